This design comes from an exercise in tuning for small area on the open sky130 flow, not from production work. At most, simulation tests tie the RTL to the original design; equivalence was not proved. The runs stand in the order in which they began. Some may have run side by side, so a run need not build on the results above it, and the first need not be the original design. The series may have gaps, and a smaller design here may also do less where the tests do not look. No functional check of the RTL was part of run 6.

==> design/flow/design.v <==
`default_nettype none
package nn_pkg;
  localparam int n_in  = 4;
  localparam int n_hid = 3;
  localparam int n_w1  = n_in * n_hid;
  localparam int step_w = 3;
  localparam logic [step_w-1:0] relu_step = 3'd4;
  localparam logic [step_w-1:0] out_step  = 3'd5;
  typedef enum logic [1:0] {
    st_idle,
    st_load,
    st_calc,
    st_out
  } ctrl_state_t;
endpackage
`default_nettype wire
`timescale 1ns/1ps
`default_nettype none
module nn_top #(
  parameter int data_w = 16,
  parameter int frac_w = 8
) (
  input  wire                clk,
  input  wire                rst_n,
  input  wire                in_valid_w1,
  input  wire                in_valid_w2,
  input  wire                in_valid_d,
  input  wire  [data_w-1:0]  weight1,
  input  wire  [data_w-1:0]  weight2,
  input  wire  [data_w-1:0]  data_point,
  output logic               out_valid,
  output logic [data_w-1:0]  out
);
  logic [15:0] w1 [0:11];
  logic [15:0] w2 [0:2];
  logic [15:0] d  [0:3];
  logic [3:0]  n_w1;
  logic [1:0]  n_w2;
  logic [2:0]  n_d;
  logic [3:0]  st;
  logic [15:0] acc_a, acc_b;
  wire s1 = (st == 4'd1);
  wire c1 = s1 & ~in_valid_d;
  wire c2 = (st == 4'd2);
  wire c3 = (st == 4'd3);
  wire c4 = (st == 4'd4);
  wire c5 = (st == 4'd5);
  wire c6 = (st == 4'd6);
  wire c7 = (st == 4'd7);
  wire c8 = (st == 4'd8);
  always_ff @(posedge clk or negedge rst_n) begin
    if (!rst_n) begin
      st <= 4'd0;
    end else if (in_valid_d) begin
      st <= 4'd1;
    end else if (st == 4'd0 || st == 4'd8) begin
      st <= 4'd0;
    end else begin
      st <= st + 4'd1;
    end
  end
  always_ff @(posedge clk or negedge rst_n) begin
    if (!rst_n) begin
      n_w1 <= 4'd0;
      n_w2 <= 2'd0;
      n_d  <= 3'd0;
    end else begin
      if (in_valid_w1 && n_w1 != 4'd12) n_w1 <= n_w1 + 4'd1;
      if (in_valid_w2 && n_w2 != 2'd3)  n_w2 <= n_w2 + 2'd1;
      if (in_valid_d  && n_d  != 3'd4)  n_d  <= n_d + 3'd1;
    end
  end
  wire rot_w = c1 | c2 | c3 | c4 | c6 | c7;
  wire rot_d = c1 | c2 | c3 | c6;
  always_ff @(posedge clk) begin
    if (in_valid_w1 | rot_w) begin
      for (int i = 0; i < 11; i++) begin
        if (i != 5) w1[i] <= w1[i+1];
      end
      w1[5]  <= rot_w ? w1[0] : w1[6];
      w1[11] <= rot_w ? w1[6] : weight1;
    end
  end
  always_ff @(posedge clk) begin
    if (in_valid_w2) begin
      w2[0] <= w2[1];
      w2[1] <= w2[2];
      w2[2] <= weight2;
    end
  end
  always_ff @(posedge clk) begin
    if (in_valid_d | rot_d) begin
      d[0] <= d[1];
      d[1] <= d[2];
      d[2] <= d[3];
      d[3] <= in_valid_d ? data_point : d[0];
    end
  end
  wire vd0 = (n_d >= 3'd4);
  wire vd1 = (n_d >= 3'd3);
  wire vd2 = (n_d >= 3'd2);
  wire vd3 = (n_d != 3'd0);
  wire va = (s1 | c8) ? (n_w1 >= 4'd12) :      
            c2 ? (n_w1 >= 4'd11) :            
            c3 ? (n_w1 >= 4'd10) :            
            c4 ? (n_w1 >= 4'd9)  :            
            c7 ? (n_w1 >= 4'd7)  :            
                 (n_w1 >= 4'd8);              
  wire vb = s1 ? (n_w1 >= 4'd4) :             
            c2 ? (n_w1 >= 4'd3) :             
            c3 ? (n_w1 >= 4'd2) :             
            c4 ? (n_w1 != 4'd0) :             
            c7 ? (n_w1 >= 4'd5) :             
                 (n_w1 >= 4'd6);              
  wire vdc = s1 ? vd0 : c2 ? vd1 : c3 ? vd2 : vd3;    
  wire sa_d0 = (s1 | c2 | c3 | c4) & va & vdc;
  wire sa_d1 = (c6 & vd0 | c7 & vd1) & va;
  wire sa_h  = c5 & ~acc_a[15] & (n_w2 == 2'd3);
  wire sb_d0 = (s1 | c2 | c3 | c4) & vb & vdc;
  wire sb_d3 = (c6 & vd2 | c7 & vd3) & vb;
  wire sb_h  = ~acc_b[15] & (c5 & (n_w2 != 2'd0) | c8 & (n_w2 >= 2'd2));
  wire [15:0] xa = ({16{sa_d0}} & d[0]) | ({16{sa_d1}} & d[1]) | ({16{sa_h}} & {1'b0, acc_a[14:0]});
  wire [15:0] xb = ({16{sb_d0}} & d[0]) | ({16{sb_d3}} & d[3]) | ({16{sb_h}} & {1'b0, acc_b[14:0]});
  wire [15:0] ya = c5 ? w2[0] : w1[0];
  wire [15:0] yb = c5 ? w2[2] : c8 ? w2[1] : w1[8];
  wire [15:0] add_a = ({16{c2 | c3 | c4 | c8}} & acc_a) | ({16{c7}} & acc_b);
  wire [15:0] sum_a;
  wire [15:0] add_b;
  wire [15:0] sum_b;
  assign add_b = ({16{c2 | c3 | c4}} & acc_b) | ({16{c5 | c6 | c7 | c8}} & sum_a);
  wire la_0, la_1, la_2, la_3, la_4, la_5, la_6, la_7, la_8, la_9, la_10, la_11, la_12, la_13, la_14, la_15, la_16, la_17, la_18, la_19, la_20, la_21, la_22, la_23, la_24, la_25, la_26, la_27, la_28, la_29, la_30, la_31, la_32, la_33, la_34, la_35, la_36, la_37, la_38, la_39, la_40, la_41, la_42, la_43, la_44, la_45, la_46, la_47, la_48, la_49, la_50, la_51, la_52, la_53, la_54, la_55, la_56, la_57, la_58, la_59, la_60, la_61, la_62, la_63, la_64, la_65, la_66, la_67, la_68, la_69, la_70, la_71, la_72, la_73, la_74, la_75, la_76, la_77, la_78, la_79, la_80, la_81, la_82, la_83, la_84, la_85, la_86, la_87, la_88, la_89, la_90, la_91, la_92, la_93, la_94, la_95, la_96, la_97, la_98, la_99, la_100, la_101, la_102, la_103, la_104, la_105, la_106, la_107, la_108, la_109, la_110, la_111, la_112, la_113, la_114, la_115, la_116, la_117, la_118, la_119, la_120, la_121, la_122, la_123, la_124, la_125, la_126, la_127, la_128, la_129, la_130, la_131, la_132, la_133, la_134, la_135, la_136, la_137, la_138, la_139, la_140, la_141, la_142, la_143, la_144, la_145, la_146, la_147, la_148, la_149, la_150, la_151, la_152, la_153, la_154, la_155, la_156, la_157, la_158, la_159, la_160, la_161, la_162, la_163, la_164, la_165, la_166, la_167, la_168, la_169, la_170, la_171, la_172, la_173, la_174, la_175, la_176, la_177, la_178, la_179, la_180, la_181, la_182, la_183, la_184, la_185, la_186, la_187, la_188, la_189, la_190, la_191, la_192, la_193, la_194, la_195, la_196, la_197, la_198, la_199, la_200, la_201, la_202, la_203, la_204, la_205, la_206, la_207, la_208, la_209, la_210, la_211, la_212, la_213, la_214, la_215, la_216, la_217, la_218, la_219, la_220, la_221, la_222, la_223, la_224, la_225, la_226, la_227, la_228, la_229, la_230, la_231, la_232, la_233, la_234, la_235, la_236, la_237, la_238, la_239, la_240, la_241, la_242, la_243, la_244, la_245, la_246, la_247, la_248, la_249, la_250, la_251, la_252, la_253, la_254, la_255, la_256, la_257, la_258, la_259, la_260, la_261, la_262, la_263, la_264, la_265, la_266, la_267, la_268, la_269, la_270, la_271, la_272, la_273, la_274, la_275, la_276, la_277, la_278, la_279, la_280, la_281, la_282, la_283, la_284, la_285, la_286, la_287, la_288, la_289, la_290, la_291, la_292, la_293, la_294, la_295, la_296, la_297, la_298, la_299, la_300, la_301, la_302, la_303, la_304, la_305, la_306, la_307, la_308, la_309, la_310, la_311, la_312, la_313, la_314, la_315, la_316, la_317, la_318, la_319, la_320, la_321, la_322, la_323, la_324, la_325, la_326, la_327, la_328, la_329, la_330, la_331, la_332, la_333, la_334, la_335, la_336, la_337, la_338, la_339, la_340, la_341, la_342, la_343, la_344, la_345, la_346, la_347, la_348, la_349, la_350, la_351, la_352, la_353, la_354, la_355, la_356, la_357, la_358, la_359, la_360, la_361, la_362, la_363, la_364, la_365, la_366, la_367, la_368, la_369, la_370, la_371, la_372, la_373, la_374, la_375, la_376, la_377, la_378, la_379, la_380, la_381, la_382, la_383, la_384, la_385, la_386, la_387, la_388, la_389, la_390, la_391, la_392, la_393, la_394, la_395, la_396, la_397, la_398, la_399, la_400, la_401, la_402, la_403, la_404, la_405, la_406, la_407, la_408, la_409, la_410, la_411, la_412, la_413, la_414, la_415, la_416, la_417, la_418, la_419, la_420, la_421, la_422, la_423, la_424, la_425, la_426, la_427, la_428, la_429, la_430, la_431, la_432, la_433, la_434, la_435, la_436, la_437, la_438, la_439, la_440, la_441, la_442, la_443, la_444, la_445, la_446, la_447, la_448, la_449, la_450, la_451, la_452, la_453, la_454, la_455, la_456, la_457, la_458, la_459, la_460, la_461, la_462, la_463, la_464, la_465, la_466, la_467, la_468, la_469, la_470, la_471, la_472, la_473, la_474, la_475, la_476, la_477, la_478, la_479, la_480, la_481, la_482, la_483, la_484, la_485, la_486, la_487, la_488, la_489, la_490, la_491, la_492, la_493, la_494, la_495, la_496, la_497, la_498, la_499, la_500, la_501, la_502, la_503, la_504, la_505, la_506, la_507, la_508, la_509, la_510, la_511, la_512, la_513, la_514, la_515, la_516, la_517, la_518, la_519, la_520, la_521, la_522, la_523, la_524, la_525, la_526, la_527, la_528, la_529, la_530, la_531, la_532, la_533, la_534, la_535, la_536, la_537, la_538, la_539, la_540, la_541, la_542, la_543, la_544, la_545, la_546, la_547, la_548, la_549, la_550, la_551, la_552, la_553, la_554, la_555, la_556, la_557, la_558, la_559, la_560, la_561, la_562, la_563, la_564, la_565, la_566, la_567, la_568, la_569, la_570, la_571, la_572, la_573, la_574, la_575, la_576, la_577, la_578, la_579, la_580, la_581, la_582, la_583, la_584, la_585, la_586, la_587, la_588, la_589, la_590, la_591, la_592, la_593, la_594, la_595, la_596, la_597, la_598, la_599, la_600, la_601, la_602, la_603, la_604, la_605, la_606, la_607, la_608, la_609, la_610, la_611, la_612, la_613, la_614, la_615, la_616, la_617, la_618, la_619, la_620, la_621, la_622, la_623, la_624, la_625, la_626, la_627, la_628, la_629, la_630, la_631, la_632, la_633, la_634, la_635, la_636, la_637, la_638, la_639, la_640, la_641, la_642, la_643, la_644, la_645, la_646, la_647, la_648, la_649, la_650, la_651, la_652, la_653, la_654, la_655, la_656, la_657, la_658, la_659, la_660, la_661, la_662, la_663, la_664, la_665, la_666, la_667, la_668, la_669, la_670, la_671, la_672, la_673, la_674, la_675, la_676, la_677, la_678, la_679, la_680, la_681, la_682, la_683, la_684, la_685, la_686, la_687, la_688, la_689, la_690, la_691, la_692, la_693, la_694, la_695, la_696, la_697, la_698, la_699, la_700, la_701, la_702, la_703, la_704, la_705, la_706, la_707, la_708, la_709, la_710, la_711, la_712, la_713, la_714, la_715, la_716, la_717, la_718, la_719, la_720, la_721, la_722, la_723, la_724, la_725, la_726, la_727, la_728, la_729, la_730, la_731, la_732, la_733, la_734, la_735, la_736, la_737, la_738, la_739;
  assign la_0 = ~xa[0];
  assign la_1 = xa[1] & la_0;
  assign la_2 = ~xa[1];
  assign la_3 = xa[0] & ya[0];
  assign la_4 = la_3 ^ xa[1];
  assign la_5 = xa[0] & ya[1];
  assign la_6 = la_1 & ya[0];
  assign la_7 = la_5 | la_6;
  assign la_8 = la_7 ^ xa[1];
  assign la_9 = xa[0] & ya[2];
  assign la_10 = la_1 & ya[1];
  assign la_11 = la_9 | la_10;
  assign la_12 = la_11 ^ xa[1];
  assign la_13 = xa[0] & ya[3];
  assign la_14 = la_1 & ya[2];
  assign la_15 = la_13 | la_14;
  assign la_16 = la_15 ^ xa[1];
  assign la_17 = xa[0] & ya[4];
  assign la_18 = la_1 & ya[3];
  assign la_19 = la_17 | la_18;
  assign la_20 = la_19 ^ xa[1];
  assign la_21 = xa[0] & ya[5];
  assign la_22 = la_1 & ya[4];
  assign la_23 = la_21 | la_22;
  assign la_24 = la_23 ^ xa[1];
  assign la_25 = xa[0] & ya[6];
  assign la_26 = la_1 & ya[5];
  assign la_27 = la_25 | la_26;
  assign la_28 = la_27 ^ xa[1];
  assign la_29 = xa[0] & ya[7];
  assign la_30 = la_1 & ya[6];
  assign la_31 = la_29 | la_30;
  assign la_32 = la_31 ^ xa[1];
  assign la_33 = xa[0] & ya[8];
  assign la_34 = la_1 & ya[7];
  assign la_35 = la_33 | la_34;
  assign la_36 = la_35 ^ xa[1];
  assign la_37 = xa[0] & ya[9];
  assign la_38 = la_1 & ya[8];
  assign la_39 = la_37 | la_38;
  assign la_40 = la_39 ^ xa[1];
  assign la_41 = xa[0] & ya[10];
  assign la_42 = la_1 & ya[9];
  assign la_43 = la_41 | la_42;
  assign la_44 = la_43 ^ xa[1];
  assign la_45 = xa[0] & ya[11];
  assign la_46 = la_1 & ya[10];
  assign la_47 = la_45 | la_46;
  assign la_48 = la_47 ^ xa[1];
  assign la_49 = xa[0] & ya[12];
  assign la_50 = la_1 & ya[11];
  assign la_51 = la_49 | la_50;
  assign la_52 = la_51 ^ xa[1];
  assign la_53 = xa[0] & ya[13];
  assign la_54 = la_1 & ya[12];
  assign la_55 = la_53 | la_54;
  assign la_56 = la_55 ^ xa[1];
  assign la_57 = xa[0] & ya[14];
  assign la_58 = la_1 & ya[13];
  assign la_59 = la_57 | la_58;
  assign la_60 = la_59 ^ xa[1];
  assign la_61 = xa[0] & ya[15];
  assign la_62 = la_1 & ya[14];
  assign la_63 = la_61 | la_62;
  assign la_64 = la_63 ^ xa[1];
  assign la_65 = xa[0] & ya[15];
  assign la_66 = la_1 & ya[15];
  assign la_67 = la_65 | la_66;
  assign la_68 = la_67 ^ xa[1];
  assign la_69 = ~la_68;
  assign la_70 = xa[2] ^ xa[1];
  assign la_71 = (xa[3] & ~xa[2] & ~xa[1]) | (~xa[3] & xa[2] & xa[1]);
  assign la_72 = la_70 & ya[0];
  assign la_73 = la_72 ^ xa[3];
  assign la_74 = la_70 & ya[1];
  assign la_75 = la_71 & ya[0];
  assign la_76 = la_74 | la_75;
  assign la_77 = la_76 ^ xa[3];
  assign la_78 = la_70 & ya[2];
  assign la_79 = la_71 & ya[1];
  assign la_80 = la_78 | la_79;
  assign la_81 = la_80 ^ xa[3];
  assign la_82 = la_70 & ya[3];
  assign la_83 = la_71 & ya[2];
  assign la_84 = la_82 | la_83;
  assign la_85 = la_84 ^ xa[3];
  assign la_86 = la_70 & ya[4];
  assign la_87 = la_71 & ya[3];
  assign la_88 = la_86 | la_87;
  assign la_89 = la_88 ^ xa[3];
  assign la_90 = la_70 & ya[5];
  assign la_91 = la_71 & ya[4];
  assign la_92 = la_90 | la_91;
  assign la_93 = la_92 ^ xa[3];
  assign la_94 = la_70 & ya[6];
  assign la_95 = la_71 & ya[5];
  assign la_96 = la_94 | la_95;
  assign la_97 = la_96 ^ xa[3];
  assign la_98 = la_70 & ya[7];
  assign la_99 = la_71 & ya[6];
  assign la_100 = la_98 | la_99;
  assign la_101 = la_100 ^ xa[3];
  assign la_102 = la_70 & ya[8];
  assign la_103 = la_71 & ya[7];
  assign la_104 = la_102 | la_103;
  assign la_105 = la_104 ^ xa[3];
  assign la_106 = la_70 & ya[9];
  assign la_107 = la_71 & ya[8];
  assign la_108 = la_106 | la_107;
  assign la_109 = la_108 ^ xa[3];
  assign la_110 = la_70 & ya[10];
  assign la_111 = la_71 & ya[9];
  assign la_112 = la_110 | la_111;
  assign la_113 = la_112 ^ xa[3];
  assign la_114 = la_70 & ya[11];
  assign la_115 = la_71 & ya[10];
  assign la_116 = la_114 | la_115;
  assign la_117 = la_116 ^ xa[3];
  assign la_118 = la_70 & ya[12];
  assign la_119 = la_71 & ya[11];
  assign la_120 = la_118 | la_119;
  assign la_121 = la_120 ^ xa[3];
  assign la_122 = la_70 & ya[13];
  assign la_123 = la_71 & ya[12];
  assign la_124 = la_122 | la_123;
  assign la_125 = la_124 ^ xa[3];
  assign la_126 = la_70 & ya[14];
  assign la_127 = la_71 & ya[13];
  assign la_128 = la_126 | la_127;
  assign la_129 = la_128 ^ xa[3];
  assign la_130 = la_70 & ya[15];
  assign la_131 = la_71 & ya[14];
  assign la_132 = la_130 | la_131;
  assign la_133 = la_132 ^ xa[3];
  assign la_134 = la_70 & ya[15];
  assign la_135 = la_71 & ya[15];
  assign la_136 = la_134 | la_135;
  assign la_137 = la_136 ^ xa[3];
  assign la_138 = ~la_137;
  assign la_139 = xa[4] ^ xa[3];
  assign la_140 = (xa[5] & ~xa[4] & ~xa[3]) | (~xa[5] & xa[4] & xa[3]);
  assign la_141 = la_139 & ya[0];
  assign la_142 = la_141 ^ xa[5];
  assign la_143 = la_139 & ya[1];
  assign la_144 = la_140 & ya[0];
  assign la_145 = la_143 | la_144;
  assign la_146 = la_145 ^ xa[5];
  assign la_147 = la_139 & ya[2];
  assign la_148 = la_140 & ya[1];
  assign la_149 = la_147 | la_148;
  assign la_150 = la_149 ^ xa[5];
  assign la_151 = la_139 & ya[3];
  assign la_152 = la_140 & ya[2];
  assign la_153 = la_151 | la_152;
  assign la_154 = la_153 ^ xa[5];
  assign la_155 = la_139 & ya[4];
  assign la_156 = la_140 & ya[3];
  assign la_157 = la_155 | la_156;
  assign la_158 = la_157 ^ xa[5];
  assign la_159 = la_139 & ya[5];
  assign la_160 = la_140 & ya[4];
  assign la_161 = la_159 | la_160;
  assign la_162 = la_161 ^ xa[5];
  assign la_163 = la_139 & ya[6];
  assign la_164 = la_140 & ya[5];
  assign la_165 = la_163 | la_164;
  assign la_166 = la_165 ^ xa[5];
  assign la_167 = la_139 & ya[7];
  assign la_168 = la_140 & ya[6];
  assign la_169 = la_167 | la_168;
  assign la_170 = la_169 ^ xa[5];
  assign la_171 = la_139 & ya[8];
  assign la_172 = la_140 & ya[7];
  assign la_173 = la_171 | la_172;
  assign la_174 = la_173 ^ xa[5];
  assign la_175 = la_139 & ya[9];
  assign la_176 = la_140 & ya[8];
  assign la_177 = la_175 | la_176;
  assign la_178 = la_177 ^ xa[5];
  assign la_179 = la_139 & ya[10];
  assign la_180 = la_140 & ya[9];
  assign la_181 = la_179 | la_180;
  assign la_182 = la_181 ^ xa[5];
  assign la_183 = la_139 & ya[11];
  assign la_184 = la_140 & ya[10];
  assign la_185 = la_183 | la_184;
  assign la_186 = la_185 ^ xa[5];
  assign la_187 = la_139 & ya[12];
  assign la_188 = la_140 & ya[11];
  assign la_189 = la_187 | la_188;
  assign la_190 = la_189 ^ xa[5];
  assign la_191 = la_139 & ya[13];
  assign la_192 = la_140 & ya[12];
  assign la_193 = la_191 | la_192;
  assign la_194 = la_193 ^ xa[5];
  assign la_195 = la_139 & ya[14];
  assign la_196 = la_140 & ya[13];
  assign la_197 = la_195 | la_196;
  assign la_198 = la_197 ^ xa[5];
  assign la_199 = la_139 & ya[15];
  assign la_200 = la_140 & ya[14];
  assign la_201 = la_199 | la_200;
  assign la_202 = la_201 ^ xa[5];
  assign la_203 = la_139 & ya[15];
  assign la_204 = la_140 & ya[15];
  assign la_205 = la_203 | la_204;
  assign la_206 = la_205 ^ xa[5];
  assign la_207 = ~la_206;
  assign la_208 = xa[6] ^ xa[5];
  assign la_209 = (xa[7] & ~xa[6] & ~xa[5]) | (~xa[7] & xa[6] & xa[5]);
  assign la_210 = la_208 & ya[0];
  assign la_211 = la_210 ^ xa[7];
  assign la_212 = la_208 & ya[1];
  assign la_213 = la_209 & ya[0];
  assign la_214 = la_212 | la_213;
  assign la_215 = la_214 ^ xa[7];
  assign la_216 = la_208 & ya[2];
  assign la_217 = la_209 & ya[1];
  assign la_218 = la_216 | la_217;
  assign la_219 = la_218 ^ xa[7];
  assign la_220 = la_208 & ya[3];
  assign la_221 = la_209 & ya[2];
  assign la_222 = la_220 | la_221;
  assign la_223 = la_222 ^ xa[7];
  assign la_224 = la_208 & ya[4];
  assign la_225 = la_209 & ya[3];
  assign la_226 = la_224 | la_225;
  assign la_227 = la_226 ^ xa[7];
  assign la_228 = la_208 & ya[5];
  assign la_229 = la_209 & ya[4];
  assign la_230 = la_228 | la_229;
  assign la_231 = la_230 ^ xa[7];
  assign la_232 = la_208 & ya[6];
  assign la_233 = la_209 & ya[5];
  assign la_234 = la_232 | la_233;
  assign la_235 = la_234 ^ xa[7];
  assign la_236 = la_208 & ya[7];
  assign la_237 = la_209 & ya[6];
  assign la_238 = la_236 | la_237;
  assign la_239 = la_238 ^ xa[7];
  assign la_240 = la_208 & ya[8];
  assign la_241 = la_209 & ya[7];
  assign la_242 = la_240 | la_241;
  assign la_243 = la_242 ^ xa[7];
  assign la_244 = la_208 & ya[9];
  assign la_245 = la_209 & ya[8];
  assign la_246 = la_244 | la_245;
  assign la_247 = la_246 ^ xa[7];
  assign la_248 = la_208 & ya[10];
  assign la_249 = la_209 & ya[9];
  assign la_250 = la_248 | la_249;
  assign la_251 = la_250 ^ xa[7];
  assign la_252 = la_208 & ya[11];
  assign la_253 = la_209 & ya[10];
  assign la_254 = la_252 | la_253;
  assign la_255 = la_254 ^ xa[7];
  assign la_256 = la_208 & ya[12];
  assign la_257 = la_209 & ya[11];
  assign la_258 = la_256 | la_257;
  assign la_259 = la_258 ^ xa[7];
  assign la_260 = la_208 & ya[13];
  assign la_261 = la_209 & ya[12];
  assign la_262 = la_260 | la_261;
  assign la_263 = la_262 ^ xa[7];
  assign la_264 = la_208 & ya[14];
  assign la_265 = la_209 & ya[13];
  assign la_266 = la_264 | la_265;
  assign la_267 = la_266 ^ xa[7];
  assign la_268 = la_208 & ya[15];
  assign la_269 = la_209 & ya[14];
  assign la_270 = la_268 | la_269;
  assign la_271 = la_270 ^ xa[7];
  assign la_272 = la_208 & ya[15];
  assign la_273 = la_209 & ya[15];
  assign la_274 = la_272 | la_273;
  assign la_275 = la_274 ^ xa[7];
  assign la_276 = ~la_275;
  assign la_277 = xa[8] ^ xa[7];
  assign la_278 = (xa[9] & ~xa[8] & ~xa[7]) | (~xa[9] & xa[8] & xa[7]);
  assign la_279 = la_277 & ya[0];
  assign la_280 = la_279 ^ xa[9];
  assign la_281 = la_277 & ya[1];
  assign la_282 = la_278 & ya[0];
  assign la_283 = la_281 | la_282;
  assign la_284 = la_283 ^ xa[9];
  assign la_285 = la_277 & ya[2];
  assign la_286 = la_278 & ya[1];
  assign la_287 = la_285 | la_286;
  assign la_288 = la_287 ^ xa[9];
  assign la_289 = la_277 & ya[3];
  assign la_290 = la_278 & ya[2];
  assign la_291 = la_289 | la_290;
  assign la_292 = la_291 ^ xa[9];
  assign la_293 = la_277 & ya[4];
  assign la_294 = la_278 & ya[3];
  assign la_295 = la_293 | la_294;
  assign la_296 = la_295 ^ xa[9];
  assign la_297 = la_277 & ya[5];
  assign la_298 = la_278 & ya[4];
  assign la_299 = la_297 | la_298;
  assign la_300 = la_299 ^ xa[9];
  assign la_301 = la_277 & ya[6];
  assign la_302 = la_278 & ya[5];
  assign la_303 = la_301 | la_302;
  assign la_304 = la_303 ^ xa[9];
  assign la_305 = la_277 & ya[7];
  assign la_306 = la_278 & ya[6];
  assign la_307 = la_305 | la_306;
  assign la_308 = la_307 ^ xa[9];
  assign la_309 = la_277 & ya[8];
  assign la_310 = la_278 & ya[7];
  assign la_311 = la_309 | la_310;
  assign la_312 = la_311 ^ xa[9];
  assign la_313 = la_277 & ya[9];
  assign la_314 = la_278 & ya[8];
  assign la_315 = la_313 | la_314;
  assign la_316 = la_315 ^ xa[9];
  assign la_317 = la_277 & ya[10];
  assign la_318 = la_278 & ya[9];
  assign la_319 = la_317 | la_318;
  assign la_320 = la_319 ^ xa[9];
  assign la_321 = la_277 & ya[11];
  assign la_322 = la_278 & ya[10];
  assign la_323 = la_321 | la_322;
  assign la_324 = la_323 ^ xa[9];
  assign la_325 = la_277 & ya[12];
  assign la_326 = la_278 & ya[11];
  assign la_327 = la_325 | la_326;
  assign la_328 = la_327 ^ xa[9];
  assign la_329 = la_277 & ya[13];
  assign la_330 = la_278 & ya[12];
  assign la_331 = la_329 | la_330;
  assign la_332 = la_331 ^ xa[9];
  assign la_333 = la_277 & ya[14];
  assign la_334 = la_278 & ya[13];
  assign la_335 = la_333 | la_334;
  assign la_336 = la_335 ^ xa[9];
  assign la_337 = la_277 & ya[15];
  assign la_338 = la_278 & ya[14];
  assign la_339 = la_337 | la_338;
  assign la_340 = la_339 ^ xa[9];
  assign la_341 = xa[10] ^ xa[9];
  assign la_342 = (xa[11] & ~xa[10] & ~xa[9]) | (~xa[11] & xa[10] & xa[9]);
  assign la_343 = la_341 & ya[0];
  assign la_344 = la_343 ^ xa[11];
  assign la_345 = la_341 & ya[1];
  assign la_346 = la_342 & ya[0];
  assign la_347 = la_345 | la_346;
  assign la_348 = la_347 ^ xa[11];
  assign la_349 = la_341 & ya[2];
  assign la_350 = la_342 & ya[1];
  assign la_351 = la_349 | la_350;
  assign la_352 = la_351 ^ xa[11];
  assign la_353 = la_341 & ya[3];
  assign la_354 = la_342 & ya[2];
  assign la_355 = la_353 | la_354;
  assign la_356 = la_355 ^ xa[11];
  assign la_357 = la_341 & ya[4];
  assign la_358 = la_342 & ya[3];
  assign la_359 = la_357 | la_358;
  assign la_360 = la_359 ^ xa[11];
  assign la_361 = la_341 & ya[5];
  assign la_362 = la_342 & ya[4];
  assign la_363 = la_361 | la_362;
  assign la_364 = la_363 ^ xa[11];
  assign la_365 = la_341 & ya[6];
  assign la_366 = la_342 & ya[5];
  assign la_367 = la_365 | la_366;
  assign la_368 = la_367 ^ xa[11];
  assign la_369 = la_341 & ya[7];
  assign la_370 = la_342 & ya[6];
  assign la_371 = la_369 | la_370;
  assign la_372 = la_371 ^ xa[11];
  assign la_373 = la_341 & ya[8];
  assign la_374 = la_342 & ya[7];
  assign la_375 = la_373 | la_374;
  assign la_376 = la_375 ^ xa[11];
  assign la_377 = la_341 & ya[9];
  assign la_378 = la_342 & ya[8];
  assign la_379 = la_377 | la_378;
  assign la_380 = la_379 ^ xa[11];
  assign la_381 = la_341 & ya[10];
  assign la_382 = la_342 & ya[9];
  assign la_383 = la_381 | la_382;
  assign la_384 = la_383 ^ xa[11];
  assign la_385 = la_341 & ya[11];
  assign la_386 = la_342 & ya[10];
  assign la_387 = la_385 | la_386;
  assign la_388 = la_387 ^ xa[11];
  assign la_389 = la_341 & ya[12];
  assign la_390 = la_342 & ya[11];
  assign la_391 = la_389 | la_390;
  assign la_392 = la_391 ^ xa[11];
  assign la_393 = la_341 & ya[13];
  assign la_394 = la_342 & ya[12];
  assign la_395 = la_393 | la_394;
  assign la_396 = la_395 ^ xa[11];
  assign la_397 = xa[12] ^ xa[11];
  assign la_398 = (xa[13] & ~xa[12] & ~xa[11]) | (~xa[13] & xa[12] & xa[11]);
  assign la_399 = la_397 & ya[0];
  assign la_400 = la_399 ^ xa[13];
  assign la_401 = la_397 & ya[1];
  assign la_402 = la_398 & ya[0];
  assign la_403 = la_401 | la_402;
  assign la_404 = la_403 ^ xa[13];
  assign la_405 = la_397 & ya[2];
  assign la_406 = la_398 & ya[1];
  assign la_407 = la_405 | la_406;
  assign la_408 = la_407 ^ xa[13];
  assign la_409 = la_397 & ya[3];
  assign la_410 = la_398 & ya[2];
  assign la_411 = la_409 | la_410;
  assign la_412 = la_411 ^ xa[13];
  assign la_413 = la_397 & ya[4];
  assign la_414 = la_398 & ya[3];
  assign la_415 = la_413 | la_414;
  assign la_416 = la_415 ^ xa[13];
  assign la_417 = la_397 & ya[5];
  assign la_418 = la_398 & ya[4];
  assign la_419 = la_417 | la_418;
  assign la_420 = la_419 ^ xa[13];
  assign la_421 = la_397 & ya[6];
  assign la_422 = la_398 & ya[5];
  assign la_423 = la_421 | la_422;
  assign la_424 = la_423 ^ xa[13];
  assign la_425 = la_397 & ya[7];
  assign la_426 = la_398 & ya[6];
  assign la_427 = la_425 | la_426;
  assign la_428 = la_427 ^ xa[13];
  assign la_429 = la_397 & ya[8];
  assign la_430 = la_398 & ya[7];
  assign la_431 = la_429 | la_430;
  assign la_432 = la_431 ^ xa[13];
  assign la_433 = la_397 & ya[9];
  assign la_434 = la_398 & ya[8];
  assign la_435 = la_433 | la_434;
  assign la_436 = la_435 ^ xa[13];
  assign la_437 = la_397 & ya[10];
  assign la_438 = la_398 & ya[9];
  assign la_439 = la_437 | la_438;
  assign la_440 = la_439 ^ xa[13];
  assign la_441 = la_397 & ya[11];
  assign la_442 = la_398 & ya[10];
  assign la_443 = la_441 | la_442;
  assign la_444 = la_443 ^ xa[13];
  assign la_445 = xa[14] ^ xa[13];
  assign la_446 = (xa[15] & ~xa[14] & ~xa[13]) | (~xa[15] & xa[14] & xa[13]);
  assign la_447 = la_445 & ya[0];
  assign la_448 = la_447 ^ xa[15];
  assign la_449 = la_445 & ya[1];
  assign la_450 = la_446 & ya[0];
  assign la_451 = la_449 | la_450;
  assign la_452 = la_451 ^ xa[15];
  assign la_453 = la_445 & ya[2];
  assign la_454 = la_446 & ya[1];
  assign la_455 = la_453 | la_454;
  assign la_456 = la_455 ^ xa[15];
  assign la_457 = la_445 & ya[3];
  assign la_458 = la_446 & ya[2];
  assign la_459 = la_457 | la_458;
  assign la_460 = la_459 ^ xa[15];
  assign la_461 = la_445 & ya[4];
  assign la_462 = la_446 & ya[3];
  assign la_463 = la_461 | la_462;
  assign la_464 = la_463 ^ xa[15];
  assign la_465 = la_445 & ya[5];
  assign la_466 = la_446 & ya[4];
  assign la_467 = la_465 | la_466;
  assign la_468 = la_467 ^ xa[15];
  assign la_469 = la_445 & ya[6];
  assign la_470 = la_446 & ya[5];
  assign la_471 = la_469 | la_470;
  assign la_472 = la_471 ^ xa[15];
  assign la_473 = la_445 & ya[7];
  assign la_474 = la_446 & ya[6];
  assign la_475 = la_473 | la_474;
  assign la_476 = la_475 ^ xa[15];
  assign la_477 = la_445 & ya[8];
  assign la_478 = la_446 & ya[7];
  assign la_479 = la_477 | la_478;
  assign la_480 = la_479 ^ xa[15];
  assign la_481 = la_445 & ya[9];
  assign la_482 = la_446 & ya[8];
  assign la_483 = la_481 | la_482;
  assign la_484 = la_483 ^ xa[15];
  assign la_485 = la_4 & xa[1];
  assign la_486 = la_8 & la_485;
  assign la_487 = la_12 ^ la_73 ^ xa[3];
  assign la_488 = (la_12 & la_73) | (la_12 & xa[3]) | (la_73 & xa[3]);
  assign la_489 = la_487 & la_486;
  assign la_490 = la_16 ^ la_77 ^ la_488;
  assign la_491 = (la_16 & la_77) | (la_16 & la_488) | (la_77 & la_488);
  assign la_492 = la_489 & la_490;
  assign la_493 = la_20 ^ la_81 ^ la_142;
  assign la_494 = (la_20 & la_81) | (la_20 & la_142) | (la_81 & la_142);
  assign la_495 = xa[5] ^ la_493 ^ la_491;
  assign la_496 = (xa[5] & la_493) | (xa[5] & la_491) | (la_493 & la_491);
  assign la_497 = la_492 & la_495;
  assign la_498 = la_24 ^ la_85 ^ la_146;
  assign la_499 = (la_24 & la_85) | (la_24 & la_146) | (la_85 & la_146);
  assign la_500 = la_494 ^ la_498 ^ la_496;
  assign la_501 = (la_494 & la_498) | (la_494 & la_496) | (la_498 & la_496);
  assign la_502 = la_497 & la_500;
  assign la_503 = la_28 ^ la_89 ^ la_150;
  assign la_504 = (la_28 & la_89) | (la_28 & la_150) | (la_89 & la_150);
  assign la_505 = la_211 ^ xa[7] ^ la_499;
  assign la_506 = (la_211 & xa[7]) | (la_211 & la_499) | (xa[7] & la_499);
  assign la_507 = la_503 ^ la_505 ^ la_501;
  assign la_508 = (la_503 & la_505) | (la_503 & la_501) | (la_505 & la_501);
  assign la_509 = la_502 & la_507;
  assign la_510 = la_32 ^ la_93 ^ la_154;
  assign la_511 = (la_32 & la_93) | (la_32 & la_154) | (la_93 & la_154);
  assign la_512 = la_215 ^ la_504 ^ la_510;
  assign la_513 = (la_215 & la_504) | (la_215 & la_510) | (la_504 & la_510);
  assign la_514 = la_506 ^ la_512 ^ la_508;
  assign la_515 = (la_506 & la_512) | (la_506 & la_508) | (la_512 & la_508);
  assign la_516 = la_509 & la_514;
  assign la_517 = la_36 ^ la_97 ^ la_158;
  assign la_518 = (la_36 & la_97) | (la_36 & la_158) | (la_97 & la_158);
  assign la_519 = la_219 ^ la_280 ^ xa[9];
  assign la_520 = (la_219 & la_280) | (la_219 & xa[9]) | (la_280 & xa[9]);
  assign la_521 = add_a[0] ^ la_511 ^ la_517;
  assign la_522 = (add_a[0] & la_511) | (add_a[0] & la_517) | (la_511 & la_517);
  assign la_523 = la_519 ^ la_513 ^ la_521;
  assign la_524 = (la_519 & la_513) | (la_519 & la_521) | (la_513 & la_521);
  assign la_525 = la_523 ^ la_515 ^ la_516;
  assign la_526 = (la_523 & la_515) | (la_523 & la_516) | (la_515 & la_516);
  assign la_527 = la_40 ^ la_101 ^ la_162;
  assign la_528 = (la_40 & la_101) | (la_40 & la_162) | (la_101 & la_162);
  assign la_529 = la_223 ^ la_284 ^ add_a[1];
  assign la_530 = (la_223 & la_284) | (la_223 & add_a[1]) | (la_284 & add_a[1]);
  assign la_531 = la_518 ^ la_520 ^ la_527;
  assign la_532 = (la_518 & la_520) | (la_518 & la_527) | (la_520 & la_527);
  assign la_533 = la_529 ^ la_522 ^ la_531;
  assign la_534 = (la_529 & la_522) | (la_529 & la_531) | (la_522 & la_531);
  assign la_535 = la_524 ^ la_533 ^ la_526;
  assign la_536 = (la_524 & la_533) | (la_524 & la_526) | (la_533 & la_526);
  assign la_537 = la_44 ^ la_105 ^ la_166;
  assign la_538 = (la_44 & la_105) | (la_44 & la_166) | (la_105 & la_166);
  assign la_539 = la_227 ^ la_288 ^ la_344;
  assign la_540 = (la_227 & la_288) | (la_227 & la_344) | (la_288 & la_344);
  assign la_541 = xa[11] ^ add_a[2] ^ la_528;
  assign la_542 = (xa[11] & add_a[2]) | (xa[11] & la_528) | (add_a[2] & la_528);
  assign la_543 = la_530 ^ la_537 ^ la_539;
  assign la_544 = (la_530 & la_537) | (la_530 & la_539) | (la_537 & la_539);
  assign la_545 = la_532 ^ la_541 ^ la_543;
  assign la_546 = (la_532 & la_541) | (la_532 & la_543) | (la_541 & la_543);
  assign la_547 = la_534 ^ la_545 ^ la_536;
  assign la_548 = (la_534 & la_545) | (la_534 & la_536) | (la_545 & la_536);
  assign la_549 = la_48 ^ la_109 ^ la_170;
  assign la_550 = (la_48 & la_109) | (la_48 & la_170) | (la_109 & la_170);
  assign la_551 = la_231 ^ la_292 ^ la_348;
  assign la_552 = (la_231 & la_292) | (la_231 & la_348) | (la_292 & la_348);
  assign la_553 = add_a[3] ^ la_538 ^ la_540;
  assign la_554 = (add_a[3] & la_538) | (add_a[3] & la_540) | (la_538 & la_540);
  assign la_555 = la_549 ^ la_551 ^ la_542;
  assign la_556 = (la_549 & la_551) | (la_549 & la_542) | (la_551 & la_542);
  assign la_557 = la_544 ^ la_553 ^ la_546;
  assign la_558 = (la_544 & la_553) | (la_544 & la_546) | (la_553 & la_546);
  assign la_559 = la_555 ^ la_557 ^ la_548;
  assign la_560 = (la_555 & la_557) | (la_555 & la_548) | (la_557 & la_548);
  assign la_561 = la_52 ^ la_113 ^ la_174;
  assign la_562 = (la_52 & la_113) | (la_52 & la_174) | (la_113 & la_174);
  assign la_563 = la_235 ^ la_296 ^ la_352;
  assign la_564 = (la_235 & la_296) | (la_235 & la_352) | (la_296 & la_352);
  assign la_565 = la_400 ^ xa[13] ^ add_a[4];
  assign la_566 = (la_400 & xa[13]) | (la_400 & add_a[4]) | (xa[13] & add_a[4]);
  assign la_567 = la_550 ^ la_552 ^ la_561;
  assign la_568 = (la_550 & la_552) | (la_550 & la_561) | (la_552 & la_561);
  assign la_569 = la_563 ^ la_565 ^ la_554;
  assign la_570 = (la_563 & la_565) | (la_563 & la_554) | (la_565 & la_554);
  assign la_571 = la_567 ^ la_556 ^ la_569;
  assign la_572 = (la_567 & la_556) | (la_567 & la_569) | (la_556 & la_569);
  assign la_573 = la_558 ^ la_571 ^ la_560;
  assign la_574 = (la_558 & la_571) | (la_558 & la_560) | (la_571 & la_560);
  assign la_575 = la_56 ^ la_117 ^ la_178;
  assign la_576 = (la_56 & la_117) | (la_56 & la_178) | (la_117 & la_178);
  assign la_577 = la_239 ^ la_300 ^ la_356;
  assign la_578 = (la_239 & la_300) | (la_239 & la_356) | (la_300 & la_356);
  assign la_579 = la_404 ^ add_a[5] ^ la_562;
  assign la_580 = (la_404 & add_a[5]) | (la_404 & la_562) | (add_a[5] & la_562);
  assign la_581 = la_564 ^ la_566 ^ la_575;
  assign la_582 = (la_564 & la_566) | (la_564 & la_575) | (la_566 & la_575);
  assign la_583 = la_577 ^ la_568 ^ la_579;
  assign la_584 = (la_577 & la_568) | (la_577 & la_579) | (la_568 & la_579);
  assign la_585 = la_581 ^ la_570 ^ la_583;
  assign la_586 = (la_581 & la_570) | (la_581 & la_583) | (la_570 & la_583);
  assign la_587 = la_572 ^ la_585 ^ la_574;
  assign la_588 = (la_572 & la_585) | (la_572 & la_574) | (la_585 & la_574);
  assign la_589 = la_60 ^ la_121 ^ la_182;
  assign la_590 = (la_60 & la_121) | (la_60 & la_182) | (la_121 & la_182);
  assign la_591 = la_243 ^ la_304 ^ la_360;
  assign la_592 = (la_243 & la_304) | (la_243 & la_360) | (la_304 & la_360);
  assign la_593 = la_408 ^ la_448 ^ xa[15];
  assign la_594 = (la_408 & la_448) | (la_408 & xa[15]) | (la_448 & xa[15]);
  assign la_595 = add_a[6] ^ la_576 ^ la_578;
  assign la_596 = (add_a[6] & la_576) | (add_a[6] & la_578) | (la_576 & la_578);
  assign la_597 = la_589 ^ la_591 ^ la_593;
  assign la_598 = (la_589 & la_591) | (la_589 & la_593) | (la_591 & la_593);
  assign la_599 = la_580 ^ la_582 ^ la_595;
  assign la_600 = (la_580 & la_582) | (la_580 & la_595) | (la_582 & la_595);
  assign la_601 = la_597 ^ la_584 ^ la_599;
  assign la_602 = (la_597 & la_584) | (la_597 & la_599) | (la_584 & la_599);
  assign la_603 = la_586 ^ la_601 ^ la_588;
  assign la_604 = (la_586 & la_601) | (la_586 & la_588) | (la_601 & la_588);
  assign la_605 = la_64 ^ la_125 ^ la_186;
  assign la_606 = (la_64 & la_125) | (la_64 & la_186) | (la_125 & la_186);
  assign la_607 = la_247 ^ la_308 ^ la_364;
  assign la_608 = (la_247 & la_308) | (la_247 & la_364) | (la_308 & la_364);
  assign la_609 = la_412 ^ la_452 ^ add_a[7];
  assign la_610 = (la_412 & la_452) | (la_412 & add_a[7]) | (la_452 & add_a[7]);
  assign la_611 = la_590 ^ la_592 ^ la_594;
  assign la_612 = (la_590 & la_592) | (la_590 & la_594) | (la_592 & la_594);
  assign la_613 = la_605 ^ la_607 ^ la_609;
  assign la_614 = (la_605 & la_607) | (la_605 & la_609) | (la_607 & la_609);
  assign la_615 = la_596 ^ la_598 ^ la_611;
  assign la_616 = (la_596 & la_598) | (la_596 & la_611) | (la_598 & la_611);
  assign la_617 = la_613 ^ la_600 ^ la_615;
  assign la_618 = (la_613 & la_600) | (la_613 & la_615) | (la_600 & la_615);
  assign la_619 = la_602 ^ la_617 ^ la_604;
  assign la_620 = (la_602 & la_617) | (la_602 & la_604) | (la_617 & la_604);
  assign la_621 = la_69 ^ la_129 ^ la_190;
  assign la_622 = (la_69 & la_129) | (la_69 & la_190) | (la_129 & la_190);
  assign la_623 = la_251 ^ la_312 ^ la_368;
  assign la_624 = (la_251 & la_312) | (la_251 & la_368) | (la_312 & la_368);
  assign la_625 = la_416 ^ la_456 ^ add_a[8];
  assign la_626 = (la_416 & la_456) | (la_416 & add_a[8]) | (la_456 & add_a[8]);
  assign la_627 = ~la_606;
  assign la_628 = la_627 ^ la_608;
  assign la_629 = la_606 | la_608;
  assign la_630 = la_610 ^ la_621 ^ la_623;
  assign la_631 = (la_610 & la_621) | (la_610 & la_623) | (la_621 & la_623);
  assign la_632 = la_625 ^ la_612 ^ la_614;
  assign la_633 = (la_625 & la_612) | (la_625 & la_614) | (la_612 & la_614);
  assign la_634 = la_628 ^ la_630 ^ la_616;
  assign la_635 = (la_628 & la_630) | (la_628 & la_616) | (la_630 & la_616);
  assign la_636 = la_632 ^ la_618 ^ la_634;
  assign la_637 = (la_632 & la_618) | (la_632 & la_634) | (la_618 & la_634);
  assign la_638 = la_636 ^ la_620;
  assign la_639 = la_636 & la_620;
  assign la_640 = la_133 ^ la_194 ^ la_255;
  assign la_641 = (la_133 & la_194) | (la_133 & la_255) | (la_194 & la_255);
  assign la_642 = la_316 ^ la_372 ^ la_420;
  assign la_643 = (la_316 & la_372) | (la_316 & la_420) | (la_372 & la_420);
  assign la_644 = ~la_460;
  assign la_645 = la_644 ^ add_a[9];
  assign la_646 = la_460 | add_a[9];
  assign la_647 = la_622 ^ la_624 ^ la_626;
  assign la_648 = (la_622 & la_624) | (la_622 & la_626) | (la_624 & la_626);
  assign la_649 = la_640 ^ la_642 ^ la_645;
  assign la_650 = (la_640 & la_642) | (la_640 & la_645) | (la_642 & la_645);
  assign la_651 = la_629 ^ la_631 ^ la_647;
  assign la_652 = (la_629 & la_631) | (la_629 & la_647) | (la_631 & la_647);
  assign la_653 = la_649 ^ la_633 ^ la_651;
  assign la_654 = (la_649 & la_633) | (la_649 & la_651) | (la_633 & la_651);
  assign la_655 = la_635 ^ la_653 ^ la_637;
  assign la_656 = (la_635 & la_653) | (la_635 & la_637) | (la_653 & la_637);
  assign la_657 = la_655 ^ la_639;
  assign la_658 = la_655 & la_639;
  assign la_659 = la_138 ^ la_198 ^ la_259;
  assign la_660 = (la_138 & la_198) | (la_138 & la_259) | (la_198 & la_259);
  assign la_661 = la_320 ^ la_376 ^ la_424;
  assign la_662 = (la_320 & la_376) | (la_320 & la_424) | (la_376 & la_424);
  assign la_663 = la_464 ^ add_a[10] ^ la_641;
  assign la_664 = (la_464 & add_a[10]) | (la_464 & la_641) | (add_a[10] & la_641);
  assign la_665 = la_643 ^ la_646 ^ la_659;
  assign la_666 = (la_643 & la_646) | (la_643 & la_659) | (la_646 & la_659);
  assign la_667 = la_661 ^ la_648 ^ la_650;
  assign la_668 = (la_661 & la_648) | (la_661 & la_650) | (la_648 & la_650);
  assign la_669 = la_663 ^ la_665 ^ la_652;
  assign la_670 = (la_663 & la_665) | (la_663 & la_652) | (la_665 & la_652);
  assign la_671 = la_667 ^ la_654 ^ la_669;
  assign la_672 = (la_667 & la_654) | (la_667 & la_669) | (la_654 & la_669);
  assign la_673 = la_671 ^ la_656 ^ la_658;
  assign la_674 = (la_671 & la_656) | (la_671 & la_658) | (la_656 & la_658);
  assign la_675 = la_202 ^ la_263 ^ la_324;
  assign la_676 = (la_202 & la_263) | (la_202 & la_324) | (la_263 & la_324);
  assign la_677 = la_380 ^ la_428 ^ la_468;
  assign la_678 = (la_380 & la_428) | (la_380 & la_468) | (la_428 & la_468);
  assign la_679 = ~add_a[11];
  assign la_680 = la_679 ^ la_660;
  assign la_681 = add_a[11] | la_660;
  assign la_682 = la_662 ^ la_675 ^ la_677;
  assign la_683 = (la_662 & la_675) | (la_662 & la_677) | (la_675 & la_677);
  assign la_684 = la_664 ^ la_666 ^ la_680;
  assign la_685 = (la_664 & la_666) | (la_664 & la_680) | (la_666 & la_680);
  assign la_686 = la_682 ^ la_668 ^ la_684;
  assign la_687 = (la_682 & la_668) | (la_682 & la_684) | (la_668 & la_684);
  assign la_688 = la_670 ^ la_686 ^ la_672;
  assign la_689 = (la_670 & la_686) | (la_670 & la_672) | (la_686 & la_672);
  assign la_690 = la_688 ^ la_674;
  assign la_691 = la_688 & la_674;
  assign la_692 = la_207 ^ la_267 ^ la_328;
  assign la_693 = (la_207 & la_267) | (la_207 & la_328) | (la_267 & la_328);
  assign la_694 = la_384 ^ la_432 ^ la_472;
  assign la_695 = (la_384 & la_432) | (la_384 & la_472) | (la_432 & la_472);
  assign la_696 = add_a[12] ^ la_676 ^ la_678;
  assign la_697 = (add_a[12] & la_676) | (add_a[12] & la_678) | (la_676 & la_678);
  assign la_698 = la_692 ^ la_694 ^ la_681;
  assign la_699 = (la_692 & la_694) | (la_692 & la_681) | (la_694 & la_681);
  assign la_700 = la_683 ^ la_696 ^ la_685;
  assign la_701 = (la_683 & la_696) | (la_683 & la_685) | (la_696 & la_685);
  assign la_702 = la_698 ^ la_687 ^ la_700;
  assign la_703 = (la_698 & la_687) | (la_698 & la_700) | (la_687 & la_700);
  assign la_704 = la_702 ^ la_689 ^ la_691;
  assign la_705 = (la_702 & la_689) | (la_702 & la_691) | (la_689 & la_691);
  assign la_706 = la_271 ^ la_332 ^ la_388;
  assign la_707 = (la_271 & la_332) | (la_271 & la_388) | (la_332 & la_388);
  assign la_708 = la_436 ^ la_476 ^ add_a[13];
  assign la_709 = (la_436 & la_476) | (la_436 & add_a[13]) | (la_476 & add_a[13]);
  assign la_710 = ~la_693;
  assign la_711 = la_710 ^ la_695;
  assign la_712 = la_693 | la_695;
  assign la_713 = la_706 ^ la_708 ^ la_697;
  assign la_714 = (la_706 & la_708) | (la_706 & la_697) | (la_708 & la_697);
  assign la_715 = la_711 ^ la_699 ^ la_713;
  assign la_716 = (la_711 & la_699) | (la_711 & la_713) | (la_699 & la_713);
  assign la_717 = la_701 ^ la_715 ^ la_703;
  assign la_718 = (la_701 & la_715) | (la_701 & la_703) | (la_715 & la_703);
  assign la_719 = la_717 ^ la_705;
  assign la_720 = la_717 & la_705;
  assign la_721 = la_276 ^ la_336 ^ la_392;
  assign la_722 = (la_276 & la_336) | (la_276 & la_392) | (la_336 & la_392);
  assign la_723 = la_440 ^ la_480 ^ add_a[14];
  assign la_724 = (la_440 & la_480) | (la_440 & add_a[14]) | (la_480 & add_a[14]);
  assign la_725 = la_707 ^ la_709 ^ la_721;
  assign la_726 = (la_707 & la_709) | (la_707 & la_721) | (la_709 & la_721);
  assign la_727 = la_723 ^ la_712 ^ la_725;
  assign la_728 = (la_723 & la_712) | (la_723 & la_725) | (la_712 & la_725);
  assign la_729 = la_714 ^ la_727 ^ la_716;
  assign la_730 = (la_714 & la_727) | (la_714 & la_716) | (la_727 & la_716);
  assign la_731 = la_729 ^ la_718 ^ la_720;
  assign la_732 = (la_729 & la_718) | (la_729 & la_720) | (la_718 & la_720);
  assign la_733 = la_340 ^ la_396 ^ la_444;
  assign la_734 = ~la_484;
  assign la_735 = la_734 ^ add_a[15];
  assign la_736 = la_722 ^ la_724 ^ la_733;
  assign la_737 = la_735 ^ la_726 ^ la_736;
  assign la_738 = la_728 ^ la_737 ^ la_730;
  assign la_739 = la_738 ^ la_732;
  wire lb_0, lb_1, lb_2, lb_3, lb_4, lb_5, lb_6, lb_7, lb_8, lb_9, lb_10, lb_11, lb_12, lb_13, lb_14, lb_15, lb_16, lb_17, lb_18, lb_19, lb_20, lb_21, lb_22, lb_23, lb_24, lb_25, lb_26, lb_27, lb_28, lb_29, lb_30, lb_31, lb_32, lb_33, lb_34, lb_35, lb_36, lb_37, lb_38, lb_39, lb_40, lb_41, lb_42, lb_43, lb_44, lb_45, lb_46, lb_47, lb_48, lb_49, lb_50, lb_51, lb_52, lb_53, lb_54, lb_55, lb_56, lb_57, lb_58, lb_59, lb_60, lb_61, lb_62, lb_63, lb_64, lb_65, lb_66, lb_67, lb_68, lb_69, lb_70, lb_71, lb_72, lb_73, lb_74, lb_75, lb_76, lb_77, lb_78, lb_79, lb_80, lb_81, lb_82, lb_83, lb_84, lb_85, lb_86, lb_87, lb_88, lb_89, lb_90, lb_91, lb_92, lb_93, lb_94, lb_95, lb_96, lb_97, lb_98, lb_99, lb_100, lb_101, lb_102, lb_103, lb_104, lb_105, lb_106, lb_107, lb_108, lb_109, lb_110, lb_111, lb_112, lb_113, lb_114, lb_115, lb_116, lb_117, lb_118, lb_119, lb_120, lb_121, lb_122, lb_123, lb_124, lb_125, lb_126, lb_127, lb_128, lb_129, lb_130, lb_131, lb_132, lb_133, lb_134, lb_135, lb_136, lb_137, lb_138, lb_139, lb_140, lb_141, lb_142, lb_143, lb_144, lb_145, lb_146, lb_147, lb_148, lb_149, lb_150, lb_151, lb_152, lb_153, lb_154, lb_155, lb_156, lb_157, lb_158, lb_159, lb_160, lb_161, lb_162, lb_163, lb_164, lb_165, lb_166, lb_167, lb_168, lb_169, lb_170, lb_171, lb_172, lb_173, lb_174, lb_175, lb_176, lb_177, lb_178, lb_179, lb_180, lb_181, lb_182, lb_183, lb_184, lb_185, lb_186, lb_187, lb_188, lb_189, lb_190, lb_191, lb_192, lb_193, lb_194, lb_195, lb_196, lb_197, lb_198, lb_199, lb_200, lb_201, lb_202, lb_203, lb_204, lb_205, lb_206, lb_207, lb_208, lb_209, lb_210, lb_211, lb_212, lb_213, lb_214, lb_215, lb_216, lb_217, lb_218, lb_219, lb_220, lb_221, lb_222, lb_223, lb_224, lb_225, lb_226, lb_227, lb_228, lb_229, lb_230, lb_231, lb_232, lb_233, lb_234, lb_235, lb_236, lb_237, lb_238, lb_239, lb_240, lb_241, lb_242, lb_243, lb_244, lb_245, lb_246, lb_247, lb_248, lb_249, lb_250, lb_251, lb_252, lb_253, lb_254, lb_255, lb_256, lb_257, lb_258, lb_259, lb_260, lb_261, lb_262, lb_263, lb_264, lb_265, lb_266, lb_267, lb_268, lb_269, lb_270, lb_271, lb_272, lb_273, lb_274, lb_275, lb_276, lb_277, lb_278, lb_279, lb_280, lb_281, lb_282, lb_283, lb_284, lb_285, lb_286, lb_287, lb_288, lb_289, lb_290, lb_291, lb_292, lb_293, lb_294, lb_295, lb_296, lb_297, lb_298, lb_299, lb_300, lb_301, lb_302, lb_303, lb_304, lb_305, lb_306, lb_307, lb_308, lb_309, lb_310, lb_311, lb_312, lb_313, lb_314, lb_315, lb_316, lb_317, lb_318, lb_319, lb_320, lb_321, lb_322, lb_323, lb_324, lb_325, lb_326, lb_327, lb_328, lb_329, lb_330, lb_331, lb_332, lb_333, lb_334, lb_335, lb_336, lb_337, lb_338, lb_339, lb_340, lb_341, lb_342, lb_343, lb_344, lb_345, lb_346, lb_347, lb_348, lb_349, lb_350, lb_351, lb_352, lb_353, lb_354, lb_355, lb_356, lb_357, lb_358, lb_359, lb_360, lb_361, lb_362, lb_363, lb_364, lb_365, lb_366, lb_367, lb_368, lb_369, lb_370, lb_371, lb_372, lb_373, lb_374, lb_375, lb_376, lb_377, lb_378, lb_379, lb_380, lb_381, lb_382, lb_383, lb_384, lb_385, lb_386, lb_387, lb_388, lb_389, lb_390, lb_391, lb_392, lb_393, lb_394, lb_395, lb_396, lb_397, lb_398, lb_399, lb_400, lb_401, lb_402, lb_403, lb_404, lb_405, lb_406, lb_407, lb_408, lb_409, lb_410, lb_411, lb_412, lb_413, lb_414, lb_415, lb_416, lb_417, lb_418, lb_419, lb_420, lb_421, lb_422, lb_423, lb_424, lb_425, lb_426, lb_427, lb_428, lb_429, lb_430, lb_431, lb_432, lb_433, lb_434, lb_435, lb_436, lb_437, lb_438, lb_439, lb_440, lb_441, lb_442, lb_443, lb_444, lb_445, lb_446, lb_447, lb_448, lb_449, lb_450, lb_451, lb_452, lb_453, lb_454, lb_455, lb_456, lb_457, lb_458, lb_459, lb_460, lb_461, lb_462, lb_463, lb_464, lb_465, lb_466, lb_467, lb_468, lb_469, lb_470, lb_471, lb_472, lb_473, lb_474, lb_475, lb_476, lb_477, lb_478, lb_479, lb_480, lb_481, lb_482, lb_483, lb_484, lb_485, lb_486, lb_487, lb_488, lb_489, lb_490, lb_491, lb_492, lb_493, lb_494, lb_495, lb_496, lb_497, lb_498, lb_499, lb_500, lb_501, lb_502, lb_503, lb_504, lb_505, lb_506, lb_507, lb_508, lb_509, lb_510, lb_511, lb_512, lb_513, lb_514, lb_515, lb_516, lb_517, lb_518, lb_519, lb_520, lb_521, lb_522, lb_523, lb_524, lb_525, lb_526, lb_527, lb_528, lb_529, lb_530, lb_531, lb_532, lb_533, lb_534, lb_535, lb_536, lb_537, lb_538, lb_539, lb_540, lb_541, lb_542, lb_543, lb_544, lb_545, lb_546, lb_547, lb_548, lb_549, lb_550, lb_551, lb_552, lb_553, lb_554, lb_555, lb_556, lb_557, lb_558, lb_559, lb_560, lb_561, lb_562, lb_563, lb_564, lb_565, lb_566, lb_567, lb_568, lb_569, lb_570, lb_571, lb_572, lb_573, lb_574, lb_575, lb_576, lb_577, lb_578, lb_579, lb_580, lb_581, lb_582, lb_583, lb_584, lb_585, lb_586, lb_587, lb_588, lb_589, lb_590, lb_591, lb_592, lb_593, lb_594, lb_595, lb_596, lb_597, lb_598, lb_599, lb_600, lb_601, lb_602, lb_603, lb_604, lb_605, lb_606, lb_607, lb_608, lb_609, lb_610, lb_611, lb_612, lb_613, lb_614, lb_615, lb_616, lb_617, lb_618, lb_619, lb_620, lb_621, lb_622, lb_623, lb_624, lb_625, lb_626, lb_627, lb_628, lb_629, lb_630, lb_631, lb_632, lb_633, lb_634, lb_635, lb_636, lb_637, lb_638, lb_639, lb_640, lb_641, lb_642, lb_643, lb_644, lb_645, lb_646, lb_647, lb_648, lb_649, lb_650, lb_651, lb_652, lb_653, lb_654, lb_655, lb_656, lb_657, lb_658, lb_659, lb_660, lb_661, lb_662, lb_663, lb_664, lb_665, lb_666, lb_667, lb_668, lb_669, lb_670, lb_671, lb_672, lb_673, lb_674, lb_675, lb_676, lb_677, lb_678, lb_679, lb_680, lb_681, lb_682, lb_683, lb_684, lb_685, lb_686, lb_687, lb_688, lb_689, lb_690, lb_691, lb_692, lb_693, lb_694, lb_695, lb_696, lb_697, lb_698, lb_699, lb_700, lb_701, lb_702, lb_703, lb_704, lb_705, lb_706, lb_707, lb_708, lb_709, lb_710, lb_711, lb_712, lb_713, lb_714, lb_715, lb_716, lb_717, lb_718, lb_719, lb_720, lb_721, lb_722, lb_723, lb_724, lb_725, lb_726, lb_727, lb_728, lb_729, lb_730, lb_731, lb_732, lb_733, lb_734, lb_735, lb_736, lb_737, lb_738, lb_739;
  assign lb_0 = ~xb[0];
  assign lb_1 = xb[1] & lb_0;
  assign lb_2 = ~xb[1];
  assign lb_3 = xb[0] & yb[0];
  assign lb_4 = lb_3 ^ xb[1];
  assign lb_5 = xb[0] & yb[1];
  assign lb_6 = lb_1 & yb[0];
  assign lb_7 = lb_5 | lb_6;
  assign lb_8 = lb_7 ^ xb[1];
  assign lb_9 = xb[0] & yb[2];
  assign lb_10 = lb_1 & yb[1];
  assign lb_11 = lb_9 | lb_10;
  assign lb_12 = lb_11 ^ xb[1];
  assign lb_13 = xb[0] & yb[3];
  assign lb_14 = lb_1 & yb[2];
  assign lb_15 = lb_13 | lb_14;
  assign lb_16 = lb_15 ^ xb[1];
  assign lb_17 = xb[0] & yb[4];
  assign lb_18 = lb_1 & yb[3];
  assign lb_19 = lb_17 | lb_18;
  assign lb_20 = lb_19 ^ xb[1];
  assign lb_21 = xb[0] & yb[5];
  assign lb_22 = lb_1 & yb[4];
  assign lb_23 = lb_21 | lb_22;
  assign lb_24 = lb_23 ^ xb[1];
  assign lb_25 = xb[0] & yb[6];
  assign lb_26 = lb_1 & yb[5];
  assign lb_27 = lb_25 | lb_26;
  assign lb_28 = lb_27 ^ xb[1];
  assign lb_29 = xb[0] & yb[7];
  assign lb_30 = lb_1 & yb[6];
  assign lb_31 = lb_29 | lb_30;
  assign lb_32 = lb_31 ^ xb[1];
  assign lb_33 = xb[0] & yb[8];
  assign lb_34 = lb_1 & yb[7];
  assign lb_35 = lb_33 | lb_34;
  assign lb_36 = lb_35 ^ xb[1];
  assign lb_37 = xb[0] & yb[9];
  assign lb_38 = lb_1 & yb[8];
  assign lb_39 = lb_37 | lb_38;
  assign lb_40 = lb_39 ^ xb[1];
  assign lb_41 = xb[0] & yb[10];
  assign lb_42 = lb_1 & yb[9];
  assign lb_43 = lb_41 | lb_42;
  assign lb_44 = lb_43 ^ xb[1];
  assign lb_45 = xb[0] & yb[11];
  assign lb_46 = lb_1 & yb[10];
  assign lb_47 = lb_45 | lb_46;
  assign lb_48 = lb_47 ^ xb[1];
  assign lb_49 = xb[0] & yb[12];
  assign lb_50 = lb_1 & yb[11];
  assign lb_51 = lb_49 | lb_50;
  assign lb_52 = lb_51 ^ xb[1];
  assign lb_53 = xb[0] & yb[13];
  assign lb_54 = lb_1 & yb[12];
  assign lb_55 = lb_53 | lb_54;
  assign lb_56 = lb_55 ^ xb[1];
  assign lb_57 = xb[0] & yb[14];
  assign lb_58 = lb_1 & yb[13];
  assign lb_59 = lb_57 | lb_58;
  assign lb_60 = lb_59 ^ xb[1];
  assign lb_61 = xb[0] & yb[15];
  assign lb_62 = lb_1 & yb[14];
  assign lb_63 = lb_61 | lb_62;
  assign lb_64 = lb_63 ^ xb[1];
  assign lb_65 = xb[0] & yb[15];
  assign lb_66 = lb_1 & yb[15];
  assign lb_67 = lb_65 | lb_66;
  assign lb_68 = lb_67 ^ xb[1];
  assign lb_69 = ~lb_68;
  assign lb_70 = xb[2] ^ xb[1];
  assign lb_71 = (xb[3] & ~xb[2] & ~xb[1]) | (~xb[3] & xb[2] & xb[1]);
  assign lb_72 = lb_70 & yb[0];
  assign lb_73 = lb_72 ^ xb[3];
  assign lb_74 = lb_70 & yb[1];
  assign lb_75 = lb_71 & yb[0];
  assign lb_76 = lb_74 | lb_75;
  assign lb_77 = lb_76 ^ xb[3];
  assign lb_78 = lb_70 & yb[2];
  assign lb_79 = lb_71 & yb[1];
  assign lb_80 = lb_78 | lb_79;
  assign lb_81 = lb_80 ^ xb[3];
  assign lb_82 = lb_70 & yb[3];
  assign lb_83 = lb_71 & yb[2];
  assign lb_84 = lb_82 | lb_83;
  assign lb_85 = lb_84 ^ xb[3];
  assign lb_86 = lb_70 & yb[4];
  assign lb_87 = lb_71 & yb[3];
  assign lb_88 = lb_86 | lb_87;
  assign lb_89 = lb_88 ^ xb[3];
  assign lb_90 = lb_70 & yb[5];
  assign lb_91 = lb_71 & yb[4];
  assign lb_92 = lb_90 | lb_91;
  assign lb_93 = lb_92 ^ xb[3];
  assign lb_94 = lb_70 & yb[6];
  assign lb_95 = lb_71 & yb[5];
  assign lb_96 = lb_94 | lb_95;
  assign lb_97 = lb_96 ^ xb[3];
  assign lb_98 = lb_70 & yb[7];
  assign lb_99 = lb_71 & yb[6];
  assign lb_100 = lb_98 | lb_99;
  assign lb_101 = lb_100 ^ xb[3];
  assign lb_102 = lb_70 & yb[8];
  assign lb_103 = lb_71 & yb[7];
  assign lb_104 = lb_102 | lb_103;
  assign lb_105 = lb_104 ^ xb[3];
  assign lb_106 = lb_70 & yb[9];
  assign lb_107 = lb_71 & yb[8];
  assign lb_108 = lb_106 | lb_107;
  assign lb_109 = lb_108 ^ xb[3];
  assign lb_110 = lb_70 & yb[10];
  assign lb_111 = lb_71 & yb[9];
  assign lb_112 = lb_110 | lb_111;
  assign lb_113 = lb_112 ^ xb[3];
  assign lb_114 = lb_70 & yb[11];
  assign lb_115 = lb_71 & yb[10];
  assign lb_116 = lb_114 | lb_115;
  assign lb_117 = lb_116 ^ xb[3];
  assign lb_118 = lb_70 & yb[12];
  assign lb_119 = lb_71 & yb[11];
  assign lb_120 = lb_118 | lb_119;
  assign lb_121 = lb_120 ^ xb[3];
  assign lb_122 = lb_70 & yb[13];
  assign lb_123 = lb_71 & yb[12];
  assign lb_124 = lb_122 | lb_123;
  assign lb_125 = lb_124 ^ xb[3];
  assign lb_126 = lb_70 & yb[14];
  assign lb_127 = lb_71 & yb[13];
  assign lb_128 = lb_126 | lb_127;
  assign lb_129 = lb_128 ^ xb[3];
  assign lb_130 = lb_70 & yb[15];
  assign lb_131 = lb_71 & yb[14];
  assign lb_132 = lb_130 | lb_131;
  assign lb_133 = lb_132 ^ xb[3];
  assign lb_134 = lb_70 & yb[15];
  assign lb_135 = lb_71 & yb[15];
  assign lb_136 = lb_134 | lb_135;
  assign lb_137 = lb_136 ^ xb[3];
  assign lb_138 = ~lb_137;
  assign lb_139 = xb[4] ^ xb[3];
  assign lb_140 = (xb[5] & ~xb[4] & ~xb[3]) | (~xb[5] & xb[4] & xb[3]);
  assign lb_141 = lb_139 & yb[0];
  assign lb_142 = lb_141 ^ xb[5];
  assign lb_143 = lb_139 & yb[1];
  assign lb_144 = lb_140 & yb[0];
  assign lb_145 = lb_143 | lb_144;
  assign lb_146 = lb_145 ^ xb[5];
  assign lb_147 = lb_139 & yb[2];
  assign lb_148 = lb_140 & yb[1];
  assign lb_149 = lb_147 | lb_148;
  assign lb_150 = lb_149 ^ xb[5];
  assign lb_151 = lb_139 & yb[3];
  assign lb_152 = lb_140 & yb[2];
  assign lb_153 = lb_151 | lb_152;
  assign lb_154 = lb_153 ^ xb[5];
  assign lb_155 = lb_139 & yb[4];
  assign lb_156 = lb_140 & yb[3];
  assign lb_157 = lb_155 | lb_156;
  assign lb_158 = lb_157 ^ xb[5];
  assign lb_159 = lb_139 & yb[5];
  assign lb_160 = lb_140 & yb[4];
  assign lb_161 = lb_159 | lb_160;
  assign lb_162 = lb_161 ^ xb[5];
  assign lb_163 = lb_139 & yb[6];
  assign lb_164 = lb_140 & yb[5];
  assign lb_165 = lb_163 | lb_164;
  assign lb_166 = lb_165 ^ xb[5];
  assign lb_167 = lb_139 & yb[7];
  assign lb_168 = lb_140 & yb[6];
  assign lb_169 = lb_167 | lb_168;
  assign lb_170 = lb_169 ^ xb[5];
  assign lb_171 = lb_139 & yb[8];
  assign lb_172 = lb_140 & yb[7];
  assign lb_173 = lb_171 | lb_172;
  assign lb_174 = lb_173 ^ xb[5];
  assign lb_175 = lb_139 & yb[9];
  assign lb_176 = lb_140 & yb[8];
  assign lb_177 = lb_175 | lb_176;
  assign lb_178 = lb_177 ^ xb[5];
  assign lb_179 = lb_139 & yb[10];
  assign lb_180 = lb_140 & yb[9];
  assign lb_181 = lb_179 | lb_180;
  assign lb_182 = lb_181 ^ xb[5];
  assign lb_183 = lb_139 & yb[11];
  assign lb_184 = lb_140 & yb[10];
  assign lb_185 = lb_183 | lb_184;
  assign lb_186 = lb_185 ^ xb[5];
  assign lb_187 = lb_139 & yb[12];
  assign lb_188 = lb_140 & yb[11];
  assign lb_189 = lb_187 | lb_188;
  assign lb_190 = lb_189 ^ xb[5];
  assign lb_191 = lb_139 & yb[13];
  assign lb_192 = lb_140 & yb[12];
  assign lb_193 = lb_191 | lb_192;
  assign lb_194 = lb_193 ^ xb[5];
  assign lb_195 = lb_139 & yb[14];
  assign lb_196 = lb_140 & yb[13];
  assign lb_197 = lb_195 | lb_196;
  assign lb_198 = lb_197 ^ xb[5];
  assign lb_199 = lb_139 & yb[15];
  assign lb_200 = lb_140 & yb[14];
  assign lb_201 = lb_199 | lb_200;
  assign lb_202 = lb_201 ^ xb[5];
  assign lb_203 = lb_139 & yb[15];
  assign lb_204 = lb_140 & yb[15];
  assign lb_205 = lb_203 | lb_204;
  assign lb_206 = lb_205 ^ xb[5];
  assign lb_207 = ~lb_206;
  assign lb_208 = xb[6] ^ xb[5];
  assign lb_209 = (xb[7] & ~xb[6] & ~xb[5]) | (~xb[7] & xb[6] & xb[5]);
  assign lb_210 = lb_208 & yb[0];
  assign lb_211 = lb_210 ^ xb[7];
  assign lb_212 = lb_208 & yb[1];
  assign lb_213 = lb_209 & yb[0];
  assign lb_214 = lb_212 | lb_213;
  assign lb_215 = lb_214 ^ xb[7];
  assign lb_216 = lb_208 & yb[2];
  assign lb_217 = lb_209 & yb[1];
  assign lb_218 = lb_216 | lb_217;
  assign lb_219 = lb_218 ^ xb[7];
  assign lb_220 = lb_208 & yb[3];
  assign lb_221 = lb_209 & yb[2];
  assign lb_222 = lb_220 | lb_221;
  assign lb_223 = lb_222 ^ xb[7];
  assign lb_224 = lb_208 & yb[4];
  assign lb_225 = lb_209 & yb[3];
  assign lb_226 = lb_224 | lb_225;
  assign lb_227 = lb_226 ^ xb[7];
  assign lb_228 = lb_208 & yb[5];
  assign lb_229 = lb_209 & yb[4];
  assign lb_230 = lb_228 | lb_229;
  assign lb_231 = lb_230 ^ xb[7];
  assign lb_232 = lb_208 & yb[6];
  assign lb_233 = lb_209 & yb[5];
  assign lb_234 = lb_232 | lb_233;
  assign lb_235 = lb_234 ^ xb[7];
  assign lb_236 = lb_208 & yb[7];
  assign lb_237 = lb_209 & yb[6];
  assign lb_238 = lb_236 | lb_237;
  assign lb_239 = lb_238 ^ xb[7];
  assign lb_240 = lb_208 & yb[8];
  assign lb_241 = lb_209 & yb[7];
  assign lb_242 = lb_240 | lb_241;
  assign lb_243 = lb_242 ^ xb[7];
  assign lb_244 = lb_208 & yb[9];
  assign lb_245 = lb_209 & yb[8];
  assign lb_246 = lb_244 | lb_245;
  assign lb_247 = lb_246 ^ xb[7];
  assign lb_248 = lb_208 & yb[10];
  assign lb_249 = lb_209 & yb[9];
  assign lb_250 = lb_248 | lb_249;
  assign lb_251 = lb_250 ^ xb[7];
  assign lb_252 = lb_208 & yb[11];
  assign lb_253 = lb_209 & yb[10];
  assign lb_254 = lb_252 | lb_253;
  assign lb_255 = lb_254 ^ xb[7];
  assign lb_256 = lb_208 & yb[12];
  assign lb_257 = lb_209 & yb[11];
  assign lb_258 = lb_256 | lb_257;
  assign lb_259 = lb_258 ^ xb[7];
  assign lb_260 = lb_208 & yb[13];
  assign lb_261 = lb_209 & yb[12];
  assign lb_262 = lb_260 | lb_261;
  assign lb_263 = lb_262 ^ xb[7];
  assign lb_264 = lb_208 & yb[14];
  assign lb_265 = lb_209 & yb[13];
  assign lb_266 = lb_264 | lb_265;
  assign lb_267 = lb_266 ^ xb[7];
  assign lb_268 = lb_208 & yb[15];
  assign lb_269 = lb_209 & yb[14];
  assign lb_270 = lb_268 | lb_269;
  assign lb_271 = lb_270 ^ xb[7];
  assign lb_272 = lb_208 & yb[15];
  assign lb_273 = lb_209 & yb[15];
  assign lb_274 = lb_272 | lb_273;
  assign lb_275 = lb_274 ^ xb[7];
  assign lb_276 = ~lb_275;
  assign lb_277 = xb[8] ^ xb[7];
  assign lb_278 = (xb[9] & ~xb[8] & ~xb[7]) | (~xb[9] & xb[8] & xb[7]);
  assign lb_279 = lb_277 & yb[0];
  assign lb_280 = lb_279 ^ xb[9];
  assign lb_281 = lb_277 & yb[1];
  assign lb_282 = lb_278 & yb[0];
  assign lb_283 = lb_281 | lb_282;
  assign lb_284 = lb_283 ^ xb[9];
  assign lb_285 = lb_277 & yb[2];
  assign lb_286 = lb_278 & yb[1];
  assign lb_287 = lb_285 | lb_286;
  assign lb_288 = lb_287 ^ xb[9];
  assign lb_289 = lb_277 & yb[3];
  assign lb_290 = lb_278 & yb[2];
  assign lb_291 = lb_289 | lb_290;
  assign lb_292 = lb_291 ^ xb[9];
  assign lb_293 = lb_277 & yb[4];
  assign lb_294 = lb_278 & yb[3];
  assign lb_295 = lb_293 | lb_294;
  assign lb_296 = lb_295 ^ xb[9];
  assign lb_297 = lb_277 & yb[5];
  assign lb_298 = lb_278 & yb[4];
  assign lb_299 = lb_297 | lb_298;
  assign lb_300 = lb_299 ^ xb[9];
  assign lb_301 = lb_277 & yb[6];
  assign lb_302 = lb_278 & yb[5];
  assign lb_303 = lb_301 | lb_302;
  assign lb_304 = lb_303 ^ xb[9];
  assign lb_305 = lb_277 & yb[7];
  assign lb_306 = lb_278 & yb[6];
  assign lb_307 = lb_305 | lb_306;
  assign lb_308 = lb_307 ^ xb[9];
  assign lb_309 = lb_277 & yb[8];
  assign lb_310 = lb_278 & yb[7];
  assign lb_311 = lb_309 | lb_310;
  assign lb_312 = lb_311 ^ xb[9];
  assign lb_313 = lb_277 & yb[9];
  assign lb_314 = lb_278 & yb[8];
  assign lb_315 = lb_313 | lb_314;
  assign lb_316 = lb_315 ^ xb[9];
  assign lb_317 = lb_277 & yb[10];
  assign lb_318 = lb_278 & yb[9];
  assign lb_319 = lb_317 | lb_318;
  assign lb_320 = lb_319 ^ xb[9];
  assign lb_321 = lb_277 & yb[11];
  assign lb_322 = lb_278 & yb[10];
  assign lb_323 = lb_321 | lb_322;
  assign lb_324 = lb_323 ^ xb[9];
  assign lb_325 = lb_277 & yb[12];
  assign lb_326 = lb_278 & yb[11];
  assign lb_327 = lb_325 | lb_326;
  assign lb_328 = lb_327 ^ xb[9];
  assign lb_329 = lb_277 & yb[13];
  assign lb_330 = lb_278 & yb[12];
  assign lb_331 = lb_329 | lb_330;
  assign lb_332 = lb_331 ^ xb[9];
  assign lb_333 = lb_277 & yb[14];
  assign lb_334 = lb_278 & yb[13];
  assign lb_335 = lb_333 | lb_334;
  assign lb_336 = lb_335 ^ xb[9];
  assign lb_337 = lb_277 & yb[15];
  assign lb_338 = lb_278 & yb[14];
  assign lb_339 = lb_337 | lb_338;
  assign lb_340 = lb_339 ^ xb[9];
  assign lb_341 = xb[10] ^ xb[9];
  assign lb_342 = (xb[11] & ~xb[10] & ~xb[9]) | (~xb[11] & xb[10] & xb[9]);
  assign lb_343 = lb_341 & yb[0];
  assign lb_344 = lb_343 ^ xb[11];
  assign lb_345 = lb_341 & yb[1];
  assign lb_346 = lb_342 & yb[0];
  assign lb_347 = lb_345 | lb_346;
  assign lb_348 = lb_347 ^ xb[11];
  assign lb_349 = lb_341 & yb[2];
  assign lb_350 = lb_342 & yb[1];
  assign lb_351 = lb_349 | lb_350;
  assign lb_352 = lb_351 ^ xb[11];
  assign lb_353 = lb_341 & yb[3];
  assign lb_354 = lb_342 & yb[2];
  assign lb_355 = lb_353 | lb_354;
  assign lb_356 = lb_355 ^ xb[11];
  assign lb_357 = lb_341 & yb[4];
  assign lb_358 = lb_342 & yb[3];
  assign lb_359 = lb_357 | lb_358;
  assign lb_360 = lb_359 ^ xb[11];
  assign lb_361 = lb_341 & yb[5];
  assign lb_362 = lb_342 & yb[4];
  assign lb_363 = lb_361 | lb_362;
  assign lb_364 = lb_363 ^ xb[11];
  assign lb_365 = lb_341 & yb[6];
  assign lb_366 = lb_342 & yb[5];
  assign lb_367 = lb_365 | lb_366;
  assign lb_368 = lb_367 ^ xb[11];
  assign lb_369 = lb_341 & yb[7];
  assign lb_370 = lb_342 & yb[6];
  assign lb_371 = lb_369 | lb_370;
  assign lb_372 = lb_371 ^ xb[11];
  assign lb_373 = lb_341 & yb[8];
  assign lb_374 = lb_342 & yb[7];
  assign lb_375 = lb_373 | lb_374;
  assign lb_376 = lb_375 ^ xb[11];
  assign lb_377 = lb_341 & yb[9];
  assign lb_378 = lb_342 & yb[8];
  assign lb_379 = lb_377 | lb_378;
  assign lb_380 = lb_379 ^ xb[11];
  assign lb_381 = lb_341 & yb[10];
  assign lb_382 = lb_342 & yb[9];
  assign lb_383 = lb_381 | lb_382;
  assign lb_384 = lb_383 ^ xb[11];
  assign lb_385 = lb_341 & yb[11];
  assign lb_386 = lb_342 & yb[10];
  assign lb_387 = lb_385 | lb_386;
  assign lb_388 = lb_387 ^ xb[11];
  assign lb_389 = lb_341 & yb[12];
  assign lb_390 = lb_342 & yb[11];
  assign lb_391 = lb_389 | lb_390;
  assign lb_392 = lb_391 ^ xb[11];
  assign lb_393 = lb_341 & yb[13];
  assign lb_394 = lb_342 & yb[12];
  assign lb_395 = lb_393 | lb_394;
  assign lb_396 = lb_395 ^ xb[11];
  assign lb_397 = xb[12] ^ xb[11];
  assign lb_398 = (xb[13] & ~xb[12] & ~xb[11]) | (~xb[13] & xb[12] & xb[11]);
  assign lb_399 = lb_397 & yb[0];
  assign lb_400 = lb_399 ^ xb[13];
  assign lb_401 = lb_397 & yb[1];
  assign lb_402 = lb_398 & yb[0];
  assign lb_403 = lb_401 | lb_402;
  assign lb_404 = lb_403 ^ xb[13];
  assign lb_405 = lb_397 & yb[2];
  assign lb_406 = lb_398 & yb[1];
  assign lb_407 = lb_405 | lb_406;
  assign lb_408 = lb_407 ^ xb[13];
  assign lb_409 = lb_397 & yb[3];
  assign lb_410 = lb_398 & yb[2];
  assign lb_411 = lb_409 | lb_410;
  assign lb_412 = lb_411 ^ xb[13];
  assign lb_413 = lb_397 & yb[4];
  assign lb_414 = lb_398 & yb[3];
  assign lb_415 = lb_413 | lb_414;
  assign lb_416 = lb_415 ^ xb[13];
  assign lb_417 = lb_397 & yb[5];
  assign lb_418 = lb_398 & yb[4];
  assign lb_419 = lb_417 | lb_418;
  assign lb_420 = lb_419 ^ xb[13];
  assign lb_421 = lb_397 & yb[6];
  assign lb_422 = lb_398 & yb[5];
  assign lb_423 = lb_421 | lb_422;
  assign lb_424 = lb_423 ^ xb[13];
  assign lb_425 = lb_397 & yb[7];
  assign lb_426 = lb_398 & yb[6];
  assign lb_427 = lb_425 | lb_426;
  assign lb_428 = lb_427 ^ xb[13];
  assign lb_429 = lb_397 & yb[8];
  assign lb_430 = lb_398 & yb[7];
  assign lb_431 = lb_429 | lb_430;
  assign lb_432 = lb_431 ^ xb[13];
  assign lb_433 = lb_397 & yb[9];
  assign lb_434 = lb_398 & yb[8];
  assign lb_435 = lb_433 | lb_434;
  assign lb_436 = lb_435 ^ xb[13];
  assign lb_437 = lb_397 & yb[10];
  assign lb_438 = lb_398 & yb[9];
  assign lb_439 = lb_437 | lb_438;
  assign lb_440 = lb_439 ^ xb[13];
  assign lb_441 = lb_397 & yb[11];
  assign lb_442 = lb_398 & yb[10];
  assign lb_443 = lb_441 | lb_442;
  assign lb_444 = lb_443 ^ xb[13];
  assign lb_445 = xb[14] ^ xb[13];
  assign lb_446 = (xb[15] & ~xb[14] & ~xb[13]) | (~xb[15] & xb[14] & xb[13]);
  assign lb_447 = lb_445 & yb[0];
  assign lb_448 = lb_447 ^ xb[15];
  assign lb_449 = lb_445 & yb[1];
  assign lb_450 = lb_446 & yb[0];
  assign lb_451 = lb_449 | lb_450;
  assign lb_452 = lb_451 ^ xb[15];
  assign lb_453 = lb_445 & yb[2];
  assign lb_454 = lb_446 & yb[1];
  assign lb_455 = lb_453 | lb_454;
  assign lb_456 = lb_455 ^ xb[15];
  assign lb_457 = lb_445 & yb[3];
  assign lb_458 = lb_446 & yb[2];
  assign lb_459 = lb_457 | lb_458;
  assign lb_460 = lb_459 ^ xb[15];
  assign lb_461 = lb_445 & yb[4];
  assign lb_462 = lb_446 & yb[3];
  assign lb_463 = lb_461 | lb_462;
  assign lb_464 = lb_463 ^ xb[15];
  assign lb_465 = lb_445 & yb[5];
  assign lb_466 = lb_446 & yb[4];
  assign lb_467 = lb_465 | lb_466;
  assign lb_468 = lb_467 ^ xb[15];
  assign lb_469 = lb_445 & yb[6];
  assign lb_470 = lb_446 & yb[5];
  assign lb_471 = lb_469 | lb_470;
  assign lb_472 = lb_471 ^ xb[15];
  assign lb_473 = lb_445 & yb[7];
  assign lb_474 = lb_446 & yb[6];
  assign lb_475 = lb_473 | lb_474;
  assign lb_476 = lb_475 ^ xb[15];
  assign lb_477 = lb_445 & yb[8];
  assign lb_478 = lb_446 & yb[7];
  assign lb_479 = lb_477 | lb_478;
  assign lb_480 = lb_479 ^ xb[15];
  assign lb_481 = lb_445 & yb[9];
  assign lb_482 = lb_446 & yb[8];
  assign lb_483 = lb_481 | lb_482;
  assign lb_484 = lb_483 ^ xb[15];
  assign lb_485 = lb_4 & xb[1];
  assign lb_486 = lb_8 & lb_485;
  assign lb_487 = lb_12 ^ lb_73 ^ xb[3];
  assign lb_488 = (lb_12 & lb_73) | (lb_12 & xb[3]) | (lb_73 & xb[3]);
  assign lb_489 = lb_487 & lb_486;
  assign lb_490 = lb_16 ^ lb_77 ^ lb_488;
  assign lb_491 = (lb_16 & lb_77) | (lb_16 & lb_488) | (lb_77 & lb_488);
  assign lb_492 = lb_489 & lb_490;
  assign lb_493 = lb_20 ^ lb_81 ^ lb_142;
  assign lb_494 = (lb_20 & lb_81) | (lb_20 & lb_142) | (lb_81 & lb_142);
  assign lb_495 = xb[5] ^ lb_493 ^ lb_491;
  assign lb_496 = (xb[5] & lb_493) | (xb[5] & lb_491) | (lb_493 & lb_491);
  assign lb_497 = lb_492 & lb_495;
  assign lb_498 = lb_24 ^ lb_85 ^ lb_146;
  assign lb_499 = (lb_24 & lb_85) | (lb_24 & lb_146) | (lb_85 & lb_146);
  assign lb_500 = lb_494 ^ lb_498 ^ lb_496;
  assign lb_501 = (lb_494 & lb_498) | (lb_494 & lb_496) | (lb_498 & lb_496);
  assign lb_502 = lb_497 & lb_500;
  assign lb_503 = lb_28 ^ lb_89 ^ lb_150;
  assign lb_504 = (lb_28 & lb_89) | (lb_28 & lb_150) | (lb_89 & lb_150);
  assign lb_505 = lb_211 ^ xb[7] ^ lb_499;
  assign lb_506 = (lb_211 & xb[7]) | (lb_211 & lb_499) | (xb[7] & lb_499);
  assign lb_507 = lb_503 ^ lb_505 ^ lb_501;
  assign lb_508 = (lb_503 & lb_505) | (lb_503 & lb_501) | (lb_505 & lb_501);
  assign lb_509 = lb_502 & lb_507;
  assign lb_510 = lb_32 ^ lb_93 ^ lb_154;
  assign lb_511 = (lb_32 & lb_93) | (lb_32 & lb_154) | (lb_93 & lb_154);
  assign lb_512 = lb_215 ^ lb_504 ^ lb_510;
  assign lb_513 = (lb_215 & lb_504) | (lb_215 & lb_510) | (lb_504 & lb_510);
  assign lb_514 = lb_506 ^ lb_512 ^ lb_508;
  assign lb_515 = (lb_506 & lb_512) | (lb_506 & lb_508) | (lb_512 & lb_508);
  assign lb_516 = lb_509 & lb_514;
  assign lb_517 = lb_36 ^ lb_97 ^ lb_158;
  assign lb_518 = (lb_36 & lb_97) | (lb_36 & lb_158) | (lb_97 & lb_158);
  assign lb_519 = lb_219 ^ lb_280 ^ xb[9];
  assign lb_520 = (lb_219 & lb_280) | (lb_219 & xb[9]) | (lb_280 & xb[9]);
  assign lb_521 = add_b[0] ^ lb_511 ^ lb_517;
  assign lb_522 = (add_b[0] & lb_511) | (add_b[0] & lb_517) | (lb_511 & lb_517);
  assign lb_523 = lb_519 ^ lb_513 ^ lb_521;
  assign lb_524 = (lb_519 & lb_513) | (lb_519 & lb_521) | (lb_513 & lb_521);
  assign lb_525 = lb_523 ^ lb_515 ^ lb_516;
  assign lb_526 = (lb_523 & lb_515) | (lb_523 & lb_516) | (lb_515 & lb_516);
  assign lb_527 = lb_40 ^ lb_101 ^ lb_162;
  assign lb_528 = (lb_40 & lb_101) | (lb_40 & lb_162) | (lb_101 & lb_162);
  assign lb_529 = lb_223 ^ lb_284 ^ add_b[1];
  assign lb_530 = (lb_223 & lb_284) | (lb_223 & add_b[1]) | (lb_284 & add_b[1]);
  assign lb_531 = lb_518 ^ lb_520 ^ lb_527;
  assign lb_532 = (lb_518 & lb_520) | (lb_518 & lb_527) | (lb_520 & lb_527);
  assign lb_533 = lb_529 ^ lb_522 ^ lb_531;
  assign lb_534 = (lb_529 & lb_522) | (lb_529 & lb_531) | (lb_522 & lb_531);
  assign lb_535 = lb_524 ^ lb_533 ^ lb_526;
  assign lb_536 = (lb_524 & lb_533) | (lb_524 & lb_526) | (lb_533 & lb_526);
  assign lb_537 = lb_44 ^ lb_105 ^ lb_166;
  assign lb_538 = (lb_44 & lb_105) | (lb_44 & lb_166) | (lb_105 & lb_166);
  assign lb_539 = lb_227 ^ lb_288 ^ lb_344;
  assign lb_540 = (lb_227 & lb_288) | (lb_227 & lb_344) | (lb_288 & lb_344);
  assign lb_541 = xb[11] ^ add_b[2] ^ lb_528;
  assign lb_542 = (xb[11] & add_b[2]) | (xb[11] & lb_528) | (add_b[2] & lb_528);
  assign lb_543 = lb_530 ^ lb_537 ^ lb_539;
  assign lb_544 = (lb_530 & lb_537) | (lb_530 & lb_539) | (lb_537 & lb_539);
  assign lb_545 = lb_532 ^ lb_541 ^ lb_543;
  assign lb_546 = (lb_532 & lb_541) | (lb_532 & lb_543) | (lb_541 & lb_543);
  assign lb_547 = lb_534 ^ lb_545 ^ lb_536;
  assign lb_548 = (lb_534 & lb_545) | (lb_534 & lb_536) | (lb_545 & lb_536);
  assign lb_549 = lb_48 ^ lb_109 ^ lb_170;
  assign lb_550 = (lb_48 & lb_109) | (lb_48 & lb_170) | (lb_109 & lb_170);
  assign lb_551 = lb_231 ^ lb_292 ^ lb_348;
  assign lb_552 = (lb_231 & lb_292) | (lb_231 & lb_348) | (lb_292 & lb_348);
  assign lb_553 = add_b[3] ^ lb_538 ^ lb_540;
  assign lb_554 = (add_b[3] & lb_538) | (add_b[3] & lb_540) | (lb_538 & lb_540);
  assign lb_555 = lb_549 ^ lb_551 ^ lb_542;
  assign lb_556 = (lb_549 & lb_551) | (lb_549 & lb_542) | (lb_551 & lb_542);
  assign lb_557 = lb_544 ^ lb_553 ^ lb_546;
  assign lb_558 = (lb_544 & lb_553) | (lb_544 & lb_546) | (lb_553 & lb_546);
  assign lb_559 = lb_555 ^ lb_557 ^ lb_548;
  assign lb_560 = (lb_555 & lb_557) | (lb_555 & lb_548) | (lb_557 & lb_548);
  assign lb_561 = lb_52 ^ lb_113 ^ lb_174;
  assign lb_562 = (lb_52 & lb_113) | (lb_52 & lb_174) | (lb_113 & lb_174);
  assign lb_563 = lb_235 ^ lb_296 ^ lb_352;
  assign lb_564 = (lb_235 & lb_296) | (lb_235 & lb_352) | (lb_296 & lb_352);
  assign lb_565 = lb_400 ^ xb[13] ^ add_b[4];
  assign lb_566 = (lb_400 & xb[13]) | (lb_400 & add_b[4]) | (xb[13] & add_b[4]);
  assign lb_567 = lb_550 ^ lb_552 ^ lb_561;
  assign lb_568 = (lb_550 & lb_552) | (lb_550 & lb_561) | (lb_552 & lb_561);
  assign lb_569 = lb_563 ^ lb_565 ^ lb_554;
  assign lb_570 = (lb_563 & lb_565) | (lb_563 & lb_554) | (lb_565 & lb_554);
  assign lb_571 = lb_567 ^ lb_556 ^ lb_569;
  assign lb_572 = (lb_567 & lb_556) | (lb_567 & lb_569) | (lb_556 & lb_569);
  assign lb_573 = lb_558 ^ lb_571 ^ lb_560;
  assign lb_574 = (lb_558 & lb_571) | (lb_558 & lb_560) | (lb_571 & lb_560);
  assign lb_575 = lb_56 ^ lb_117 ^ lb_178;
  assign lb_576 = (lb_56 & lb_117) | (lb_56 & lb_178) | (lb_117 & lb_178);
  assign lb_577 = lb_239 ^ lb_300 ^ lb_356;
  assign lb_578 = (lb_239 & lb_300) | (lb_239 & lb_356) | (lb_300 & lb_356);
  assign lb_579 = lb_404 ^ add_b[5] ^ lb_562;
  assign lb_580 = (lb_404 & add_b[5]) | (lb_404 & lb_562) | (add_b[5] & lb_562);
  assign lb_581 = lb_564 ^ lb_566 ^ lb_575;
  assign lb_582 = (lb_564 & lb_566) | (lb_564 & lb_575) | (lb_566 & lb_575);
  assign lb_583 = lb_577 ^ lb_568 ^ lb_579;
  assign lb_584 = (lb_577 & lb_568) | (lb_577 & lb_579) | (lb_568 & lb_579);
  assign lb_585 = lb_581 ^ lb_570 ^ lb_583;
  assign lb_586 = (lb_581 & lb_570) | (lb_581 & lb_583) | (lb_570 & lb_583);
  assign lb_587 = lb_572 ^ lb_585 ^ lb_574;
  assign lb_588 = (lb_572 & lb_585) | (lb_572 & lb_574) | (lb_585 & lb_574);
  assign lb_589 = lb_60 ^ lb_121 ^ lb_182;
  assign lb_590 = (lb_60 & lb_121) | (lb_60 & lb_182) | (lb_121 & lb_182);
  assign lb_591 = lb_243 ^ lb_304 ^ lb_360;
  assign lb_592 = (lb_243 & lb_304) | (lb_243 & lb_360) | (lb_304 & lb_360);
  assign lb_593 = lb_408 ^ lb_448 ^ xb[15];
  assign lb_594 = (lb_408 & lb_448) | (lb_408 & xb[15]) | (lb_448 & xb[15]);
  assign lb_595 = add_b[6] ^ lb_576 ^ lb_578;
  assign lb_596 = (add_b[6] & lb_576) | (add_b[6] & lb_578) | (lb_576 & lb_578);
  assign lb_597 = lb_589 ^ lb_591 ^ lb_593;
  assign lb_598 = (lb_589 & lb_591) | (lb_589 & lb_593) | (lb_591 & lb_593);
  assign lb_599 = lb_580 ^ lb_582 ^ lb_595;
  assign lb_600 = (lb_580 & lb_582) | (lb_580 & lb_595) | (lb_582 & lb_595);
  assign lb_601 = lb_597 ^ lb_584 ^ lb_599;
  assign lb_602 = (lb_597 & lb_584) | (lb_597 & lb_599) | (lb_584 & lb_599);
  assign lb_603 = lb_586 ^ lb_601 ^ lb_588;
  assign lb_604 = (lb_586 & lb_601) | (lb_586 & lb_588) | (lb_601 & lb_588);
  assign lb_605 = lb_64 ^ lb_125 ^ lb_186;
  assign lb_606 = (lb_64 & lb_125) | (lb_64 & lb_186) | (lb_125 & lb_186);
  assign lb_607 = lb_247 ^ lb_308 ^ lb_364;
  assign lb_608 = (lb_247 & lb_308) | (lb_247 & lb_364) | (lb_308 & lb_364);
  assign lb_609 = lb_412 ^ lb_452 ^ add_b[7];
  assign lb_610 = (lb_412 & lb_452) | (lb_412 & add_b[7]) | (lb_452 & add_b[7]);
  assign lb_611 = lb_590 ^ lb_592 ^ lb_594;
  assign lb_612 = (lb_590 & lb_592) | (lb_590 & lb_594) | (lb_592 & lb_594);
  assign lb_613 = lb_605 ^ lb_607 ^ lb_609;
  assign lb_614 = (lb_605 & lb_607) | (lb_605 & lb_609) | (lb_607 & lb_609);
  assign lb_615 = lb_596 ^ lb_598 ^ lb_611;
  assign lb_616 = (lb_596 & lb_598) | (lb_596 & lb_611) | (lb_598 & lb_611);
  assign lb_617 = lb_613 ^ lb_600 ^ lb_615;
  assign lb_618 = (lb_613 & lb_600) | (lb_613 & lb_615) | (lb_600 & lb_615);
  assign lb_619 = lb_602 ^ lb_617 ^ lb_604;
  assign lb_620 = (lb_602 & lb_617) | (lb_602 & lb_604) | (lb_617 & lb_604);
  assign lb_621 = lb_69 ^ lb_129 ^ lb_190;
  assign lb_622 = (lb_69 & lb_129) | (lb_69 & lb_190) | (lb_129 & lb_190);
  assign lb_623 = lb_251 ^ lb_312 ^ lb_368;
  assign lb_624 = (lb_251 & lb_312) | (lb_251 & lb_368) | (lb_312 & lb_368);
  assign lb_625 = lb_416 ^ lb_456 ^ add_b[8];
  assign lb_626 = (lb_416 & lb_456) | (lb_416 & add_b[8]) | (lb_456 & add_b[8]);
  assign lb_627 = ~lb_606;
  assign lb_628 = lb_627 ^ lb_608;
  assign lb_629 = lb_606 | lb_608;
  assign lb_630 = lb_610 ^ lb_621 ^ lb_623;
  assign lb_631 = (lb_610 & lb_621) | (lb_610 & lb_623) | (lb_621 & lb_623);
  assign lb_632 = lb_625 ^ lb_612 ^ lb_614;
  assign lb_633 = (lb_625 & lb_612) | (lb_625 & lb_614) | (lb_612 & lb_614);
  assign lb_634 = lb_628 ^ lb_630 ^ lb_616;
  assign lb_635 = (lb_628 & lb_630) | (lb_628 & lb_616) | (lb_630 & lb_616);
  assign lb_636 = lb_632 ^ lb_618 ^ lb_634;
  assign lb_637 = (lb_632 & lb_618) | (lb_632 & lb_634) | (lb_618 & lb_634);
  assign lb_638 = lb_636 ^ lb_620;
  assign lb_639 = lb_636 & lb_620;
  assign lb_640 = lb_133 ^ lb_194 ^ lb_255;
  assign lb_641 = (lb_133 & lb_194) | (lb_133 & lb_255) | (lb_194 & lb_255);
  assign lb_642 = lb_316 ^ lb_372 ^ lb_420;
  assign lb_643 = (lb_316 & lb_372) | (lb_316 & lb_420) | (lb_372 & lb_420);
  assign lb_644 = ~lb_460;
  assign lb_645 = lb_644 ^ add_b[9];
  assign lb_646 = lb_460 | add_b[9];
  assign lb_647 = lb_622 ^ lb_624 ^ lb_626;
  assign lb_648 = (lb_622 & lb_624) | (lb_622 & lb_626) | (lb_624 & lb_626);
  assign lb_649 = lb_640 ^ lb_642 ^ lb_645;
  assign lb_650 = (lb_640 & lb_642) | (lb_640 & lb_645) | (lb_642 & lb_645);
  assign lb_651 = lb_629 ^ lb_631 ^ lb_647;
  assign lb_652 = (lb_629 & lb_631) | (lb_629 & lb_647) | (lb_631 & lb_647);
  assign lb_653 = lb_649 ^ lb_633 ^ lb_651;
  assign lb_654 = (lb_649 & lb_633) | (lb_649 & lb_651) | (lb_633 & lb_651);
  assign lb_655 = lb_635 ^ lb_653 ^ lb_637;
  assign lb_656 = (lb_635 & lb_653) | (lb_635 & lb_637) | (lb_653 & lb_637);
  assign lb_657 = lb_655 ^ lb_639;
  assign lb_658 = lb_655 & lb_639;
  assign lb_659 = lb_138 ^ lb_198 ^ lb_259;
  assign lb_660 = (lb_138 & lb_198) | (lb_138 & lb_259) | (lb_198 & lb_259);
  assign lb_661 = lb_320 ^ lb_376 ^ lb_424;
  assign lb_662 = (lb_320 & lb_376) | (lb_320 & lb_424) | (lb_376 & lb_424);
  assign lb_663 = lb_464 ^ add_b[10] ^ lb_641;
  assign lb_664 = (lb_464 & add_b[10]) | (lb_464 & lb_641) | (add_b[10] & lb_641);
  assign lb_665 = lb_643 ^ lb_646 ^ lb_659;
  assign lb_666 = (lb_643 & lb_646) | (lb_643 & lb_659) | (lb_646 & lb_659);
  assign lb_667 = lb_661 ^ lb_648 ^ lb_650;
  assign lb_668 = (lb_661 & lb_648) | (lb_661 & lb_650) | (lb_648 & lb_650);
  assign lb_669 = lb_663 ^ lb_665 ^ lb_652;
  assign lb_670 = (lb_663 & lb_665) | (lb_663 & lb_652) | (lb_665 & lb_652);
  assign lb_671 = lb_667 ^ lb_654 ^ lb_669;
  assign lb_672 = (lb_667 & lb_654) | (lb_667 & lb_669) | (lb_654 & lb_669);
  assign lb_673 = lb_671 ^ lb_656 ^ lb_658;
  assign lb_674 = (lb_671 & lb_656) | (lb_671 & lb_658) | (lb_656 & lb_658);
  assign lb_675 = lb_202 ^ lb_263 ^ lb_324;
  assign lb_676 = (lb_202 & lb_263) | (lb_202 & lb_324) | (lb_263 & lb_324);
  assign lb_677 = lb_380 ^ lb_428 ^ lb_468;
  assign lb_678 = (lb_380 & lb_428) | (lb_380 & lb_468) | (lb_428 & lb_468);
  assign lb_679 = ~add_b[11];
  assign lb_680 = lb_679 ^ lb_660;
  assign lb_681 = add_b[11] | lb_660;
  assign lb_682 = lb_662 ^ lb_675 ^ lb_677;
  assign lb_683 = (lb_662 & lb_675) | (lb_662 & lb_677) | (lb_675 & lb_677);
  assign lb_684 = lb_664 ^ lb_666 ^ lb_680;
  assign lb_685 = (lb_664 & lb_666) | (lb_664 & lb_680) | (lb_666 & lb_680);
  assign lb_686 = lb_682 ^ lb_668 ^ lb_684;
  assign lb_687 = (lb_682 & lb_668) | (lb_682 & lb_684) | (lb_668 & lb_684);
  assign lb_688 = lb_670 ^ lb_686 ^ lb_672;
  assign lb_689 = (lb_670 & lb_686) | (lb_670 & lb_672) | (lb_686 & lb_672);
  assign lb_690 = lb_688 ^ lb_674;
  assign lb_691 = lb_688 & lb_674;
  assign lb_692 = lb_207 ^ lb_267 ^ lb_328;
  assign lb_693 = (lb_207 & lb_267) | (lb_207 & lb_328) | (lb_267 & lb_328);
  assign lb_694 = lb_384 ^ lb_432 ^ lb_472;
  assign lb_695 = (lb_384 & lb_432) | (lb_384 & lb_472) | (lb_432 & lb_472);
  assign lb_696 = add_b[12] ^ lb_676 ^ lb_678;
  assign lb_697 = (add_b[12] & lb_676) | (add_b[12] & lb_678) | (lb_676 & lb_678);
  assign lb_698 = lb_692 ^ lb_694 ^ lb_681;
  assign lb_699 = (lb_692 & lb_694) | (lb_692 & lb_681) | (lb_694 & lb_681);
  assign lb_700 = lb_683 ^ lb_696 ^ lb_685;
  assign lb_701 = (lb_683 & lb_696) | (lb_683 & lb_685) | (lb_696 & lb_685);
  assign lb_702 = lb_698 ^ lb_687 ^ lb_700;
  assign lb_703 = (lb_698 & lb_687) | (lb_698 & lb_700) | (lb_687 & lb_700);
  assign lb_704 = lb_702 ^ lb_689 ^ lb_691;
  assign lb_705 = (lb_702 & lb_689) | (lb_702 & lb_691) | (lb_689 & lb_691);
  assign lb_706 = lb_271 ^ lb_332 ^ lb_388;
  assign lb_707 = (lb_271 & lb_332) | (lb_271 & lb_388) | (lb_332 & lb_388);
  assign lb_708 = lb_436 ^ lb_476 ^ add_b[13];
  assign lb_709 = (lb_436 & lb_476) | (lb_436 & add_b[13]) | (lb_476 & add_b[13]);
  assign lb_710 = ~lb_693;
  assign lb_711 = lb_710 ^ lb_695;
  assign lb_712 = lb_693 | lb_695;
  assign lb_713 = lb_706 ^ lb_708 ^ lb_697;
  assign lb_714 = (lb_706 & lb_708) | (lb_706 & lb_697) | (lb_708 & lb_697);
  assign lb_715 = lb_711 ^ lb_699 ^ lb_713;
  assign lb_716 = (lb_711 & lb_699) | (lb_711 & lb_713) | (lb_699 & lb_713);
  assign lb_717 = lb_701 ^ lb_715 ^ lb_703;
  assign lb_718 = (lb_701 & lb_715) | (lb_701 & lb_703) | (lb_715 & lb_703);
  assign lb_719 = lb_717 ^ lb_705;
  assign lb_720 = lb_717 & lb_705;
  assign lb_721 = lb_276 ^ lb_336 ^ lb_392;
  assign lb_722 = (lb_276 & lb_336) | (lb_276 & lb_392) | (lb_336 & lb_392);
  assign lb_723 = lb_440 ^ lb_480 ^ add_b[14];
  assign lb_724 = (lb_440 & lb_480) | (lb_440 & add_b[14]) | (lb_480 & add_b[14]);
  assign lb_725 = lb_707 ^ lb_709 ^ lb_721;
  assign lb_726 = (lb_707 & lb_709) | (lb_707 & lb_721) | (lb_709 & lb_721);
  assign lb_727 = lb_723 ^ lb_712 ^ lb_725;
  assign lb_728 = (lb_723 & lb_712) | (lb_723 & lb_725) | (lb_712 & lb_725);
  assign lb_729 = lb_714 ^ lb_727 ^ lb_716;
  assign lb_730 = (lb_714 & lb_727) | (lb_714 & lb_716) | (lb_727 & lb_716);
  assign lb_731 = lb_729 ^ lb_718 ^ lb_720;
  assign lb_732 = (lb_729 & lb_718) | (lb_729 & lb_720) | (lb_718 & lb_720);
  assign lb_733 = lb_340 ^ lb_396 ^ lb_444;
  assign lb_734 = ~lb_484;
  assign lb_735 = lb_734 ^ add_b[15];
  assign lb_736 = lb_722 ^ lb_724 ^ lb_733;
  assign lb_737 = lb_735 ^ lb_726 ^ lb_736;
  assign lb_738 = lb_728 ^ lb_737 ^ lb_730;
  assign lb_739 = lb_738 ^ lb_732;
  assign sum_a = {la_739, la_731, la_719, la_704, la_690, la_673, la_657, la_638, la_619, la_603, la_587, la_573, la_559, la_547, la_535, la_525};
  assign sum_b = {lb_739, lb_731, lb_719, lb_704, lb_690, lb_673, lb_657, lb_638, lb_619, lb_603, lb_587, lb_573, lb_559, lb_547, lb_535, lb_525};
  always_ff @(posedge clk) begin
    if (!(c6 | c7)) acc_a <= c5 ? sum_b : sum_a;
    acc_b <= sum_b;
  end
  assign out_valid = c8;
  assign out = {16{c8}} & sum_b;
endmodule
`default_nettype wire
==> design/flow/run.sh <==
#!/bin/bash
# synth_recipe.tcl (not shown) runs the flow's synth.tcl, then flattens the netlist and writes it again
# the make line also repeats each setting of config.mk as NAME=value (left out here)
make -C /OpenROAD-flow-scripts/flow DESIGN_CONFIG=/design/flow/config.mk WORK_HOME=/design/flow/orfs CLKGATE_MAP_FILE= SYNTH_SCRIPT=/design/flow/synth_recipe.tcl finish
==> design/flow/config.mk <==
export PLATFORM = sky130hd
export DESIGN_NAME = nn_top
export DESIGN_NICKNAME = nn_top
export VERILOG_FILES = /design/flow/design.v
export SDC_FILE = /design/flow/constraint.sdc
export NUM_CORES = 4
export LEC_CHECK = 0
export CAP_MARGIN = 20
export CORE_MARGIN = 2
export CORE_UTILIZATION = 40
export SLEW_MARGIN = 20
==> design/flow/constraint.sdc <==
create_clock -name core_clock -period 12.0 [get_ports {clk}]
set_input_delay 2.4000 -clock core_clock [delete_from_list [all_inputs] [get_ports {clk}]]
set_output_delay 2.4000 -clock core_clock [all_outputs]
set_load 0.01 [all_outputs]
==> metrics.md, run 1 <==
| Metric | Value |
|---|---|
| Status | `failed layout checks` |
| SO Faults | `negative setup slack` |
| Register Area | `10300 um^2` |
| Kind of critical path | `reg2out` |
| Wirelength per Cell | `25.2 um` |
| Drt total wl | `104000 um` |
| Multi-input logic area | `15500 um^2` |
| Worst setup EP type | `output pin` |
| Yosys warnings | `4` |
| Worst slew pin tran | `972 ps` |
| Filler cells | `6108` |
| All-Layer GR Usage | `29.3%` |
| Area Growth Syn to Fin | `26.2%` |
| RSZ-0062 raised after global routing | `true` |
| Worst r2r src | `st[0]` |
| Placer Congestion | `1.05` |
| Crit-path max cell delay | `580 ps` |
| Critical path arrival | `14240 ps` |
| Relative slew slack | `35.2%` |
| Post-synth top area share | `35.3%` |
| Worst path slowest cell | `fa_1` |
| Post-synthesis average cell area | `9.73 um^2` |
| Sequential element share of the synthesized area | `37.6%` |
| Initial antenna violation count | `1` |
| Drt initial violations | `2822` |
| Final ANT Viol Nets | `0` |
| Starting density of the core | `40.5%` |
| Die width | `265 um` |
| Final setup violation count | `17` |
| R2R setup slack | `-1900 ps` |
| Count of input and output buffers | `69` |
| CTS tree | `done` |
| Synth Instances | `2798` |
| Class of the tightest hold or removal check | `reg2reg` |
| Vias in the first global route | `24000` |
| Die ar. | `70200 um^2` |
| Pin count of the biggest net entering global routing | `81` |
| Hold Path Origin | `w1[1][0]` |
| Count of cell types in the netlist | `80` |
| Die Y | `265 um` |
| Cell Count Post-Placement | `4029` |
| Most common cell in the synthesized netlist | `edfxtp_1` |
| Share of layout cells above drive strength 1 | `25.5%` |
| Worst-path fanout max | `7` |
| CTS root buffer | `clkbuf_16` |
| Final nets | `3503` |
| Total congestion overflow | `0` |
| Total iterations of the first detailed-routing run | `6` |
| Fin util | `51.1%` |
| CP endpoint | `out[15]` |
| Synth Register Bits | `349` |
| Number of synthesized flops with an enable pin | `320` |
| Core Footprint | `67300 um^2` |
| Fin cells | `4114` |
| Dpl hpwl | `80800 um` |
| First-pass GRT wire length | `154000 um` |
| Final Critical Period | `16640 ps` |
| H-tree depth | `2` |
| Hold Vio Cnt, Final | `0` |
| Post-Syn Nets | `3091` |
| Critical path launch point | `st[0]` |
| Clock latency (worst-skew pair) | `570 ps` |
| Tcrit/Tclk final | `139%` |
| Asr flop ratio synth | `3.72%` |
| Skew final | `32.2 ps` |
| Reg2Reg Depth | `63` |
| Startpoint Class | `register` |
| Clock-pin slew on the worst setup and hold paths | `80 ps` |
| Reg2reg end | `acc_a[15]` |
| Max-cap violation count | `0` |
| Top Ports | `70` |
| Primary FF master, synth | `edfxtp_1` |
| DRC Markers | `0` |
| DR vias | `24900` |
| Synth top cells by count | `edfxtp_1, a21oi_1, o21ai_0` |
| WHS | `405 ps` |
| CTS sink cnt | `349` |
| # diodes | `0` |
| Cell taking the most area after synthesis | `edfxtp_1` |
| FP Rows | `95` |
| Total CTS buffers | `39` |
| Synth top area cells | `edfxtp_1, fa_1, a21oi_1` |
| CTS max path bufs | `3` |
| Fmax | `60.1 MHz` |
| Final Cell Area | `34400 um^2` |
| PnR worst setup slack | `-4640 ps` |
| Synth Cell Area | `27200 um^2` |
| CP required | `9600 ps` |
| Placed cell areas | `32800 um^2` |
| Critical Path Most Common Cell | `fa_2` |
| Slew Limit Fails | `0` |
| Via density | `6.05` |
[cell families (layout without fill, tap and decap cells)]
family	after synthesis	in the layout	synth area share (%)
compound gates	1034	1034	24.2
buf+inv	514	957	7.26
simple gates	507	507	8.22
flops	349	349	37.6
fa+ha+maj	276	276	18.1
mux	69	69	2.77
xor+xnor	49	49	1.78
[through the flow]
| step | TNS, ps | setup WS, ps |
|---|---|---|
| global route | -35720 | -5060 |
| floorplan | -18260 | -3780 |
| global placement | -26090 | -4650 |
| CTS | -29670 | -4730 |
| detailed placement | -29290 | -4850 |
| finish | -29080 | -4640 |
[cell type report]
class	instances	share of cell area (%)
timing repair buffer	647	15.6
inverter	238	2.61
clock buffer	54	3.15
tap	873	3.18
clock inverter	18	0.561
sequential	349	29.9
multi-input combinational	1935	45.0
[worst max-delay path, delay by kind of cell (launching register included)]
| family | cells | cell delay (ps) |
|---|---|---|
| xor+xnor | 7 | 1380 |
| compound gates | 7 | 1320 |
| flops | 1 | 460 |
| buf+inv | 17 | 1300 |
| simple gates | 7 | 770 |
| fa+ha+maj | 25 | 8430 |
[worst min-delay path by stage]
stage	to	slack [ps]	depth (start not counted)
after global routing	w1[3][10]	420	0
final	w1[0][0]	410	0
after detailed placement	d[1][4]	400	0
after CTS	w1[0][0]	410	0
after floorplan	d[1][0]	400	0
after global placement	w1[6][0]	400	0
[placed cells by master, fill, tap and decap left out, types with 11 or more instances in the layout]
cell / Yosys / layout
nor3_1: 42 / 40
clkbuf_16: 0 / 39
buf_4: 4 / 545
a311oi_1: 26 / 24
nand3_1: 55 / 55
fa_2: 0 / 25
dfrtp_1: 13 / 11
a22o_1: 17 / 17
mux2i_1: 18 / 16
mux2_2: 51 / 51
a21o_1: 20 / 20
xnor2_1: 40 / 38
o311ai_0: 14 / 14
a21oi_1: 292 / 287
dfxtp_1: 16 / 16
o31ai_1: 23 / 23
inv_2: 4 / 18
nand2_1: 227 / 220
a221oi_1: 36 / 34
inv_1: 233 / 218
buf_12: 0 / 26
a22oi_1: 85 / 78
ha_1: 30 / 18
o221ai_1: 60 / 60
a31oi_1: 27 / 27
o21ai_0: 247 / 245
nor2_1: 112 / 106
clkdlybuf4s50_1: 0 / 59
maj3_1: 36 / 36
edfxtp_1: 320 / 320
fa_1: 210 / 185
a222oi_1: 11 / 11
and2_1: 28 / 21
o22ai_1: 122 / 121
[per-layer routing]
metal,GRT usage (%),wire (um),vias to the layer above
li1,-,-,11100
met1,39.4,42800,12300
met2,46.4,47200,1230
met3,2.95,7150,259
met4,16.8,6640,2
met5,0,10,-
[state kept, by name, summed over array words and instances, names as in the netlist]
name   count
n_d        3
st         4
acc_a     16
w2        48
n_w2       2
n_w1       4
w1       192
acc_b     16
d         64
[timing repair]
item,in CTS,in global routing
setup endpoints to repair,21,22
pin swaps,28,10
setup buffers,12,2
gates resized for setup,76,9
hold buffers,0,0
Power of run 1 is left out: the tool's default activity adds up to more than one toggle a clock period on the data nets, which glitch-free logic cannot reach.
## Run 2: large edit since run 1, in outline
design/flow/design.v: 1622 -> 1696 lines; modules unchanged: 0
  nn_top: edited, 1603 -> 1677 lines, shown in part
==> module nn_top, changes in run 2, first 72 of 3188 lines <==
@@ -20,24 +20,28 @@
   logic [1:0]  n_w2;
   logic [2:0]  n_d;
-  logic [3:0]  st;
-  logic [15:0] acc_a, acc_b;
-  wire s1 = (st == 4'd1);
-  wire c1 = s1 & ~in_valid_d;
-  wire c2 = (st == 4'd2);
-  wire c3 = (st == 4'd3);
-  wire c4 = (st == 4'd4);
-  wire c5 = (st == 4'd5);
-  wire c6 = (st == 4'd6);
-  wire c7 = (st == 4'd7);
-  wire c8 = (st == 4'd8);
+  logic        b;
+  logic        c2, c3, c4, c5, c6, c7, c8;
+  logic [15:0] r, h;
+  wire c0 = in_valid_d;
+  wire c1 = b & ~in_valid_d;
   always_ff @(posedge clk or negedge rst_n) begin
     if (!rst_n) begin
-      st <= 4'd0;
-    end else if (in_valid_d) begin
-      st <= 4'd1;
-    end else if (st == 4'd0 || st == 4'd8) begin
-      st <= 4'd0;
+      b  <= 1'b0;
+      c2 <= 1'b0;
+      c3 <= 1'b0;
+      c4 <= 1'b0;
+      c5 <= 1'b0;
+      c6 <= 1'b0;
+      c7 <= 1'b0;
+      c8 <= 1'b0;
     end else begin
-      st <= st + 4'd1;
+      b  <= in_valid_d;
+      c2 <= c1;
+      c3 <= c2;
+      c4 <= c3;
+      c5 <= c4;
+      c6 <= c5;
+      c7 <= c6;
+      c8 <= c7;
     end
   end
@@ -53,13 +57,8 @@
     end
   end
-  wire rot_w = c1 | c2 | c3 | c4 | c6 | c7;
-  wire rot_d = c1 | c2 | c3 | c6;
   always_ff @(posedge clk) begin
-    if (in_valid_w1 | rot_w) begin
-      for (int i = 0; i < 11; i++) begin
-        if (i != 5) w1[i] <= w1[i+1];
-      end
-      w1[5]  <= rot_w ? w1[0] : w1[6];
-      w1[11] <= rot_w ? w1[6] : weight1;
+    if (in_valid_w1) begin
+      for (int i = 0; i < 11; i++) w1[i] <= w1[i+1];
+      w1[11] <= weight1;
     end
   end
@@ -72,1532 +71,1607 @@
   end
   always_ff @(posedge clk) begin
-    if (in_valid_d | rot_d) begin
+    if (in_valid_d) begin
       d[0] <= d[1];
       d[1] <= d[2];
       d[2] <= d[3];
-      d[3] <= in_valid_d ? data_point : d[0];
removed: design/flow/run.sh
==> design/flow/flow/run.sh (new file) <==
#!/bin/bash
# Own flow: the standard layout, with an area-oriented resynthesis of the
# combinational logic (see my_synth.tcl). Each tool's output goes to a log here.
set -euo pipefail
W=$PWD
F=$W/flow
R=$W/orfs/results/$FLOW_PLATFORM/nn_top/base
LG=$W/orfs/logs/$FLOW_PLATFORM/nn_top/base

bash standard.sh synth > $W/log_synth_standard.txt 2>&1
cp $R/1_2_yosys.v $W/netlist_standard.v
cp $LG/1_2_yosys.log $W/log_yosys_standard.txt
python3 $F/regs.py list $W/netlist_standard.v > $W/regs_standard.txt

# 2. the area-oriented synthesis of the same RTL; its flip-flops get the
#    standard synthesis's instance names (checked one-to-one, same cell types)
sleep 1
choice=standard
if bash standard.sh SYNTH_SCRIPT=$F/my_synth.tcl do-yosys > $W/log_synth_area.txt 2>&1; then
  cp $LG/1_2_yosys.log $W/log_yosys_area.txt
  cp $R/1_2_yosys.v $W/netlist_area.v
  if [ -s $W/regs_standard.txt ] && python3 $F/regs.py rename $W/netlist_area.v $W/regs_standard.txt; then
    choice=area
  fi
fi
if [ $choice = area ]; then
  cp $W/netlist_area.v $R/1_2_yosys.v
else
  cp $W/netlist_standard.v $R/1_2_yosys.v
fi
echo "netlist used: $choice" > $W/synth_choice.txt
touch $R/1_2_yosys.v

# 3. the rest of the standard layout from that netlist
bash standard.sh > $W/log_layout.txt 2>&1
==> design/flow/flow/abc_area_relaxed.script (new file) <==
strash
&get -n
&st
&dch
&nf -R 1000
&put
topo
dnsize -c
==> design/flow/flow/my_synth.tcl (new file) <==
set my_dir [file dirname [file normalize [info script]]]
proc synth {args} {
  if {[lsearch -exact $args "fine:"] >= 0} {
    yosys synth -nofsm -noshare -noabc {*}$args
  } else {
    yosys synth -nofsm -noshare {*}$args
  }
}
proc extract_fa {args} { yosys extract_fa -fa {*}$args }
proc abc {args} {
  global my_dir
  set i [lsearch -exact $args "-script"]
  if {$i >= 0} { set args [lreplace $args [expr {$i+1}] [expr {$i+1}] $my_dir/abc_area_relaxed.script] }
  yosys abc {*}$args
}
source $::env(SCRIPTS_DIR)/synth.tcl
# left out here: clear keep_hierarchy, flatten, clean up, hide names made inside functions, write 1_2_yosys.v
==> design/flow/flow/regs.py (new file) <==
# regs.py list NETLIST            -> "instance cell" per flip-flop, sorted
# regs.py rename NETLIST STDLIST  -> rewrite NETLIST so that each flip-flop has the
#   instance name the standard synthesis gave the same register (names differ only
#   in the $_DFF..._ suffix Yosys adds); exits 1 unless the match is one-to-one
#   with the same cell types.
import re, sys

FF = re.compile(r'^(\s*)(sky130_fd_sc_hd__(?:df|edf|sdf|dl)\w*?)_(\d+)(\s+)(\S+)(\s*\()', re.M)

def regs(text):
    return sorted((m.group(5), m.group(2)) for m in FF.finditer(text))

def base(name):
    return re.sub(r'\$_[A-Z0-9_]+_$', '', name)

if sys.argv[1] == 'list':
    for inst, cell in regs(open(sys.argv[2]).read()):
        print(inst, cell)
    sys.exit(0)

text = open(sys.argv[2]).read()
std = {}
for line in open(sys.argv[3]):
    inst, cell = line.split()
    b = base(inst)
    if b in std:
        sys.exit(1)
    std[b] = (inst, cell)
mine = regs(text)
if len(mine) != len(std):
    sys.exit(1)
seen = set()
ren = {}
for inst, cell in mine:
    b = base(inst)
    if b not in std or b in seen or std[b][1] != cell:
        sys.exit(1)
    seen.add(b)
    ren[inst] = std[b][0]

def sub(m):
    return m.group(1) + m.group(2) + '_' + m.group(3) + m.group(4) + ren[m.group(5)] + m.group(6)

out = FF.sub(sub, text)
if sorted((i, c) for i, c in regs(out)) != sorted((i, c) for i, c in
        (tuple(l.split()) for l in open(sys.argv[3]))):
    sys.exit(1)
open(sys.argv[2], 'w').write(out)
==> design/flow/standard.sh (new file) <==
#!/bin/bash
# synth_recipe.tcl (not shown) runs the flow's synth.tcl, then flattens the netlist and writes it again
# the make line also repeats each setting of config.mk as NAME=value (left out here)
make -C /OpenROAD-flow-scripts/flow DESIGN_CONFIG=/design/flow/config.mk WORK_HOME=/design/flow/orfs CLKGATE_MAP_FILE= SYNTH_SCRIPT=/design/flow/synth_recipe.tcl "${@:-finish}"
==> run 2 against run 1 <==
  * The run now finishes clean
  * Sequential share of layout area rose by 11 points
  * Core utilization fell by 3.2 points
  * Die area fell by 22%
  * Register-to-register slack improved by 2900 ps
  * Via count fell by 39%
  * Global-route usage fell by 5.4 points
  * Cell count fell by 40%
  * Critical path type is now in2reg
  * Critical endpoint is now r[14]
==> metrics.md, run 2 <==
| Metric | Value |
|---|---|
| Crit-path max cell delay | `530 ps (was 580 ps)` |
| Place WS | `-28.7 ps (was -4850 ps)` |
| Crit path max-delay family | `adder cells (unchanged)` |
| Fin cells | `2485 (was 4114)` |
| Asr flop ratio synth | `4.82% (was 3.72%)` |
| Synth Register Bits | `353 (was 349)` |
| Slew Limit Fails | `0 (unchanged)` |
| Dpl hpwl | `46700 um (was 80800 um)` |
| Tcrit/Tclk final | `96.4% (was 139%)` |
| Kind of critical path | `in2reg (was reg2out)` |
| Core Footprint | `52600 um^2 (was 67300 um^2)` |
| Post-synth top area share | `45.2% (was 35.3%)` |
| Final nets | `2021 (was 3503)` |
| Synth top cells by count | `edfxtp_1, o22ai_1, fa_1 (was edfxtp_1, a21oi_1, o21ai_0)` |
| Worst-path fanout max | `7 (unchanged)` |
| Startpoint Class | `input port (was register)` |
| Number of synthesized flops with an enable pin | `320 (unchanged)` |
| Final ANT Viol Nets | `0 (unchanged)` |
| Total iterations of the first detailed-routing run | `7 (was 6)` |
| Largest regs | `w1 x192, d x64, w2 x48 (unchanged)` |
| Max-cap violation count | `0 (unchanged)` |
| Hold Buf Count CTS | `0 (unchanged)` |
| Cell taking the most area after synthesis | `edfxtp_1 (unchanged)` |
| Pin count of the biggest net entering global routing | `118 (was 81)` |
| Class of the tightest hold or removal check | `reg2reg (unchanged)` |
| Stages on the worst setup path | `34 (was 63)` |
| Placer Congestion | `0.960 (was 1.05)` |
| Worst slew pin tran | `1100 ps (was 972 ps)` |
| Synth top area cells | `edfxtp_1, fa_1, xnor2_1 (was edfxtp_1, fa_1, a21oi_1)` |
| Cell Count Post-Placement | `2412 (was 4029)` |
| Worst path slowest cell | `fa_1 (unchanged)` |
| H-tree depth | `2 (unchanged)` |
| RSZ-0062 raised after global routing | `false (was true)` |
| Post-Syn Nets | `1802 (was 3091)` |
| Area Growth Syn to Fin | `18.4% (was 26.2%)` |
| FP Rows | `84 (was 95)` |
| Critical Path Most Common Cell | `fa_1 (was fa_2)` |
| Total CTS buffers | `40 (was 39)` |
| Clock-pin slew on the worst setup and hold paths | `60 ps (was 80 ps)` |
| Count of input and output buffers | `69 (unchanged)` |
| Final setup violation count | `0 (was 17)` |
| Fmax | `86.4 MHz (was 60.1 MHz)` |
| Resize count post-CTS | `0 (was 76)` |
| Yosys warnings | `4 (unchanged)` |
| CTS root buffer | `clkbuf_16 (unchanged)` |
| Synth Instances | `1547 (was 2798)` |
| Skew final | `30.6 ps (was 32.2 ps)` |
| CTS tree | `done (unchanged)` |
| Die width | `235 um (was 265 um)` |
| Vias in the first global route | `15600 (was 24000)` |
| Drt initial violations | `1949 (was 2822)` |
| Most common cell after layout, fill and taps aside | `edfxtp_1 (was buf_4)` |
| Top reg by flops | `w1 (unchanged)` |
| First-pass GRT wire length | `99700 um (was 154000 um)` |
| Post-CTS Setup Bufs | `0 (was 12)` |
| CP required | `12450 ps (was 9600 ps)` |
| Max reg flops | `192 (unchanged)` |
| Top Ports | `70 (unchanged)` |
| Sequential element share of the synthesized area | `48.7% (was 37.6%)` |
| DR vias | `15200 (was 24900)` |
| Die Y | `235 um (was 265 um)` |
| DRC Markers | `0 (unchanged)` |
| Share of layout cells above drive strength 1 | `10.4% (was 25.5%)` |
| Final Critical Period | `11570 ps (was 16640 ps)` |
| Worst setup EP type | `register (was output pin)` |
| Post-synthesis average cell area | `13.8 um^2 (was 9.73 um^2)` |
| Final Cell Area | `25200 um^2 (was 34400 um^2)` |
| Primary FF master, synth | `edfxtp_1 (unchanged)` |
| CTS max path bufs | `3 (unchanged)` |
| Critical path arrival | `12020 ps (was 14240 ps)` |
| PnR worst setup slack | `427 ps (was -4640 ps)` |
| Starting density of the core | `40.5% (about the same)` |
| Total congestion overflow | `0 (unchanged)` |
| Die ar. | `55000 um^2 (was 70200 um^2)` |
| Wirelength per Cell | `26.7 um (was 25.2 um)` |
| Status | `finished clean (was failed layout checks)` |
| Initial antenna violation count | `1 (unchanged)` |
| Via density | `6.12 (was 6.05)` |
| Drt total wl | `66300 um (was 104000 um)` |
| Most common cell in the synthesized netlist | `edfxtp_1 (unchanged)` |
| Most frequent cells in the layout | `edfxtp_1, o22ai_1, fa_1 (was buf_4, edfxtp_1, a21oi_1)` |
| CTS sink cnt | `353 (was 349)` |
| Hold Vio Cnt, Final | `0 (unchanged)` |
| All-Layer GR Usage | `23.8% (was 29.3%)` |
| Count of cell types in the netlist | `43 (was 80)` |
| Clock latency (worst-skew pair) | `590 ps (was 570 ps)` |
| Synth Cell Area | `21300 um^2 (was 27200 um^2)` |
| Fin util | `47.9% (was 51.1%)` |
| Placed cell areas | `23700 um^2 (was 32800 um^2)` |
| Reg2Reg Depth | `34 (was 63)` |
| # diodes | `0 (unchanged)` |
| Worst hold stages | `0 (unchanged)` |
| Relative slew slack | `26.4% (was 35.2%)` |
| Buf/Inv on CP | `1 (was 17)` |
==> run 2: cell types whose count changed after synthesis, moves of 51 or more <==
cell / change
clkbuf_1: -234
mux2_2: -51
nand2_1: -130
inv_1: -233
o22ai_1: +97
xor2_1: +103
xnor2_1: +152
o221ai_1: -60
a21oi_1: -258
o21ai_0: -223
a22oi_1: -62
==> run 2: metrics by stage <==
stage               hold WS [ps]  setup TNS (ps)
floorplan                    375               0
global placement             417               0
detailed placement           408           -28.7
CTS                          434               0
global route                 451               0
finish                       432               0
==> run 2: worst register-to-register path, delay by kind of cell (launching register included) <==
family	cells	cell delay, ps
compound gates	13	2980
xor+xnor	1	230
fa+ha+maj	12	5410
buf+inv	2	540
flops	1	390
mux	1	190
simple gates	5	1120
==> run 2: cells by family (layout without fill, tap and decap cells) <==
| kind of cell | Yosys count | after routing | share of synthesized area [%] |
|---|---|---|---|
| compound gates | 421 | 421 | 13.9 |
| simple gates | 239 | 239 | 5.10 |
| buf+inv | 20 | 270 | 0.353 |
| flops | 353 | 353 | 48.7 |
| fa+ha+maj | 203 | 203 | 19.1 |
| xor+xnor | 300 | 300 | 12.4 |
| mux | 11 | 11 | 0.523 |
==> run 2: worst paths after layout <==
check                      startpoint  endpoint  slack (ps)
setup reg to reg                   c2     r[14]        1010
min in group asynchronous       rst_n        c6        2280
hold reg to reg                    c5        c6         430
setup / recovery           in_valid_d     r[14]         430
hold / removal                     c5        c6         430
max in group asynchronous       rst_n   n_w1[3]        9210
==> run 2: layout make-up <==
type / instances / area (um^2)
well taps: 688 / 861
repair buffers: 177 / 1520
clock inverters: 25 / 409
clock buffers: 48 / 1040
inverters: 20 / 75.1
flip-flops and latches: 353 / 10400
fillers: 4683 / 27400
multi-input cells: 1174 / 10900
==> run 2: per-layer routing <==
metal	global-route usage, %	up-vias	part of all wire (%)
met5	0	-	0
met4	7.81	0	3.1
met3	5.72	126	9.5
met2	37.4	767	46
met1	32.7	7887	41
li1	-	6436	-
Power of run 2 is left out for the same reason.
==> run 3: changes to the inputs <==
--- a/design/flow/config.mk
+++ b/design/flow/config.mk
@@ -9,3 +9,5 @@
 export CORE_MARGIN = 2
 export CORE_UTILIZATION = 40
+export CTS_BUF_LIST = sky130_fd_sc_hd__clkbuf_4 sky130_fd_sc_hd__clkbuf_8
+export GPL_TIMING_DRIVEN = 0
 export SLEW_MARGIN = 20
==> run 3 against run 2 <==
  * Worst setup slack improved by 29 ps
  * Worst hold slack got worse by 1.9 ps
  * Highest routed layer unchanged
  * Still clean
  * Clock skew rose by 12 ps
  * Non-clock buffer count fell by 66
  * Cell count down 1.0%
  * First-iteration DRC count shrank 12%
==> metrics.md, run 3 <==
| Metric | Value |
|---|---|
| Class of the tightest hold or removal check | `reg2reg (unchanged)` |
| Worst path slowest cell | `fa_1 (unchanged)` |
| Cell Count Post-Placement | `2341 (was 2412)` |
| Die Y | `235 um (unchanged)` |
| Yosys warnings | `4 (unchanged)` |
| Largest regs | `w1 x192, d x64, w2 x48 (unchanged)` |
| Final Critical Period | `11540 ps (was 11570 ps)` |
| Clock latency (worst-skew pair) | `680 ps (was 590 ps)` |
| Post-synthesis average cell area | `13.8 um^2 (unchanged)` |
| Tcrit/Tclk final | `96.2% (was 96.4%)` |
| Fin cells | `2459 (was 2485)` |
| Die ar. | `55000 um^2 (unchanged)` |
| Reg2Reg Depth | `35 (was 34)` |
| Fin util | `47.4% (was 47.9%)` |
| Most common cell after layout, fill and taps aside | `edfxtp_1 (unchanged)` |
| Post-synth top area share | `45.2% (unchanged)` |
| CTS tree | `done (unchanged)` |
| Core Footprint | `52600 um^2 (unchanged)` |
| Critical Path Most Common Cell | `fa_1 (unchanged)` |
| Slew Limit Fails | `0 (unchanged)` |
| Initial antenna violation count | `0 (was 1)` |
| Startpoint Class | `input port (unchanged)` |
| Synth top area cells | `edfxtp_1, fa_1, xnor2_1 (unchanged)` |
| Worst setup EP type | `register (unchanged)` |
| Total CTS buffers | `59 (was 40)` |
| Filler cells | `4675 (was 4683)` |
| Met2 WL | `29700 um (was 30700 um)` |
| Hold Vio Cnt, Final | `0 (unchanged)` |
| Final ANT Viol Nets | `0 (unchanged)` |
| H-tree depth | `2 (unchanged)` |
| First-pass GRT wire length | `92800 um (was 99700 um)` |
| Status | `finished clean (unchanged)` |
| Cell taking the most area after synthesis | `edfxtp_1 (unchanged)` |
| # diodes | `0 (unchanged)` |
| Top routing layer in use | `met4 (unchanged)` |
| Dpl hpwl | `42700 um (was 46700 um)` |
| CP required | `12570 ps (was 12450 ps)` |
| Synth top cells by count | `edfxtp_1, o22ai_1, fa_1 (unchanged)` |
| Critical path arrival | `12110 ps (was 12020 ps)` |
| Final setup violation count | `0 (unchanged)` |
| Worst slew pin tran | `1110 ps (was 1100 ps)` |
| Drt total wl | `61900 um (was 66300 um)` |
| Crit-path max cell delay | `550 ps (was 530 ps)` |
| Wirelength per Cell | `25.2 um (was 26.7 um)` |
| CTS sink cnt | `353 (unchanged)` |
| CTS root buffer | `clkbuf_8 (was clkbuf_16)` |
| DRC Markers | `0 (unchanged)` |
| Share of layout cells above drive strength 1 | `12.1% (was 10.4%)` |
| Total iterations of the first detailed-routing run | `7 (unchanged)` |
| Worst-path fanout max | `38 (was 7)` |
| Primary FF master, synth | `edfxtp_1 (unchanged)` |
| Number of synthesized flops with an enable pin | `320 (unchanged)` |
| Via density | `5.99 (was 6.12)` |
| RSZ-0062 raised after global routing | `false (unchanged)` |
| WHS | `430 ps (was 432 ps)` |
| Area Growth Syn to Fin | `17.2% (was 18.4%)` |
| DR vias | `14700 (was 15200)` |
| Relative slew slack | `25.3% (was 26.4%)` |
| Top Ports | `70 (unchanged)` |
| Max-cap violation count | `0 (unchanged)` |
| Most frequent cells in the layout | `edfxtp_1, o22ai_1, fa_1 (unchanged)` |
| Fmax | `86.6 MHz (was 86.4 MHz)` |
| Max reg flops | `192 (unchanged)` |
| Drt initial violations | `1723 (was 1949)` |
| Starting density of the core | `40.5% (unchanged)` |
| Total congestion overflow | `0 (unchanged)` |
| Synth Instances | `1547 (unchanged)` |
| Asr flop ratio synth | `4.82% (unchanged)` |
| Most common cell in the synthesized netlist | `edfxtp_1 (unchanged)` |
| Count of cell types in the netlist | `43 (unchanged)` |
| Placed cell areas | `23500 um^2 (was 23700 um^2)` |
| Skew final | `42.4 ps (was 30.6 ps)` |
| Placer Congestion | `0.907 (was 0.960)` |
| Kind of critical path | `in2reg (unchanged)` |
| Post-Syn Nets | `1802 (unchanged)` |
| Count of input and output buffers | `69 (unchanged)` |
| Synth Register Bits | `353 (unchanged)` |
| Final nets | `1975 (was 2021)` |
| Top reg by flops | `w1 (unchanged)` |
| CTS max path bufs | `3 (unchanged)` |
| Pin count of the biggest net entering global routing | `104 (was 118)` |
| FP Rows | `84 (unchanged)` |
| Clock-pin slew on the worst setup and hold paths | `60 ps (about the same)` |
| Sequential element share of the synthesized area | `48.7% (unchanged)` |
| Die width | `235 um (unchanged)` |
| Vias in the first global route | `15000 (was 15600)` |
| Worst hold stages | `0 (unchanged)` |
| Routed wl met3 | `4840 um (was 6290 um)` |
| All-Layer GR Usage | `21.9% (was 23.8%)` |
| Final Cell Area | `24900 um^2 (was 25200 um^2)` |
| Met1 Wirelength | `25600 um (was 27200 um)` |
| Hold Buf Count CTS | `0 (unchanged)` |
| Synth Cell Area | `21300 um^2 (unchanged)` |
[run 3: per-layer routing]
| metal | GRT usage (%) | vias to the layer above |
|---|---|---|
| li1 | - | 6357 |
| met1 | 30.1 | 7508 |
| met2 | 35.7 | 749 |
| met3 | 3.35 | 121 |
| met4 | 7.36 | 0 |
| met5 | 0 | - |
[run 3: layout make-up]
| type | instances | area [um^2] | share of cell area (%) |
|---|---|---|---|
| sequential | 353 | 10400 | 41.5 |
| inverter | 20 | 75.1 | 0.301 |
| timing repair buffer | 111 | 1220 | 4.89 |
| multi-input combinational | 1175 | 11200 | 44.8 |
| clock inverter | 23 | 191 | 0.768 |
| tap | 688 | 861 | 3.45 |
| clock buffer | 89 | 1050 | 4.21 |
[run 3: stage by stage]
| stage | worst slack [ps] | setup TNS, ps |
|---|---|---|
| finish | 457 | 0 |
| CTS | 69.5 | 0 |
| global placement | -5530 | -51740 |
| global route | 36.5 | 0 |
| floorplan | 346 | 0 |
| detailed placement | -1330 | -3490 |
[run 3: worst max-delay path: cells and delay by family]
kind	cells	cell delay (ps)
xor+xnor	1	270
compound gates	15	2970
simple gates	3	480
fa+ha+maj	12	5380
buf+inv	2	380
mux	1	160
[run 3: worst paths after layout]
| kind | start | to | slack [ps] |
|---|---|---|---|
| min in group asynchronous | rst_n | n_d[2] | 2190 |
| max | in_valid_d | r[14] | 460 |
| min reg2reg | w1[6][15] | w1[5][15] | 430 |
| max reg2reg | c2 | r[14] | 590 |
| min | w1[6][15] | w1[5][15] | 430 |
| max in group asynchronous | rst_n | c7 | 9270 |
[run 3: timing repair]
action	4_1_cts	5_1_grt
pin swaps	0	2
setup endpoints to repair	3	2
setup buffers	1	3
resized for setup	10	20
cloned	0	1
[run 3: cells by family after synthesis]
kind of cell / count (synthesis) / synth area share [%]
buf+inv: 20 / 0.353
fa+ha+maj: 203 / 19.1
flops: 353 / 48.7
compound gates: 421 / 13.9
simple gates: 239 / 5.10
mux: 11 / 0.523
xor+xnor: 300 / 12.4
Power of run 3 is left out for the same reason.
==> run 4: changes to the inputs <==
--- a/design/flow/design.v
+++ b/design/flow/design.v
@@ -109,5 +109,4 @@
   wire vd3 = (n_d != 3'd0);
   wire ya_0  = c0 & vd1 & (n_w1 >= 4'd12);    
-  wire ya_1  = c1 & vd1 & (n_w1 >= 4'd11);
   wire ya_8  = c2 & vd0 & (n_w1 >= 4'd4);
   wire ya_9  = c3 & vd1 & (n_w1 >= 4'd3);
@@ -116,5 +115,4 @@
   wire ya_5  = c6 & vd1 & (n_w1 >= 4'd7);
   wire yb_2  = c0 & vd3 & (n_w1 >= 4'd10);    
-  wire yb_3  = c1 & vd3 & (n_w1 >= 4'd9);
   wire yb_10 = c2 & vd2 & (n_w1 >= 4'd2);
   wire yb_11 = c3 & vd3 & (n_w1 != 4'd0);
@@ -123,10 +121,14 @@
   wire yb_7  = c6 & vd3 & (n_w1 >= 4'd5);
   wire yb_v1 = c7 & (n_w2 >= 2'd2);
-  wire [15:0] ya = ({16{ya_0}} & w1[0]) | ({16{ya_1}} & w1[1]) | ({16{ya_8}} & w1[8]) |
-                   ({16{ya_9}} & w1[9]) | ({16{ya_v0}} & w2[0]) | ({16{ya_4}} & w1[4]) |
-                   ({16{ya_5}} & w1[5]);
-  wire [15:0] yb = ({16{yb_2}} & w1[2]) | ({16{yb_3}} & w1[3]) | ({16{yb_10}} & w1[10]) |
-                   ({16{yb_11}} & w1[11]) | ({16{yb_v2}} & w2[2]) | ({16{yb_6}} & w1[6]) |
-                   ({16{yb_7}} & w1[7]) | ({16{yb_v1}} & w2[1]);
+  wire ya_1r = b & vd1 & (n_w1 >= 4'd11);
+  wire yb_3r = b & vd3 & (n_w1 >= 4'd9);
+  wire [15:0] ya_rest = ({16{ya_1r}} & w1[1]) | ({16{ya_8}} & w1[8]) |
+                        ({16{ya_9}} & w1[9]) | ({16{ya_v0}} & w2[0]) | ({16{ya_4}} & w1[4]) |
+                        ({16{ya_5}} & w1[5]);
+  wire [15:0] yb_rest = ({16{yb_3r}} & w1[3]) | ({16{yb_10}} & w1[10]) |
+                        ({16{yb_11}} & w1[11]) | ({16{yb_v2}} & w2[2]) | ({16{yb_6}} & w1[6]) |
+                        ({16{yb_7}} & w1[7]) | ({16{yb_v1}} & w2[1]);
+  wire [15:0] ya = ({16{ya_0}} & w1[0]) | ({16{~in_valid_d}} & ya_rest);
+  wire [15:0] yb = ({16{yb_2}} & w1[2]) | ({16{~in_valid_d}} & yb_rest);
   wire [15:0] acc_in = ({16{c1 | c3 | c6}} & r) | ({16{c7}} & h);
   wire [15:0] s;
--- a/design/flow/flow/run.sh
+++ b/design/flow/flow/run.sh
@@ -32,4 +32,11 @@
 touch $R/1_2_yosys.v
 
-# 3. the rest of the standard layout from that netlist
-bash standard.sh > $W/log_layout.txt 2>&1
+# 3. the rest of the standard layout from that netlist, with the extra make
+#    settings in layout_args.txt (one per line: smaller port buffers, CTS options)
+args=()
+if [ -f $F/layout_args.txt ]; then
+  while IFS= read -r line; do
+    [ -n "$line" ] && args+=("$line")
+  done < $F/layout_args.txt
+fi
+bash standard.sh "${args[@]}" finish > $W/log_layout.txt 2>&1
==> design/flow/flow/layout_args.txt (new file) <==
BUFFER_PORTS_ARGS=-buffer_cell sky130_fd_sc_hd__buf_1
CTS_ARGS=-sink_clustering_enable -repair_clock_nets -sink_clustering_size 16 -sink_clustering_max_diameter 60 -buf_list sky130_fd_sc_hd__clkbuf_8 -dont_use_dummy_load
--- a/design/flow/config.mk
+++ b/design/flow/config.mk
@@ -9,5 +9,4 @@
 export CORE_MARGIN = 2
 export CORE_UTILIZATION = 40
-export CTS_BUF_LIST = sky130_fd_sc_hd__clkbuf_4 sky130_fd_sc_hd__clkbuf_8
 export GPL_TIMING_DRIVEN = 0
 export SLEW_MARGIN = 20
==> run 4 against run 3 <==
  * Core utilization down 2.3 points
  * Register-to-register slack improved by 50 ps
  * Via count grew 0.28%
  * Non-clock buffer count up 33
  * Worst hold slack lost 6.0 ps
  * Maximum frequency decreased by 0.17%
  * Global-route usage shrank 0.36 points
  * Final area fell by 2.9%
  * Sequential share of layout area is 1.3 points higher
==> metrics.md, run 4 <==
| Metric | Value |
|---|---|
| Status | `finished clean (unchanged)` |
| Synth Register Bits | `353 (unchanged)` |
| Via density | `5.99 (about the same)` |
| Worst slew pin tran | `1100 ps (was 1110 ps)` |
| Filler cells | `4873 (was 4675)` |
| Critical Path Most Common Cell | `fa_1 (unchanged)` |
| Post-Syn Nets | `1855 (was 1802)` |
| Clock-pin slew on the worst setup and hold paths | `80 ps (was 60 ps)` |
| Drt total wl | `60400 um (was 61900 um)` |
| Top reg by flops | `w1 (unchanged)` |
| Max reg flops | `192 (unchanged)` |
| Dpl hpwl | `46100 um (was 42700 um)` |
| Total CTS buffers | `28 (was 59)` |
| Synth top cells by count | `edfxtp_1, fa_1, xnor2_1 (was edfxtp_1, o22ai_1, fa_1)` |
| WHS | `424 ps (was 430 ps)` |
| Kind of critical path | `in2reg (unchanged)` |
| Post-synth top area share | `44.5% (was 45.2%)` |
| Fmax | `86.5 MHz (was 86.6 MHz)` |
| Asr flop ratio synth | `4.82% (unchanged)` |
| CTS max path bufs | `3 (unchanged)` |
| Final setup violation count | `0 (unchanged)` |
| Most frequent cells in the layout | `edfxtp_1, fa_1, xnor2_1 (was edfxtp_1, o22ai_1, fa_1)` |
| Vias in the first global route | `15000 (about the same)` |
| Critical path arrival | `12050 ps (was 12110 ps)` |
| CP required | `12490 ps (was 12570 ps)` |
| Synth Instances | `1600 (was 1547)` |
| Hold Buf Count CTS | `0 (unchanged)` |
| # diodes | `0 (unchanged)` |
| Primary FF master, synth | `edfxtp_1 (unchanged)` |
| Placer Congestion | `0.894 (was 0.907)` |
| Synth Cell Area | `21600 um^2 (was 21300 um^2)` |
| Relative slew slack | `26.7% (was 25.3%)` |
| Share of layout cells above drive strength 1 | `9.65% (was 12.1%)` |
| Largest regs | `w1 x192, d x64, w2 x48 (unchanged)` |
| Max-cap violation count | `0 (unchanged)` |
| Most common cell in the synthesized netlist | `edfxtp_1 (unchanged)` |
| Total congestion overflow | `0 (unchanged)` |
| Class of the tightest hold or removal check | `reg2reg (unchanged)` |
| Die ar. | `55900 um^2 (was 55000 um^2)` |
| Final Critical Period | `11560 ps (was 11540 ps)` |
| Yosys warnings | `4 (unchanged)` |
| Synth top area cells | `edfxtp_1, fa_1, xnor2_1 (unchanged)` |
| Area Growth Syn to Fin | `12.0% (was 17.2%)` |
| DRC Markers | `0 (unchanged)` |
| Worst setup EP type | `register (unchanged)` |
| All-Layer GR Usage | `21.5% (was 21.9%)` |
| Die width | `236 um (was 235 um)` |
| Cell taking the most area after synthesis | `edfxtp_1 (unchanged)` |
| Clock latency (worst-skew pair) | `630 ps (was 680 ps)` |
| Drt initial violations | `1463 (was 1723)` |
| Startpoint Class | `input port (unchanged)` |
| Final ANT Viol Nets | `0 (unchanged)` |
| Initial antenna violation count | `0 (unchanged)` |
| Die Y | `236 um (was 235 um)` |
| Total iterations of the first detailed-routing run | `6 (was 7)` |
| Pin count of the biggest net entering global routing | `51 (was 104)` |
| Final nets | `2029 (was 1975)` |
| Worst-path fanout max | `30 (was 38)` |
| Core Footprint | `53600 um^2 (was 52600 um^2)` |
| R2R setup slack | `640 ps (was 590 ps)` |
| Sequential element share of the synthesized area | `47.9% (was 48.7%)` |
| Worst path slowest cell | `fa_1 (unchanged)` |
| Count of cell types in the netlist | `42 (was 43)` |
| Most common cell after layout, fill and taps aside | `edfxtp_1 (unchanged)` |
| H-tree depth | `1 (was 2)` |
| Top Ports | `70 (unchanged)` |
| Wirelength per Cell | `24.5 um (was 25.2 um)` |
| FP Rows | `85 (was 84)` |
| Hold Vio Cnt, Final | `0 (unchanged)` |
| Tcrit/Tclk final | `96.4% (was 96.2%)` |
| Number of synthesized flops with an enable pin | `320 (unchanged)` |
| Post-synthesis average cell area | `13.5 um^2 (was 13.8 um^2)` |
| CTS root buffer | `clkbuf_8 (unchanged)` |
| CTS sink cnt | `353 (unchanged)` |
| Skew final | `63.4 ps (was 42.4 ps)` |
| First-pass GRT wire length | `92000 um (was 92800 um)` |
| DR vias | `14800 (was 14700)` |
| CTS tree | `done (unchanged)` |
| Crit-path max cell delay | `530 ps (was 550 ps)` |
| RSZ-0062 raised after global routing | `false (unchanged)` |
| Starting density of the core | `40.3% (was 40.5%)` |
| Count of input and output buffers | `69 (unchanged)` |
| Slew Limit Fails | `0 (unchanged)` |
==> run 4: repair_timing <==
item,in CTS,in global routing
pin swaps,0,1
setup buffers,0,4
endpoints found under the setup margin,1,1
gates resized for setup,8,9
==> run 4: per-stage QoR <==
| stage | std cells | setup TNS, ps | utilization (%) | worst slack [ps] | cell area, um^2 |
|---|---|---|---|---|---|
| 2_1_floorplan | 1600 | 0 | - | 63.9 | 21600 |
| 3_3_place_gp | 2365 | -67320 | 42.4 | -6320 | 22700 |
| 3_5_place_dp | 2436 | -2010 | 44.2 | -1110 | 23700 |
| 4_1_cts | 2464 | 0 | 45.0 | 21.5 | 24100 |
| 5_1_grt | 2468 | 0 | 45.1 | 112 | 24200 |
| 6_report | 2468 | 0 | 45.1 | 437 | 24200 |
==> run 4: per-layer routing <==
layer / vias to the layer above / share of wire [%] / routed length, um / global-route usage (%)
met5: - / 0 / 0 / 0
met4: 0 / 4.1 / 2490 / 8.61
met3: 113 / 4.8 / 2910 / 1.83
met2: 564 / 51 / 30800 / 37.2
met1: 7630 / 40 / 24200 / 28.1
li1: 6469 / - / - / -
==> run 4: cell type report <==
cell class              instances  area [um^2]  share of cell area, %
repair buffers                144         1010                   4.17
well taps                     696          871                   3.60
inverters                      22         90.1                  0.372
clock buffers                  28          385                   1.59
multi-input cells            1225        11500                   47.5
flip-flops and latches        353        10400                   42.8
==> run 4: cell families after synthesis <==
kind of cell | synth area share [%]
flops | 47.9
xor+xnor | 12.5
buf+inv | 0.382
compound gates | 15.3
fa+ha+maj | 18.8
simple gates | 4.52
mux | 0.516
==> run 4: worst paths after layout <==
path | start | endpoint | cells past startpoint
max in group asynchronous | rst_n | n_w1[2] | 1
worst max-delay path | in_valid_d | r[15] | 33
worst max register to register | c2 | r[15] | 32
worst min-delay path | c6 | c7 | 0
worst min register to register | c6 | c7 | 0
min in group asynchronous | rst_n | n_w1[1] | 1
==> run 4: critical path, delay by kind of cell <==
family | cells | cell delay (ps)
adders and majority gates | 13 | 5630
AOI/OAI and AO/OA | 8 | 1370
buffers and inverters | 5 | 1190
and+or+nand+nor | 4 | 740
xor gates and xnor gates | 3 | 640
Power of run 4 is left out for the same reason.
==> run 5: changes to the inputs <==
==> design/flow/flow/abc_area_relaxed.script (replaced) <==
strash
dch -f
amap
topo
dnsize -c
--- a/design/flow/config.mk
+++ b/design/flow/config.mk
@@ -6,7 +6,7 @@
 export NUM_CORES = 4
 export LEC_CHECK = 0
-export CAP_MARGIN = 20
+export CAP_MARGIN = 5
 export CORE_MARGIN = 2
 export CORE_UTILIZATION = 40
 export GPL_TIMING_DRIVEN = 0
-export SLEW_MARGIN = 20
+export SLEW_MARGIN = 5
==> run 5 against run 4 <==
  * Still clean on timing, DRC and antenna
  * Sequential cell count unchanged
  * Clock skew increased by 8.1 ps
  * Die area rose by 0.26%
  * First-iteration DRC count increased by 33%
  * Global-route usage increased by 0.51 points
  * Via count increased by 14%
  * Maximum frequency is 0.41% lower
  * Register-to-register slack got worse by 50 ps
  * Worst hold slack worse by 10 ps
  * Routed wire length is 3.3% higher
  * Critical path type unchanged
  * Critical endpoint unchanged
  * Largest cell class unchanged
==> metrics.md, run 5 <==
| Metric | Value |
|---|---|
| Synth top cells by count | `edfxtp_1, nand2_1, o22ai_1 (was edfxtp_1, fa_1, xnor2_1)` |
| Core Footprint | `53700 um^2 (was 53600 um^2)` |
| Startpoint Class | `input port (unchanged)` |
| Synth top area cells | `edfxtp_1, fa_1, o22ai_1 (was edfxtp_1, fa_1, xnor2_1)` |
| Starting density of the core | `40.3% (about the same)` |
| CTS root buffer | `clkbuf_8 (unchanged)` |
| Worst path slowest cell | `a22oi_2 (was fa_1)` |
| Most frequent cells in the layout | `edfxtp_1, nand2_1, o22ai_1 (was edfxtp_1, fa_1, xnor2_1)` |
| Initial antenna violation count | `1 (was 0)` |
| Place WS | `-1200 ps (was -1110 ps)` |
| Post-synthesis average cell area | `11.3 um^2 (was 13.5 um^2)` |
| Die Y | `237 um (was 236 um)` |
| CTS tree | `done (unchanged)` |
| Clock latency (worst-skew pair) | `640 ps (was 630 ps)` |
| Largest regs | `w1 x192, d x64, w2 x48 (unchanged)` |
| Dpl hpwl | `46300 um (was 46100 um)` |
| Tcrit/Tclk final | `96.7% (was 96.4%)` |
| Final setup violation count | `0 (unchanged)` |
| Vias in the first global route | `16600 (was 15000)` |
| Count of input and output buffers | `69 (unchanged)` |
| Buf/Inv on CP | `6 (was 5)` |
| Area Growth Syn to Fin | `12.0% (about the same)` |
| Post-synthesis xor/xnor area fraction | `0.243% (was 12.5%)` |
| Status | `finished clean (unchanged)` |
| Compound-Gate Fraction of Synth Area | `21.0% (was 15.3%)` |
| CTS sink cnt | `353 (unchanged)` |
| Worst Hold Path EP | `d[1][7] (was c7)` |
| Post-synth top area share | `44.4% (was 44.5%)` |
| DRC Markers | `0 (unchanged)` |
| Kind of critical path | `in2reg (unchanged)` |
| Share of layout cells above drive strength 1 | `8.47% (was 9.65%)` |
| Crit path max-delay family | `adder cells (unchanged)` |
| Synth Cell Area | `21700 um^2 (was 21600 um^2)` |
| Critical path arrival | `12080 ps (was 12050 ps)` |
| Synth Register Bits | `353 (unchanged)` |
| H-tree depth | `1 (unchanged)` |
| Asr flop ratio synth | `4.82% (unchanged)` |
| Final Critical Period | `11610 ps (was 11560 ps)` |
| Top reg by flops | `w1 (unchanged)` |
| Reg2Reg Depth | `30 (was 32)` |
| Slew Limit Fails | `0 (unchanged)` |
| Die ar. | `56000 um^2 (was 55900 um^2)` |
| First-pass GRT wire length | `95800 um (was 92000 um)` |
| Simple-gate share of the synthesized area | `10.5% (was 4.52%)` |
| Hold Vio Cnt, Final | `0 (unchanged)` |
| Placed cell areas | `23800 um^2 (was 23700 um^2)` |
| Cell taking the most area after synthesis | `edfxtp_1 (unchanged)` |
| Worst r2r src | `c7 (was c2)` |
| Relative slew slack | `13.7% (was 26.7%)` |
| Most common cell after layout, fill and taps aside | `edfxtp_1 (unchanged)` |
| Placer Congestion | `0.903 (was 0.894)` |
| Drt initial violations | `1945 (was 1463)` |
| Die width | `237 um (was 236 um)` |
| Most common cell in the synthesized netlist | `edfxtp_1 (unchanged)` |
| Yosys warnings | `4 (unchanged)` |
| R2R setup slack | `590 ps (was 640 ps)` |
| Mux cell area share after synthesis | `0% (was 0.516%)` |
| Number of synthesized flops with an enable pin | `320 (unchanged)` |
| CTS max path bufs | `3 (unchanged)` |
| Reg2reg end | `r[15] (unchanged)` |
| CP required | `12470 ps (was 12490 ps)` |
| Main combinational cell family by area after synthesis | `compound AO/OA/AOI/OAI gates (was adder cells)` |
| Worst setup EP type | `register (unchanged)` |
| Fmax | `86.1 MHz (was 86.5 MHz)` |
| Crit-path max cell delay | `560 ps (was 530 ps)` |
| Pin count of the biggest net entering global routing | `51 (unchanged)` |
| Final Cell Area | `24300 um^2 (was 24200 um^2)` |
| Worst hold stages | `0 (unchanged)` |
| Final nets | `2371 (was 2029)` |
| Total iterations of the first detailed-routing run | `8 (was 6)` |
| Worst-path fanout max | `37 (was 30)` |
| Worst slew pin tran | `1290 ps (was 1100 ps)` |
| Sequential element share of the synthesized area | `47.8% (was 47.9%)` |
| RSZ-0062 raised after global routing | `false (unchanged)` |
| Setup TNS | `0 ps (unchanged)` |
| Clock-pin slew on the worst setup and hold paths | `100 ps (was 80 ps)` |
| Hold Path Origin | `d[2][7] (was c6)` |
| Primary FF master, synth | `edfxtp_1 (unchanged)` |
| Adder-cell area share of the yosys netlist | `18.7% (was 18.8%)` |
| Class of the tightest hold or removal check | `reg2reg (unchanged)` |
| Synth Instances | `1911 (was 1600)` |
| WHS | `414 ps (was 424 ps)` |
| FP Rows | `85 (unchanged)` |
| DR vias | `16800 (was 14800)` |
| Total CTS buffers | `28 (unchanged)` |
| Skew final | `71.5 ps (was 63.4 ps)` |
| Wirelength per Cell | `22.2 um (was 24.5 um)` |
| Top Ports | `70 (unchanged)` |
| Count of cell types in the netlist | `40 (was 42)` |
| Critical Path Most Common Cell | `fa_1 (unchanged)` |
| PnR worst setup slack | `390 ps (was 437 ps)` |
| Total congestion overflow | `0 (unchanged)` |
| Max reg flops | `192 (unchanged)` |
| Max-cap violation count | `0 (unchanged)` |
| Post-Syn Nets | `2166 (was 1855)` |
| Drt total wl | `62400 um (was 60400 um)` |
| Final ANT Viol Nets | `0 (unchanged)` |
| Via density | `5.98 (was 5.99)` |
| All-Layer GR Usage | `22.0% (was 21.5%)` |
run 5: changes by cell type in the layout (fill, tap and decap cells not counted), moves of 60 or more:
cell      delta
nor2_1     +102
o21ai_0    +197
nand2_1    +133
xnor2_1    -173
a22oi_1     -97
nor2b_1     +60
xor2_1     -120
clkinv_1    +77
o22ai_1     +93
run 5: logic make-up (layout without fill, tap and decap cells):
logic type | count (synthesis) | in the layout
compound gates | 730 | 730
buf+inv | 98 | 301
other cells | 0 | 1
fa+ha+maj | 202 | 202
flops | 353 | 353
simple gates | 522 | 522
xor+xnor | 6 | 6
run 5: metrics by stage:
step	cells	util, %
final	2811	45.2
after global routing	2811	45.2
after CTS	2804	45.0
after detailed placement	2776	44.2
after global placement	2676	42.4
after floorplan	1911	-
run 5: how the worst max path moves through the flow:
| stage | startpoint | end | slack [ps] | cells after the start |
|---|---|---|---|---|
| floorplan | c2 | r[15] | 250 | 29 |
| global placement | in_valid_d | r[15] | -6320 | 27 |
| detailed placement | in_valid_d | r[15] | -1200 | 30 |
| CTS | c5 | r[15] | 150 | 32 |
| global route | in_valid_d | r[15] | 0.3 | 29 |
| finish | in_valid_d | r[15] | 390 | 29 |
run 5: cell type report:
class                           instances  area, um^2
Sequential cell                       353       10400
Antenna cell                            1        2.50
Fill cell                            4931       29500
Tap cell                              696         871
Multi-Input combinational cell       1460       11100
Clock buffer                           28         385
Inverter                               98         369
Timing Repair Buffer                  175        1150
run 5: timing repair:
| item | in CTS | in global routing |
|---|---|---|
| setup endpoints to repair | 2 | 2 |
| pin swaps | 0 | 2 |
| gates resized for setup | 9 | 5 |
| setup buffers | 0 | 3 |
| hold buffers | 0 | 0 |
run 5: metal layers:
layer  vias up  GRT usage, %  wire length (um)
met5         -             0                 0
met4         0          10.3              3040
met3       132          2.23              3830
met2       712          37.4             30400
met1      8233          28.6             25100
li1       7742             -                 -
Power of run 5 is left out for the same reason.
==> run 6: changes to the inputs <==
--- a/design/flow/design.v
+++ b/design/flow/design.v
@@ -133,5 +133,5 @@
   wire [15:0] acc_in = ({16{c1 | c3 | c6}} & r) | ({16{c7}} & h);
   wire [15:0] s;
-  wire t_0, t_1, t_2, t_3, t_4, t_5, t_6, t_7, t_8, t_9, t_10, t_11, t_12, t_13, t_14, t_15, t_16, t_17, t_18, t_19, t_20, t_21, t_22, t_23, t_24, t_25, t_26, t_27, t_28, t_29, t_30, t_31, t_32, t_33, t_34, t_35, t_36, t_37, t_38, t_39, t_40, t_41, t_42, t_43, t_44, t_45, t_46, t_47, t_48, t_49, t_50, t_51, t_52, t_53, t_54, t_55, t_56, t_57, t_58, t_59, t_60, t_61, t_62, t_63, t_64, t_65, t_66, t_67, t_68, t_69, t_70, t_71, t_72, t_73, t_74, t_75, t_76, t_77, t_78, t_79, t_80, t_81, t_82, t_83, t_84, t_85, t_86, t_87, t_88, t_89, t_90, t_91, t_92, t_93, t_94, t_95, t_96, t_97, t_98, t_99, t_100, t_101, t_102, t_103, t_104, t_105, t_106, t_107, t_108, t_109, t_110, t_111, t_112, t_113, t_114, t_115, t_116, t_117, t_118, t_119, t_120, t_121, t_122, t_123, t_124, t_125, t_126, t_127, t_128, t_129, t_130, t_131, t_132, t_133, t_134, t_135, t_136, t_137, t_138, t_139, t_140, t_141, t_142, t_143, t_144, t_145, t_146, t_147, t_148, t_149, t_150, t_151, t_152, t_153, t_154, t_155, t_156, t_157, t_158, t_159, t_160, t_161, t_162, t_163, t_164, t_165, t_166, t_167, t_168, t_169, t_170, t_171, t_172, t_173, t_174, t_175, t_176, t_177, t_178, t_179, t_180, t_181, t_182, t_183, t_184, t_185, t_186, t_187, t_188, t_189, t_190, t_191, t_192, t_193, t_194, t_195, t_196, t_197, t_198, t_199, t_200, t_201, t_202, t_203, t_204, t_205, t_206, t_207, t_208, t_209, t_210, t_211, t_212, t_213, t_214, t_215, t_216, t_217, t_218, t_219, t_220, t_221, t_222, t_223, t_224, t_225, t_226, t_227, t_228, t_229, t_230, t_231, t_232, t_233, t_234, t_235, t_236, t_237, t_238, t_239, t_240, t_241, t_242, t_243, t_244, t_245, t_246, t_247, t_248, t_249, t_250, t_251, t_252, t_253, t_254, t_255, t_256, t_257, t_258, t_259, t_260, t_261, t_262, t_263, t_264, t_265, t_266, t_267, t_268, t_269, t_270, t_271, t_272, t_273, t_274, t_275, t_276, t_277, t_278, t_279, t_280, t_281, t_282, t_283, t_284, t_285, t_286, t_287, t_288, t_289, t_290, t_291, t_292, t_293, t_294, t_295, t_296, t_297, t_298, t_299, t_300, t_301, t_302, t_303, t_304, t_305, t_306, t_307, t_308, t_309, t_310, t_311, t_312, t_313, t_314, t_315, t_316, t_317, t_318, t_319, t_320, t_321, t_322, t_323, t_324, t_325, t_326, t_327, t_328, t_329, t_330, t_331, t_332, t_333, t_334, t_335, t_336, t_337, t_338, t_339, t_340, t_341, t_342, t_343, t_344, t_345, t_346, t_347, t_348, t_349, t_350, t_351, t_352, t_353, t_354, t_355, t_356, t_357, t_358, t_359, t_360, t_361, t_362, t_363, t_364, t_365, t_366, t_367, t_368, t_369, t_370, t_371, t_372, t_373, t_374, t_375, t_376, t_377, t_378, t_379, t_380, t_381, t_382, t_383, t_384, t_385, t_386, t_387, t_388, t_389, t_390, t_391, t_392, t_393, t_394, t_395, t_396, t_397, t_398, t_399, t_400, t_401, t_402, t_403, t_404, t_405, t_406, t_407, t_408, t_409, t_410, t_411, t_412, t_413, t_414, t_415, t_416, t_417, t_418, t_419, t_420, t_421, t_422, t_423, t_424, t_425, t_426, t_427, t_428, t_429, t_430, t_431, t_432, t_433, t_434, t_435, t_436, t_437, t_438, t_439, t_440, t_441, t_442, t_443, t_444, t_445, t_446, t_447, t_448, t_449, t_450, t_451, t_452, t_453, t_454, t_455, t_456, t_457, t_458, t_459, t_460, t_461, t_462, t_463, t_464, t_465, t_466, t_467, t_468, t_469, t_470, t_471, t_472, t_473, t_474, t_475, t_476, t_477, t_478, t_479, t_480, t_481, t_482, t_483, t_484, t_485, t_486, t_487, t_488, t_489, t_490, t_491, t_492, t_493, t_494, t_495, t_496, t_497, t_498, t_499, t_500, t_501, t_502, t_503, t_504, t_505, t_506, t_507, t_508, t_509, t_510, t_511, t_512, t_513, t_514, t_515, t_516, t_517, t_518, t_519, t_520, t_521, t_522, t_523, t_524, t_525, t_526, t_527, t_528, t_529, t_530, t_531, t_532, t_533, t_534, t_535, t_536, t_537, t_538, t_539, t_540, t_541, t_542, t_543, t_544, t_545, t_546, t_547, t_548, t_549, t_550, t_551, t_552, t_553, t_554, t_555, t_556, t_557, t_558, t_559, t_560, t_561, t_562, t_563, t_564, t_565, t_566, t_567, t_568, t_569, t_570, t_571, t_572, t_573, t_574, t_575, t_576, t_577, t_578, t_579, t_580, t_581, t_582, t_583, t_584, t_585, t_586, t_587, t_588, t_589, t_590, t_591, t_592, t_593, t_594, t_595, t_596, t_597, t_598, t_599, t_600, t_601, t_602, t_603, t_604, t_605, t_606, t_607, t_608, t_609, t_610, t_611, t_612, t_613, t_614, t_615, t_616, t_617, t_618, t_619, t_620, t_621, t_622, t_623, t_624, t_625, t_626, t_627, t_628, t_629, t_630, t_631, t_632, t_633, t_634, t_635, t_636, t_637, t_638, t_639, t_640, t_641, t_642, t_643, t_644, t_645, t_646, t_647, t_648, t_649, t_650, t_651, t_652, t_653, t_654, t_655, t_656, t_657, t_658, t_659, t_660, t_661, t_662, t_663, t_664, t_665, t_666, t_667, t_668, t_669, t_670, t_671, t_672, t_673, t_674, t_675, t_676, t_677, t_678, t_679, t_680, t_681, t_682, t_683, t_684, t_685, t_686, t_687, t_688, t_689, t_690, t_691, t_692, t_693, t_694, t_695, t_696, t_697, t_698, t_699, t_700, t_701, t_702, t_703, t_704, t_705, t_706, t_707, t_708, t_709, t_710, t_711, t_712, t_713, t_714, t_715, t_716, t_717, t_718, t_719, t_720, t_721, t_722, t_723, t_724, t_725, t_726, t_727, t_728, t_729, t_730, t_731, t_732, t_733, t_734, t_735, t_736, t_737, t_738, t_739, t_740, t_741, t_742, t_743, t_744, t_745, t_746, t_747, t_748, t_749, t_750, t_751, t_752, t_753, t_754, t_755, t_756, t_757, t_758, t_759, t_760, t_761, t_762, t_763, t_764, t_765, t_766, t_767, t_768, t_769, t_770, t_771, t_772, t_773, t_774, t_775, t_776, t_777, t_778, t_779, t_780, t_781, t_782, t_783, t_784, t_785, t_786, t_787, t_788, t_789, t_790, t_791, t_792, t_793, t_794, t_795, t_796, t_797, t_798, t_799, t_800, t_801, t_802, t_803, t_804, t_805, t_806, t_807, t_808, t_809, t_810, t_811, t_812, t_813, t_814, t_815, t_816, t_817, t_818, t_819, t_820, t_821, t_822, t_823, t_824, t_825, t_826, t_827, t_828, t_829, t_830, t_831, t_832, t_833, t_834, t_835, t_836, t_837, t_838, t_839, t_840, t_841, t_842, t_843, t_844, t_845, t_846, t_847, t_848, t_849, t_850, t_851, t_852, t_853, t_854, t_855, t_856, t_857, t_858, t_859, t_860, t_861, t_862, t_863, t_864, t_865, t_866, t_867, t_868, t_869, t_870, t_871, t_872, t_873, t_874, t_875, t_876, t_877, t_878, t_879, t_880, t_881, t_882, t_883, t_884, t_885, t_886, t_887, t_888, t_889, t_890, t_891, t_892, t_893, t_894, t_895, t_896, t_897, t_898, t_899, t_900, t_901, t_902, t_903, t_904, t_905, t_906, t_907, t_908, t_909, t_910, t_911, t_912, t_913, t_914, t_915, t_916, t_917, t_918, t_919, t_920, t_921, t_922, t_923, t_924, t_925, t_926, t_927, t_928, t_929, t_930, t_931, t_932, t_933, t_934, t_935, t_936, t_937, t_938, t_939, t_940, t_941, t_942, t_943, t_944, t_945, t_946, t_947, t_948, t_949, t_950, t_951, t_952, t_953, t_954, t_955, t_956, t_957, t_958, t_959, t_960, t_961, t_962, t_963, t_964, t_965, t_966, t_967, t_968, t_969, t_970, t_971, t_972, t_973, t_974, t_975, t_976, t_977, t_978, t_979, t_980, t_981, t_982, t_983, t_984, t_985, t_986, t_987, t_988, t_989, t_990, t_991, t_992, t_993, t_994, t_995, t_996, t_997, t_998, t_999, t_1000, t_1001, t_1002, t_1003, t_1004, t_1005, t_1006, t_1007, t_1008, t_1009, t_1010, t_1011, t_1012, t_1013, t_1014, t_1015, t_1016, t_1017, t_1018, t_1019, t_1020, t_1021, t_1022, t_1023, t_1024, t_1025, t_1026, t_1027, t_1028, t_1029, t_1030, t_1031, t_1032, t_1033, t_1034, t_1035, t_1036, t_1037, t_1038, t_1039, t_1040, t_1041, t_1042, t_1043, t_1044, t_1045, t_1046, t_1047, t_1048, t_1049, t_1050, t_1051, t_1052, t_1053, t_1054, t_1055, t_1056, t_1057, t_1058, t_1059, t_1060, t_1061, t_1062, t_1063, t_1064, t_1065, t_1066, t_1067, t_1068, t_1069, t_1070, t_1071, t_1072, t_1073, t_1074, t_1075, t_1076, t_1077, t_1078, t_1079, t_1080, t_1081, t_1082, t_1083, t_1084, t_1085, t_1086, t_1087, t_1088, t_1089, t_1090, t_1091, t_1092, t_1093, t_1094, t_1095, t_1096, t_1097, t_1098, t_1099, t_1100, t_1101, t_1102, t_1103, t_1104, t_1105, t_1106, t_1107, t_1108, t_1109, t_1110, t_1111, t_1112, t_1113, t_1114, t_1115, t_1116, t_1117, t_1118, t_1119, t_1120, t_1121, t_1122, t_1123, t_1124, t_1125, t_1126, t_1127, t_1128, t_1129, t_1130, t_1131, t_1132, t_1133, t_1134, t_1135, t_1136, t_1137, t_1138, t_1139, t_1140, t_1141, t_1142, t_1143, t_1144, t_1145, t_1146, t_1147, t_1148, t_1149, t_1150, t_1151, t_1152, t_1153, t_1154, t_1155, t_1156, t_1157, t_1158, t_1159, t_1160, t_1161, t_1162, t_1163, t_1164, t_1165, t_1166, t_1167, t_1168, t_1169, t_1170, t_1171, t_1172, t_1173, t_1174, t_1175, t_1176, t_1177, t_1178, t_1179, t_1180, t_1181, t_1182, t_1183, t_1184, t_1185, t_1186, t_1187, t_1188, t_1189, t_1190, t_1191, t_1192, t_1193, t_1194, t_1195, t_1196, t_1197, t_1198, t_1199, t_1200, t_1201, t_1202, t_1203, t_1204, t_1205, t_1206, t_1207, t_1208, t_1209, t_1210, t_1211, t_1212, t_1213, t_1214, t_1215, t_1216, t_1217, t_1218, t_1219, t_1220, t_1221, t_1222, t_1223, t_1224, t_1225, t_1226, t_1227, t_1228, t_1229, t_1230, t_1231, t_1232, t_1233, t_1234, t_1235, t_1236, t_1237, t_1238, t_1239, t_1240, t_1241, t_1242, t_1243, t_1244, t_1245, t_1246, t_1247, t_1248, t_1249, t_1250, t_1251, t_1252, t_1253, t_1254, t_1255, t_1256, t_1257, t_1258, t_1259, t_1260, t_1261, t_1262, t_1263, t_1264, t_1265, t_1266, t_1267, t_1268, t_1269, t_1270, t_1271, t_1272, t_1273, t_1274, t_1275, t_1276, t_1277, t_1278, t_1279, t_1280, t_1281, t_1282, t_1283, t_1284, t_1285, t_1286, t_1287, t_1288, t_1289, t_1290, t_1291, t_1292, t_1293, t_1294, t_1295, t_1296, t_1297, t_1298, t_1299, t_1300, t_1301, t_1302, t_1303, t_1304, t_1305, t_1306, t_1307, t_1308, t_1309, t_1310, t_1311, t_1312, t_1313, t_1314, t_1315, t_1316, t_1317, t_1318, t_1319, t_1320, t_1321, t_1322, t_1323, t_1324, t_1325, t_1326, t_1327, t_1328, t_1329, t_1330, t_1331, t_1332, t_1333, t_1334, t_1335, t_1336, t_1337, t_1338, t_1339, t_1340, t_1341, t_1342, t_1343, t_1344, t_1345, t_1346, t_1347, t_1348, t_1349, t_1350, t_1351, t_1352, t_1353, t_1354, t_1355, t_1356, t_1357, t_1358, t_1359, t_1360, t_1361, t_1362, t_1363, t_1364, t_1365, t_1366, t_1367, t_1368, t_1369, t_1370, t_1371, t_1372, t_1373, t_1374, t_1375, t_1376, t_1377, t_1378, t_1379, t_1380, t_1381, t_1382, t_1383, t_1384, t_1385, t_1386, t_1387, t_1388, t_1389, t_1390, t_1391, t_1392, t_1393, t_1394, t_1395, t_1396, t_1397, t_1398, t_1399, t_1400, t_1401, t_1402, t_1403, t_1404, t_1405, t_1406, t_1407, t_1408, t_1409, t_1410, t_1411, t_1412, t_1413, t_1414, t_1415, t_1416, t_1417, t_1418, t_1419, t_1420, t_1421, t_1422, t_1423, t_1424, t_1425, t_1426, t_1427, t_1428, t_1429, t_1430, t_1431, t_1432, t_1433, t_1434, t_1435, t_1436, t_1437, t_1438, t_1439, t_1440, t_1441, t_1442, t_1443, t_1444, t_1445, t_1446, t_1447, t_1448, t_1449, t_1450, t_1451, t_1452, t_1453, t_1454, t_1455, t_1456, t_1457, t_1458, t_1459, t_1460, t_1461, t_1462, t_1463, t_1464, t_1465, t_1466, t_1467, t_1468, t_1469, t_1470, t_1471, t_1472, t_1473, t_1474, t_1475, t_1476, t_1477, t_1478, t_1479, t_1480, t_1481, t_1482, t_1483, t_1484, t_1485, t_1486, t_1487, t_1488, t_1489, t_1490, t_1491, t_1492, t_1493, t_1494, t_1495, t_1496, t_1497, t_1498, t_1499, t_1500, t_1501, t_1502, t_1503, t_1504, t_1505, t_1506, t_1507, t_1508, t_1509, t_1510, t_1511, t_1512, t_1513, t_1514, t_1515, t_1516, t_1517, t_1518, t_1519, t_1520, t_1521, t_1522, t_1523, t_1524, t_1525, t_1526, t_1527, t_1528, t_1529, t_1530, t_1531, t_1532, t_1533, t_1534, t_1535, t_1536, t_1537, t_1538, t_1539, t_1540, t_1541, t_1542, t_1543, t_1544, t_1545, t_1546, t_1547, t_1548, t_1549, t_1550, t_1551, t_1552, t_1553;
+  wire t_0, t_1, t_2, t_3, t_4, t_5, t_6, t_7, t_8, t_9, t_10, t_11, t_12, t_13, t_14, t_15, t_16, t_17, t_18, t_19, t_20, t_21, t_22, t_23, t_24, t_25, t_26, t_27, t_28, t_29, t_30, t_31, t_32, t_33, t_34, t_35, t_36, t_37, t_38, t_39, t_40, t_41, t_42, t_43, t_44, t_45, t_46, t_47, t_48, t_49, t_50, t_51, t_52, t_53, t_54, t_55, t_56, t_57, t_58, t_59, t_60, t_61, t_62, t_63, t_64, t_65, t_66, t_67, t_68, t_69, t_70, t_71, t_72, t_73, t_74, t_75, t_76, t_77, t_78, t_79, t_80, t_81, t_82, t_83, t_84, t_85, t_86, t_87, t_88, t_89, t_90, t_91, t_92, t_93, t_94, t_95, t_96, t_97, t_98, t_99, t_100, t_101, t_102, t_103, t_104, t_105, t_106, t_107, t_108, t_109, t_110, t_111, t_112, t_113, t_114, t_115, t_116, t_117, t_118, t_119, t_120, t_121, t_122, t_123, t_124, t_125, t_126, t_127, t_128, t_129, t_130, t_131, t_132, t_133, t_134, t_135, t_136, t_137, t_138, t_139, t_140, t_141, t_142, t_143, t_144, t_145, t_146, t_147, t_148, t_149, t_150, t_151, t_152, t_153, t_154, t_155, t_156, t_157, t_158, t_159, t_160, t_161, t_162, t_163, t_164, t_165, t_166, t_167, t_168, t_169, t_170, t_171, t_172, t_173, t_174, t_175, t_176, t_177, t_178, t_179, t_180, t_181, t_182, t_183, t_184, t_185, t_186, t_187, t_188, t_189, t_190, t_191, t_192, t_193, t_194, t_195, t_196, t_197, t_198, t_199, t_200, t_201, t_202, t_203, t_204, t_205, t_206, t_207, t_208, t_209, t_210, t_211, t_212, t_213, t_214, t_215, t_216, t_217, t_218, t_219, t_220, t_221, t_222, t_223, t_224, t_225, t_226, t_227, t_228, t_229, t_230, t_231, t_232, t_233, t_234, t_235, t_236, t_237, t_238, t_239, t_240, t_241, t_242, t_243, t_244, t_245, t_246, t_247, t_248, t_249, t_250, t_251, t_252, t_253, t_254, t_255, t_256, t_257, t_258, t_259, t_260, t_261, t_262, t_263, t_264, t_265, t_266, t_267, t_268, t_269, t_270, t_271, t_272, t_273, t_274, t_275, t_276, t_277, t_278, t_279, t_280, t_281, t_282, t_283, t_284, t_285, t_286, t_287, t_288, t_289, t_290, t_291, t_292, t_293, t_294, t_295, t_296, t_297, t_298, t_299, t_300, t_301, t_302, t_303, t_304, t_305, t_306, t_307, t_308, t_309, t_310, t_311, t_312, t_313, t_314, t_315, t_316, t_317, t_318, t_319, t_320, t_321, t_322, t_323, t_324, t_325, t_326, t_327, t_328, t_329, t_330, t_331, t_332, t_333, t_334, t_335, t_336, t_337, t_338, t_339, t_340, t_341, t_342, t_343, t_344, t_345, t_346, t_347, t_348, t_349, t_350, t_351, t_352, t_353, t_354, t_355, t_356, t_357, t_358, t_359, t_360, t_361, t_362, t_363, t_364, t_365, t_366, t_367, t_368, t_369, t_370, t_371, t_372, t_373, t_374, t_375, t_376, t_377, t_378, t_379, t_380, t_381, t_382, t_383, t_384, t_385, t_386, t_387, t_388, t_389, t_390, t_391, t_392, t_393, t_394, t_395, t_396, t_397, t_398, t_399, t_400, t_401, t_402, t_403, t_404, t_405, t_406, t_407, t_408, t_409, t_410, t_411, t_412, t_413, t_414, t_415, t_416, t_417, t_418, t_419, t_420, t_421, t_422, t_423, t_424, t_425, t_426, t_427, t_428, t_429, t_430, t_431, t_432, t_433, t_434, t_435, t_436, t_437, t_438, t_439, t_440, t_441, t_442, t_443, t_444, t_445, t_446, t_447, t_448, t_449, t_450, t_451, t_452, t_453, t_454, t_455, t_456, t_457, t_458, t_459, t_460, t_461, t_462, t_463, t_464, t_465, t_466, t_467, t_468, t_469, t_470, t_471, t_472, t_473, t_474, t_475, t_476, t_477, t_478, t_479, t_480, t_481, t_482, t_483, t_484, t_485, t_486, t_487, t_488, t_489, t_490, t_491, t_492, t_493, t_494, t_495, t_496, t_497, t_498, t_499, t_500, t_501, t_502, t_503, t_504, t_505, t_506, t_507, t_508, t_509, t_510, t_511, t_512, t_513, t_514, t_515, t_516, t_517, t_518, t_519, t_520, t_521, t_522, t_523, t_524, t_525, t_526, t_527, t_528, t_529, t_530, t_531, t_532, t_533, t_534, t_535, t_536, t_537, t_538, t_539, t_540, t_541, t_542, t_543, t_544, t_545, t_546, t_547, t_548, t_549, t_550, t_551, t_552, t_553, t_554, t_555, t_556, t_557, t_558, t_559, t_560, t_561, t_562, t_563, t_564, t_565, t_566, t_567, t_568, t_569, t_570, t_571, t_572, t_573, t_574, t_575, t_576, t_577, t_578, t_579, t_580, t_581, t_582, t_583, t_584, t_585, t_586, t_587, t_588, t_589, t_590, t_591, t_592, t_593, t_594, t_595, t_596, t_597, t_598, t_599, t_600, t_601, t_602, t_603, t_604, t_605, t_606, t_607, t_608, t_609, t_610, t_611, t_612, t_613, t_614, t_615, t_616, t_617, t_618, t_619, t_620, t_621, t_622, t_623, t_624, t_625, t_626, t_627, t_628, t_629, t_630, t_631, t_632, t_633, t_634, t_635, t_636, t_637, t_638, t_639, t_640, t_641, t_642, t_643, t_644, t_645, t_646, t_647, t_648, t_649, t_650, t_651, t_652, t_653, t_654, t_655, t_656, t_657, t_658, t_659, t_660, t_661, t_662, t_663, t_664, t_665, t_666, t_667, t_668, t_669, t_670, t_671, t_672, t_673, t_674, t_675, t_676, t_677, t_678, t_679, t_680, t_681, t_682, t_683, t_684, t_685, t_686, t_687, t_688, t_689, t_690, t_691, t_692, t_693, t_694, t_695, t_696, t_697, t_698, t_699, t_700, t_701, t_702, t_703, t_704, t_705, t_706, t_707, t_708, t_709, t_710, t_711, t_712, t_713, t_714, t_715, t_716, t_717, t_718, t_719, t_720, t_721, t_722, t_723, t_724, t_725, t_726, t_727, t_728, t_729, t_730, t_731, t_732, t_733, t_734, t_735, t_736, t_737, t_738, t_739, t_740, t_741, t_742, t_743, t_744, t_745, t_746, t_747, t_748, t_749, t_750, t_751, t_752, t_753, t_754, t_755, t_756, t_757, t_758, t_759, t_760, t_761, t_762, t_763, t_764, t_765, t_766, t_767, t_768, t_769, t_770, t_771, t_772, t_773, t_774, t_775, t_776, t_777, t_778, t_779, t_780, t_781, t_782, t_783, t_784, t_785, t_786, t_787, t_788, t_789, t_790, t_791, t_792, t_793, t_794, t_795, t_796, t_797, t_798, t_799, t_800, t_801, t_802, t_803, t_804, t_805, t_806, t_807, t_808, t_809, t_810, t_811, t_812, t_813, t_814, t_815, t_816, t_817, t_818, t_819, t_820, t_821, t_822, t_823, t_824, t_825, t_826, t_827, t_828, t_829, t_830, t_831, t_832, t_833, t_834, t_835, t_836, t_837, t_838, t_839, t_840, t_841, t_842, t_843, t_844, t_845, t_846, t_847, t_848, t_849, t_850, t_851, t_852, t_853, t_854, t_855, t_856, t_857, t_858, t_859, t_860, t_861, t_862, t_863, t_864, t_865, t_866, t_867, t_868, t_869, t_870, t_871, t_872, t_873, t_874, t_875, t_876, t_877, t_878, t_879, t_880, t_881, t_882, t_883, t_884, t_885, t_886, t_887, t_888, t_889, t_890, t_891, t_892, t_893, t_894, t_895, t_896, t_897, t_898, t_899, t_900, t_901, t_902, t_903, t_904, t_905, t_906, t_907, t_908, t_909, t_910, t_911, t_912, t_913, t_914, t_915, t_916, t_917, t_918, t_919, t_920, t_921, t_922, t_923, t_924, t_925, t_926, t_927, t_928, t_929, t_930, t_931, t_932, t_933, t_934, t_935, t_936, t_937, t_938, t_939, t_940, t_941, t_942, t_943, t_944, t_945, t_946, t_947, t_948, t_949, t_950, t_951, t_952, t_953, t_954, t_955, t_956, t_957, t_958, t_959, t_960, t_961, t_962, t_963, t_964, t_965, t_966, t_967, t_968, t_969, t_970, t_971, t_972, t_973, t_974, t_975, t_976, t_977, t_978, t_979, t_980, t_981, t_982, t_983, t_984, t_985, t_986, t_987, t_988, t_989, t_990, t_991, t_992, t_993, t_994, t_995, t_996, t_997, t_998, t_999, t_1000, t_1001, t_1002, t_1003, t_1004, t_1005, t_1006, t_1007, t_1008, t_1009, t_1010, t_1011, t_1012, t_1013, t_1014, t_1015, t_1016, t_1017, t_1018, t_1019, t_1020, t_1021, t_1022, t_1023, t_1024, t_1025, t_1026, t_1027, t_1028, t_1029, t_1030, t_1031, t_1032, t_1033, t_1034, t_1035, t_1036, t_1037, t_1038, t_1039, t_1040, t_1041, t_1042, t_1043, t_1044, t_1045, t_1046, t_1047, t_1048, t_1049, t_1050, t_1051, t_1052, t_1053, t_1054, t_1055, t_1056, t_1057, t_1058, t_1059, t_1060, t_1061, t_1062, t_1063, t_1064, t_1065, t_1066, t_1067, t_1068, t_1069, t_1070, t_1071, t_1072, t_1073, t_1074, t_1075, t_1076, t_1077, t_1078, t_1079, t_1080, t_1081, t_1082, t_1083, t_1084, t_1085, t_1086, t_1087, t_1088, t_1089, t_1090, t_1091, t_1092, t_1093, t_1094, t_1095, t_1096, t_1097, t_1098, t_1099, t_1100, t_1101, t_1102, t_1103, t_1104, t_1105, t_1106, t_1107, t_1108, t_1109, t_1110, t_1111, t_1112, t_1113, t_1114, t_1115, t_1116, t_1117, t_1118, t_1119, t_1120, t_1121, t_1122, t_1123, t_1124, t_1125, t_1126, t_1127, t_1128, t_1129, t_1130, t_1131, t_1132, t_1133, t_1134, t_1135, t_1136, t_1137, t_1138, t_1139, t_1140, t_1141, t_1142, t_1143, t_1144, t_1145, t_1146, t_1147, t_1148, t_1149, t_1150, t_1151, t_1152, t_1153, t_1154, t_1155, t_1156, t_1157, t_1158, t_1159, t_1160, t_1161, t_1162, t_1163, t_1164, t_1165, t_1166, t_1167, t_1168, t_1169, t_1170, t_1171, t_1172, t_1173, t_1174, t_1175, t_1176, t_1177, t_1178, t_1179, t_1180, t_1181, t_1182, t_1183, t_1184, t_1185, t_1186, t_1187, t_1188, t_1189, t_1190, t_1191, t_1192, t_1193, t_1194, t_1195, t_1196, t_1197, t_1198, t_1199, t_1200, t_1201, t_1202, t_1203, t_1204, t_1205, t_1206, t_1207, t_1208, t_1209, t_1210, t_1211, t_1212, t_1213, t_1214, t_1215, t_1216, t_1217, t_1218, t_1219, t_1220, t_1221, t_1222, t_1223, t_1224, t_1225, t_1226, t_1227, t_1228, t_1229, t_1230, t_1231, t_1232, t_1233, t_1234, t_1235, t_1236, t_1237, t_1238, t_1239, t_1240, t_1241, t_1242, t_1243, t_1244, t_1245, t_1246, t_1247, t_1248, t_1249, t_1250, t_1251, t_1252, t_1253, t_1254, t_1255, t_1256, t_1257, t_1258, t_1259, t_1260, t_1261, t_1262, t_1263, t_1264, t_1265, t_1266, t_1267, t_1268, t_1269, t_1270, t_1271, t_1272, t_1273, t_1274, t_1275, t_1276, t_1277, t_1278, t_1279, t_1280, t_1281, t_1282, t_1283, t_1284, t_1285, t_1286, t_1287, t_1288, t_1289, t_1290, t_1291, t_1292, t_1293, t_1294, t_1295, t_1296, t_1297, t_1298, t_1299, t_1300, t_1301, t_1302, t_1303, t_1304, t_1305, t_1306, t_1307, t_1308, t_1309, t_1310, t_1311, t_1312, t_1313, t_1314, t_1315, t_1316, t_1317, t_1318, t_1319, t_1320, t_1321, t_1322, t_1323, t_1324, t_1325, t_1326, t_1327, t_1328, t_1329, t_1330, t_1331, t_1332, t_1333, t_1334, t_1335, t_1336, t_1337, t_1338, t_1339, t_1340, t_1341, t_1342, t_1343, t_1344, t_1345, t_1346, t_1347, t_1348, t_1349, t_1350, t_1351, t_1352, t_1353, t_1354, t_1355, t_1356, t_1357, t_1358, t_1359, t_1360, t_1361, t_1362, t_1363, t_1364, t_1365, t_1366, t_1367, t_1368, t_1369, t_1370, t_1371, t_1372, t_1373, t_1374, t_1375, t_1376, t_1377, t_1378, t_1379, t_1380, t_1381, t_1382, t_1383, t_1384, t_1385, t_1386, t_1387, t_1388, t_1389, t_1390, t_1391, t_1392, t_1393, t_1394, t_1395, t_1396, t_1397, t_1398, t_1399, t_1400, t_1401, t_1402, t_1403, t_1404, t_1405, t_1406, t_1407, t_1408, t_1409, t_1410, t_1411, t_1412, t_1413, t_1414, t_1415, t_1416, t_1417, t_1418, t_1419, t_1420, t_1421, t_1422, t_1423, t_1424, t_1425, t_1426, t_1427, t_1428, t_1429, t_1430, t_1431, t_1432, t_1433, t_1434, t_1435, t_1436, t_1437, t_1438, t_1439, t_1440, t_1441, t_1442, t_1443, t_1444, t_1445, t_1446, t_1447, t_1448, t_1449, t_1450, t_1451, t_1452, t_1453, t_1454, t_1455, t_1456, t_1457, t_1458, t_1459, t_1460, t_1461, t_1462, t_1463, t_1464, t_1465, t_1466, t_1467, t_1468, t_1469, t_1470, t_1471, t_1472, t_1473, t_1474, t_1475, t_1476, t_1477, t_1478, t_1479, t_1480, t_1481, t_1482, t_1483, t_1484, t_1485, t_1486, t_1487, t_1488, t_1489, t_1490, t_1491, t_1492, t_1493, t_1494, t_1495, t_1496, t_1497, t_1498, t_1499, t_1500, t_1501, t_1502, t_1503, t_1504, t_1505, t_1506, t_1507, t_1508, t_1509, t_1510, t_1511, t_1512, t_1513, t_1514, t_1515, t_1516, t_1517, t_1518, t_1519, t_1520, t_1521, t_1522, t_1523, t_1524, t_1525, t_1526, t_1527, t_1528, t_1529, t_1530, t_1531, t_1532, t_1533, t_1534, t_1535, t_1536, t_1537, t_1538, t_1539, t_1540, t_1541, t_1542, t_1543, t_1544, t_1545, t_1546, t_1547, t_1548, t_1549, t_1550, t_1551, t_1552, t_1553, t_1554, t_1555, t_1556, t_1557, t_1558, t_1559, t_1560, t_1561, t_1562, t_1563, t_1564, t_1565, t_1566, t_1567, t_1568, t_1569;
   assign t_0 = ~xa[0];
   assign t_1 = xa[1] & t_0;
@@ -1641,52 +1641,68 @@
   assign t_1505 = t_1474 ^ t_1473 ^ t_1504;
   assign t_1506 = (t_1474 & t_1473) | (t_1474 & t_1504) | (t_1473 & t_1504);
-  assign t_1507 = t_1476 ^ t_1475 ^ t_1506;
-  assign t_1508 = (t_1476 & t_1475) | (t_1476 & t_1506) | (t_1475 & t_1506);
-  assign t_1509 = t_1478 ^ t_1477 ^ t_1508;
-  assign t_1510 = (t_1478 & t_1477) | (t_1478 & t_1508) | (t_1477 & t_1508);
-  assign t_1511 = t_1480 ^ t_1479 ^ t_1510;
-  assign t_1512 = (t_1480 & t_1479) | (t_1480 & t_1510) | (t_1479 & t_1510);
-  assign t_1513 = t_1482 ^ t_1481 ^ t_1512;
-  assign t_1514 = (t_1482 & t_1481) | (t_1482 & t_1512) | (t_1481 & t_1512);
-  assign t_1515 = t_1484 ^ t_1483;
-  assign t_1516 = ~t_1484;
-  assign t_1517 = t_1516 ^ t_1483;
-  assign t_1518 = t_1484 & t_1483;
-  assign t_1519 = t_1484 | t_1483;
-  assign t_1520 = t_1486 ^ t_1485 ^ t_1518;
-  assign t_1521 = t_1486 ^ t_1485 ^ t_1519;
-  assign t_1522 = (t_1486 & t_1485) | (t_1486 & t_1518) | (t_1485 & t_1518);
-  assign t_1523 = (t_1486 & t_1485) | (t_1486 & t_1519) | (t_1485 & t_1519);
-  assign t_1524 = t_1488 ^ t_1487 ^ t_1522;
-  assign t_1525 = t_1488 ^ t_1487 ^ t_1523;
-  assign t_1526 = (t_1488 & t_1487) | (t_1488 & t_1522) | (t_1487 & t_1522);
-  assign t_1527 = (t_1488 & t_1487) | (t_1488 & t_1523) | (t_1487 & t_1523);
-  assign t_1528 = t_1490 ^ t_1489 ^ t_1526;
-  assign t_1529 = t_1490 ^ t_1489 ^ t_1527;
-  assign t_1530 = (t_1490 & t_1489) | (t_1490 & t_1526) | (t_1489 & t_1526);
-  assign t_1531 = (t_1490 & t_1489) | (t_1490 & t_1527) | (t_1489 & t_1527);
-  assign t_1532 = t_1492 ^ t_1491 ^ t_1530;
-  assign t_1533 = t_1492 ^ t_1491 ^ t_1531;
-  assign t_1534 = (t_1492 & t_1491) | (t_1492 & t_1530) | (t_1491 & t_1530);
-  assign t_1535 = (t_1492 & t_1491) | (t_1492 & t_1531) | (t_1491 & t_1531);
-  assign t_1536 = t_1494 ^ t_1493 ^ t_1534;
-  assign t_1537 = t_1494 ^ t_1493 ^ t_1535;
-  assign t_1538 = (t_1494 & t_1493) | (t_1494 & t_1534) | (t_1493 & t_1534);
-  assign t_1539 = (t_1494 & t_1493) | (t_1494 & t_1535) | (t_1493 & t_1535);
-  assign t_1540 = t_1496 ^ t_1495 ^ t_1538;
-  assign t_1541 = t_1496 ^ t_1495 ^ t_1539;
-  assign t_1542 = (t_1496 & t_1495) | (t_1496 & t_1538) | (t_1495 & t_1538);
-  assign t_1543 = (t_1496 & t_1495) | (t_1496 & t_1539) | (t_1495 & t_1539);
-  assign t_1544 = t_1498 ^ t_1497 ^ t_1542;
-  assign t_1545 = t_1498 ^ t_1497 ^ t_1543;
-  assign t_1546 = t_1514 ? t_1517 : t_1515;
-  assign t_1547 = t_1514 ? t_1521 : t_1520;
-  assign t_1548 = t_1514 ? t_1525 : t_1524;
-  assign t_1549 = t_1514 ? t_1529 : t_1528;
-  assign t_1550 = t_1514 ? t_1533 : t_1532;
-  assign t_1551 = t_1514 ? t_1537 : t_1536;
-  assign t_1552 = t_1514 ? t_1541 : t_1540;
-  assign t_1553 = t_1514 ? t_1545 : t_1544;
-  assign s = {t_1553, t_1552, t_1551, t_1550, t_1549, t_1548, t_1547, t_1546, t_1513, t_1511, t_1509, t_1507, t_1505, t_1503, t_1501, t_1499};
+  assign t_1507 = t_1476 ^ t_1475;
+  assign t_1508 = ~t_1476;
+  assign t_1509 = t_1508 ^ t_1475;
+  assign t_1510 = t_1476 & t_1475;
+  assign t_1511 = t_1476 | t_1475;
+  assign t_1512 = t_1478 ^ t_1477 ^ t_1510;
+  assign t_1513 = t_1478 ^ t_1477 ^ t_1511;
+  assign t_1514 = (t_1478 & t_1477) | (t_1478 & t_1510) | (t_1477 & t_1510);
+  assign t_1515 = (t_1478 & t_1477) | (t_1478 & t_1511) | (t_1477 & t_1511);
+  assign t_1516 = t_1480 ^ t_1479 ^ t_1514;
+  assign t_1517 = t_1480 ^ t_1479 ^ t_1515;
+  assign t_1518 = (t_1480 & t_1479) | (t_1480 & t_1514) | (t_1479 & t_1514);
+  assign t_1519 = (t_1480 & t_1479) | (t_1480 & t_1515) | (t_1479 & t_1515);
+  assign t_1520 = t_1482 ^ t_1481 ^ t_1518;
+  assign t_1521 = t_1482 ^ t_1481 ^ t_1519;
+  assign t_1522 = (t_1482 & t_1481) | (t_1482 & t_1518) | (t_1481 & t_1518);
+  assign t_1523 = (t_1482 & t_1481) | (t_1482 & t_1519) | (t_1481 & t_1519);
+  assign t_1524 = t_1506 ? t_1509 : t_1507;
+  assign t_1525 = t_1506 ? t_1513 : t_1512;
+  assign t_1526 = t_1506 ? t_1517 : t_1516;
+  assign t_1527 = t_1506 ? t_1521 : t_1520;
+  assign t_1528 = t_1506 ? t_1523 : t_1522;
+  assign t_1529 = t_1484 ^ t_1483;
+  assign t_1530 = ~t_1484;
+  assign t_1531 = t_1530 ^ t_1483;
+  assign t_1532 = t_1484 & t_1483;
+  assign t_1533 = t_1484 | t_1483;
+  assign t_1534 = t_1486 ^ t_1485 ^ t_1532;
+  assign t_1535 = t_1486 ^ t_1485 ^ t_1533;
+  assign t_1536 = (t_1486 & t_1485) | (t_1486 & t_1532) | (t_1485 & t_1532);
+  assign t_1537 = (t_1486 & t_1485) | (t_1486 & t_1533) | (t_1485 & t_1533);
+  assign t_1538 = t_1488 ^ t_1487 ^ t_1536;
+  assign t_1539 = t_1488 ^ t_1487 ^ t_1537;
+  assign t_1540 = (t_1488 & t_1487) | (t_1488 & t_1536) | (t_1487 & t_1536);
+  assign t_1541 = (t_1488 & t_1487) | (t_1488 & t_1537) | (t_1487 & t_1537);
+  assign t_1542 = t_1490 ^ t_1489 ^ t_1540;
+  assign t_1543 = t_1490 ^ t_1489 ^ t_1541;
+  assign t_1544 = (t_1490 & t_1489) | (t_1490 & t_1540) | (t_1489 & t_1540);
+  assign t_1545 = (t_1490 & t_1489) | (t_1490 & t_1541) | (t_1489 & t_1541);
+  assign t_1546 = t_1528 ? t_1531 : t_1529;
+  assign t_1547 = t_1528 ? t_1535 : t_1534;
+  assign t_1548 = t_1528 ? t_1539 : t_1538;
+  assign t_1549 = t_1528 ? t_1543 : t_1542;
+  assign t_1550 = t_1528 ? t_1545 : t_1544;
+  assign t_1551 = t_1492 ^ t_1491;
+  assign t_1552 = ~t_1492;
+  assign t_1553 = t_1552 ^ t_1491;
+  assign t_1554 = t_1492 & t_1491;
+  assign t_1555 = t_1492 | t_1491;
+  assign t_1556 = t_1494 ^ t_1493 ^ t_1554;
+  assign t_1557 = t_1494 ^ t_1493 ^ t_1555;
+  assign t_1558 = (t_1494 & t_1493) | (t_1494 & t_1554) | (t_1493 & t_1554);
+  assign t_1559 = (t_1494 & t_1493) | (t_1494 & t_1555) | (t_1493 & t_1555);
+  assign t_1560 = t_1496 ^ t_1495 ^ t_1558;
+  assign t_1561 = t_1496 ^ t_1495 ^ t_1559;
+  assign t_1562 = (t_1496 & t_1495) | (t_1496 & t_1558) | (t_1495 & t_1558);
+  assign t_1563 = (t_1496 & t_1495) | (t_1496 & t_1559) | (t_1495 & t_1559);
+  assign t_1564 = t_1498 ^ t_1497 ^ t_1562;
+  assign t_1565 = t_1498 ^ t_1497 ^ t_1563;
+  assign t_1566 = t_1550 ? t_1553 : t_1551;
+  assign t_1567 = t_1550 ? t_1557 : t_1556;
+  assign t_1568 = t_1550 ? t_1561 : t_1560;
+  assign t_1569 = t_1550 ? t_1565 : t_1564;
+  assign s = {t_1569, t_1568, t_1567, t_1566, t_1549, t_1548, t_1547, t_1546, t_1527, t_1526, t_1525, t_1524, t_1505, t_1503, t_1501, t_1499};
   always_ff @(posedge clk) begin
     r <= s;
==> design/flow/flow/abc_area_relaxed.script (replaced) <==
strash
&get -n
&st
&dch
&nf -R 1000
&put
topo
dnsize -c
--- a/design/flow/config.mk
+++ b/design/flow/config.mk
@@ -6,7 +6,7 @@
 export NUM_CORES = 4
 export LEC_CHECK = 0
-export CAP_MARGIN = 5
+export CAP_MARGIN = 20
 export CORE_MARGIN = 2
 export CORE_UTILIZATION = 40
 export GPL_TIMING_DRIVEN = 0
-export SLEW_MARGIN = 5
+export SLEW_MARGIN = 20
==> run 6 against run 5 <==
  * Synthesized cell count is 16% lower
  * Sequential cell count unchanged
  * Still clean
  * Routed wire length decreased by 2.5%
==> metrics.md, run 6 <==
| Metric | Value |
|---|---|
| Status | `finished clean (unchanged)` |
| Number of synthesized flops with an enable pin | `320 (unchanged)` |
| Synth top area cells | `edfxtp_1, fa_1, xnor2_1 (was edfxtp_1, fa_1, o22ai_1)` |
| Top Ports | `70 (unchanged)` |
| Synth Register Bits | `353 (unchanged)` |
| Post-synthesis average cell area | `13.5 um^2 (was 11.3 um^2)` |
| Worst hold stages | `0 (unchanged)` |
| Most frequent cells in the layout | `edfxtp_1, fa_1, xnor2_1 (was edfxtp_1, nand2_1, o22ai_1)` |
| RSZ-0062 raised after global routing | `false (unchanged)` |
| CP required | `12490 ps (was 12470 ps)` |
| Dpl hpwl | `45700 um (was 46300 um)` |
| WHS | `412 ps (was 414 ps)` |
| CTS tree | `done (unchanged)` |
| All-Layer GR Usage | `21.8% (was 22.0%)` |
| Startpoint Class | `input port (unchanged)` |
| Reg2reg end | `r[15] (unchanged)` |
| Class of the tightest hold or removal check | `reg2reg (unchanged)` |
| Worst r2r src | `c7 (unchanged)` |
| Adder-cell area share of the yosys netlist | `18.5% (was 18.7%)` |
| Stages on the worst setup path | `32 (was 29)` |
| Synth Cell Area | `21600 um^2 (was 21700 um^2)` |
| Clock latency (worst-skew pair) | `620 ps (was 640 ps)` |
| Buf/Inv on CP | `5 (was 6)` |
| CTS max path bufs | `3 (unchanged)` |
| Vias in the first global route | `15300 (was 16600)` |
| First-pass GRT wire length | `93700 um (was 95800 um)` |
| Total congestion overflow | `0 (unchanged)` |
| Final Cell Area | `24200 um^2 (was 24300 um^2)` |
| Post-synth top area share | `44.5% (was 44.4%)` |
| Max reg flops | `192 (unchanged)` |
| Starting density of the core | `40.3% (about the same)` |
| Wirelength per Cell | `24.6 um (was 22.2 um)` |
| Drt total wl | `60800 um (was 62400 um)` |
| CTS root buffer | `clkbuf_8 (unchanged)` |
| Critical path launch point | `in_valid_d (unchanged)` |
| Via density | `6.02 (was 5.98)` |
| Slew Limit Fails | `0 (unchanged)` |
| Skew final | `64.8 ps (was 71.5 ps)` |
| Largest regs | `w1 x192, d x64, w2 x48 (unchanged)` |
| Share of layout cells above drive strength 1 | `9.44% (was 8.47%)` |
| Pin count of the biggest net entering global routing | `36 (was 51)` |
| Drt initial violations | `1474 (was 1945)` |
| Post-synthesis xor/xnor area fraction | `12.9% (was 0.243%)` |
| Hold Path Origin | `d[3][9] (was d[2][7])` |
| Worst path slowest cell | `nor3b_2 (was a22oi_2)` |
| CTS sink cnt | `353 (unchanged)` |
| DR vias | `14900 (was 16800)` |
| Count of input and output buffers | `69 (unchanged)` |
| Crit-path max cell delay | `540 ps (was 560 ps)` |
| Clock-pin slew on the worst setup and hold paths | `100 ps (about the same)` |
| Placer Congestion | `0.932 (was 0.903)` |
| Final nets | `2033 (was 2371)` |
| Final ANT Viol Nets | `0 (unchanged)` |
| Fmax | `87.7 MHz (was 86.1 MHz)` |
| Reg2Reg Depth | `31 (was 30)` |
| Sequential element share of the synthesized area | `47.9% (was 47.8%)` |
| Tcrit/Tclk final | `95.1% (was 96.7%)` |
| Most common cell after layout, fill and taps aside | `edfxtp_1 (unchanged)` |
| Worst setup EP type | `register (unchanged)` |
| # diodes | `0 (was 1)` |
| Cell taking the most area after synthesis | `edfxtp_1 (unchanged)` |
| Primary FF master, synth | `edfxtp_1 (unchanged)` |
| Simple-gate share of the synthesized area | `4.26% (was 10.5%)` |
| Relative slew slack | `26.0% (was 13.7%)` |
| Die Y | `236 um (was 237 um)` |
| Critical path arrival | `11900 ps (was 12080 ps)` |
| Die width | `236 um (was 237 um)` |
| Worst-path fanout max | `33 (was 37)` |
| DRC Markers | `0 (unchanged)` |
| Placed cell areas | `23700 um^2 (was 23800 um^2)` |
| Mux cell area share after synthesis | `0.614% (was 0%)` |
| Die ar. | `55900 um^2 (was 56000 um^2)` |
| H-tree depth | `1 (unchanged)` |
| Asr flop ratio synth | `4.82% (unchanged)` |
| Area Growth Syn to Fin | `12.2% (was 12.0%)` |
| Yosys warnings | `4 (unchanged)` |
| Initial antenna violation count | `1 (unchanged)` |
| Synth Instances | `1603 (was 1911)` |
| FP Rows | `85 (unchanged)` |
| Total CTS buffers | `29 (was 28)` |
| Core Footprint | `53600 um^2 (was 53700 um^2)` |
| Final setup violation count | `0 (unchanged)` |
| Kind of critical path | `in2reg (unchanged)` |
| Hold Vio Cnt, Final | `0 (unchanged)` |
| Worst slew pin tran | `1110 ps (was 1290 ps)` |
| Final Critical Period | `11410 ps (was 11610 ps)` |
| Main combinational cell family by area after synthesis | `adder cells (was compound AO/OA/AOI/OAI gates)` |
| Max-cap violation count | `0 (unchanged)` |
| Compound-Gate Fraction of Synth Area | `15.5% (was 21.0%)` |
| Total iterations of the first detailed-routing run | `6 (was 8)` |
| R2R setup slack | `690 ps (was 590 ps)` |
| Crit path max-delay family | `adder cells (unchanged)` |
| Most common cell in the synthesized netlist | `edfxtp_1 (unchanged)` |
| Synth top cells by count | `edfxtp_1, fa_1, xnor2_1 (was edfxtp_1, nand2_1, o22ai_1)` |
| Worst Hold Path EP | `d[2][9] (was d[1][7])` |
| Post-Syn Nets | `1854 (was 2166)` |
| Top reg by flops | `w1 (unchanged)` |
| Critical Path Most Common Cell | `fa_1 (unchanged)` |
| Count of cell types in the netlist | `39 (was 40)` |
==> run 6: cells by family (layout without fill, tap and decap cells) <==
logic type	after synthesis	in the layout
muxes	13	13
xor gates and xnor gates	317	317
buffers and inverters	21	198
and+or+nand+nor	210	210
DFF	353	353
adders and majority gates	202	202
AOI/OAI and AO/OA	487	487
==> run 6: repair_timing <==
action	4_1_cts	5_1_grt
resized for setup	0	4
setup buffers	0	7
hold buffers	0	0
setup endpoints to repair	0	3
==> run 6: cell type report <==
class	instances	area (um^2)
inverter	21	82.6
sequential	353	10400
tap	696	871
timing repair buffer	148	1110
fill	4931	29400
clock buffer	29	399
multi-input combinational	1229	11400
==> run 6: worst register-to-register path, delay by kind of cell, from the launching register on <==
family	cells	cell delay (ps)
fa+ha+maj	11	4900
flops	1	880
simple gates	5	1190
xor+xnor	4	1400
buf+inv	2	1110
compound gates	9	1730
==> run 6: worst max-delay path by stage <==
stage	end	slack, ps
CTS	r[15]	250
floorplan	r[15]	220
global placement	r[15]	-5960
finish	r[15]	590
global route	r[15]	50
detailed placement	r[15]	-390
==> run 6: stage by stage <==
stage                     cells  setup TNS, ps  worst slack, ps  util [%]
after CTS                  2468              0              246      45.0
after floorplan            1603              0              221         -
after global placement     2368         -64430            -5960      42.4
after global routing       2476              0             49.3      45.2
final                      2476              0              593      45.2
after detailed placement   2439           -579             -393      44.3
==> run 6: layer usage <==
layer	track usage, %	wire length, um
met2	37.3	30400
met5	0	33
met4	8.25	2370
met3	2.53	3410
met1	28.6	24600
Power of run 6 is left out for the same reason.
==> run 7: changes to the inputs <==
==> design/flow/design.v: back to that of run 4 <==
==> design/flow/flow/layout_args.txt (replaced) <==
BUFFER_PORTS_ARGS=-buffer_cell sky130_fd_sc_hd__buf_1
CTS_ARGS=-sink_clustering_enable -repair_clock_nets -sink_clustering_size 20 -sink_clustering_max_diameter 70 -buf_list sky130_fd_sc_hd__clkbuf_8 -dont_use_dummy_load
==> run 7 against run 6 <==
  * Non-clock buffer count shrank 4
  * Clock skew rose by 27 ps
  * Critical path depth grew 1
  * Cell count down 0.53%
  * Critical endpoint unchanged
==> metrics.md, run 7 <==
| Metric | Value |
|---|---|
| Status | `finished clean (unchanged)` |
| CP required | `12470 ps (was 12490 ps)` |
| Cell Count Post-Placement | `2436 (was 2439)` |
| Top reg by flops | `w1 (unchanged)` |
| Most common cell in the synthesized netlist | `edfxtp_1 (unchanged)` |
| Critical path arrival | `12050 ps (was 11900 ps)` |
| FP Rows | `85 (unchanged)` |
| Most common cell after layout, fill and taps aside | `edfxtp_1 (unchanged)` |
| Placer Congestion | `0.894 (was 0.932)` |
| Worst path slowest cell | `fa_1 (was nor3b_2)` |
| Tcrit/Tclk final | `96.5% (was 95.1%)` |
| Count of cell types in the netlist | `42 (was 39)` |
| Reg2Reg Depth | `32 (was 31)` |
| Crit-path max cell delay | `530 ps (was 540 ps)` |
| Dpl hpwl | `46100 um (was 45700 um)` |
| Die ar. | `55900 um^2 (about the same)` |
| Primary FF master, synth | `edfxtp_1 (unchanged)` |
| Synth top cells by count | `edfxtp_1, fa_1, xnor2_1 (unchanged)` |
| Total congestion overflow | `0 (unchanged)` |
| Worst-path fanout max | `30 (was 33)` |
| DR vias | `14700 (was 14900)` |
| Worst Hold Path EP | `w1[9][0] (was d[2][9])` |
| Max-cap violation count | `0 (unchanged)` |
| Hold Vio Cnt, Final | `0 (unchanged)` |
| Worst hold stages | `0 (unchanged)` |
| Count of input and output buffers | `69 (unchanged)` |
| Wirelength per Cell | `24.5 um (was 24.6 um)` |
| GR peak layer | `met2 (unchanged)` |
| Drt total wl | `60300 um (was 60800 um)` |
| RSZ-0062 raised after global routing | `false (unchanged)` |
| Max reg flops | `192 (unchanged)` |
| Hold Buf Count CTS | `0 (unchanged)` |
| Compound-Gate Fraction of Synth Area | `15.3% (was 15.5%)` |
| Die Y | `236 um (about the same)` |
| Via density | `5.99 (was 6.02)` |
| Main combinational cell family by area after synthesis | `adder cells (unchanged)` |
| Initial antenna violation count | `0 (was 1)` |
| # diodes | `0 (unchanged)` |
| Most frequent cells in the layout | `edfxtp_1, fa_1, xnor2_1 (unchanged)` |
| Post-synthesis xor/xnor area fraction | `12.5% (was 12.9%)` |
| Post-Syn Nets | `1855 (was 1854)` |
| Final nets | `2024 (was 2033)` |
| DRC Markers | `0 (unchanged)` |
| CTS tree | `done (unchanged)` |
| Synth Instances | `1600 (was 1603)` |
| Worst slew pin tran | `1090 ps (was 1110 ps)` |
| Share of layout cells above drive strength 1 | `9.39% (was 9.44%)` |
| Synth Register Bits | `353 (unchanged)` |
| Largest regs | `w1 x192, d x64, w2 x48 (unchanged)` |
| Synth Cell Area | `21600 um^2 (about the same)` |
| Skew final | `91.5 ps (was 64.8 ps)` |
| Adder-cell area share of the yosys netlist | `18.8% (was 18.5%)` |
| Grt met3 use | `1.88% (was 2.53%)` |
| Post-synthesis average cell area | `13.5 um^2 (about the same)` |
| Starting density of the core | `40.3% (about the same)` |
| Area Growth Syn to Fin | `11.7% (was 12.2%)` |
| Reg2reg end | `r[15] (unchanged)` |
| H-tree depth | `1 (unchanged)` |
| Drt initial violations | `1460 (was 1474)` |
| Clock latency (worst-skew pair) | `620 ps (about the same)` |
| Synth top area cells | `edfxtp_1, fa_1, xnor2_1 (unchanged)` |
| First-pass GRT wire length | `91800 um (was 93700 um)` |
| Total iterations of the first detailed-routing run | `8 (was 6)` |
| Worst setup EP type | `register (unchanged)` |
| Vias in the first global route | `15000 (was 15300)` |
| Final ANT Viol Nets | `0 (unchanged)` |
| Yosys warnings | `4 (unchanged)` |
| Fmax | `86.4 MHz (was 87.7 MHz)` |
| Worst r2r src | `c2 (was c7)` |
| Met2 usage | `37.2% (was 37.3%)` |
| Final setup violation count | `0 (unchanged)` |
| Slew Limit Fails | `0 (unchanged)` |
| Mux cell area share after synthesis | `0.516% (was 0.614%)` |
| CTS sink cnt | `353 (unchanged)` |
| Final Critical Period | `11580 ps (was 11410 ps)` |
| Class of the tightest hold or removal check | `reg2reg (unchanged)` |
| Critical Path Most Common Cell | `fa_1 (unchanged)` |
| Top Ports | `70 (unchanged)` |
| Total CTS buffers | `23 (was 29)` |
| Met1 global-route usage | `28.0% (was 28.6%)` |
| Clock-pin slew on the worst setup and hold paths | `110 ps (was 100 ps)` |
| Asr flop ratio synth | `4.82% (unchanged)` |
| Core Footprint | `53600 um^2 (unchanged)` |
| R2R setup slack | `620 ps (was 690 ps)` |
| Startpoint Class | `input port (unchanged)` |
| Fin cells | `2463 (was 2476)` |
| Fin util | `45.0% (was 45.2%)` |
| All-Layer GR Usage | `21.5% (was 21.8%)` |
| CTS max path bufs | `3 (unchanged)` |
| Simple-gate share of the synthesized area | `4.52% (was 4.26%)` |
| CTS root buffer | `clkbuf_8 (unchanged)` |
| Sequential element share of the synthesized area | `47.9% (about the same)` |
| Die width | `236 um (about the same)` |
| Hold Path Origin | `w1[10][0] (was d[3][9])` |
| Post-synth top area share | `44.5% (about the same)` |
| Kind of critical path | `in2reg (unchanged)` |
| Pin count of the biggest net entering global routing | `51 (was 36)` |
| Relative slew slack | `27.6% (was 26.0%)` |
| Number of synthesized flops with an enable pin | `320 (unchanged)` |
| Cell taking the most area after synthesis | `edfxtp_1 (unchanged)` |
## run 7: cell count changes after synthesis, sizes merged, moves of 5 or more
cell / previous run / this run
a21oi: 55 / 49
a22oi: 117 / 127
xnor2: 185 / 180
o22ai: 149 / 139
nand2: 98 / 105
## run 7: per-layer routing
layer | routed length [um] | vias to the layer above
li1 | - | 6467
met1 | 23900 | 7610
met2 | 30700 | 560
met3 | 3120 | 112
met4 | 2570 | 0
met5 | 0 | -
## run 7: how the worst max path moves through the flow
| stage | start | end | slack [ps] | depth (start not counted) |
|---|---|---|---|---|
| 2_1_floorplan | c2 | r[15] | 60 | 28 |
| 3_5_place_dp | in_valid_d | r[15] | -1110 | 32 |
| 4_1_cts | c2 | r[15] | 20 | 32 |
| 6_report | in_valid_d | r[15] | 420 | 33 |
| 5_1_grt | in_valid_d | r[15] | 80 | 33 |
| 3_3_place_gp | in_valid_d | r[15] | -6320 | 27 |
## run 7: kinds of logic after synthesis
group	after synthesis
buf+inv	22
xor+xnor	309
compound gates	479
simple gates	223
fa+ha+maj	203
flops	353
mux	11
## run 7: worst max-delay path: cells and delay by family
family                     cells  cell delay (ps)
buffers and inverters          5             1200
xor gates and xnor gates       3              640
AOI/OAI and AO/OA              8             1380
and+or+nand+nor                4              740
adders and majority gates     13             5620
## run 7: area by class of cell
class / count / area, um^2
sequential: 353 / 10400
multi-input combinational: 1225 / 11500
inverter: 22 / 90.1
tap: 696 / 871
clock buffer: 23 / 317
timing repair buffer: 144 / 1010
fill: 4865 / 29500
## run 7: through the flow
stage | cell area, um^2 | setup TNS (ps) | setup slack (ps) | hold slack, ps
3_5_place_dp | 23700 | -2010 | -1110 | 403
3_3_place_gp | 22700 | -67320 | -6320 | 394
2_1_floorplan | 21600 | 0 | 63.9 | 373
6_report | 24100 | 0 | 424 | 390
4_1_cts | 24000 | 0 | 24.7 | 393
5_1_grt | 24100 | 0 | 83.9 | 428
## run 7: timing repair
action,in CTS,in global routing
endpoints found under the setup margin,1,1
pin swaps,0,1
resized for setup,8,9
setup buffers,0,4
endpoints found under the hold margin,0,0
Power of run 7 is left out for the same reason.
==> run 8: changes to the inputs <==
==> design/flow/flow/layout_args.txt (replaced) <==
BUFFER_PORTS_ARGS=-buffer_cell sky130_fd_sc_hd__buf_1
CTS_ARGS=-sink_clustering_enable -repair_clock_nets -sink_clustering_size 16 -sink_clustering_max_diameter 60 -buf_list sky130_fd_sc_hd__clkbuf_8 -dont_use_dummy_load
--- a/design/flow/config.mk
+++ b/design/flow/config.mk
@@ -8,5 +8,6 @@
 export CAP_MARGIN = 20
 export CORE_MARGIN = 2
-export CORE_UTILIZATION = 40
+export CORE_UTILIZATION = 70
 export GPL_TIMING_DRIVEN = 0
+export PLACE_DENSITY = 0.8
 export SLEW_MARGIN = 20
==> run 8 against run 7 <==
  * Still clean on timing, DRC and antenna
  * Sequential cell count unchanged
  * Non-clock buffer count shrank 8
  * Maximum frequency fell by 1.5%
  * Cell count is 12% lower
  * Via count is 5.3% higher
  * First-iteration DRC count rose by 53%
==> metrics.md, run 8 <==
| Metric | Value |
|---|---|
| Status | `finished clean (unchanged)` |
| Routed wl met3 | `5090 um (was 3120 um)` |
| Hold Path Origin | `w1[6][7] (was w1[10][0])` |
| Initial antenna violation count | `0 (unchanged)` |
| Pin count of the biggest net entering global routing | `51 (unchanged)` |
| Total congestion overflow | `0 (unchanged)` |
| CTS sink cnt | `353 (unchanged)` |
| Clock-pin slew on the worst setup and hold paths | `100 ps (was 110 ps)` |
| Hold Vio Cnt, Final | `0 (unchanged)` |
| Final Critical Period | `11750 ps (was 11580 ps)` |
| Share of layout cells above drive strength 1 | `8.96% (was 9.39%)` |
| Top Ports | `70 (unchanged)` |
| Critical Path Most Common Cell | `fa_1 (unchanged)` |
| Slew Limit Fails | `0 (unchanged)` |
| Primary FF master, synth | `edfxtp_1 (unchanged)` |
| Placed cell areas | `23300 um^2 (was 23700 um^2)` |
| Final Cell Area | `23700 um^2 (was 24100 um^2)` |
| First-pass GRT wire length | `92900 um (was 91800 um)` |
| Synth Instances | `1600 (unchanged)` |
| Top reg by flops | `w1 (unchanged)` |
| DR vias | `15500 (was 14700)` |
| Post-synthesis average cell area | `13.5 um^2 (unchanged)` |
| Area Growth Syn to Fin | `9.89% (was 11.7%)` |
| Worst slew pin tran | `1120 ps (was 1090 ps)` |
| Placer Congestion | `0.994 (was 0.894)` |
| Met2 WL | `30800 um (was 30700 um)` |
| CTS tree | `done (unchanged)` |
| Drt initial violations | `2235 (was 1460)` |
| Dpl hpwl | `45300 um (was 46100 um)` |
| Cell taking the most area after synthesis | `edfxtp_1 (unchanged)` |
| Core Footprint | `30500 um^2 (was 53600 um^2)` |
| Critical path launch point | `in_valid_d (unchanged)` |
| Asr flop ratio synth | `4.82% (unchanged)` |
| Max-cap violation count | `0 (unchanged)` |
| Post-Syn Nets | `1855 (unchanged)` |
| CP required | `12480 ps (was 12470 ps)` |
| Fmax | `85.1 MHz (was 86.4 MHz)` |
| Synth top cells by count | `edfxtp_1, fa_1, xnor2_1 (unchanged)` |
| CTS max path bufs | `3 (unchanged)` |
| Skew final | `126 ps (was 91.5 ps)` |
| Post-synth top area share | `44.5% (unchanged)` |
| Top routing layer in use | `met4 (unchanged)` |
| Setup TNS | `0 ps (unchanged)` |
| Synth Register Bits | `353 (unchanged)` |
| Sequential element share of the synthesized area | `47.9% (unchanged)` |
| Worst path slowest cell | `o21ai_1 (was fa_1)` |
| Most common cell after layout, fill and taps aside | `edfxtp_1 (unchanged)` |
| Kind of critical path | `in2reg (unchanged)` |
| Number of synthesized flops with an enable pin | `320 (unchanged)` |
| Total iterations of the first detailed-routing run | `9 (was 8)` |
| Crit-path max cell delay | `550 ps (was 530 ps)` |
| Vias in the first global route | `16000 (was 15000)` |
| Most frequent cells in the layout | `edfxtp_1, fa_1, xnor2_1 (unchanged)` |
| Relative slew slack | `24.3% (was 27.6%)` |
| Final ANT Viol Nets | `0 (unchanged)` |
| Startpoint Class | `input port (unchanged)` |
| Die ar. | `32300 um^2 (was 55900 um^2)` |
| DRC Markers | `0 (unchanged)` |
| FP Rows | `64 (was 85)` |
| Starting density of the core | `70.8% (was 40.3%)` |
| Tcrit/Tclk final | `97.9% (was 96.5%)` |
| Met1 Wirelength | `20900 um (was 23900 um)` |
| Clock latency (worst-skew pair) | `620 ps (about the same)` |
| Total CTS buffers | `27 (was 23)` |
| Worst r2r src | `c2 (unchanged)` |
| H-tree depth | `1 (unchanged)` |
| Max reg flops | `192 (unchanged)` |
| Worst setup EP type | `register (unchanged)` |
| All-Layer GR Usage | `38.0% (was 21.5%)` |
| Class of the tightest hold or removal check | `reg2reg (unchanged)` |
| Worst-path fanout max | `35 (was 30)` |
| Wirelength per Cell | `28.3 um (was 24.5 um)` |
| Final setup violation count | `0 (unchanged)` |
| Die Y | `180 um (was 236 um)` |
| Most common cell in the synthesized netlist | `edfxtp_1 (unchanged)` |
| Drt total wl | `61100 um (was 60300 um)` |
| Count of cell types in the netlist | `42 (unchanged)` |
| Synth Cell Area | `21600 um^2 (unchanged)` |
| Post-CTS Setup Bufs | `0 (unchanged)` |
| Filler cells | `1902 (was 4865)` |
| Synth top area cells | `edfxtp_1, fa_1, xnor2_1 (unchanged)` |
| CTS root buffer | `clkbuf_8 (unchanged)` |
| Critical path arrival | `12230 ps (was 12050 ps)` |
| Via density | `7.19 (was 5.99)` |
| # diodes | `0 (unchanged)` |
| RSZ-0062 raised after global routing | `false (unchanged)` |
| Yosys warnings | `4 (unchanged)` |
| Final nets | `2020 (was 2024)` |
| Die width | `180 um (was 236 um)` |
| Hold Buf Count CTS | `0 (unchanged)` |
| Count of input and output buffers | `69 (unchanged)` |
| Largest regs | `w1 x192, d x64, w2 x48 (unchanged)` |
[run 8: cell counts after synthesis]
No cell type changed its count.
[run 8: cells by family (layout without fill, tap and decap cells)]
| family | count (synthesis) | in the layout | synth area share, % |
|---|---|---|---|
| flip-flops | 353 | 353 | 47.9 |
| XOR/XNOR | 309 | 309 | 12.5 |
| adder cells (fa/ha/maj) | 203 | 203 | 18.8 |
| multiplexers | 11 | 11 | 0.516 |
| AO/OA/AOI/OAI | 479 | 479 | 15.3 |
| buffers and inverters | 22 | 185 | 0.382 |
| AND/OR/NAND/NOR | 223 | 223 | 4.52 |
[run 8: cell type report]
| class | count | area [um^2] | area share (%) |
|---|---|---|---|
| Clock buffer | 27 | 372 | 1.57 |
| Inverter | 22 | 87.6 | 0.369 |
| Multi-Input combinational cell | 1225 | 11500 | 48.2 |
| Tap cell | 396 | 495 | 2.09 |
| Sequential cell | 353 | 10400 | 43.6 |
| Timing Repair Buffer | 136 | 973 | 4.10 |
[run 8: metal layers]
metal	track usage (%)	up-vias
met5	0	-
met1	48.3	7782
met2	63.9	1036
li1	-	6444
met3	4.03	264
met4	22.6	0
[run 8: what timing repair did]
action / CTS / global route
gates resized for setup: 7 / 6
pin swaps: 0 / 0
setup endpoints to repair: 1 / 1
[run 8: path summary, 6_finish.rpt]
path,endpoint,slack (ps),cells past startpoint
setup / recovery,r[15],250,30
setup reg to reg,r[15],360,30
min in group asynchronous,n_w1[3],1860,1
hold reg to reg,w1[5][7],390,0
hold / removal,w1[5][7],390,0
max in group asynchronous,n_w1[0],9570,1
[run 8: per-stage QoR]
step	util (%)	hold slack (ps)	worst slack [ps]	instances
2_1_floorplan	-	373	63.9	1600
5_1_grt	77.8	403	37.6	2159
3_5_place_dp	76.4	412	-895	2132
6_report	77.8	392	248	2159
3_3_place_gp	73.3	390	-6200	2065
4_1_cts	77.7	377	5.44	2159
[run 8: worst max-delay path, delay by kind of cell]
family / cells / cell delay, ps
buf+inv: 2 / 660
simple gates: 4 / 830
xor+xnor: 3 / 800
fa+ha+maj: 13 / 5590
compound gates: 8 / 1950
Power of run 8 is left out for the same reason.

[re-timing with driven ports]
How much do the figures lean on ideal ports? The routed layouts below were timed once more, with nothing changed but the port constraints.
Step 1 (the two cells are an assumption about what drives the block):
set clk [get_ports {clk}]
set_driving_cell -lib_cell sky130_fd_sc_hd__clkbuf_16 $clk
set_driving_cell -lib_cell sky130_fd_sc_hd__buf_2 [delete_from_list [all_inputs] $clk]
Step 2 moves the port delays by t, midway between the first and last clock arrival at a register: inputs arrive t later, outputs are due t later. That takes back most of the time a late clock gives input paths.
Three values: ideal ports, drivers, drivers and shift; two values: the first two.
run | shift t [ns] | setup slack, ns | slew at the worst register clock pin (ns) | pins driven straight from the clock port
run 1 | 0.611 | -4.641 / -4.699 / -4.088 | 0.08 / 0.08 | 1
run 2 | 0.633 | 0.427 / 0.320 / -0.313 | 0.07 / 0.07 | 1
run 3 | 0.714 | 0.457 / 0.453 / -0.261 | 0.07 / 0.07 | 1
run 4 | 0.651 | 0.437 / 0.448 / -0.203 | 0.10 / 0.10 | 1
run 5 | 0.655 | 0.390 / 0.418 / -0.237 | 0.10 / 0.10 | 1
run 6 | 0.643 | 0.593 / 0.622 / -0.021 | 0.10 / 0.10 | 1
run 7 | 0.631 | 0.424 / 0.436 / -0.195 | 0.12 / 0.12 | 1
run 8 | 0.611 | 0.248 / 0.274 / -0.336 | 0.10 / 0.10 | 1
With both steps, setup timing fails in 7 of these runs, where it was met with ideal ports. For run 2, which loses most, drivers alone change the setup slack by -0.107 ns; drivers and shift together by -0.740 ns.
